Context: an optimization exercise on an open-source flow, tuned for small area and a short achievable clock period. The choices shown serve that exercise and are no tape-out recipe. Where RTL was checked, it was by simulation tests only, not by an equivalence proof against the original. Order is by start time. A run may have started before the one above it ended, and the first run may already hold edits. The series may have gaps, and a smaller design here may also do less where the tests do not look. Function not checked in runs 3 to 6, 8, 10, 14 and 20: the RTL went through the layout flow alone.

==> flow/design.v <==
module chunk_fifo #(
   parameter int DEPTH = 8,
   parameter int DW    = 256
) (
   input  logic          clk,
   input  logic          reset,
   input  logic          bus_val,
   input  logic          bus_sop,
   input  logic          bus_eop,
   input  logic [5:0]    bus_vbc,
   input  logic [DW-1:0] bus_data,
   output logic          bus_ready,
   output logic          bus_o_val,
   output logic          bus_o_sop,
   output logic          bus_o_eop,
   output logic [5:0]    bus_o_vbc,
   output logic [DW-1:0] bus_o_data,
   input  logic          bus_o_ready,
   output logic          idle,
   output logic          err,
   output logic [15:0]   pkt_cnt
);
   localparam int AW = $clog2(DEPTH);
   localparam logic [AW:0] FULL_CNT = DEPTH;
   localparam logic S_IDLE   = 1'b0;
   localparam logic S_IN_PKT = 1'b1;
   typedef struct packed {
      logic          sop;
      logic          eop;
      logic [5:0]    vbc;
      logic [DW-1:0] data;
   } entry_t;
   localparam int EW = DW + 8;
   logic [EW-1:0] mem_q [DEPTH];
   entry_t        head;
   entry_t        wr_entry;
   logic [AW-1:0] wr_ptr_q, wr_ptr_d;
   logic [AW-1:0] rd_ptr_q, rd_ptr_d;
   logic [AW:0]   count_q, count_d;
   logic          state_q, state_d;
   logic          err_q, err_d;
   logic [15:0]   pkt_cnt_q, pkt_cnt_d;
   logic          ready, not_empty;
   logic          accept, bad_vbc, bad_frame, push, pop;
   assign ready     = (count_q < FULL_CNT);
   assign not_empty = (count_q != '0);
   assign head      = mem_q[rd_ptr_q];
   assign bus_ready  = ready;
   assign bus_o_val  = not_empty;
   assign bus_o_sop  = head.sop & not_empty;
   assign bus_o_eop  = head.eop & not_empty;
   assign bus_o_vbc  = head.vbc & {6{not_empty}};
   assign bus_o_data = head.data & {DW{not_empty}};
   assign idle    = ~not_empty & (state_q == S_IDLE);
   assign err     = err_q;
   assign pkt_cnt = pkt_cnt_q;
   always_comb begin
      accept    = bus_val & ready;
      bad_vbc   = (bus_vbc == 6'd0) | (bus_vbc > 6'd32) | ((bus_vbc < 6'd32) & ~bus_eop);
      bad_frame = (state_q == S_IDLE) ? ~bus_sop : bus_sop;
      push      = accept & ~bad_vbc & ~bad_frame;
      pop       = not_empty & bus_o_ready;
      wr_entry.sop  = bus_sop;
      wr_entry.eop  = bus_eop;
      wr_entry.vbc  = bus_vbc;
      wr_entry.data = bus_data;
   end
   always_comb begin
      state_d = state_q;
      err_d   = 1'b0;
      if (accept) begin
         if (bad_vbc | bad_frame) begin
            state_d = S_IDLE;
            err_d   = 1'b1;
         end else begin
            state_d = bus_eop ? S_IDLE : S_IN_PKT;
         end
      end
   end
   always_comb begin
      wr_ptr_d  = wr_ptr_q + AW'(push);
      rd_ptr_d  = rd_ptr_q + AW'(pop);
      count_d   = count_q + (AW+1)'(push) - (AW+1)'(pop);
      pkt_cnt_d = pkt_cnt_q;
      if (pop && head.eop && (pkt_cnt_q != 16'hFFFF)) begin
         pkt_cnt_d = pkt_cnt_q + 16'd1;
      end
   end
   always_ff @(posedge clk) begin
      if (reset) begin
         wr_ptr_q  <= '0;
         rd_ptr_q  <= '0;
         count_q   <= '0;
         state_q   <= S_IDLE;
         err_q     <= 1'b0;
         pkt_cnt_q <= '0;
      end else begin
         wr_ptr_q  <= wr_ptr_d;
         rd_ptr_q  <= rd_ptr_d;
         count_q   <= count_d;
         state_q   <= state_d;
         err_q     <= err_d;
         pkt_cnt_q <= pkt_cnt_d;
      end
   end
   always_ff @(posedge clk) begin
      if (push && !reset) begin
         mem_q[wr_ptr_q] <= wr_entry;
      end
   end
endmodule
==> flow/run.sh <==
#!/bin/bash
# synth_recipe.tcl (not shown) runs the flow's synth.tcl, then flattens the netlist and writes it again
# the make line also repeats each setting of config.mk as NAME=value (left out here)
make -C /OpenROAD-flow-scripts/flow DESIGN_CONFIG=/design/flow/config.mk WORK_HOME=/design/flow/orfs CLKGATE_MAP_FILE= SYNTH_SCRIPT=/design/flow/synth_recipe.tcl finish
==> flow/config.mk <==
export PLATFORM = sky130hd
export DESIGN_NAME = chunk_fifo
export DESIGN_NICKNAME = chunk_fifo
export VERILOG_FILES = /design/flow/design.v
export SDC_FILE = /design/flow/constraint.sdc
export NUM_CORES = 4
export LEC_CHECK = 0
export CAP_MARGIN = 20
export CORE_MARGIN = 2
export CORE_UTILIZATION = 40
export SLEW_MARGIN = 20
==> flow/constraint.sdc <==
create_clock -name core_clock -period 4.2 [get_ports {clk}]
set_input_delay 0.8400 -clock core_clock [delete_from_list [all_inputs] [get_ports {clk}]]
set_output_delay 0.8400 -clock core_clock [all_outputs]
set_load 0.01 [all_outputs]
==> flow_metrics.tcl, run 1 <==
set metrics [dict create \
    status "timing/DRC/antenna clean" \
    tns_ns 0 \
    fin_ws_ns 0.108 \
    cp_common_cell "buf_16" \
    drv_cap 0 \
    drt_wl_total_mm 199 \
    dp_hpwl_mm 129 \
    grt_usage_pct 19.2 \
    layout.nets 4666 \
    cts_buffers 211 \
    ys_seq_area_share_pct 78.7 \
    synthCells 3531 \
    async_flop_share_pct 0 \
    layout_common_cells "2112 x edfxtp_1, 526 x mux4_2, 478 x clkdlybuf4s50_1" \
    hold_class "flop to flop" \
    die_w_um 455 \
    cp_slowest_cell "mux4_2" \
    root_buffer "clkbuf_16" \
    grt-ovfl-total 0 \
    r2r-start "count_q[3]$_SDFF_PP0_" \
    cts_buffer_depth 3 \
    grt_max_degree 88 \
    path_class "flop to primary output" \
    numPortBuffers 551 \
    vias 38500 \
    rows 165 \
    dieArea_um2 207000 \
    drtAntennaViolNets 0 \
    arrival_ns 3.25 \
    whs_path_depth 2 \
    cp-end-kind "primary output" \
    cpPeakStageDelay_ns 0.54 \
    pin_count 552 \
    drive_gt1_share_pct 26.2 \
    synthTopCellsByArea "edfxtp_1 78%, mux4_2 15%, mux2i_1 3.3%" \
    ys.warnings.count 1 \
    cts_tree "built" \
    area_growth_pct 24.1 \
    drtIter0Drc 3300 \
    drv_slew 0 \
    h-tree-depth 4 \
    preCtsSetupSlack_ns 0.111 \
    r2r_cells 13 \
    via_per_inst 5.32 \
    insertion_delay_ns 0.86 \
    antenna_found_initial 26 \
    path_cells "buf_12 > buf_16 > buf_16 > mux4_2 > mux2i_2 > nor2_1 > clkdlybuf4s50_1" \
    cp_max_fo 26 \
    setup_viol 0 \
    worstMarginPinSlew_ns 0.764 \
    synth_cell_type_count 46 \
    start_util_pct 40.2 \
    netlist_area_um2 81300 \
    drt-pass1-iter-count 7 \
    layout_commonest_cell "edfxtp_1" \
    finClkSkew_ns 0.0449 \
    worstPathRequired_ns 3.36 \
    yosys.area.top_type "edfxtp_1" \
    yosysTopAreaCellShare_pct 78.0 \
    hold_violations 0 \
    syn_nets 3810 \
    wl_per_cell_um 27.5 \
    postSynthAreaPerCell_um2 23.0 \
    min_period_over_period_pct 97.4 \
    synth-edff-count 2112 \
    drcViolationCount 0 \
    relSlewSlack_pct 49.1 \
    ys_seq_elements 2140 \
    min_to "pkt_cnt_q[9]$_SDFFE_PP0P_" \
    fill_cells 16100 \
    regToRegSetupSlack_ns 1.24 \
    hp-start "pkt_cnt_q[9]$_SDFFE_PP0P_" \
    clk_pin_slew_ns 0.06 \
    gp_congestion 0.776 \
    rsz0062_at_grt "true" \
    cp-start-kind "flop" \
    fmax_mhz 244 \
    synth_flop_cell "edfxtp_1" \
    r2r-end "count_q[2]$_SDFF_PP0_" \
    fin_crit_ns 4.09 \
    grt_pass1_vias 39900 \
    core_um2 202000 \
    clock_sinks 2140 \
    die_y_um 455 \
    grt_pass1_wl_mm 288 \
]
-- per-layer routing --
metal  track usage [%]  vias up  wire [µm]  part of all wire (%)
li1                  -    16600          -                     -
met1              25.7    20600      82200                    41
met2              32.7     1093     102000                    51
met3              3.54      272      10800                   5.4
met4              4.66       26       4090                   2.1
met5                 0        -        195                 0.098
-- how the worst max path moves through the flow --
stage,startpoint,to,slack (ns)
after floorplan,bus_vbc[0],mem_q[1][0]$_DFFE_PP_,-4.92
after global placement,bus_vbc[0],count_q[2]$_SDFF_PP0_,-0.06
after detailed placement,bus_vbc[0],mem_q[5][64]$_DFFE_PP_,0.11
after CTS,rd_ptr_q[0]$_SDFF_PP0_,bus_o_data[0],-0.04
after global routing,rd_ptr_q[0]$_SDFF_PP0_,bus_o_data[163],-0.07
final,rd_ptr_q[0]$_SDFF_PP0_,bus_o_data[163],0.11
-- cell usage after synthesis (2+ instances only) --
master,instances
buf_1,22
a21oi_1,14
buf_2,69
o21ai_0,3
edfxtp_1,2112
nor2b_1,10
and3_1,2
nand2b_1,2
ha_1,10
xnor2_1,4
mux2_2,2
clkbuf_1,89
nand3_1,7
mux2i_1,266
or3_1,2
nand4_1,5
nor4_1,2
nand2_1,10
nor2_1,287
nor3_1,4
dfxtp_1,28
or4_1,9
o31ai_1,9
buf_4,5
mux4_2,526
o41ai_1,2
nand4b_1,2
inv_1,10
-- registers in the layout, summed over array words and instances, names as in the netlist --
register,cells
state_q,1
pkt_cnt_q,16
err_q,1
wr_ptr_q,3
mem_q,2112
rd_ptr_q,3
count_q,4
-- worst max-delay path: cells and delay by family, from the launching register on --
family                 cells  cell delay, ns
and+or+nand+nor            1            0.06
muxes                      2            0.74
DFF                        1            0.36
buffers and inverters      4            1.18
-- final cells by class --
class / count / area (µm²) / share of cell area [%]
multi-input combinational: 1196 / 16900 / 16.7
clock buffer: 253 / 5520 / 5.48
timing repair buffer: 828 / 9660 / 9.58
antenna: 8 / 20.0 / 0.0199
clock inverter: 134 / 1390 / 1.38
tap: 2672 / 3340 / 3.32
sequential: 2140 / 64000 / 63.5
inverter: 10 / 37.5 / 0.0372
-- cell families (layout without fill, tap and decap cells) --
kind of cell	Yosys count	after routing	synth area share (%)
flops	2140	2140	78.7
fa+ha+maj	11	11	0.179
mux	795	795	17.9
xor+xnor	5	5	0.0539
buf+inv	195	1225	1.03
other cells	0	8	0
simple gates	350	350	1.80
compound gates	35	35	0.294
-- what timing repair did --
item,4_1_cts,5_1_grt
setup endpoints to repair,244,87
hold endpoints to repair,0,0
setup buffers,17,18
cloned,10,1
hold buffers,0,0
pin swaps,0,0
gates resized for setup,116,63
-- stage by stage --
step                      utilization (%)  instances  hold slack (ns)  cell area, µm²
after floorplan                         -       3531            0.508           81300
after global placement               45.9       6800            0.492           92700
after detailed placement             45.9       6800            0.520           92700
after CTS                            49.7       7214            0.537          100000
after global routing                 49.9       7235            0.553          101000
final                                49.9       7241            0.527          101000
Power of run 1 is not shown: the default activity estimate is doubtful for this run.
==> run 2, diff against run 1 <==
==> flow/design.v (replaced) <==
module chunk_fifo #(
   parameter int DEPTH = 8,
   parameter int DW    = 256
) (
   input  logic          clk,
   input  logic          reset,
   input  logic          bus_val,
   input  logic          bus_sop,
   input  logic          bus_eop,
   input  logic [5:0]    bus_vbc,
   input  logic [DW-1:0] bus_data,
   output logic          bus_ready,
   output logic          bus_o_val,
   output logic          bus_o_sop,
   output logic          bus_o_eop,
   output logic [5:0]    bus_o_vbc,
   output logic [DW-1:0] bus_o_data,
   input  logic          bus_o_ready,
   output logic          idle,
   output logic          err,
   output logic [15:0]   pkt_cnt
);
   localparam int MD = DEPTH - 1;           
   localparam int CW = $clog2(MD + 1);
   localparam int EW = DW + 8;
   localparam logic S_IDLE   = 1'b0;
   localparam logic S_IN_PKT = 1'b1;
   logic [MD-1:0][EW-1:0] mem_q;
   logic [EW-1:0]         head_q, head_d, wr_entry;
   logic [MD-1:0]         wr_oh_q, wr_oh_d;     
   logic [MD-1:0]         rd_oh_q, rd_oh_d;     
   logic [MD-1:0]         mem_we_q, mem_we_d;   
   logic [CW-1:0]         mcnt_q, mcnt_d;       
   logic                  mem_ne_q, mem_ne_d;   
   logic                  valid_q, valid_d;     
   logic                  ready_q, ready_d;
   logic                  idle_q, idle_d;
   logic                  state_q, state_d;
   logic                  err_q, err_d;
   logic [15:0]           pkt_cnt_q, pkt_cnt_d;
   logic accept, good_vbc, bad_frame, push, pop, to_head, to_mem, refill;
   logic sel_hold, sel_bus;
   logic [MD-1:0] sel_mem;
   assign bus_ready  = ready_q;
   assign bus_o_val  = valid_q;
   assign bus_o_sop  = head_q[DW+7];
   assign bus_o_eop  = head_q[DW+6];
   assign bus_o_vbc  = head_q[DW+5:DW];
   assign bus_o_data = head_q[DW-1:0];
   assign idle       = idle_q;
   assign err        = err_q;
   assign pkt_cnt    = pkt_cnt_q;
   assign wr_entry = {bus_sop, bus_eop, bus_vbc, bus_data};
   always_comb begin
      accept    = bus_val & ready_q;
      good_vbc  = (bus_vbc == 6'd32) | (bus_eop & ~bus_vbc[5] & (bus_vbc[4:0] != 5'd0));
      bad_frame = (state_q == S_IDLE) ? ~bus_sop : bus_sop;
      push      = accept & good_vbc & ~bad_frame;
      pop       = valid_q & bus_o_ready;
      to_head   = push & (~valid_q | (bus_o_ready & ~mem_ne_q));
      to_mem    = push & ~to_head;
      refill    = pop & mem_ne_q;
   end
   always_comb begin
      state_d = state_q;
      err_d   = 1'b0;
      if (accept) begin
         if (~good_vbc | bad_frame) begin
            state_d = S_IDLE;
            err_d   = 1'b1;
         end else begin
            state_d = bus_eop ? S_IDLE : S_IN_PKT;
         end
      end
   end
   always_comb begin
      wr_oh_d   = to_mem ? {wr_oh_q[MD-2:0], wr_oh_q[MD-1]} : wr_oh_q;
      rd_oh_d   = refill ? {rd_oh_q[MD-2:0], rd_oh_q[MD-1]} : rd_oh_q;
      mcnt_d    = mcnt_q + CW'(to_mem) - CW'(refill);
      mem_ne_d  = (mcnt_d != '0);
      valid_d   = valid_q ? (~bus_o_ready | mem_ne_q | push) : push;
      ready_d   = ~(valid_d & (mcnt_d == CW'(MD)));
      mem_we_d  = wr_oh_d & {MD{mcnt_d != CW'(MD)}};
      idle_d    = ~valid_d & (state_d == S_IDLE);
      pkt_cnt_d = pkt_cnt_q;
      if (pop && head_q[DW+6] && (pkt_cnt_q != 16'hFFFF)) begin
         pkt_cnt_d = pkt_cnt_q + 16'd1;
      end
   end
   always_comb begin
      sel_hold = ~reset & valid_q & ~bus_o_ready;
      sel_mem  = {MD{~reset & refill}} & rd_oh_q;
      sel_bus  = ~reset & to_head;
      head_d   = {EW{sel_hold}} & head_q;
      for (int i = 0; i < MD; i++) begin
         head_d = head_d | ({EW{sel_mem[i]}} & mem_q[i]);
      end
      head_d = head_d | ({EW{sel_bus}} & wr_entry);
   end
   always_ff @(posedge clk) begin
      if (reset) begin
         wr_oh_q   <= MD'(1);
         rd_oh_q   <= MD'(1);
         mem_we_q  <= MD'(1);
         mcnt_q    <= '0;
         mem_ne_q  <= 1'b0;
         valid_q   <= 1'b0;
         ready_q   <= 1'b1;
         idle_q    <= 1'b1;
         state_q   <= S_IDLE;
         err_q     <= 1'b0;
         pkt_cnt_q <= '0;
      end else begin
         wr_oh_q   <= wr_oh_d;
         rd_oh_q   <= rd_oh_d;
         mem_we_q  <= mem_we_d;
         mcnt_q    <= mcnt_d;
         mem_ne_q  <= mem_ne_d;
         valid_q   <= valid_d;
         ready_q   <= ready_d;
         idle_q    <= idle_d;
         state_q   <= state_d;
         err_q     <= err_d;
         pkt_cnt_q <= pkt_cnt_d;
      end
   end
   always_ff @(posedge clk) begin
      head_q <= head_d;
   end
   always_ff @(posedge clk) begin
      for (int i = 0; i < MD; i++) begin
         if (mem_we_q[i]) mem_q[i] <= wr_entry;
      end
   end
endmodule
==> run 2 against run 1 <==
  * Via count increased by 22%
  * First-iteration DRC count increased by 31%
  * Fmax increased by 25%
  * Global-route usage increased by 2.2 points
  * Core utilization decreased by 1.2 points
  * Largest cell class unchanged
  * Critical path type is now primary input to flop
  * Sequential share of layout area increased by 1.7 points
  * Cell count increased by 13%
  * Final area decreased by 6.0%
  * Worst hold slack got worse by 0.077 ns
  * Non-clock buffer count decreased by 135
  * Die area decreased by 3.6%
  * Clock skew increased by 0.014 ns
==> flow_metrics.tcl, run 2 <==
set metrics [dict create \
    fin_util_pct 48.7 \
    drt_wl_total_mm 217 \
    pin_count 552 \
    largest_register "mem_q" \
    post-cts-setup-buffers 0 \
    ys_seq_elements 2158 \
    grt_max_degree 162 \
    ys_seq_area_share_pct 78.8 \
    via_per_inst 5.75 \
    antenna_found_initial 36 \
    crit_start "bus_vbc[1]" \
    die_w_um 446 \
    min_period_over_period_pct 78.0 \
    drtAntennaViolNets 0 \
    wl_per_cell_um 26.5 \
    vias 47000 \
    rows 162 \
    dp_hpwl_mm 115 \
    die_y_um 446 \
    synth_flop_cell "edfxtp_1" \
    fin_cells 8178 \
    h-tree-depth 4 \
    r2r-start "valid_q$_SDFF_PP0_" \
    root_buffer "clkbuf_16" \
    drt-pass1-iter-count 5 \
    status "timing/DRC/antenna clean" \
    relSlewSlack_pct 25.1 \
    dieArea_um2 199000 \
    area_growth_pct 21.1 \
    fin_area_um2 94800 \
    gp_congestion 0.774 \
    drv_slew 0 \
    cp-end-kind "flop" \
    worstMarginPinSlew_ns 1.12 \
    grt_usage_pct 21.4 \
    fill_cells 16300 \
    cts_buffers 215 \
    fin_crit_ns 3.27 \
    grt_pass1_wl_mm 318 \
    rsz0062_at_grt "false" \
    async_flop_share_pct 0 \
    synthTopCellsByArea "edfxtp_1 71%, dfxtp_1 7.9%, nand3_1 4.0%" \
    cp-start-kind "primary input" \
    netlist_area_um2 78300 \
    hold_class "flop to flop" \
    grt-ovfl-total 0 \
    cts_tree "built" \
    largest_reg_flops 1848 \
    syn_nets 5064 \
    core_um2 195000 \
    ys_top_cells_by_count "1848 x edfxtp_1, 632 x nand3_1, 322 x clkbuf_1" \
    yosys.area.top_type "edfxtp_1" \
    hp-start "mem_q[255]$_DFFE_PP_" \
    synth_cell_type_count 55 \
    clock_sinks 2158 \
    yosysTopAreaCellShare_pct 70.9 \
    fmax_mhz 305 \
    cp_max_fo 4 \
    numPortBuffers 551 \
    placed_area_um2 87600 \
    cts_buffer_depth 3 \
    drtIter0Drc 4317 \
    start_util_pct 40.2 \
    grt_pass1_vias 46900 \
    drv_cap 0 \
    drive_gt1_share_pct 9.24 \
    arrival_ns 3.99 \
    hold_violations 0 \
    layout.nets 5612 \
    cts-hold-fix-buffers 0 \
    worstPathRequired_ns 4.92 \
    cts-resized-gates 0 \
    synth_most_common_cell "edfxtp_1" \
    setup_viol 0 \
    postSynthAreaPerCell_um2 16.3 \
    synthCells 4792 \
    reg.largest.list "mem_q (1848), head_q (264), pkt_cnt_q (16)" \
    insertion_delay_ns 0.88 \
    clk_pin_slew_ns 0.06 \
    drcViolationCount 0 \
    layout_commonest_cell "edfxtp_1" \
    synth-edff-count 1848 \
    ys.warnings.count 1 \
    dpl.cell_count 7747 \
    layout_common_cells "1848 x edfxtp_1, 632 x nand3_1, 551 x clkdlybuf4s50_1" \
    path_class "primary input to flop" \
    finClkSkew_ns 0.0589 \
]
-- run 2: cell type report --
type | count | area, µm² | area share [%]
inverters | 116 | 435 | 0.459
multi-input cells | 2156 | 14800 | 15.6
clock buffers | 316 | 6090 | 6.42
flip-flops and latches | 2158 | 61700 | 65.1
clock inverters | 93 | 1060 | 1.12
diodes | 22 | 55.1 | 0.0581
well taps | 2624 | 3280 | 3.46
repair buffers | 693 | 7340 | 7.75
-- run 2: through the flow --
stage | TNS (ns) | worst slack, ns | hold WS (ns)
global placement | -0.0163 | -0.0163 | 0.442
finish | 0 | 0.925 | 0.449
global route | 0 | 0.724 | 0.481
detailed placement | 0 | 0.0852 | 0.448
floorplan | -663.11 | -2.51 | 0.428
CTS | 0 | 1.01 | 0.456
-- run 2: logic make-up (layout without fill, tap and decap cells) --
group | count (synthesis) | count (layout) | synth area share, %
flip-flops | 2158 | 2158 | 78.8
AO/OA/AOI/OAI | 1054 | 1054 | 11.6
adder cells (fa/ha/maj) | 4 | 4 | 0.0735
multiplexers | 21 | 21 | 0.280
XOR/XNOR | 4 | 4 | 0.0639
AND/OR/NAND/NOR | 1073 | 1073 | 6.85
buffers and inverters | 478 | 1218 | 2.37
other | 0 | 22 | 0
-- run 2: final timing paths --
kind	to	slack (ns)	cells past startpoint
max	mem_we_q[0]$_SDFF_PP1_	0.93	13
min	head_q[255]$_DFF_P_	0.45	2
max reg2reg	mem_we_q[0]$_SDFF_PP1_	1.21	11
min reg2reg	head_q[255]$_DFF_P_	0.45	2
-- run 2: layer usage --
layer / global-route usage, % / up-vias / wire length (µm)
met5: 0 / - / 206
met4: 7.74 / 28 / 6550
met3: 4.66 / 324 / 15500
met2: 35.5 / 1690 / 106000
met1: 27.6 / 24400 / 88400
li1: - / 20600 / -
-- run 2: critical path, cell delays in order --
cell and delay, ns:
clkdlybuf4s50_1 0.41, or4_1 0.59, o31ai_1 0.28, nand4_1 0.13
ha_1 0.32, inv_1 0.06, ha_1 0.14, inv_1 0.05
fa_1 0.50, nor2b_1 0.18, nand3_1 0.16, a31oi_1 0.21
o211ai_1 0.12
Power of run 2 is not shown: the default activity estimate is doubtful for this run.
==> run 3, diff against run 2 <==
--- a/flow/design.v
+++ b/flow/design.v
@@ -21,7 +21,6 @@
    output logic [15:0]   pkt_cnt
 );
    localparam int MD = DEPTH - 1;           
-   localparam int CW = $clog2(MD + 1);
    localparam int EW = DW + 8;
    localparam logic S_IDLE   = 1'b0;
    localparam logic S_IN_PKT = 1'b1;
@@ -30,8 +29,7 @@
    logic [MD-1:0]         wr_oh_q, wr_oh_d;     
    logic [MD-1:0]         rd_oh_q, rd_oh_d;     
    logic [MD-1:0]         mem_we_q, mem_we_d;   
-   logic [CW-1:0]         mcnt_q, mcnt_d;       
-   logic                  mem_ne_q, mem_ne_d;   
+   logic [MD-1:0]         mcnt_q, mcnt_d;       
    logic                  valid_q, valid_d;     
    logic                  ready_q, ready_d;
    logic                  idle_q, idle_d;
@@ -57,9 +55,9 @@
       bad_frame = (state_q == S_IDLE) ? ~bus_sop : bus_sop;
       push      = accept & good_vbc & ~bad_frame;
       pop       = valid_q & bus_o_ready;
-      to_head   = push & (~valid_q | (bus_o_ready & ~mem_ne_q));
+      to_head   = push & (~valid_q | (bus_o_ready & ~mcnt_q[0]));
       to_mem    = push & ~to_head;
-      refill    = pop & mem_ne_q;
+      refill    = pop & mcnt_q[0];
    end
    always_comb begin
       state_d = state_q;
@@ -76,11 +74,12 @@
    always_comb begin
       wr_oh_d   = to_mem ? {wr_oh_q[MD-2:0], wr_oh_q[MD-1]} : wr_oh_q;
       rd_oh_d   = refill ? {rd_oh_q[MD-2:0], rd_oh_q[MD-1]} : rd_oh_q;
-      mcnt_d    = mcnt_q + CW'(to_mem) - CW'(refill);
-      mem_ne_d  = (mcnt_d != '0);
-      valid_d   = valid_q ? (~bus_o_ready | mem_ne_q | push) : push;
-      ready_d   = ~(valid_d & (mcnt_d == CW'(MD)));
-      mem_we_d  = wr_oh_d & {MD{mcnt_d != CW'(MD)}};
+      mcnt_d    = mcnt_q;
+      if (to_mem & ~refill) mcnt_d = {mcnt_q[MD-2:0], 1'b1};
+      if (refill & ~to_mem) mcnt_d = {1'b0, mcnt_q[MD-1:1]};
+      valid_d   = valid_q ? (~bus_o_ready | mcnt_q[0] | push) : push;
+      ready_d   = ~(valid_d & mcnt_d[MD-1]);
+      mem_we_d  = wr_oh_d & {MD{~mcnt_d[MD-1]}};
       idle_d    = ~valid_d & (state_d == S_IDLE);
       pkt_cnt_d = pkt_cnt_q;
       if (pop && head_q[DW+6] && (pkt_cnt_q != 16'hFFFF)) begin
@@ -103,7 +102,6 @@
          rd_oh_q   <= MD'(1);
          mem_we_q  <= MD'(1);
          mcnt_q    <= '0;
-         mem_ne_q  <= 1'b0;
          valid_q   <= 1'b0;
          ready_q   <= 1'b1;
          idle_q    <= 1'b1;
@@ -115,7 +113,6 @@
          rd_oh_q   <= rd_oh_d;
          mem_we_q  <= mem_we_d;
          mcnt_q    <= mcnt_d;
-         mem_ne_q  <= mem_ne_d;
          valid_q   <= valid_d;
          ready_q   <= ready_d;
          idle_q    <= idle_d;
--- a/flow/config.mk
+++ b/flow/config.mk
@@ -7,5 +7,6 @@
 export LEC_CHECK = 0
 export CAP_MARGIN = 20
 export CORE_MARGIN = 2
-export CORE_UTILIZATION = 40
+export CORE_UTILIZATION = 60
+export SETUP_SLACK_MARGIN = 2.0
 export SLEW_MARGIN = 20
==> run 3 against run 2 <==
  * Register-to-register slack gained 0.85 ns
  * Via count shrank 8.2%
  * Fmax grew 50%
  * Sequential cell count grew 3
  * Worst hold slack lost 0.24 ns
  * Clock skew shrank 0.031 ns
  * Critical path type unchanged
==> flow_metrics.tcl, run 3 <==
set metrics [dict create \
    synthCells 3973 \
    synth_flop_cell "edfxtp_1" \
    fin_area_um2 90000 \
    drt-pass1-iter-count 12 \
    cts_buffers 205 \
    synthTopCellsByArea "edfxtp_1 74%, dfxtp_1 8.4%, a222oi_1 7.0%" \
    die_y_um 358 \
    netlist_area_um2 75000 \
    finClkSkew_ns 0.0281 \
    hold_violations 0 \
    drt_wl_total_mm 195 \
    placed_area_um2 82800 \
    cp_max_fo 37 \
    synth_comb_area_leader "compound AO/OA/AOI/OAI gates" \
    status "timing/DRC/antenna clean" \
    gp_congestion 0.795 \
    largest_register "mem_q" \
    wl_per_cell_um 30.3 \
    cp_common_cell "buf_4" \
    async_flop_share_pct 0 \
    regArea_um2 62200 \
    drtAntennaViolNets 0 \
    layout.nets 4869 \
    ys_seq_area_share_pct 82.3 \
    clk_pin_slew_ns 0.06 \
    drv_slew 0 \
    yosysTopAreaCellShare_pct 74.0 \
    ys_top_cells_by_count "1848 x edfxtp_1, 528 x a222oi_1, 313 x dfxtp_1" \
    cp-start-kind "primary input" \
    synthAdderAreaFrac_pct 0.0500 \
    multi_input_area_um2 11100 \
    fmax_mhz 457 \
    cts_buffer_depth 3 \
    dp_hpwl_mm 97.3 \
    path_class "primary input to flop" \
    path_cells "clkdlybuf4s15_2 > xnor2_4 > nor4_4 > buf_4 > buf_4 > o211ai_4 > buf_4 > clkbuf_16 > o2111ai_1" \
    grt_max_degree 121 \
    synth_cell_type_count 50 \
    hold_ws_ns 0.212 \
    hold_class "primary input to flop" \
    layout_common_cells "1848 x edfxtp_1, 528 x a222oi_1, 268 x inv_1" \
    synthXorXnorAreaFrac_pct 0.0117 \
    numPortBuffers 551 \
    grt_usage_pct 30.1 \
    syn_nets 4244 \
    cts-hold-fix-buffers 0 \
    start_util_pct 60.6 \
    relSlewSlack_pct 28.7 \
    synth_most_common_cell "edfxtp_1" \
    worstMarginPinSlew_ns 1.07 \
    root_buffer "clkbuf_16" \
    rsz0062_at_grt "true" \
    cpPeakStageDelay_ns 0.35 \
    min_period_over_period_pct 52.1 \
    grt-ovfl-total 0 \
    vias 43200 \
    die_w_um 358 \
    muxShareOfSynthArea_pct 0.350 \
    via_per_inst 6.71 \
    grt_pass1_vias 43400 \
    synth-simple-area-share_pct 0.872 \
    synth_compound_area_share_pct 13.3 \
    ys.warnings.count 1 \
    cts_tree "built" \
    postSynthAreaPerCell_um2 18.9 \
    arrival_ns 2.85 \
    yosys.area.top_type "edfxtp_1" \
    fin_crit_ns 2.19 \
    antenna_found_initial 44 \
    clock_sinks 2161 \
    pin_count 552 \
    worstPathRequired_ns 4.87 \
    core_um2 124000 \
    fill_cells 7590 \
    ys_seq_elements 2161 \
    area_growth_pct 20.0 \
    synth-edff-count 1848 \
    grt_pass1_wl_mm 283 \
    drcViolationCount 0 \
    tns_ns 0 \
    reg.largest.list "mem_q (1848), head_q (264), pkt_cnt_q (16)" \
    h-tree-depth 4 \
    setup_viol 0 \
    insertion_delay_ns 0.83 \
    cp_slowest_cell "clkbuf_16" \
    largest_reg_flops 1848 \
    layout_commonest_cell "edfxtp_1" \
    rows 129 \
    drive_gt1_share_pct 21.1 \
    cp-end-kind "flop" \
    dieArea_um2 128000 \
    drtIter0Drc 6353 \
    drv_cap 0 \
]
-- run 3: cell types whose count changed after synthesis, moves of 155 or more --
cell,before,now
a22o_1,312,0
nand3_1,632,11
o2111ai_1,89,265
a2111o_1,156,0
nand4_1,162,7
nand2_1,219,46
a222oi_1,0,528
-- run 3: timing repair --
| item | 4_1_cts | 5_1_grt |
|---|---|---|
| cloned | 3 | 4 |
| resized for setup | 1620 | 58 |
| setup buffers | 33 | 6 |
| pin swaps | 10 | 14 |
| endpoints found under the setup margin | 569 | 268 |
-- run 3: critical path: cells and delay by family --
family          cells  cell delay (ns)
buf+inv             5             1.26
compound gates      2             0.31
xor+xnor            1             0.30
simple gates        1             0.09
-- run 3: logic make-up after synthesis --
family	after synthesis
buffers and inverters	545
adders and majority gates	3
AOI/OAI and AO/OA	1107
and+or+nand+nor	131
DFF	2161
muxes	25
xor gates and xnor gates	1
-- run 3: worst paths after layout --
kind                           start                 endpoint  slack, ns  cells past startpoint
max                          bus_sop       head_q[80]$_DFF_P_       2.01                      9
max reg2reg       valid_q$_SDFF_PP0_      head_q[110]$_DFF_P_       2.06                      8
min                       bus_vbc[3]     mem_q[259]$_DFFE_PP_       0.21                      1
min reg2reg  rd_oh_q[4]$_SDFFE_PP0P_  rd_oh_q[4]$_SDFFE_PP0P_       0.46                      2
-- run 3: area by class of cell --
cell class,instances,share of cell area [%]
timing repair buffer,693,7.52
inverter,270,1.13
antenna,22,0.0612
sequential,2161,69.1
clock inverter,94,1.09
clock buffer,293,6.54
multi-input combinational,1267,12.3
tap,1637,2.28
-- run 3: per-layer routing --
| metal | GRT usage, % | vias up | part of all wire (%) | routed length (µm) |
|---|---|---|---|---|
| li1 | - | 18400 | - | - |
| met1 | 40.5 | 22200 | 38 | 74900 |
| met2 | 48.2 | 2229 | 48 | 93800 |
| met3 | 8.31 | 308 | 11 | 21100 |
| met4 | 9.56 | 54 | 2.4 | 4660 |
| met5 | 0 | - | 0.17 | 330 |
-- run 3: through the flow --
step	utilization [%]	std cells	worst slack, ns
4_1_cts	72.4	6405	1.97
3_5_place_dp	66.9	5982	0.476
3_3_place_gp	66.9	5982	0.523
5_1_grt	72.7	6426	1.93
6_report	72.7	6437	2.01
2_1_floorplan	-	3973	1.06
Power of run 3 is not shown: the default activity estimate is doubtful for this run.
==> run 4, diff against run 3 <==
--- a/flow/config.mk
+++ b/flow/config.mk
@@ -7,6 +7,5 @@
 export LEC_CHECK = 0
 export CAP_MARGIN = 20
 export CORE_MARGIN = 2
-export CORE_UTILIZATION = 60
-export SETUP_SLACK_MARGIN = 2.0
+export CORE_UTILIZATION = 40
 export SLEW_MARGIN = 20
==> run 4 against run 3 <==
  * Sequential share of layout area is 1.3 points lower
  * Worst setup slack got worse by 1.1 ns
  * Cell count up 13%
  * Final area up 1.3%
  * Register-to-register slack got worse by 0.81 ns
  * Sequential cell count stayed put
  * First-iteration DRC count down 8.9%
  * Fmax fell by 34%
  * Count of clock-buffer cells in the layout grew 13
  * Critical endpoint is now mem_we_q[3]$_SDFF_PP0_
==> flow_metrics.tcl, run 4 <==
set metrics [dict create \
    cp_max_fo 10 \
    cts_buffer_depth 3 \
    arrival_ns 4.06 \
    clk_pin_slew_ns 0.06 \
    largest_register "mem_q" \
    root_buffer "clkbuf_16" \
    grt_pass1_wl_mm 296 \
    drv_slew 0 \
    insertion_delay_ns 0.87 \
    start_util_pct 40.4 \
    cp-start-kind "primary input" \
    clock_sinks 2161 \
    worstMarginPinSlew_ns 1.04 \
    r2r-end "mem_we_q[3]$_SDFF_PP0_" \
    pin_count 552 \
    drcViolationCount 0 \
    status "timing/DRC/antenna clean" \
    ys_top_cells_by_count "1848 x edfxtp_1, 528 x a222oi_1, 313 x dfxtp_1" \
    drt-pass1-iter-count 8 \
    drv_cap 0 \
    drt_wl_total_mm 202 \
    fill_cells 15200 \
    setup_viol 0 \
    r2r_cells 8 \
    reg.largest.list "mem_q (1848), head_q (264), pkt_cnt_q (16)" \
    ys_seq_area_share_pct 82.3 \
    ys_seq_elements 2161 \
    gp_congestion 0.768 \
    antenna_found_initial 13 \
    cts_tree "built" \
    min_period_over_period_pct 79.1 \
    r2r-start "state_q$_SDFF_PP0_" \
    synth_cell_type_count 50 \
    cts-hold-fix-buffers 0 \
    async_flop_share_pct 0 \
    layout_commonest_cell "edfxtp_1" \
    hold_violations 0 \
    tns_ns 0 \
    fin_area_um2 91200 \
    dieArea_um2 191000 \
    grt-ovfl-total 0 \
    hold_class "flop to flop" \
    die_y_um 437 \
    regToRegSetupSlack_ns 1.25 \
    crit_end "mem_we_q[3]$_SDFF_PP0_" \
    grt_usage_pct 20.7 \
    synth_most_common_cell "edfxtp_1" \
    relSlewSlack_pct 30.5 \
    synthTopCellsByArea "edfxtp_1 74%, dfxtp_1 8.4%, a222oi_1 7.0%" \
    layout_common_cells "1848 x edfxtp_1, 551 x clkdlybuf4s50_1, 528 x a222oi_1" \
    finClkSkew_ns 0.0510 \
    core_um2 186000 \
    path_class "primary input to flop" \
    synth-edff-count 1848 \
    cts-resized-gates 0 \
    drive_gt1_share_pct 10.1 \
    crit_start "bus_vbc[3]" \
    syn_nets 4244 \
    layout.nets 4872 \
    h-tree-depth 4 \
    grt_pass1_vias 43100 \
    netlist_area_um2 75000 \
    synthCells 3973 \
    worstPathRequired_ns 4.94 \
    fmax_mhz 301 \
    area_growth_pct 21.6 \
    fin_crit_ns 3.32 \
    grt_max_degree 98 \
    placed_area_um2 84200 \
    die_w_um 437 \
    largest_reg_flops 1848 \
    cp-end-kind "flop" \
    yosysTopAreaCellShare_pct 74.0 \
    ys.warnings.count 1 \
    dp_hpwl_mm 109 \
    via_per_inst 5.89 \
    synth_flop_cell "edfxtp_1" \
    post-cts-setup-buffers 0 \
    vias 42900 \
    numPortBuffers 551 \
    yosys.area.top_type "edfxtp_1" \
    rsz0062_at_grt "false" \
    rows 158 \
    cts_buffers 211 \
    postSynthAreaPerCell_um2 18.9 \
    drtIter0Drc 5786 \
    drtAntennaViolNets 0 \
    wl_per_cell_um 27.8 \
]
run 4: worst min-delay path by stage:
stage,startpoint,to,slack (ns),depth (start not counted)
detailed placement,rd_oh_q[4]$_SDFFE_PP0P_,rd_oh_q[4]$_SDFFE_PP0P_,0.45,2
global route,mem_q[1462]$_DFFE_PP_,head_q[142]$_DFF_P_,0.50,2
finish,rd_oh_q[4]$_SDFFE_PP0P_,rd_oh_q[4]$_SDFFE_PP0P_,0.46,2
CTS,rd_oh_q[4]$_SDFFE_PP0P_,rd_oh_q[4]$_SDFFE_PP0P_,0.46,2
global placement,rd_oh_q[4]$_SDFFE_PP0P_,rd_oh_q[4]$_SDFFE_PP0P_,0.45,2
floorplan,rd_oh_q[4]$_SDFFE_PP0P_,rd_oh_q[4]$_SDFFE_PP0P_,0.44,2
run 4: cell families (layout without fill, tap and decap cells):
group / after synthesis / count (layout) / share of synthesized area (%)
mux: 25 / 25 / 0.350
fa+ha+maj: 3 / 3 / 0.0501
other cells: 0 / 9 / 0
simple gates: 131 / 131 / 0.872
buf+inv: 545 / 1361 / 3.12
compound gates: 1107 / 1107 / 13.3
xor+xnor: 1 / 1 / 0.0117
flops: 2161 / 2161 / 82.3
run 4: final cells by class:
type                            count  area [µm²]  share of cell area (%)
Clock buffer                      306        5990                    6.56
Inverter                          270        1010                    1.11
Antenna cell                        9        22.5                  0.0247
Clock inverter                     95         951                    1.04
Multi-Input combinational cell   1267       11000                    12.0
Timing Repair Buffer              690        7390                    8.10
Tap cell                         2480        3100                    3.40
Sequential cell                  2161       61800                    67.7
run 4: worst max-delay path: stages:
cell and delay [ns]:
clkdlybuf4s50_1 0.59, or4_4 0.58, nor4_4 0.39, o21a_2 0.22
ha_1 0.29, mux2_2 0.38, a21oi_1 0.45, nand2_1 0.15
mux2i_1 0.17
run 4: stage by stage:
stage | hold slack (ns) | util (%) | setup WS [ns] | instances
floorplan | 0.437 | - | -2.51 | 3973
global route | 0.503 | 49.1 | 0.751 | 7277
detailed placement | 0.452 | 45.3 | 0.0845 | 6867
finish | 0.464 | 49.1 | 0.879 | 7278
global placement | 0.446 | 45.3 | 0.138 | 6865
CTS | 0.460 | 49.1 | 1.01 | 7268
run 4: layer usage:
layer / track usage, % / vias to the layer above / share of wire [%]
met4: 5.87 / 10 / 2.2
li1: - / 18400 / -
met3: 3.43 / 284 / 7.3
met5: 0 / - / 0.034
met1: 28.2 / 22200 / 42
met2: 34.1 / 1902 / 49
Power of run 4 is not shown: the default activity estimate is doubtful for this run.
==> run 5, diff against run 4 <==
==> flow/flow/run.sh (new file) <==
#!/bin/bash
# Standard ORFS layout (standard.sh, unchanged synthesis), except that the port
# buffers are sky130_fd_sc_hd__buf_2 instead of the delay-cell buffer buffer_ports picks
# by default. Every make/OpenROAD/Yosys log stays under orfs/logs; make's own output goes
# to flow_make.log in this folder.
set -euo pipefail
bash standard.sh "BUFFER_PORTS_ARGS=-buffer_cell sky130_fd_sc_hd__buf_2" finish > flow_make.log 2>&1
==> flow/standard.sh (new file) <==
#!/bin/bash
# synth_recipe.tcl (not shown) runs the flow's synth.tcl, then flattens the netlist and writes it again
# the make line also repeats each setting of config.mk as NAME=value (left out here)
make -C /OpenROAD-flow-scripts/flow DESIGN_CONFIG=/design/flow/config.mk WORK_HOME=/design/flow/orfs CLKGATE_MAP_FILE= SYNTH_SCRIPT=/design/flow/synth_recipe.tcl "${@:-finish}"
--- a/flow/config.mk
+++ b/flow/config.mk
@@ -7,5 +7,6 @@
 export LEC_CHECK = 0
 export CAP_MARGIN = 20
 export CORE_MARGIN = 2
-export CORE_UTILIZATION = 40
+export CORE_UTILIZATION = 60
+export SETUP_SLACK_MARGIN = 2.0
 export SLEW_MARGIN = 20
removed: flow/run.sh
==> run 5 against run 4 <==
  * Die area shrank 33%
  * Synthesized cell count is the same
  * Sequential cell count is the same
  * Cell count shrank 12%
  * Still clean
  * Via count shrank 1.2%
  * Fmax grew 50%
  * Critical path depth is the same
  * Clock skew shrank 0.026 ns
  * Register-to-register slack gained 0.81 ns
  * Wire length shrank 6.2%
  * Synthesized area is the same
==> flow_metrics.tcl, run 5 <==
set metrics [dict create \
    dieArea_um2 128000 \
    fin_util_pct 70.6 \
    dp_hpwl_mm 96.1 \
    hold_class "primary input to flop" \
    ys_seq_area_share_pct 82.3 \
    postSynthAreaPerCell_um2 18.9 \
    regArea_um2 61900 \
    fill_cells 7871 \
    largest_register "mem_q" \
    cp-end-kind "flop" \
    synthTopCellsByArea "edfxtp_1 74%, dfxtp_1 8.4%, a222oi_1 7.0%" \
    cpPeakStageDelay_ns 0.56 \
    wl_per_cell_um 29.7 \
    drt-pass1-iter-count 10 \
    cp_slowest_cell "or4_4" \
    status "timing/DRC/antenna clean" \
    synth_cell_type_count 50 \
    setup_viol 0 \
    async_flop_share_pct 0 \
    min_period_over_period_pct 52.8 \
    clk_pin_slew_ns 0.06 \
    clock_sinks 2161 \
    relSlewSlack_pct 27.7 \
    r2r-start "ready_q$_SDFF_PP1_" \
    drt_wl_total_mm 190 \
    grt_max_degree 110 \
    drv_slew 0 \
    layout_common_cells "1848 x edfxtp_1, 528 x a222oi_1, 430 x buf_2" \
    layout.nets 4832 \
    grt_pass1_vias 42700 \
    rsz0062_at_grt "true" \
    hold_violations 0 \
    cp-start-kind "primary input" \
    h-tree-depth 4 \
    hp-start "bus_vbc[4]" \
    cts_tree "built" \
    layout_commonest_cell "edfxtp_1" \
    grt_pass1_wl_mm 278 \
    drtIter0Drc 5713 \
    largest_reg_flops 1848 \
    via_per_inst 6.62 \
    crit_start "bus_vbc[4]" \
    start_util_pct 60.6 \
    cts_buffer_depth 3 \
    insertion_delay_ns 0.82 \
    vias 42400 \
    ys.warnings.count 1 \
    reg.largest.list "mem_q (1848), head_q (264), pkt_cnt_q (16)" \
    drcViolationCount 0 \
    core_um2 124000 \
    tns_ns 0 \
    grt-ovfl-total 0 \
    pin_count 552 \
    grt_usage_pct 29.5 \
    ys_top_cells_by_count "1848 x edfxtp_1, 528 x a222oi_1, 313 x dfxtp_1" \
    rows 129 \
    ys_seq_elements 2161 \
    fmax_mhz 451 \
    arrival_ns 2.94 \
    cts-hold-fix-buffers 0 \
    placed_area_um2 79900 \
    path_cells "buf_12 > or4_4 > nor4_4 > o21a_2 > ha_4 > mux2_4 > a21oi_4 > nand2_1 > mux2i_1" \
    antenna_found_initial 78 \
    finClkSkew_ns 0.0252 \
    gp_congestion 0.791 \
    area_growth_pct 16.5 \
    synth_flop_cell "edfxtp_1" \
    cts_buffers 205 \
    synth_most_common_cell "edfxtp_1" \
    cp_max_fo 7 \
    syn_nets 4244 \
    yosys.area.top_type "edfxtp_1" \
    path_class "primary input to flop" \
    drtAntennaViolNets 0 \
    numPortBuffers 551 \
    root_buffer "clkbuf_16" \
    worstPathRequired_ns 4.92 \
    drive_gt1_share_pct 22.5 \
    worstMarginPinSlew_ns 1.09 \
    yosysTopAreaCellShare_pct 74.0 \
    fin_area_um2 87400 \
    netlist_area_um2 75000 \
    synthCells 3973 \
    die_w_um 358 \
    die_y_um 358 \
    fin_crit_ns 2.22 \
    drv_cap 0 \
    synth-edff-count 1848 \
    multi_input_area_um2 11100 \
]
run 5: cells by family (layout without fill, tap and decap cells):
| group | after synthesis | after routing | share of synthesized area (%) |
|---|---|---|---|
| AND/OR/NAND/NOR | 131 | 131 | 0.872 |
| other | 0 | 23 | 0 |
| AO/OA/AOI/OAI | 1107 | 1107 | 13.3 |
| flip-flops | 2161 | 2161 | 82.3 |
| multiplexers | 25 | 25 | 0.350 |
| XOR/XNOR | 1 | 1 | 0.0117 |
| buffers and inverters | 545 | 1311 | 3.12 |
| adder cells (fa/ha/maj) | 3 | 3 | 0.0501 |
run 5: critical path: cells and delay by family:
family                     cells  cell delay, ns
muxes                          2            0.44
buffers and inverters          1            0.11
AOI/OAI and AO/OA              2            0.49
adders and majority gates      1            0.15
and+or+nand+nor                3            0.90
run 5: per-stage QoR:
stage / instances / setup WS [ns] / hold WS [ns]
3_3_place_gp: 5970 / 0.724 / 0.445
6_report: 6399 / 1.98 / 0.239
2_1_floorplan: 3973 / 1.06 / 0.437
4_1_cts: 6369 / 1.98 / 0.232
5_1_grt: 6391 / 1.93 / 0.204
3_5_place_dp: 5970 / 0.704 / 0.453
run 5: per-layer routing:
layer  GRT usage (%)  part of all wire (%)
met5               0                  0.23
met1            39.3                    39
met3            8.48                    10
met4            9.29                   2.6
met2            47.6                    48
run 5: final cells by class:
type	count	share of cell area [%]
Sequential cell	2161	70.8
Multi-Input combinational cell	1267	12.7
Clock buffer	306	6.68
Timing Repair Buffer	656	5.42
Tap cell	1637	2.34
Inverter	270	1.16
Clock inverter	79	0.799
Antenna cell	23	0.0658
run 5: worst paths after layout:
path                                  end  slack [ns]  depth (start not counted)
setup reg to reg   mem_we_q[5]$_SDFF_PP0_        2.06                          8
setup / recovery   mem_we_q[5]$_SDFF_PP0_        1.98                          9
hold reg to reg   rd_oh_q[6]$_SDFFE_PP0P_        0.46                          2
hold / removal       mem_q[788]$_DFFE_PP_        0.24                          1
run 5: what timing repair did:
item	in CTS	in global routing
gates resized for setup	222	49
endpoints found under the setup margin	427	174
gates cloned	0	1
pin swaps	7	3
setup buffers	14	6
Power of run 5 is not shown: the default activity estimate is doubtful for this run.
==> run 6, diff against run 5 <==
--- a/flow/design.v
+++ b/flow/design.v
@@ -37,8 +37,6 @@
    logic                  err_q, err_d;
    logic [15:0]           pkt_cnt_q, pkt_cnt_d;
    logic accept, good_vbc, bad_frame, push, pop, to_head, to_mem, refill;
-   logic sel_hold, sel_bus;
-   logic [MD-1:0] sel_mem;
    assign bus_ready  = ready_q;
    assign bus_o_val  = valid_q;
    assign bus_o_sop  = head_q[DW+7];
@@ -49,15 +47,20 @@
    assign err        = err_q;
    assign pkt_cnt    = pkt_cnt_q;
    assign wr_entry = {bus_sop, bus_eop, bus_vbc, bus_data};
+   logic          rdy_pop;                  
+   logic [MD-1:0] we_if_mem, we_if_not;     
+   logic [MD-1:0] cnt_if_mem, cnt_if_not;
+   logic          rdy_if_mem, rdy_if_not;
    always_comb begin
       accept    = bus_val & ready_q;
       good_vbc  = (bus_vbc == 6'd32) | (bus_eop & ~bus_vbc[5] & (bus_vbc[4:0] != 5'd0));
       bad_frame = (state_q == S_IDLE) ? ~bus_sop : bus_sop;
       push      = accept & good_vbc & ~bad_frame;
       pop       = valid_q & bus_o_ready;
+      rdy_pop   = bus_o_ready & mcnt_q[0];
+      refill    = rdy_pop;
       to_head   = push & (~valid_q | (bus_o_ready & ~mcnt_q[0]));
-      to_mem    = push & ~to_head;
-      refill    = pop & mcnt_q[0];
+      to_mem    = push & valid_q & (~bus_o_ready | mcnt_q[0]);
    end
    always_comb begin
       state_d = state_q;
@@ -72,29 +75,50 @@
       end
    end
    always_comb begin
+      cnt_if_mem = rdy_pop ? mcnt_q : {mcnt_q[MD-2:0], 1'b1};
+      cnt_if_not = rdy_pop ? {1'b0, mcnt_q[MD-1:1]} : mcnt_q;
+      we_if_mem  = {wr_oh_q[MD-2:0], wr_oh_q[MD-1]} & {MD{~cnt_if_mem[MD-1]}};
+      we_if_not  = wr_oh_q & {MD{~cnt_if_not[MD-1]}};
+      rdy_if_mem = ~cnt_if_mem[MD-1];
+      rdy_if_not = ~(valid_q & cnt_if_not[MD-1]);
       wr_oh_d   = to_mem ? {wr_oh_q[MD-2:0], wr_oh_q[MD-1]} : wr_oh_q;
       rd_oh_d   = refill ? {rd_oh_q[MD-2:0], rd_oh_q[MD-1]} : rd_oh_q;
-      mcnt_d    = mcnt_q;
-      if (to_mem & ~refill) mcnt_d = {mcnt_q[MD-2:0], 1'b1};
-      if (refill & ~to_mem) mcnt_d = {1'b0, mcnt_q[MD-1:1]};
+      mcnt_d    = to_mem ? cnt_if_mem : cnt_if_not;
+      mem_we_d  = to_mem ? we_if_mem : we_if_not;
+      ready_d   = to_mem ? rdy_if_mem : rdy_if_not;
       valid_d   = valid_q ? (~bus_o_ready | mcnt_q[0] | push) : push;
-      ready_d   = ~(valid_d & mcnt_d[MD-1]);
-      mem_we_d  = wr_oh_d & {MD{~mcnt_d[MD-1]}};
       idle_d    = ~valid_d & (state_d == S_IDLE);
       pkt_cnt_d = pkt_cnt_q;
       if (pop && head_q[DW+6] && (pkt_cnt_q != 16'hFFFF)) begin
          pkt_cnt_d = pkt_cnt_q + 16'd1;
       end
    end
-   always_comb begin
-      sel_hold = ~reset & valid_q & ~bus_o_ready;
-      sel_mem  = {MD{~reset & refill}} & rd_oh_q;
-      sel_bus  = ~reset & to_head;
-      head_d   = {EW{sel_hold}} & head_q;
-      for (int i = 0; i < MD; i++) begin
-         head_d = head_d | ({EW{sel_mem[i]}} & mem_q[i]);
+   localparam int NS = 12;
+   localparam int SW = (EW + NS - 1) / NS;
+   for (genvar s = 0; s < NS; s++) begin : g_head
+      localparam int LO = s * SW;
+      localparam int W  = (LO + SW <= EW) ? SW : EW - LO;
+      logic [MD*W-1:0] mem_s;
+      for (genvar i = 0; i < MD; i++) begin : g_m
+         assign mem_s[i*W +: W] = mem_q[i][LO +: W];
       end
-      head_d = head_d | ({EW{sel_bus}} & wr_entry);
+      chunk_fifo_head_slice #(.W(W), .MD(MD)) u_slice (
+         .reset       (reset),
+         .bus_val     (bus_val),
+         .bus_sop     (bus_sop),
+         .bus_eop     (bus_eop),
+         .bus_vbc     (bus_vbc),
+         .bus_o_ready (bus_o_ready),
+         .ready_q     (ready_q),
+         .state_q     (state_q),
+         .valid_q     (valid_q),
+         .mem_ne_q    (mcnt_q[0]),
+         .rd_oh_q     (rd_oh_q),
+         .head_q      (head_q[LO +: W]),
+         .mem_q       (mem_s),
+         .wr_data     (wr_entry[LO +: W]),
+         .head_d      (head_d[LO +: W])
+      );
    end
    always_ff @(posedge clk) begin
       if (reset) begin
@@ -130,3 +154,40 @@
       end
    end
 endmodule
+module chunk_fifo_head_slice #(
+   parameter int W  = 22,
+   parameter int MD = 7
+) (
+   input  logic                 reset,
+   input  logic                 bus_val,
+   input  logic                 bus_sop,
+   input  logic                 bus_eop,
+   input  logic [5:0]           bus_vbc,
+   input  logic                 bus_o_ready,
+   input  logic                 ready_q,
+   input  logic                 state_q,
+   input  logic                 valid_q,
+   input  logic                 mem_ne_q,
+   input  logic [MD-1:0]        rd_oh_q,
+   input  logic [W-1:0]         head_q,
+   input  logic [MD*W-1:0]      mem_q,
+   input  logic [W-1:0]         wr_data,
+   output logic [W-1:0]         head_d
+);
+   logic good_vbc, good_frame, push, to_head, sel_hold, sel_bus;
+   logic [MD-1:0] sel_mem;
+   always_comb begin
+      good_vbc   = (bus_vbc == 6'd32) | (bus_eop & ~bus_vbc[5] & (bus_vbc[4:0] != 5'd0));
+      good_frame = state_q ? ~bus_sop : bus_sop;
+      push       = bus_val & ready_q & good_vbc & good_frame;
+      to_head    = push & (~valid_q | (bus_o_ready & ~mem_ne_q));
+      sel_hold   = ~reset & valid_q & ~bus_o_ready;
+      sel_mem    = {MD{~reset & bus_o_ready & mem_ne_q}} & rd_oh_q;
+      sel_bus    = ~reset & to_head;
+      head_d     = {W{sel_hold}} & head_q;
+      for (int i = 0; i < MD; i++) begin
+         head_d = head_d | ({W{sel_mem[i]}} & mem_q[i*W +: W]);
+      end
+      head_d = head_d | ({W{sel_bus}} & wr_data);
+   end
+endmodule
--- a/flow/config.mk
+++ b/flow/config.mk
@@ -10,3 +10,5 @@
 export CORE_UTILIZATION = 60
 export SETUP_SLACK_MARGIN = 2.0
 export SLEW_MARGIN = 20
+export SYNTH_HIERARCHICAL = 1
+export SYNTH_MINIMUM_KEEP_SIZE = 0
==> run 6 against run 5 <==
  * Final area rose by 2.4%
  * Clock skew fell by 0.0024 ns
  * Core utilization fell by 0.17 points
  * Sequential share of layout area fell by 1.6 points
  * Wire length rose by 7.7%
  * Synthesized cell count rose by 2.3%
  * Die area rose by 2.0%
  * Sequential cell count did not move
  * Global-route usage rose by 1.2 points
  * Non-clock buffer count rose by 50
  * Register-to-register slack got worse by 0.04 ns
  * Largest cell class unchanged
  * Critical endpoint is now mcnt_q[1]$_SDFFE_PP0P_
==> flow_metrics.tcl, run 6 <==
set metrics [dict create \
    finClkSkew_ns 0.0227 \
    pin_count 552 \
    grt-ovfl-total 0 \
    grt_pass1_vias 43900 \
    async_flop_share_pct 0 \
    area_growth_pct 16.9 \
    placed_area_um2 81800 \
    synth_most_common_cell "edfxtp_1" \
    yosys.area.top_type "edfxtp_1" \
    worstPathRequired_ns 4.90 \
    cts_buffers 206 \
    syn_nets 4332 \
    dieArea_um2 130000 \
    drtAntennaViolNets 0 \
    clk_pin_slew_ns 0.06 \
    gp_congestion 0.794 \
    status "timing/DRC/antenna clean" \
    setup_viol 0 \
    drv_slew 0 \
    fin_crit_ns 2.23 \
    grt_max_degree 86 \
    dp_hpwl_mm 106 \
    antenna_found_initial 64 \
    postSynthAreaPerCell_um2 18.8 \
    ys.warnings.count 8 \
    via_per_inst 6.83 \
    vias 45000 \
    drcViolationCount 0 \
    core_um2 127000 \
    ys_top_cells_by_count "1848 x edfxtp_1, 529 x a22oi_1, 313 x dfxtp_1" \
    drt-pass1-iter-count 9 \
    fin_area_um2 89500 \
    root_buffer "clkbuf_16" \
    yosysTopAreaCellShare_pct 72.5 \
    rsz0062_at_grt "true" \
    synth_cell_type_count 55 \
    layout.nets 4993 \
    grt_usage_pct 30.8 \
    hold_violations 0 \
    largest_reg_flops 1848 \
    path_class "primary input to flop" \
    reg.largest.list "mem_q (1848), head_q (264), pkt_cnt_q (16)" \
    die_y_um 361 \
    synthCells 4063 \
    cts-hold-fix-buffers 0 \
    cts_buffer_depth 3 \
    tns_ns 0 \
    arrival_ns 2.92 \
    die_w_um 361 \
    hold_class "primary input to flop" \
    rows 131 \
    grt_pass1_wl_mm 295 \
    worstMarginPinSlew_ns 1.13 \
    min_period_over_period_pct 53.1 \
    insertion_delay_ns 0.81 \
    largest_register "mem_q" \
    netlist_area_um2 76500 \
    cts_tree "built" \
    hold_ws_ns 0.297 \
    drive_gt1_share_pct 29.0 \
    ys_seq_area_share_pct 80.7 \
    drtIter0Drc 5552 \
    synthTopCellsByArea "edfxtp_1 73%, dfxtp_1 8.2%, a22oi_1 5.2%" \
    cp-start-kind "primary input" \
    drt_wl_total_mm 204 \
    drv_cap 0 \
    layout_common_cells "1848 x edfxtp_1, 529 x a22oi_1, 429 x buf_2" \
    fin_util_pct 70.4 \
    clock_sinks 2161 \
    numPortBuffers 551 \
    layout_commonest_cell "edfxtp_1" \
    start_util_pct 60.2 \
    h-tree-depth 4 \
    ys_seq_elements 2161 \
    synth_flop_cell "edfxtp_1" \
    cp-end-kind "flop" \
    fmax_mhz 449 \
    synth-edff-count 1848 \
    cp_max_fo 21 \
    relSlewSlack_pct 24.7 \
    wl_per_cell_um 31.0 \
]
run 6: cell count changes after synthesis, moves of 20 or more:
cell       previous run  this run
buf_8                20         0
a221o_2               0       264
a31oi_1               1       265
a22oi_1             264       529
o2111ai_1           265         2
a222oi_1            528       264
inv_1               269        19
run 6: worst paths after layout:
check                          start                endpoint  slack [ns]  depth (start not counted)
setup / recovery          bus_vbc[0]  mcnt_q[1]$_SDFFE_PP0P_        1.97                          6
hold / removal         bus_data[137]   mem_q[1721]$_DFFE_PP_        0.30                          1
setup reg to reg  valid_q$_SDFF_PP0_      head_q[39]$_DFF_P_        2.02                          6
hold reg to reg    head_q[8]$_DFF_P_       head_q[8]$_DFF_P_        0.48                          1
run 6: area by class of cell:
| cell class | instances | area (µm²) |
|---|---|---|
| multi-input combinational | 1630 | 13600 |
| inverter | 19 | 71.3 |
| clock buffer | 303 | 5890 |
| timing repair buffer | 706 | 5220 |
| tap | 1662 | 2080 |
| fill | 8095 | 37600 |
| sequential | 2161 | 62000 |
| clock inverter | 80 | 534 |
| antenna | 22 | 55.1 |
run 6: kinds of logic after synthesis:
logic type / count (synthesis) / synth area share [%]
AOI/OAI and AO/OA: 1405 / 15.7
and+or+nand+nor: 188 / 1.51
adders and majority gates: 1 / 0.0163
buffers and inverters: 272 / 1.58
xor gates and xnor gates: 22 / 0.252
DFF: 2161 / 80.7
muxes: 14 / 0.199
run 6: layer usage:
metal  vias up  GRT usage, %  wire (µm)
met4        52          9.42       5100
met1     23100          43.4      81400
met2      2248          48.0      96500
met3       359          7.58      21100
met5         -             0        294
li1      19200             -          -
run 6: repair_timing:
item | 4_1_cts | 5_1_grt
setup buffers | 21 | 6
pin swaps | 0 | 2
resized for setup | 273 | 52
setup endpoints to repair | 436 | 245
cloned | 0 | 1
run 6: critical path: stages:
cell,delay [ns]
buf_4,0.20
or4_4,0.56
or4b_2,0.65
a2111oi_2,0.43
a2111oi_2,0.08
o311a_1,0.15
run 6: through the flow:
stage | instances | worst slack [ns]
after floorplan | 4063 | 1.42
after global placement | 6149 | 1.04
after detailed placement | 6149 | 1.00
after CTS | 6553 | 1.93
after global routing | 6577 | 1.92
final | 6583 | 1.97
Power of run 6 is not shown: the default activity estimate is doubtful for this run.
==> run 7, diff against run 6 <==
==> flow/design.v (replaced) <==
module chunk_fifo #(
   parameter int DEPTH = 8,
   parameter int DW    = 256
) (
   input  logic          clk,
   input  logic          reset,
   input  logic          bus_val,
   input  logic          bus_sop,
   input  logic          bus_eop,
   input  logic [5:0]    bus_vbc,
   input  logic [DW-1:0] bus_data,
   output logic          bus_ready,
   output logic          bus_o_val,
   output logic          bus_o_sop,
   output logic          bus_o_eop,
   output logic [5:0]    bus_o_vbc,
   output logic [DW-1:0] bus_o_data,
   input  logic          bus_o_ready,
   output logic          idle,
   output logic          err,
   output logic [15:0]   pkt_cnt
);
   localparam int MD = DEPTH - 1;           
   localparam int EW = DW + 8;
   localparam logic S_IDLE   = 1'b0;
   localparam logic S_IN_PKT = 1'b1;
   logic [MD-1:0][EW-1:0] mem_q;
   logic [EW-1:0]         head_q, head_d, wr_entry;
   logic [MD-1:0]         wr_oh_q, wr_oh_d;       
   logic [MD-1:0]         rd_oh_q, rd_oh_d;       
   logic [MD-1:0]         mem_we_q, mem_we_d;     
   logic [MD-1:0]         mcnt_q, mcnt_d;         
   logic                  valid_q, valid_d;       
   logic                  ready_q, ready_d;
   logic                  wr_idle_q, wr_idle_d;   
   logic                  wr_inpkt_q, wr_inpkt_d; 
   logic                  idle_q, idle_d;
   logic                  state_q, state_d;
   logic                  err_q, err_d;
   logic [15:0]           pkt_cnt_q, pkt_cnt_d;
   logic accept, good, push, push_n, pop, refill, to_mem;
   logic [MD-1:0] we_if_mem, we_if_not;     
   logic [MD-1:0] cnt_if_mem, cnt_if_not;
   logic          rdy_if_mem, rdy_if_not;
   assign bus_ready  = ready_q;
   assign bus_o_val  = valid_q;
   assign bus_o_sop  = head_q[DW+7];
   assign bus_o_eop  = head_q[DW+6];
   assign bus_o_vbc  = head_q[DW+5:DW];
   assign bus_o_data = head_q[DW-1:0];
   assign idle       = idle_q;
   assign err        = err_q;
   assign pkt_cnt    = pkt_cnt_q;
   assign wr_entry = {bus_sop, bus_eop, bus_vbc, bus_data};
   chunk_fifo_wr_check u_check (
      .bus_val    (bus_val),
      .bus_sop    (bus_sop),
      .bus_eop    (bus_eop),
      .bus_vbc    (bus_vbc),
      .wr_idle_q  (wr_idle_q),
      .wr_inpkt_q (wr_inpkt_q),
      .good       (good),
      .push_n     (push_n)
   );
   assign push = ~push_n;
   always_comb begin
      accept = bus_val & ready_q;
      pop    = valid_q & bus_o_ready;
      refill = bus_o_ready & mcnt_q[0];
      to_mem = push & valid_q & (~bus_o_ready | mcnt_q[0]);
   end
   always_comb begin
      state_d = state_q;
      err_d   = 1'b0;
      if (accept) begin
         if (~good) begin
            state_d = S_IDLE;
            err_d   = 1'b1;
         end else begin
            state_d = bus_eop ? S_IDLE : S_IN_PKT;
         end
      end
   end
   always_comb begin
      cnt_if_mem = refill ? mcnt_q : {mcnt_q[MD-2:0], 1'b1};
      cnt_if_not = refill ? {1'b0, mcnt_q[MD-1:1]} : mcnt_q;
      we_if_mem  = {wr_oh_q[MD-2:0], wr_oh_q[MD-1]} & {MD{~cnt_if_mem[MD-1]}};
      we_if_not  = wr_oh_q & {MD{~cnt_if_not[MD-1]}};
      rdy_if_mem = ~cnt_if_mem[MD-1];
      rdy_if_not = ~(valid_q & cnt_if_not[MD-1]);
      wr_oh_d    = to_mem ? {wr_oh_q[MD-2:0], wr_oh_q[MD-1]} : wr_oh_q;
      rd_oh_d    = refill ? {rd_oh_q[MD-2:0], rd_oh_q[MD-1]} : rd_oh_q;
      mcnt_d     = to_mem ? cnt_if_mem : cnt_if_not;
      mem_we_d   = to_mem ? we_if_mem : we_if_not;
      ready_d    = to_mem ? rdy_if_mem : rdy_if_not;
      valid_d    = valid_q ? (~bus_o_ready | mcnt_q[0] | push) : push;
      idle_d     = ~valid_d & (state_d == S_IDLE);
      wr_idle_d  = ready_d & (state_d == S_IDLE);
      wr_inpkt_d = ready_d & (state_d == S_IN_PKT);
      pkt_cnt_d  = pkt_cnt_q;
      if (pop && head_q[DW+6] && (pkt_cnt_q != 16'hFFFF)) begin
         pkt_cnt_d = pkt_cnt_q + 16'd1;
      end
   end
   localparam int NS = 12;
   localparam int SW = (EW + NS - 1) / NS;
   for (genvar s = 0; s < NS; s++) begin : g_head
      localparam int LO = s * SW;
      localparam int W  = (LO + SW <= EW) ? SW : EW - LO;
      logic [MD*W-1:0] mem_s;
      for (genvar i = 0; i < MD; i++) begin : g_m
         assign mem_s[i*W +: W] = mem_q[i][LO +: W];
      end
      chunk_fifo_head_slice #(.W(W), .MD(MD)) u_slice (
         .reset       (reset),
         .push_n      (push_n),
         .bus_o_ready (bus_o_ready),
         .valid_q     (valid_q),
         .mem_ne_q    (mcnt_q[0]),
         .rd_oh_q     (rd_oh_q),
         .head_q      (head_q[LO +: W]),
         .mem_q       (mem_s),
         .wr_data     (wr_entry[LO +: W]),
         .head_d      (head_d[LO +: W])
      );
   end
   always_ff @(posedge clk) begin
      if (reset) begin
         wr_oh_q    <= MD'(1);
         rd_oh_q    <= MD'(1);
         mem_we_q   <= MD'(1);
         mcnt_q     <= '0;
         valid_q    <= 1'b0;
         ready_q    <= 1'b1;
         wr_idle_q  <= 1'b1;
         wr_inpkt_q <= 1'b0;
         idle_q     <= 1'b1;
         state_q    <= S_IDLE;
         err_q      <= 1'b0;
         pkt_cnt_q  <= '0;
      end else begin
         wr_oh_q    <= wr_oh_d;
         rd_oh_q    <= rd_oh_d;
         mem_we_q   <= mem_we_d;
         mcnt_q     <= mcnt_d;
         valid_q    <= valid_d;
         ready_q    <= ready_d;
         wr_idle_q  <= wr_idle_d;
         wr_inpkt_q <= wr_inpkt_d;
         idle_q     <= idle_d;
         state_q    <= state_d;
         err_q      <= err_d;
         pkt_cnt_q  <= pkt_cnt_d;
      end
   end
   always_ff @(posedge clk) begin
      head_q <= head_d;
   end
   always_ff @(posedge clk) begin
      for (int i = 0; i < MD; i++) begin
         if (mem_we_q[i]) mem_q[i] <= wr_entry;
      end
   end
endmodule
module chunk_fifo_wr_check (
   input  logic       bus_val,
   input  logic       bus_sop,
   input  logic       bus_eop,
   input  logic [5:0] bus_vbc,
   input  logic       wr_idle_q,
   input  logic       wr_inpkt_q,
   output logic       good,
   output logic       push_n
);
   logic lo_z0, lo_z1, lo_nz, vbc5_n, sop_n, g32_n, gsmall_n, vbc_bad, frame_n;
   chunk_fifo_g_nor3  u_z0 (.a(bus_vbc[0]), .b(bus_vbc[1]), .c(bus_vbc[2]), .y(lo_z0));
   chunk_fifo_g_nor2  u_z1 (.a(bus_vbc[3]), .b(bus_vbc[4]), .y(lo_z1));
   chunk_fifo_g_nand2 u_nz (.a(lo_z0), .b(lo_z1), .y(lo_nz));
   chunk_fifo_g_inv   u_i5 (.a(bus_vbc[5]), .y(vbc5_n));
   chunk_fifo_g_inv   u_is (.a(bus_sop), .y(sop_n));
   chunk_fifo_nand3   u_g32 (.a(bus_vbc[5]), .b(lo_z0), .c(lo_z1), .y(g32_n));
   chunk_fifo_nand3   u_gsm (.a(vbc5_n), .b(bus_eop), .c(lo_nz), .y(gsmall_n));
   chunk_fifo_g_and2  u_bad (.a(g32_n), .b(gsmall_n), .y(vbc_bad));
   chunk_fifo_g_a22oi u_fr (.a1(bus_sop), .a2(wr_idle_q), .b1(sop_n), .b2(wr_inpkt_q), .y(frame_n));
   chunk_fifo_g_nor2  u_good (.a(vbc_bad), .b(frame_n), .y(good));
   chunk_fifo_g_nand2 u_push (.a(bus_val), .b(good), .y(push_n));
endmodule
module chunk_fifo_head_slice #(
   parameter int W  = 22,
   parameter int MD = 7
) (
   input  logic            reset,
   input  logic            push_n,
   input  logic            bus_o_ready,
   input  logic            valid_q,
   input  logic            mem_ne_q,
   input  logic [MD-1:0]   rd_oh_q,
   input  logic [W-1:0]    head_q,
   input  logic [MD*W-1:0] mem_q,
   input  logic [W-1:0]    wr_data,
   output logic [W-1:0]    head_d
);
   logic sel_hold, sel_bus, head_busy;
   logic [MD-1:0] sel_mem;
   always_comb begin
      sel_hold = ~reset & valid_q & ~bus_o_ready;
      sel_mem  = {MD{~reset & bus_o_ready & mem_ne_q}} & rd_oh_q;
      head_busy = ~(~valid_q | (bus_o_ready & ~mem_ne_q));
   end
   chunk_fifo_g_nor3 u_sel_bus (.a(reset), .b(push_n), .c(head_busy), .y(sel_bus));
   for (genvar b = 0; b < W; b++) begin : g_bit
      logic [2:0] t;
      chunk_fifo_aoi222 u_t0 (
         .a1(sel_hold),   .b1(head_q[b]),
         .a2(sel_mem[0]), .b2(mem_q[0*W + b]),
         .a3(sel_mem[1]), .b3(mem_q[1*W + b]),
         .y (t[0])
      );
      chunk_fifo_aoi222 u_t1 (
         .a1(sel_mem[2]), .b1(mem_q[2*W + b]),
         .a2(sel_mem[3]), .b2(mem_q[3*W + b]),
         .a3(sel_mem[4]), .b3(mem_q[4*W + b]),
         .y (t[1])
      );
      chunk_fifo_aoi222 u_t2 (
         .a1(sel_mem[5]), .b1(mem_q[5*W + b]),
         .a2(sel_mem[6]), .b2(mem_q[6*W + b]),
         .a3(sel_bus),    .b3(wr_data[b]),
         .y (t[2])
      );
      chunk_fifo_nand3 u_or (.a(t[0]), .b(t[1]), .c(t[2]), .y(head_d[b]));
   end
endmodule
module chunk_fifo_aoi222 (
   input  logic a1, b1, a2, b2, a3, b3,
   output logic y
);
   assign y = ~((a1 & b1) | (a2 & b2) | (a3 & b3));
endmodule
module chunk_fifo_nand3 (
   input  logic a, b, c,
   output logic y
);
   assign y = ~(a & b & c);
endmodule
module chunk_fifo_g_inv (input logic a, output logic y);
   assign y = ~a;
endmodule
module chunk_fifo_g_nand2 (input logic a, b, output logic y);
   assign y = ~(a & b);
endmodule
module chunk_fifo_g_nor2 (input logic a, b, output logic y);
   assign y = ~(a | b);
endmodule
module chunk_fifo_g_nor3 (input logic a, b, c, output logic y);
   assign y = ~(a | b | c);
endmodule
module chunk_fifo_g_and2 (input logic a, b, output logic y);
   assign y = a & b;
endmodule
module chunk_fifo_g_a22oi (input logic a1, a2, b1, b2, output logic y);
   assign y = ~((a1 & a2) | (b1 & b2));
endmodule
--- a/flow/config.mk
+++ b/flow/config.mk
@@ -8,7 +8,7 @@
 export CAP_MARGIN = 20
 export CORE_MARGIN = 2
 export CORE_UTILIZATION = 60
-export SETUP_SLACK_MARGIN = 2.0
+export SETUP_SLACK_MARGIN = 2.2
 export SLEW_MARGIN = 20
 export SYNTH_HIERARCHICAL = 1
 export SYNTH_MINIMUM_KEEP_SIZE = 0
==> run 7 against run 6 <==
  * Still clean on timing, DRC and antenna
  * Worst setup slack improved by 0.037 ns
  * Core utilization rose by 3.0 points
  * Non-clock buffer count rose by 66
  * Cell count decreased by 3.3%
  * Synthesized cell count is 12% lower
  * Sequential share of layout area grew 0.49 points
  * Count of clock-buffer cells in the layout rose by 14
  * First-iteration DRC count up 41%
  * Final area down 0.19%
  * Worst hold slack lost 0.063 ns
  * Largest cell class unchanged
==> flow_metrics.tcl, run 7 <==
set metrics [dict create \
    worstPathRequired_ns 3.36 \
    area_growth_pct 21.8 \
    wl_per_cell_um 30.5 \
    cts-hold-fix-buffers 0 \
    ys_seq_elements 2163 \
    grt-ovfl-total 0 \
    reg.largest.list "mem_q (1848), head_q (264), pkt_cnt_q (16)" \
    die_y_um 354 \
    ys.warnings.count 8 \
    synth_cell_type_count 53 \
    grt_pass1_vias 41900 \
    largest_register "mem_q" \
    wl_met2_mm 92.3 \
    synth_flop_cell "edfxtp_1" \
    relSlewSlack_pct 22.3 \
    layout.nets 4809 \
    numPortBuffers 551 \
    arrival_ns 1.35 \
    drive_gt1_share_pct 30.1 \
    root_buffer "clkbuf_16" \
    cts_buffers 205 \
    synth-edff-count 1848 \
    hold_violations 0 \
    layout_commonest_cell "edfxtp_1" \
    synthTopCellsByArea "edfxtp_1 76%, a222oi_1 11%, dfxtp_1 8.6%" \
    gp_congestion 0.800 \
    worstMarginPinSlew_ns 1.16 \
    ys_seq_area_share_pct 84.3 \
    wl_met1_mm 73.6 \
    pin_count 552 \
    highest-signal-layer "met5" \
    finClkSkew_ns 0.0194 \
    min_period_over_period_pct 52.2 \
    cp_max_fo 2 \
    yosys.area.top_type "edfxtp_1" \
    via_per_inst 6.85 \
    fin_crit_ns 2.19 \
    clock_sinks 2163 \
    grt_usage_pct 30.5 \
    synth_most_common_cell "edfxtp_1" \
    cp-end-kind "primary output" \
    ys_top_cells_by_count "1848 x edfxtp_1, 792 x a222oi_1, 315 x dfxtp_1" \
    hold_class "primary input to flop" \
    drtIter0Drc 7842 \
    cp-start-kind "flop" \
    cts_tree "built" \
    drt_wl_total_mm 194 \
    rsz0062_at_grt "true" \
    largest_reg_flops 1848 \
    antenna_found_initial 75 \
    path_class "flop to primary output" \
    async_flop_share_pct 0 \
    cpPeakStageDelay_ns 0.41 \
    insertion_delay_ns 0.82 \
    h-tree-depth 4 \
    core_um2 122000 \
    start_util_pct 60.3 \
    layout_common_cells "1848 x edfxtp_1, 792 x a222oi_1, 297 x buf_6" \
    cts_buffer_depth 3 \
    critPathTopFamily "flip-flops" \
    dieArea_um2 125000 \
    drv_slew 0 \
    clk_pin_slew_ns 0.06 \
    fmax_mhz 456 \
    yosysTopAreaCellShare_pct 75.7 \
    drtAntennaViolNets 0 \
    dp_hpwl_mm 104 \
    cp_slowest_cell "dfxtp_4" \
    drv_cap 0 \
    status "timing/DRC/antenna clean" \
    rows 128 \
    syn_nets 3841 \
    regToRegSetupSlack_ns 2.24 \
    postSynthAreaPerCell_um2 20.5 \
    grt_pass1_wl_mm 281 \
    tns_ns 0 \
    drt-pass1-iter-count 10 \
    synthCells 3572 \
    setup_viol 0 \
    vias 43600 \
    die_w_um 354 \
    netlist_area_um2 73300 \
    path_buf_inv 1 \
    grt_max_degree 134 \
    drcViolationCount 0 \
    path_cells "buf_6" \
    met3_length_mm 22.9 \
]
run 7: changes by cell type after synthesis, sizes merged, moves of 16 or more:
cell	previous run	this run
a21oi	15	31
a221o	264	1
a222oi	264	792
a22oi	529	11
a31oi	265	0
and3	5	87
buf	26	5
clkbuf	227	6
nand3	19	287
nand3b	18	1
xor2	18	0
run 7: worst paths after layout:
| path | start | end | cells past startpoint |
|---|---|---|---|
| min | bus_vbc[2] | mem_q[1050]$_DFFE_PP_ | 1 |
| max | head_q[190]$_DFF_P_ | bus_o_data[190] | 1 |
| min reg2reg | mem_q[799]$_DFFE_PP_ | head_q[7]$_DFF_P_ | 2 |
| max reg2reg | valid_q$_SDFF_PP0_ | head_q[199]$_DFF_P_ | 6 |
run 7: cell type report:
type                            instances  area (µm²)
Inverter                               18        67.6
Fill cell                            7420       32300
Sequential cell                      2163       62300
Multi-Input combinational cell       1380       11700
Antenna cell                           24        60.1
Tap cell                             1625        2030
Clock inverter                         67         469
Clock buffer                          317        5920
Timing Repair Buffer                  772        6760
run 7: kinds of logic after synthesis:
kind of cell | after synthesis | share of synthesized area (%)
buf+inv | 29 | 0.157
mux | 5 | 0.0751
flops | 2163 | 84.3
fa+ha+maj | 1 | 0.0171
compound gates | 866 | 11.5
simple gates | 508 | 3.98
run 7: metrics by stage:
step	cells	utilization [%]	instance area [µm²]	setup slack [ns]	hold slack [ns]
after floorplan	3572	-	73500	1.71	0.440
after global placement	5893	65.6	79700	1.16	0.449
after detailed placement	5893	65.6	79700	1.13	0.452
after CTS	6319	73.1	88800	1.96	0.230
after global routing	6359	73.4	89300	1.98	0.193
final	6366	73.5	89300	2.01	0.234
run 7: per-layer routing:
metal,GRT usage (%),vias to the layer above
met1,42.4,22100
met5,0,-
met4,9.33,72
li1,-,18600
met2,47.4,2516
met3,8.77,385
run 7: modules after synthesis (local to each module, per instance), excerpt:
module              times used  cells inside  flops+latches
chunk_fifo_g_nand2           2             1              0
chunk_fifo_g_nor3           13             1              0
chunk_fifo_g_nor2            2             1              0
chunk_fifo_aoi222          792             1              0
chunk_fifo_g_a22oi           1             1              0
chunk_fifo_g_and2            1             1              0
chunk_fifo_nand3           266             1              0
chunk_fifo_g_inv             2             1              0
run 7: timing repair:
action | in CTS | in global routing
gates resized for setup | 724 | 61
gates cloned | 0 | 4
setup buffers | 42 | 19
pin swaps | 3 | 42
endpoints found under the setup margin | 657 | 555
Power of run 7 is not shown: the default activity estimate is doubtful for this run.
==> run 8, diff against run 7 <==
--- a/flow/design.v
+++ b/flow/design.v
@@ -34,11 +34,12 @@
    logic                  ready_q, ready_d;
    logic                  wr_idle_q, wr_idle_d;   
    logic                  wr_inpkt_q, wr_inpkt_d; 
-   logic                  idle_q, idle_d;
+   logic                  idle_q, idle_d, idle_d_pre;
    logic                  state_q, state_d;
    logic                  err_q, err_d;
    logic [15:0]           pkt_cnt_q, pkt_cnt_d;
-   logic accept, good, push, push_n, pop, refill, to_mem;
+   logic accept, good, push, pop, refill, to_mem;
+   logic g32_n, gsm_n, frame_n, val_n;
    logic [MD-1:0] we_if_mem, we_if_not;     
    logic [MD-1:0] cnt_if_mem, cnt_if_not;
    logic          rdy_if_mem, rdy_if_not;
@@ -59,48 +60,62 @@
       .bus_vbc    (bus_vbc),
       .wr_idle_q  (wr_idle_q),
       .wr_inpkt_q (wr_inpkt_q),
+      .g32_n      (g32_n),
+      .gsm_n      (gsm_n),
+      .frame_n    (frame_n),
+      .val_n      (val_n),
       .good       (good),
-      .push_n     (push_n)
+      .push       (push)
    );
-   assign push = ~push_n;
+   logic          mem_push;                 
+   logic [MD-1:0] wr_oh_p, mcnt_p, mem_we_p;
+   logic          ready_p, acc_n, st_keep, st_set, st_d_n, ready_d_n, valid_d_n;
+   logic [MD-1:0] wr_oh_dn, mcnt_dn, mem_we_dn;
    always_comb begin
-      accept = bus_val & ready_q;
-      pop    = valid_q & bus_o_ready;
-      refill = bus_o_ready & mcnt_q[0];
-      to_mem = push & valid_q & (~bus_o_ready | mcnt_q[0]);
-   end
-   always_comb begin
-      state_d = state_q;
-      err_d   = 1'b0;
-      if (accept) begin
-         if (~good) begin
-            state_d = S_IDLE;
-            err_d   = 1'b1;
-         end else begin
-            state_d = bus_eop ? S_IDLE : S_IN_PKT;
-         end
-      end
-   end
-   always_comb begin
+      accept   = bus_val & ready_q;
+      pop      = valid_q & bus_o_ready;
+      refill   = bus_o_ready & mcnt_q[0];
+      mem_push = valid_q & (~bus_o_ready | mcnt_q[0]);
+      to_mem   = push & mem_push;
       cnt_if_mem = refill ? mcnt_q : {mcnt_q[MD-2:0], 1'b1};
       cnt_if_not = refill ? {1'b0, mcnt_q[MD-1:1]} : mcnt_q;
       we_if_mem  = {wr_oh_q[MD-2:0], wr_oh_q[MD-1]} & {MD{~cnt_if_mem[MD-1]}};
       we_if_not  = wr_oh_q & {MD{~cnt_if_not[MD-1]}};
       rdy_if_mem = ~cnt_if_mem[MD-1];
       rdy_if_not = ~(valid_q & cnt_if_not[MD-1]);
-      wr_oh_d    = to_mem ? {wr_oh_q[MD-2:0], wr_oh_q[MD-1]} : wr_oh_q;
-      rd_oh_d    = refill ? {rd_oh_q[MD-2:0], rd_oh_q[MD-1]} : rd_oh_q;
-      mcnt_d     = to_mem ? cnt_if_mem : cnt_if_not;
-      mem_we_d   = to_mem ? we_if_mem : we_if_not;
-      ready_d    = to_mem ? rdy_if_mem : rdy_if_not;
-      valid_d    = valid_q ? (~bus_o_ready | mcnt_q[0] | push) : push;
-      idle_d     = ~valid_d & (state_d == S_IDLE);
-      wr_idle_d  = ready_d & (state_d == S_IDLE);
-      wr_inpkt_d = ready_d & (state_d == S_IN_PKT);
-      pkt_cnt_d  = pkt_cnt_q;
+      wr_oh_p  = mem_push ? {wr_oh_q[MD-2:0], wr_oh_q[MD-1]} : wr_oh_q;
+      mcnt_p   = mem_push ? cnt_if_mem : cnt_if_not;
+      mem_we_p = mem_push ? we_if_mem : we_if_not;
+      ready_p  = mem_push ? rdy_if_mem : rdy_if_not;
+      rd_oh_d   = refill ? {rd_oh_q[MD-2:0], rd_oh_q[MD-1]} : rd_oh_q;
+      pkt_cnt_d = pkt_cnt_q;
       if (pop && head_q[DW+6] && (pkt_cnt_q != 16'hFFFF)) begin
          pkt_cnt_d = pkt_cnt_q + 16'd1;
       end
+      acc_n   = ~accept;
+      st_set  = accept & ~bus_eop;
+      st_keep = ~accept & state_q;
+   end
+   for (genvar i = 0; i < MD; i++) begin : g_ctl
+      chunk_fifo_g_mux2i u_wr (.s(push), .a0(wr_oh_q[i]), .a1(wr_oh_p[i]), .y(wr_oh_dn[i]));
+      chunk_fifo_g_mux2i u_cn (.s(push), .a0(cnt_if_not[i]), .a1(mcnt_p[i]), .y(mcnt_dn[i]));
+      chunk_fifo_g_mux2i u_we (.s(push), .a0(we_if_not[i]), .a1(mem_we_p[i]), .y(mem_we_dn[i]));
+   end
+   chunk_fifo_g_mux2i u_rdy (.s(push), .a0(rdy_if_not), .a1(ready_p), .y(ready_d_n));
+   chunk_fifo_g_nor2  u_val (.a(push), .b(mem_push), .y(valid_d_n));
+   chunk_fifo_g_a21o  u_st  (.a1(good), .a2(st_set), .b1(st_keep), .y(state_d));
+   chunk_fifo_g_a21oi u_stn (.a1(good), .a2(st_set), .b1(st_keep), .y(st_d_n));
+   chunk_fifo_g_nor2  u_err (.a(good), .b(acc_n), .y(err_d));
+   chunk_fifo_g_nor3  u_idl (.a(push), .b(mem_push), .c(state_d), .y(idle_d_pre));
+   chunk_fifo_g_nor2  u_wi  (.a(ready_d_n), .b(state_d), .y(wr_idle_d));
+   chunk_fifo_g_nor2  u_wp  (.a(ready_d_n), .b(st_d_n), .y(wr_inpkt_d));
+   always_comb begin
+      wr_oh_d  = ~wr_oh_dn;
+      mcnt_d   = ~mcnt_dn;
+      mem_we_d = ~mem_we_dn;
+      ready_d  = ~ready_d_n;
+      valid_d  = ~valid_d_n;
+      idle_d   = idle_d_pre;
    end
    localparam int NS = 12;
    localparam int SW = (EW + NS - 1) / NS;
@@ -113,7 +128,10 @@
       end
       chunk_fifo_head_slice #(.W(W), .MD(MD)) u_slice (
          .reset       (reset),
-         .push_n      (push_n),
+         .g32_n       (g32_n),
+         .gsm_n       (gsm_n),
+         .frame_n     (frame_n),
+         .val_n       (val_n),
          .bus_o_ready (bus_o_ready),
          .valid_q     (valid_q),
          .mem_ne_q    (mcnt_q[0]),
@@ -169,28 +187,35 @@
    input  logic [5:0] bus_vbc,
    input  logic       wr_idle_q,
    input  logic       wr_inpkt_q,
+   output logic       g32_n,      
+   output logic       gsm_n,      
+   output logic       frame_n,    
+   output logic       val_n,
    output logic       good,
-   output logic       push_n
-);
-   logic lo_z0, lo_z1, lo_nz, vbc5_n, sop_n, g32_n, gsmall_n, vbc_bad, frame_n;
-   chunk_fifo_g_nor3  u_z0 (.a(bus_vbc[0]), .b(bus_vbc[1]), .c(bus_vbc[2]), .y(lo_z0));
-   chunk_fifo_g_nor2  u_z1 (.a(bus_vbc[3]), .b(bus_vbc[4]), .y(lo_z1));
-   chunk_fifo_g_nand2 u_nz (.a(lo_z0), .b(lo_z1), .y(lo_nz));
-   chunk_fifo_g_inv   u_i5 (.a(bus_vbc[5]), .y(vbc5_n));
-   chunk_fifo_g_inv   u_is (.a(bus_sop), .y(sop_n));
-   chunk_fifo_nand3   u_g32 (.a(bus_vbc[5]), .b(lo_z0), .c(lo_z1), .y(g32_n));
-   chunk_fifo_nand3   u_gsm (.a(vbc5_n), .b(bus_eop), .c(lo_nz), .y(gsmall_n));
-   chunk_fifo_g_and2  u_bad (.a(g32_n), .b(gsmall_n), .y(vbc_bad));
-   chunk_fifo_g_a22oi u_fr (.a1(bus_sop), .a2(wr_idle_q), .b1(sop_n), .b2(wr_inpkt_q), .y(frame_n));
-   chunk_fifo_g_nor2  u_good (.a(vbc_bad), .b(frame_n), .y(good));
-   chunk_fifo_g_nand2 u_push (.a(bus_val), .b(good), .y(push_n));
+   output logic       push
+);
+   logic lo_z0, lo_z1, lo_nz, vbc5_n, sop_n;
+   chunk_fifo_g_nor3   u_z0 (.a(bus_vbc[0]), .b(bus_vbc[1]), .c(bus_vbc[2]), .y(lo_z0));
+   chunk_fifo_g_nor2   u_z1 (.a(bus_vbc[3]), .b(bus_vbc[4]), .y(lo_z1));
+   chunk_fifo_g_nand2  u_nz (.a(lo_z0), .b(lo_z1), .y(lo_nz));
+   chunk_fifo_g_inv    u_i5 (.a(bus_vbc[5]), .y(vbc5_n));
+   chunk_fifo_g_inv    u_is (.a(bus_sop), .y(sop_n));
+   chunk_fifo_g_inv    u_iv (.a(bus_val), .y(val_n));
+   chunk_fifo_nand3    u_g32 (.a(bus_vbc[5]), .b(lo_z0), .c(lo_z1), .y(g32_n));
+   chunk_fifo_nand3    u_gsm (.a(vbc5_n), .b(bus_eop), .c(lo_nz), .y(gsm_n));
+   chunk_fifo_g_a22oi  u_fr (.a1(bus_sop), .a2(wr_idle_q), .b1(sop_n), .b2(wr_inpkt_q), .y(frame_n));
+   chunk_fifo_g_a21oi  u_good (.a1(g32_n), .a2(gsm_n), .b1(frame_n), .y(good));
+   chunk_fifo_g_a211oi u_push (.a1(g32_n), .a2(gsm_n), .b1(val_n), .c1(frame_n), .y(push));
 endmodule
 module chunk_fifo_head_slice #(
    parameter int W  = 22,
    parameter int MD = 7
 ) (
    input  logic            reset,
-   input  logic            push_n,
+   input  logic            g32_n,
+   input  logic            gsm_n,
+   input  logic            frame_n,
+   input  logic            val_n,
    input  logic            bus_o_ready,
    input  logic            valid_q,
    input  logic            mem_ne_q,
@@ -207,9 +232,11 @@
       sel_mem  = {MD{~reset & bus_o_ready & mem_ne_q}} & rd_oh_q;
       head_busy = ~(~valid_q | (bus_o_ready & ~mem_ne_q));
    end
-   chunk_fifo_g_nor3 u_sel_bus (.a(reset), .b(push_n), .c(head_busy), .y(sel_bus));
+   logic bus_off;
+   chunk_fifo_g_or3    u_off (.a(reset), .b(val_n), .c(head_busy), .y(bus_off));
+   chunk_fifo_g_a211oi u_sel_bus (.a1(g32_n), .a2(gsm_n), .b1(bus_off), .c1(frame_n), .y(sel_bus));
    for (genvar b = 0; b < W; b++) begin : g_bit
-      logic [2:0] t;
+      logic [3:0] t;
       chunk_fifo_aoi222 u_t0 (
          .a1(sel_hold),   .b1(head_q[b]),
          .a2(sel_mem[0]), .b2(mem_q[0*W + b]),
@@ -222,13 +249,13 @@
          .a3(sel_mem[4]), .b3(mem_q[4*W + b]),
          .y (t[1])
       );
-      chunk_fifo_aoi222 u_t2 (
-         .a1(sel_mem[5]), .b1(mem_q[5*W + b]),
-         .a2(sel_mem[6]), .b2(mem_q[6*W + b]),
-         .a3(sel_bus),    .b3(wr_data[b]),
+      chunk_fifo_g_a22oi u_t2 (
+         .a1(sel_mem[5]), .a2(mem_q[5*W + b]),
+         .b1(sel_mem[6]), .b2(mem_q[6*W + b]),
          .y (t[2])
       );
-      chunk_fifo_nand3 u_or (.a(t[0]), .b(t[1]), .c(t[2]), .y(head_d[b]));
+      chunk_fifo_g_nand2 u_t3 (.a(sel_bus), .b(wr_data[b]), .y(t[3]));
+      chunk_fifo_g_nand4 u_or (.a(t[0]), .b(t[1]), .c(t[2]), .d(t[3]), .y(head_d[b]));
    end
 endmodule
 module chunk_fifo_aoi222 (
@@ -261,3 +288,21 @@
 module chunk_fifo_g_a22oi (input logic a1, a2, b1, b2, output logic y);
    assign y = ~((a1 & a2) | (b1 & b2));
 endmodule
+module chunk_fifo_g_or3 (input logic a, b, c, output logic y);
+   assign y = a | b | c;
+endmodule
+module chunk_fifo_g_nand4 (input logic a, b, c, d, output logic y);
+   assign y = ~(a & b & c & d);
+endmodule
+module chunk_fifo_g_a21oi (input logic a1, a2, b1, output logic y);
+   assign y = ~((a1 & a2) | b1);
+endmodule
+module chunk_fifo_g_a211oi (input logic a1, a2, b1, c1, output logic y);
+   assign y = ~((a1 & a2) | b1 | c1);
+endmodule
+module chunk_fifo_g_mux2i (input logic s, a0, a1, output logic y);
+   assign y = ~(s ? a1 : a0);
+endmodule
+module chunk_fifo_g_a21o (input logic a1, a2, b1, output logic y);
+   assign y = (a1 & a2) | b1;
+endmodule
--- a/flow/config.mk
+++ b/flow/config.mk
@@ -8,7 +8,9 @@
 export CAP_MARGIN = 20
 export CORE_MARGIN = 2
 export CORE_UTILIZATION = 60
-export SETUP_SLACK_MARGIN = 2.2
+export CTS_CLUSTER_DIAMETER = 150
+export CTS_CLUSTER_SIZE = 30
+export SETUP_SLACK_MARGIN = 2.0
 export SLEW_MARGIN = 20
 export SYNTH_HIERARCHICAL = 1
 export SYNTH_MINIMUM_KEEP_SIZE = 0
==> run 8 against run 7 <==
  * First-iteration DRC count is 16% lower
  * Final area down 4.9%
  * Global-route usage down 1.1 points
  * Wire length fell by 0.24%
  * Sequential share of layout area up 3.1 points
  * Critical path type unchanged
  * Still clean
  * Worst setup slack better by 0.0081 ns
  * Critical path depth did not move
  * Count of clock-buffer cells in the layout shrank 169
  * Via count decreased by 0.70%
  * Clock skew rose by 0.012 ns
  * Fmax rose by 0.37%
==> flow_metrics.tcl, run 8 <==
set metrics [dict create \
    status "timing/DRC/antenna clean" \
    cpPeakStageDelay_ns 0.47 \
    drv_slew 0 \
    ys_seq_elements 2163 \
    path_buf_inv 1 \
    worstPathRequired_ns 3.36 \
    grt_pass1_wl_mm 281 \
    clk_pin_slew_ns 0.11 \
    fin_util_pct 67.7 \
    clock_sinks 2163 \
    wl_per_cell_um 30.2 \
    ys.warnings.count 8 \
    pin_count 552 \
    cts_buffer_depth 3 \
    via_per_inst 6.74 \
    largest_reg_flops 1848 \
    path_class "flop to primary output" \
    tns_ns 0 \
    netlist_area_um2 75700 \
    antenna_found_initial 77 \
    finClkSkew_ns 0.0312 \
    cp_max_fo 5 \
    fmax_mhz 458 \
    largest_register "mem_q" \
    drive_gt1_share_pct 24.7 \
    cts-hold-fix-buffers 0 \
    r2r-end "head_q[28]$_DFF_P_" \
    vias 43300 \
    numPortBuffers 551 \
    dp_hpwl_mm 108 \
    drt_wl_total_mm 194 \
    async_flop_share_pct 0 \
    dieArea_um2 129000 \
    h-tree-depth 3 \
    ys_seq_area_share_pct 81.7 \
    rsz0062_at_grt "true" \
    fin_area_um2 84900 \
    cp-start-kind "flop" \
    gp_congestion 0.806 \
    syn_nets 4157 \
    drt-pass1-iter-count 6 \
    cts_buffers 82 \
    relSlewSlack_pct 25.7 \
    area_growth_pct 12.2 \
    grt-ovfl-total 0 \
    postSynthAreaPerCell_um2 19.5 \
    placed_area_um2 82100 \
    path_cells "buf_2" \
    hold_class "primary input to flop" \
    fin_crit_ns 2.18 \
    synth_most_common_cell "edfxtp_1" \
    ys_top_cells_by_count "1848 x edfxtp_1, 528 x a222oi_1, 315 x dfxtp_1" \
    layout_common_cells "1848 x edfxtp_1, 540 x buf_2, 528 x a222oi_1" \
    drv_cap 0 \
    layout.nets 4947 \
    min_period_over_period_pct 52.0 \
    cp-end-kind "primary output" \
    drcViolationCount 0 \
    cp_slowest_cell "dfxtp_4" \
    min_to "mem_q[1538]$_DFFE_PP_" \
    start_util_pct 60.3 \
    worstMarginPinSlew_ns 1.11 \
    yosys.area.top_type "edfxtp_1" \
    synth_cell_type_count 49 \
    fill_cells 8393 \
    arrival_ns 1.34 \
    synthTopCellsByArea "edfxtp_1 73%, dfxtp_1 8.3%, a222oi_1 7.0%" \
    hp-start "bus_data[218]" \
    yosysTopAreaCellShare_pct 73.3 \
    whs_path_depth 1 \
    grt_pass1_vias 41600 \
    die_y_um 359 \
    reg.largest.list "mem_q (1848), head_q (264), pkt_cnt_q (16)" \
    layout_commonest_cell "edfxtp_1" \
    critPathTopFamily "flip-flops" \
    synth_flop_cell "edfxtp_1" \
    drtAntennaViolNets 0 \
    grt_usage_pct 29.4 \
    die_w_um 359 \
    synthCells 3888 \
    root_buffer "clkbuf_16" \
    setup_viol 0 \
    hold_violations 0 \
    synth-edff-count 1848 \
    cts_tree "built" \
    drtIter0Drc 6624 \
    grt_max_degree 83 \
    rows 130 \
    insertion_delay_ns 0.72 \
    regToRegSetupSlack_ns 2.03 \
    r2r_cells 5 \
    core_um2 125000 \
    r2r-start "rd_oh_q[1]$_SDFFE_PP0P_" \
]
==> run 8: cell types whose count changed after synthesis, moves of 16 or more <==
cell,delta
nand4_1,+262
nor2_1,+21
mux2i_1,+30
a21oi_1,-16
a22oi_2,+264
nand3_1,-282
nand2_1,+274
a222oi_1,-264
==> run 8: area by class of cell <==
class	count	area (µm²)	area share, %
flip-flops and latches	2163	61900	72.8
multi-input cells	1688	14000	16.4
repair buffers	718	4410	5.19
clock buffers	148	2410	2.83
well taps	1650	2060	2.43
inverters	25	97.6	0.115
diodes	31	77.6	0.0913
clock inverters	2	38.8	0.0457
==> run 8: metal layers <==
metal | GRT usage [%] | wire length, µm | vias to the layer above
met4 | 8.51 | 5280 | 60
met3 | 7.09 | 19900 | 322
met1 | 41.1 | 75800 | 22100
li1 | - | - | 18700
met5 | 0 | 370 | -
met2 | 46.6 | 92500 | 2086
==> run 8: cells by family after synthesis <==
kind of cell             count (synthesis)  synth area share [%]
AO/OA/AOI/OAI                          860                  12.1
adder cells (fa/ha/maj)                  1                0.0165
buffers and inverters                   37                 0.185
flip-flops                            2163                  81.7
multiplexers                            37                 0.499
AND/OR/NAND/NOR                        790                  5.55
==> run 8: modules after synthesis (local to each module, per instance), excerpt <==
module / cells inside / area [µm²] / flops+latches
chunk_fifo_g_nand4: 1 / 6.26 / 0
chunk_fifo_g_a211oi: 1 / 12.5 / 0
chunk_fifo_g_mux2i: 1 / 10.0 / 0
chunk_fifo_aoi222: 1 / 10.0 / 0
chunk_fifo_g_a22oi: 1 / 12.5 / 0
chunk_fifo: 2372 / 63000 / 2163
chunk_fifo_g_a21o: 1 / 7.51 / 0
chunk_fifo_g_a21oi: 1 / 8.76 / 0
chunk_fifo_g_inv: 1 / 3.75 / 0
chunk_fifo_nand3: 1 / 5.00 / 0
chunk_fifo_g_nor3: 1 / 10.0 / 0
chunk_fifo_g_nor2: 1 / 3.75 / 0
chunk_fifo_g_nand2: 1 / 3.75 / 0
==> run 8: worst reg2reg max path, cell delays in order (launching register included) <==
cell and delay [ns]:
dfxtp_1 0.69, buf_4 0.40, and3_2 0.58, buf_4 0.25, a222oi_1 0.10, nand4_1 0.11
==> run 8: worst max-delay path by stage <==
stage,from,endpoint,slack [ns],depth (start not counted)
2_1_floorplan,bus_vbc[2],wr_idle_q$_SDFF_PP1_,1.13,6
3_3_place_gp,bus_o_ready,wr_inpkt_q$_SDFF_PP0_,0.73,8
3_5_place_dp,bus_o_ready,head_q[100]$_DFF_P_,0.70,6
4_1_cts,valid_q$_SDFF_PP0_,bus_o_val,1.77,1
5_1_grt,valid_q$_SDFF_PP0_,bus_o_val,1.95,1
6_report,valid_q$_SDFF_PP0_,bus_o_val,2.02,1
==> run 8: through the flow <==
| stage | instances | setup slack (ns) | hold WS [ns] |
|---|---|---|---|
| after global routing | 6414 | 1.95 | 0.345 |
| final | 6425 | 2.02 | 0.374 |
| after global placement | 6233 | 0.733 | 0.447 |
| after CTS | 6391 | 1.77 | 0.327 |
| after detailed placement | 6233 | 0.703 | 0.454 |
| after floorplan | 3888 | 1.13 | 0.443 |
==> run 8: timing repair <==
action                                 4_1_cts  5_1_grt
setup buffers                                8        3
setup endpoints to repair                  285       91
gates cloned                                 0        0
pin swaps                                    1        0
endpoints found under the hold margin        0        0
resized for setup                           34       25
Power of run 8 is not shown: the default activity estimate is doubtful for this run.
==> run 9, diff against run 8 <==
==> flow/design.v: back to that of run 7 <==
==> run 9 against run 8 <==
  * Register-to-register slack better by 0.03 ns
  * Final area fell by 2.9%
  * Via count decreased by 2.4%
  * Synthesized area decreased by 3.1%
  * Critical endpoint is now bus_o_data[117]
  * Core utilization increased by 0.10 points
  * Highest routed layer unchanged
  * Sequential cell count is the same
  * Worst hold slack better by 0.0069 ns
==> flow_metrics.tcl, run 9 <==
set metrics [dict create \
    status "timing/DRC/antenna clean" \
    drive_gt1_share_pct 20.6 \
    cp_max_fo 2 \
    syn_nets 3841 \
    grt_max_degree 134 \
    die_y_um 354 \
    min_to "mem_q[289]$_DFFE_PP_" \
    wl_per_cell_um 31.1 \
    grt_usage_pct 29.3 \
    cts_buffer_depth 3 \
    crit_start "head_q[117]$_DFF_P_" \
    ys_top_cells_by_count "1848 x edfxtp_1, 792 x a222oi_1, 315 x dfxtp_1" \
    ys_seq_elements 2163 \
    synth-edff-count 1848 \
    netlist_area_um2 73300 \
    setup_viol 0 \
    arrival_ns 1.34 \
    grt_pass1_vias 39700 \
    start_util_pct 60.3 \
    reg.largest.list "mem_q (1848), head_q (264), pkt_cnt_q (16)" \
    hold_violations 0 \
    largest_register "mem_q" \
    multi_input_area_um2 11700 \
    tns_ns 0 \
    fill_cells 8140 \
    finClkSkew_ns 0.0355 \
    root_buffer "clkbuf_16" \
    insertion_delay_ns 0.72 \
    synthCells 3572 \
    dieArea_um2 125000 \
    synth_cell_type_count 53 \
    async_flop_share_pct 0 \
    postSynthAreaPerCell_um2 20.5 \
    worstPathRequired_ns 3.36 \
    cp_slowest_cell "dfxtp_1" \
    rsz0062_at_grt "false" \
    synthTopCellsByArea "edfxtp_1 76%, a222oi_1 11%, dfxtp_1 8.6%" \
    min_period_over_period_pct 51.8 \
    synth_flop_cell "edfxtp_1" \
    cts-hold-fix-buffers 0 \
    pin_count 552 \
    core_um2 122000 \
    path_cells "buf_2" \
    layout_commonest_cell "edfxtp_1" \
    grt-ovfl-total 0 \
    path_buf_inv 1 \
    cp-start-kind "flop" \
    worstMarginPinSlew_ns 1.09 \
    ys_seq_area_share_pct 84.3 \
    hold_class "primary input to flop" \
    via_per_inst 6.97 \
    relSlewSlack_pct 27.3 \
    grt_pass1_wl_mm 271 \
    whs_path_depth 1 \
    drt-pass1-iter-count 9 \
    gp_congestion 0.800 \
    cts_buffers 82 \
    cpPeakStageDelay_ns 0.45 \
    area_growth_pct 12.4 \
    critPathTopFamily "flip-flops" \
    clk_pin_slew_ns 0.11 \
    rows 128 \
    layout.nets 4633 \
    cts_tree "built" \
    cp-end-kind "primary output" \
    drv_cap 0 \
    r2r-end "head_q[137]$_DFF_P_" \
    path_class "flop to primary output" \
    drcViolationCount 0 \
    yosysTopAreaCellShare_pct 75.7 \
    drtIter0Drc 7829 \
    vias 42200 \
    largest_reg_flops 1848 \
    drv_slew 0 \
    hp-start "bus_data[25]" \
    clock_sinks 2163 \
    regToRegSetupSlack_ns 2.06 \
    regArea_um2 61900 \
    layout_common_cells "1848 x edfxtp_1, 792 x a222oi_1, 545 x buf_2" \
    r2r_cells 5 \
    die_w_um 354 \
    ys.warnings.count 8 \
    fmax_mhz 460 \
    yosys.area.top_type "edfxtp_1" \
    r2r-start "rd_oh_q[5]$_SDFFE_PP0P_" \
    antenna_found_initial 79 \
    h-tree-depth 3 \
    numPortBuffers 551 \
    drtAntennaViolNets 0 \
    fin_crit_ns 2.18 \
    synth_most_common_cell "edfxtp_1" \
    dp_hpwl_mm 104 \
    drt_wl_total_mm 189 \
]
run 9: timing repair:
item	in CTS	in global routing
endpoints found under the setup margin	287	278
pin swaps	0	11
cloned	0	2
gates resized for setup	27	22
setup buffers	7	3
run 9: worst max-delay path by stage:
| stage | to | cells past startpoint |
|---|---|---|
| 2_1_floorplan | mem_q[0]$_DFFE_PP_ | 0 |
| 3_3_place_gp | head_q[240]$_DFF_P_ | 6 |
| 3_5_place_dp | head_q[229]$_DFF_P_ | 6 |
| 4_1_cts | head_q[17]$_DFF_P_ | 6 |
| 5_1_grt | mcnt_q[1]$_SDFFE_PP0P_ | 10 |
| 6_report | bus_o_data[117] | 1 |
run 9: routing by layer:
layer | track usage [%] | share of wire (%) | vias to the layer above
met1 | 42.4 | 39 | 21500
met2 | 45.1 | 47 | 2335
li1 | - | - | 18000
met4 | 8.60 | 2.7 | 76
met3 | 7.04 | 11 | 313
met5 | 0 | 0.25 | -
run 9: area by class of cell:
cell class	instances	share of cell area (%)
Clock buffer	129	2.75
Inverter	18	0.0820
Tap cell	1625	2.47
Timing Repair Buffer	717	5.28
Antenna cell	25	0.0759
Multi-Input combinational cell	1382	14.2
Clock inverter	6	0.112
Sequential cell	2163	75.1
run 9: cell families (layout without fill, tap and decap cells):
group	Yosys count	count (layout)	share of synthesized area [%]
compound gates	866	866	11.5
flops	2163	2163	84.3
simple gates	508	510	3.98
buf+inv	29	870	0.157
fa+ha+maj	1	1	0.0171
mux	5	5	0.0751
other cells	0	25	0
run 9: through the flow:
stage          instances  hold slack, ns  setup slack, ns  area, µm²  utilization [%]
2_1_floorplan       3572           0.440             1.71      73500                -
3_3_place_gp        5893           0.449             1.16      79700             65.6
3_5_place_dp        5893           0.452             1.13      79700             65.6
4_1_cts             6035           0.339             1.94      82200             67.6
5_1_grt             6058           0.372             1.98      82400             67.8
6_report            6065           0.381             2.02      82400             67.8
run 9: per-module statistics from Yosys, one instance, submodules excluded, excerpt:
| module | cells inside | copies in the design |
|---|---|---|
| chunk_fifo_g_inv | 1 | 2 |
| chunk_fifo_g_nand2 | 1 | 2 |
| chunk_fifo_g_and2 | 1 | 1 |
| chunk_fifo_g_nor2 | 1 | 2 |
| chunk_fifo_g_nor3 | 1 | 13 |
| chunk_fifo_nand3 | 1 | 266 |
Power of run 9 is not shown: the default activity estimate is doubtful for this run.
==> run 10, diff against run 9 <==
==> flow/design.v: back to that of run 8 <==
--- a/flow/config.mk
+++ b/flow/config.mk
@@ -10,7 +10,7 @@
 export CORE_UTILIZATION = 60
 export CTS_CLUSTER_DIAMETER = 150
 export CTS_CLUSTER_SIZE = 30
-export SETUP_SLACK_MARGIN = 2.0
+export SETUP_SLACK_MARGIN = 2.25
 export SLEW_MARGIN = 20
 export SYNTH_HIERARCHICAL = 1
 export SYNTH_MINIMUM_KEEP_SIZE = 0
==> run 10 against run 9 <==
  * Still clean on timing, DRC and antenna
  * Sequential cell count stayed put
  * Fmax is 2.0% higher
  * First-iteration DRC count down 10%
  * Worst setup slack improved by 0.042 ns
  * Clock skew is 0.0044 ns lower
  * Synthesized cell count grew 8.8%
  * Critical path type is now flop to flop
==> flow_metrics.tcl, run 10 <==
set metrics [dict create \
    status "timing/DRC/antenna clean" \
    grt_pass1_wl_mm 285 \
    drt-pass1-iter-count 9 \
    grt_max_degree 83 \
    critPathTopFamily "buffers and inverters" \
    wl_per_cell_um 31.0 \
    crit_end "head_q[192]$_DFF_P_" \
    cts-hold-fix-buffers 0 \
    start_util_pct 60.3 \
    area_growth_pct 18.2 \
    arrival_ns 2.79 \
    pin_count 552 \
    cp_max_fo 6 \
    yosys.area.top_type "edfxtp_1" \
    worst-path-stages 10 \
    grt_usage_pct 29.8 \
    via_per_inst 6.79 \
    relSlewSlack_pct 42.4 \
    synth_cell_type_count 49 \
    placed_area_um2 82100 \
    drive_gt1_share_pct 35.5 \
    ys.warnings.count 8 \
    path_cells "buf_6 > buf_8 > a21boi_2 > or3_4 > a211oi_4 > buf_12 > buf_8 > buf_12 > nand2_2 > nand4_1" \
    r2r_cells 10 \
    r2r-start "valid_q$_SDFF_PP0_" \
    synth_flop_cell "edfxtp_1" \
    yosysTopAreaCellShare_pct 73.3 \
    root_buffer "clkbuf_16" \
    die_y_um 359 \
    clk_pin_slew_ns 0.12 \
    drt_wl_total_mm 203 \
    numPortBuffers 551 \
    fin_ws_ns 2.07 \
    layout_common_cells "1848 x edfxtp_1, 528 x a222oi_1, 309 x buf_6" \
    cts_buffers 82 \
    min_period_over_period_pct 50.8 \
    cp-start-kind "flop" \
    fin_area_um2 89400 \
    postSynthAreaPerCell_um2 19.5 \
    synth_most_common_cell "edfxtp_1" \
    ys_seq_area_share_pct 81.7 \
    grt_pass1_vias 42100 \
    gp_congestion 0.806 \
    preCtsSetupSlack_ns 0.703 \
    insertion_delay_ns 0.72 \
    crit_start "valid_q$_SDFF_PP0_" \
    ys_seq_elements 2163 \
    grt-ovfl-total 0 \
    dp_hpwl_mm 108 \
    synthTopCellsByArea "edfxtp_1 73%, dfxtp_1 8.3%, a222oi_1 7.0%" \
    path_buf_inv 5 \
    drtIter0Drc 7048 \
    netlist_area_um2 75700 \
    hold_class "primary input to flop" \
    syn_nets 4157 \
    fin_crit_ns 2.13 \
    clock_sinks 2163 \
    ys_top_cells_by_count "1848 x edfxtp_1, 528 x a222oi_1, 315 x dfxtp_1" \
    vias 44300 \
    layout_commonest_cell "edfxtp_1" \
    worstMarginPinSlew_ns 0.864 \
    rsz0062_at_grt "true" \
    fmax_mhz 469 \
    dieArea_um2 129000 \
    die_w_um 359 \
    async_flop_share_pct 0 \
    cts_tree "built" \
    synthCells 3888 \
    core_um2 125000 \
    h-tree-depth 3 \
    setup_viol 0 \
    cp-end-kind "flop" \
    cpPeakStageDelay_ns 0.41 \
    rows 130 \
    r2r-end "head_q[192]$_DFF_P_" \
    drcViolationCount 0 \
    regToRegSetupSlack_ns 2.07 \
    synth-edff-count 1848 \
    antenna_found_initial 79 \
    drtAntennaViolNets 0 \
    worstPathRequired_ns 4.85 \
    path_class "flop to flop" \
    largest_register "mem_q" \
    cts_buffer_depth 3 \
    largest_reg_flops 1848 \
    hold_violations 0 \
    layout.nets 5056 \
    cp_slowest_cell "dfxtp_4" \
    tns_ns 0 \
    reg.largest.list "mem_q (1848), head_q (264), pkt_cnt_q (16)" \
    drv_slew 0 \
    finClkSkew_ns 0.0311 \
    drv_cap 0 \
]
## run 10: changes by cell type in the layout (fill, tap and decap cells not counted), moves of 43 or more
cell,before,now
a222oi_1,792,528
nand2_1,35,170
dfxtp_2,25,275
nand2_2,1,97
buf_2,545,265
a22oi_2,1,265
dfxtp_1,279,16
nand3_1,286,2
buf_6,4,309
nand4_1,4,266
nand2_4,0,43
## run 10: worst min-delay path by stage
stage	slack [ns]	endpoint	start	cells past startpoint
after global placement	0.45	head_q[97]$_DFF_P_	mem_q[889]$_DFFE_PP_	2
after detailed placement	0.45	head_q[164]$_DFF_P_	mem_q[956]$_DFFE_PP_	2
after CTS	0.33	mem_q[1672]$_DFFE_PP_	bus_data[88]	1
after floorplan	0.44	head_q[0]$_DFF_P_	mem_q[792]$_DFFE_PP_	2
final	0.38	mem_q[375]$_DFFE_PP_	bus_data[111]	1
after global routing	0.35	mem_q[1205]$_DFFE_PP_	bus_data[149]	1
## run 10: timing repair
action,4_1_cts,5_1_grt
cloned,3,28
setup buffers,44,45
pin swaps,2,139
gates resized for setup,788,275
endpoints found under the setup margin,641,615
## run 10: routing by layer
| layer | wire, µm | track usage (%) |
|---|---|---|
| met5 | 390 | 0 |
| met4 | 5330 | 8.63 |
| met3 | 21600 | 7.09 |
| met2 | 97400 | 47.4 |
| met1 | 77900 | 41.6 |
## run 10: area by class of cell
type	count	area [µm²]
repair buffers	826	7830
multi-input cells	1689	14700
flip-flops and latches	2163	62200
fillers	7861	36000
well taps	1650	2060
clock buffers	148	2410
clock inverters	2	38.8
inverters	25	97.6
diodes	27	67.6
## run 10: cells by family after synthesis
| kind of cell | share of synthesized area, % |
|---|---|
| flip-flops | 81.7 |
| AO/OA/AOI/OAI | 12.1 |
| AND/OR/NAND/NOR | 5.55 |
| buffers and inverters | 0.185 |
| multiplexers | 0.499 |
| adder cells (fa/ha/maj) | 0.0165 |
## run 10: Yosys stat by module (local to each module, per instance), excerpt
| module | cells inside | area (µm²) | copies in the design |
|---|---|---|---|
| chunk_fifo_g_a22oi | 1 | 12.5 | 265 |
| chunk_fifo_aoi222 | 1 | 10.0 | 528 |
| chunk_fifo_g_or3 | 1 | 6.26 | 12 |
| chunk_fifo | 2372 | 63000 | 1 |
| chunk_fifo_g_a21oi | 1 | 8.76 | 2 |
| chunk_fifo_g_a211oi | 1 | 12.5 | 13 |
| chunk_fifo_g_nor2 | 1 | 3.75 | 5 |
| chunk_fifo_nand3 | 1 | 5.00 | 2 |
| chunk_fifo_g_nor3 | 1 | 10.0 | 2 |
| chunk_fifo_g_mux2i | 1 | 10.0 | 22 |
## run 10: per-stage QoR
stage | utilization [%] | instances | hold slack [ns]
floorplan | - | 3888 | 0.443
global placement | 65.5 | 6233 | 0.447
detailed placement | 65.5 | 6233 | 0.454
CTS | 69.8 | 6430 | 0.327
global route | 71.3 | 6524 | 0.346
finish | 71.3 | 6530 | 0.383
Power of run 10 is not shown: the default activity estimate is doubtful for this run.
==> run 11, diff against run 10 <==
==> flow/design.v: back to that of run 7 <==
==> flow/flow/run.sh (replaced) <==
#!/bin/bash
# Standard ORFS layout (standard.sh, unchanged synthesis), except that the port
# buffers are sky130_fd_sc_hd__buf_1 instead of the delay-cell buffer buffer_ports picks
# by default. Every make/OpenROAD/Yosys log stays under orfs/logs; make's own output goes
# to flow_make.log in this folder.
set -euo pipefail
bash standard.sh "BUFFER_PORTS_ARGS=-buffer_cell sky130_fd_sc_hd__buf_1" finish > flow_make.log 2>&1
--- a/flow/config.mk
+++ b/flow/config.mk
@@ -7,10 +7,10 @@
 export LEC_CHECK = 0
 export CAP_MARGIN = 20
 export CORE_MARGIN = 2
-export CORE_UTILIZATION = 60
+export CORE_UTILIZATION = 70
 export CTS_CLUSTER_DIAMETER = 150
 export CTS_CLUSTER_SIZE = 30
-export SETUP_SLACK_MARGIN = 2.25
+export SETUP_SLACK_MARGIN = 2.0
 export SLEW_MARGIN = 20
 export SYNTH_HIERARCHICAL = 1
 export SYNTH_MINIMUM_KEEP_SIZE = 0
==> run 11 against run 10 <==
  * Register-to-register slack lost 0.08 ns
  * Clock skew grew 0.0031 ns
  * Synthesized cell count shrank 8.1%
  * Worst setup slack lost 0.084 ns
  * Sequential share of layout area grew 6.2 points
  * Synthesized area shrank 3.1%
  * Die area shrank 17%
  * Highest routed layer unchanged
==> flow_metrics.tcl, run 11 <==
set metrics [dict create \
    r2r_cells 4 \
    area_growth_pct 11.3 \
    worstMarginPinSlew_ns 1.15 \
    layout_common_cells "1848 x edfxtp_1, 792 x a222oi_1, 476 x buf_1" \
    hold_class "primary input to flop" \
    multi_input_area_um2 11600 \
    postSynthAreaPerCell_um2 20.5 \
    path_class "flop to flop" \
    dieArea_um2 107000 \
    synth_most_common_cell "edfxtp_1" \
    tns_ns 0 \
    finClkSkew_ns 0.0342 \
    vias 42900 \
    cts_buffer_depth 3 \
    dp_hpwl_mm 102 \
    relSlewSlack_pct 23.0 \
    insertion_delay_ns 0.71 \
    fin_area_um2 81600 \
    drt-pass1-iter-count 10 \
    syn_nets 3841 \
    cts_buffers 82 \
    fin_util_pct 78.7 \
    drv_cap 0 \
    async_flop_share_pct 0 \
    synth_cell_type_count 53 \
    core_um2 104000 \
    fin_crit_ns 2.22 \
    pin_count 552 \
    hold_violations 0 \
    synthCells 3572 \
    fill_cells 5711 \
    drt_wl_total_mm 184 \
    arrival_ns 2.85 \
    reg.largest.list "mem_q (1848), head_q (264), pkt_cnt_q (16)" \
    placed_area_um2 78800 \
    status "timing/DRC/antenna clean" \
    numPortBuffers 551 \
    ys_seq_elements 2163 \
    grt_pass1_vias 40900 \
    grt-ovfl-total 0 \
    netlist_area_um2 73300 \
    cp-end-kind "flop" \
    largest_reg_flops 1848 \
    worstPathRequired_ns 4.83 \
    ys.warnings.count 8 \
    cp-start-kind "flop" \
    die_y_um 328 \
    clock_sinks 2163 \
    wl_per_cell_um 31.5 \
    synthTopCellsByArea "edfxtp_1 76%, a222oi_1 11%, dfxtp_1 8.6%" \
    yosysTopAreaCellShare_pct 75.7 \
    h-tree-depth 3 \
    antenna_found_initial 62 \
    clk_pin_slew_ns 0.12 \
    drv_slew 0 \
    drcViolationCount 0 \
    drive_gt1_share_pct 9.57 \
    regArea_um2 61900 \
    yosys.area.top_type "edfxtp_1" \
    whs_path_depth 1 \
    layout.nets 4637 \
    gp_congestion 0.840 \
    layout_commonest_cell "edfxtp_1" \
    synth-edff-count 1848 \
    largest_register "mem_q" \
    via_per_inst 7.36 \
    rsz0062_at_grt "false" \
    grt_max_degree 95 \
    root_buffer "clkbuf_16" \
    grt_pass1_wl_mm 264 \
    synth_flop_cell "edfxtp_1" \
    cts_tree "built" \
    start_util_pct 70.7 \
    rows 118 \
    fmax_mhz 451 \
    ys_seq_area_share_pct 84.3 \
    drtAntennaViolNets 0 \
    die_w_um 328 \
    cp_max_fo 12 \
    setup_viol 0 \
    min_period_over_period_pct 52.8 \
    ys_top_cells_by_count "1848 x edfxtp_1, 792 x a222oi_1, 315 x dfxtp_1" \
    drtIter0Drc 8368 \
    grt_usage_pct 33.6 \
]
-- run 11: cell count changes after synthesis, sizes merged, moves of 21 or more --
cell	previous run	this run
a222oi	528	792
a22oi	265	11
mux2i	31	1
nand2	310	37
nand3	6	287
nand4	267	7
nor2	40	19
-- run 11: layout make-up --
class / count / share of cell area (%)
clock inverters: 3 / 0.0675
inverters: 18 / 0.0828
repair buffers: 722 / 4.79
diodes: 27 / 0.0828
multi-input cells: 1381 / 14.3
clock buffers: 134 / 2.81
flip-flops and latches: 2163 / 75.8
well taps: 1380 / 2.12
-- run 11: metrics by stage --
step / hold WS, ns / cells / setup slack [ns]
floorplan: 0.440 / 3572 / 1.71
global placement: 0.454 / 5648 / 0.756
detailed placement: 0.454 / 5648 / 0.697
CTS: 0.430 / 5801 / 2.00
global route: 0.428 / 5823 / 2.00
finish: 0.429 / 5828 / 1.98
-- run 11: what timing repair did --
item	4_1_cts	5_1_grt
hold buffers	0	0
endpoints found under the setup margin	339	285
cloned	1	0
setup buffers	15	0
pin swaps	2	5
gates resized for setup	79	42
-- run 11: logic make-up (layout without fill, tap and decap cells) --
group / count (synthesis) / count (layout) / share of synthesized area [%]
AO/OA/AOI/OAI: 866 / 866 / 11.5
adder cells (fa/ha/maj): 1 / 1 / 0.0171
buffers and inverters: 29 / 877 / 0.157
flip-flops: 2163 / 2163 / 84.3
multiplexers: 5 / 5 / 0.0751
other: 0 / 27 / 0
AND/OR/NAND/NOR: 508 / 509 / 3.98
-- run 11: critical path, stage by stage (launching register included) --
cell and delay [ns]:
dfxtp_1 0.83, and3_1 0.74, buf_4 0.33, a222oi_1 0.10, nand3_1 0.12
-- run 11: Yosys stat by module, one instance, submodules excluded, a selection --
module              area [µm²]  times used  flip-flops and latches  cells inside
chunk_fifo_g_nor3         10.0          13                       0             1
chunk_fifo_g_a22oi        12.5           1                       0             1
chunk_fifo_nand3          5.00         266                       0             1
chunk_fifo               63000           1                    2163          2361
chunk_fifo_g_nor2         3.75           2                       0             1
chunk_fifo_g_inv          3.75           2                       0             1
chunk_fifo_g_and2         6.26           1                       0             1
chunk_fifo_aoi222         10.0         792                       0             1
chunk_fifo_g_nand2        3.75           2                       0             1
-- run 11: routing by layer --
metal	vias up	track usage (%)	share of wire [%]
li1	18100	-	-
met1	21400	46.4	35
met2	3000	52.9	48
met3	378	8.33	13
met4	66	12.8	3.7
met5	-	0	0.22
-- run 11: final timing paths --
| path | start | endpoint | slack, ns |
|---|---|---|---|
| min | bus_vbc[4] | mem_q[524]$_DFFE_PP_ | 0.43 |
| max reg2reg | rd_oh_q[6]$_SDFFE_PP0P_ | head_q[178]$_DFF_P_ | 1.98 |
| min reg2reg | mem_q[968]$_DFFE_PP_ | head_q[176]$_DFF_P_ | 0.48 |
| max | rd_oh_q[6]$_SDFFE_PP0P_ | head_q[178]$_DFF_P_ | 1.98 |
Power of run 11 is not shown: the default activity estimate is doubtful for this run.
==> run 12, diff against run 11 <==
--- a/flow/config.mk
+++ b/flow/config.mk
@@ -7,7 +7,7 @@
 export LEC_CHECK = 0
 export CAP_MARGIN = 20
 export CORE_MARGIN = 2
-export CORE_UTILIZATION = 70
+export CORE_UTILIZATION = 65
 export CTS_CLUSTER_DIAMETER = 150
 export CTS_CLUSTER_SIZE = 30
 export SETUP_SLACK_MARGIN = 2.0
==> run 12 against run 11 <==
  * Clock skew is 0.0096 ns lower
  * Global-route usage shrank 1.9 points
  * Sequential share of layout area down 0.097 points
  * Core utilization decreased by 5.9 points
  * Critical path depth decreased by 3
  * Sequential cell count unchanged
  * Register-to-register slack improved by 0.09 ns
==> flow_metrics.tcl, run 12 <==
set metrics [dict create \
    status "timing/DRC/antenna clean" \
    pin_count 552 \
    grt_pass1_vias 40400 \
    cp_max_fo 2 \
    fmax_mhz 461 \
    synth_most_common_cell "edfxtp_1" \
    synthCells 3572 \
    fin_util_pct 72.8 \
    path_cells "buf_1" \
    layout.nets 4629 \
    cp-start-kind "flop" \
    grt_usage_pct 31.7 \
    drtIter0Drc 8393 \
    netlist_area_um2 73300 \
    start_util_pct 65.4 \
    worstPathRequired_ns 3.36 \
    grt_pass1_wl_mm 269 \
    synth-edff-count 1848 \
    drv_slew 0 \
    async_flop_share_pct 0 \
    synth_cell_type_count 53 \
    reg.largest.list "mem_q (1848), head_q (264), pkt_cnt_q (16)" \
    drtAntennaViolNets 0 \
    path_buf_inv 1 \
    ys_top_cells_by_count "1848 x edfxtp_1, 792 x a222oi_1, 315 x dfxtp_1" \
    yosysTopAreaCellShare_pct 75.7 \
    hold_class "primary input to flop" \
    r2r-start "rd_oh_q[1]$_SDFFE_PP0P_" \
    syn_nets 3841 \
    critPathTopFamily "flip-flops" \
    layout_common_cells "1848 x edfxtp_1, 792 x a222oi_1, 462 x buf_1" \
    regToRegSetupSlack_ns 2.07 \
    grt_max_degree 99 \
    rsz0062_at_grt "false" \
    r2r_cells 5 \
    cts_tree "built" \
    min_period_over_period_pct 51.7 \
    clock_sinks 2163 \
    numPortBuffers 551 \
    r2r-end "head_q[193]$_DFF_P_" \
    core_um2 112000 \
    worstMarginPinSlew_ns 1.06 \
    fin_crit_ns 2.17 \
    hold_violations 0 \
    arrival_ns 1.33 \
    via_per_inst 7.10 \
    die_w_um 340 \
    cp_slowest_cell "dfxtp_1" \
    largest_register "mem_q" \
    ys_seq_area_share_pct 84.3 \
    tns_ns 0 \
    dieArea_um2 116000 \
    relSlewSlack_pct 29.4 \
    ys_seq_elements 2163 \
    root_buffer "clkbuf_16" \
    synth_flop_cell "edfxtp_1" \
    min_to "mem_q[1315]$_DFFE_PP_" \
    yosys.area.top_type "edfxtp_1" \
    rows 123 \
    die_y_um 340 \
    ys.warnings.count 8 \
    layout_commonest_cell "edfxtp_1" \
    h-tree-depth 3 \
    cts_buffer_depth 3 \
    drt_wl_total_mm 187 \
    clk_pin_slew_ns 0.11 \
    cpPeakStageDelay_ns 0.34 \
    path_class "flop to primary output" \
    setup_viol 0 \
    drive_gt1_share_pct 10.1 \
    hp-start "bus_vbc[3]" \
    cts_buffers 82 \
    vias 42200 \
    synthTopCellsByArea "edfxtp_1 76%, a222oi_1 11%, dfxtp_1 8.6%" \
    antenna_found_initial 50 \
    drt-pass1-iter-count 10 \
    fin_area_um2 81700 \
    placed_area_um2 78900 \
    wl_per_cell_um 31.5 \
    cp-end-kind "primary output" \
    finClkSkew_ns 0.0246 \
    area_growth_pct 11.5 \
    drv_cap 0 \
    whs_path_depth 1 \
    largest_reg_flops 1848 \
    drcViolationCount 0 \
    grt-ovfl-total 0 \
    gp_congestion 0.807 \
    dp_hpwl_mm 104 \
    insertion_delay_ns 0.72 \
    postSynthAreaPerCell_um2 20.5 \
]
run 12: cell counts after synthesis:
No cell type changed its count.
run 12: what timing repair did:
item                       in CTS  in global routing
setup buffers                   8                  4
setup endpoints to repair     350                311
pin swaps                       2                  9
gates cloned                    0                  0
gates resized for setup        91                 59
hold buffers                    0                  0
run 12: final cells by class:
cell class | count | area [µm²]
Timing Repair Buffer | 715 | 3860
Clock buffer | 138 | 2300
Inverter | 18 | 67.6
Tap cell | 1500 | 1880
Antenna cell | 24 | 60.1
Multi-Input combinational cell | 1380 | 11600
Sequential cell | 2163 | 61900
Clock inverter | 3 | 55.1
Fill cell | 6866 | 30500
run 12: metrics by stage:
stage	worst slack, ns	std cells	hold WS (ns)
after floorplan	1.71	3572	0.440
after global placement	0.846	5764	0.443
after detailed placement	0.736	5764	0.450
after CTS	1.83	5913	0.416
after global routing	2.00	5934	0.423
final	2.03	5941	0.431
run 12: per-module statistics from Yosys (local to each module, per instance), a selection:
module | cells inside | copies in the design
chunk_fifo | 2361 | 1
chunk_fifo_aoi222 | 1 | 792
chunk_fifo_g_a22oi | 1 | 1
chunk_fifo_g_and2 | 1 | 1
chunk_fifo_g_inv | 1 | 2
chunk_fifo_g_nand2 | 1 | 2
chunk_fifo_g_nor2 | 1 | 2
chunk_fifo_g_nor3 | 1 | 13
chunk_fifo_nand3 | 1 | 266
run 12: routing by layer:
metal | part of all wire (%) | track usage (%) | wire, µm
met5 | 0.16 | 0 | 298
met4 | 3.0 | 9.98 | 5530
met3 | 13 | 7.75 | 23600
met2 | 48 | 49.5 | 89700
met1 | 36 | 44.9 | 67800
run 12: worst max-delay path by stage:
stage	start	to	slack, ns	cells past startpoint
floorplan	mem_we_q[0]$_SDFF_PP1_	mem_q[0]$_DFFE_PP_	1.71	0
global placement	bus_o_ready	head_q[101]$_DFF_P_	0.85	5
detailed placement	bus_o_ready	head_q[70]$_DFF_P_	0.74	5
CTS	valid_q$_SDFF_PP0_	bus_o_val	1.83	1
global route	head_q[185]$_DFF_P_	bus_o_data[185]	2.00	1
finish	head_q[142]$_DFF_P_	bus_o_data[142]	2.03	1
run 12: cell families after synthesis:
| family | Yosys count | synth area share [%] |
|---|---|---|
| flops | 2163 | 84.3 |
| compound gates | 866 | 11.5 |
| buf+inv | 29 | 0.157 |
| fa+ha+maj | 1 | 0.0171 |
| simple gates | 508 | 3.98 |
| mux | 5 | 0.0751 |
Power of run 12 is not shown: the default activity estimate is doubtful for this run.
==> run 13, diff against run 12 <==
--- a/flow/config.mk
+++ b/flow/config.mk
@@ -5,12 +5,12 @@
 export SDC_FILE = /design/flow/constraint.sdc
 export NUM_CORES = 4
 export LEC_CHECK = 0
-export CAP_MARGIN = 20
+export CAP_MARGIN = 5
 export CORE_MARGIN = 2
 export CORE_UTILIZATION = 65
 export CTS_CLUSTER_DIAMETER = 150
 export CTS_CLUSTER_SIZE = 30
 export SETUP_SLACK_MARGIN = 2.0
-export SLEW_MARGIN = 20
+export SLEW_MARGIN = 5
 export SYNTH_HIERARCHICAL = 1
 export SYNTH_MINIMUM_KEEP_SIZE = 0
==> run 13 against run 12 <==
  * Register-to-register slack is essentially flat
  * Sequential cell count is the same
  * Worst hold slack is the same
  * Critical path depth unchanged
  * Die area did not move
  * Critical endpoint unchanged
  * Global-route usage did not move
  * Clock skew did not move
  * Worst setup slack stayed put
  * Fmax is the same
  * Synthesized area unchanged
  * Count of clock-buffer cells in the layout is the same
  * Largest cell class unchanged
==> flow_metrics.tcl, run 13 <==
set metrics [dict create \
    status "timing/DRC/antenna clean" \
    cp-start-kind "flop" \
    r2r-start "rd_oh_q[1]$_SDFFE_PP0P_" \
    hold_violations 0 \
    dpl.cell_count 5764 \
    grt_max_degree 99 \
    numPortBuffers 551 \
    finClkSkew_ns 0.0246 \
    critPathTopFamily "flip-flops" \
    clk_pin_slew_ns 0.11 \
    hp-start "bus_vbc[3]" \
    rsz0062_at_grt "false" \
    r2r_cells 5 \
    grt_pass1_vias 40400 \
    synth-edff-count 1848 \
    synthTopCellsByArea "edfxtp_1 76%, a222oi_1 11%, dfxtp_1 8.6%" \
    regToRegSetupSlack_ns 2.07 \
    tns_ns 0 \
    reg.largest.list "mem_q (1848), head_q (264), pkt_cnt_q (16)" \
    netlist_area_um2 73300 \
    path_cells "buf_1" \
    drv_slew 0 \
    cpPeakStageDelay_ns 0.34 \
    grt_usage_pct 31.7 \
    pin_count 552 \
    yosysTopAreaCellShare_pct 75.7 \
    gp_congestion 0.807 \
    worstMarginPinSlew_ns 1.06 \
    root_buffer "clkbuf_16" \
    ys_seq_area_share_pct 84.3 \
    layout_commonest_cell "edfxtp_1" \
    postSynthAreaPerCell_um2 20.5 \
    drive_gt1_share_pct 10.1 \
    worstPathRequired_ns 3.36 \
    worst-path-stages 1 \
    drt-pass1-iter-count 10 \
    rows 123 \
    drtAntennaViolNets 0 \
    core_um2 112000 \
    largest_reg_flops 1848 \
    path_buf_inv 1 \
    layout_common_cells "1848 x edfxtp_1, 792 x a222oi_1, 462 x buf_1" \
    cts_tree "built" \
    die_w_um 340 \
    arrival_ns 1.33 \
    path_class "flop to primary output" \
    vias 42200 \
    drtIter0Drc 8393 \
    drv_cap 0 \
    hold_class "primary input to flop" \
    die_y_um 340 \
    fin_crit_ns 2.17 \
    layout.nets 4629 \
    setup_viol 0 \
    cts_buffer_depth 3 \
    crit_end "bus_o_data[142]" \
    ys_seq_elements 2163 \
    drcViolationCount 0 \
    cp-end-kind "primary output" \
    fill_cells 6866 \
    via_per_inst 7.10 \
    antenna_found_initial 50 \
    cp_max_fo 2 \
    r2r-end "head_q[193]$_DFF_P_" \
    synth_flop_cell "edfxtp_1" \
    wl_per_cell_um 31.5 \
    cts_buffers 82 \
    clock_sinks 2163 \
    relSlewSlack_pct 29.4 \
    fmax_mhz 461 \
    async_flop_share_pct 0 \
    dp_hpwl_mm 104 \
    crit_start "head_q[142]$_DFF_P_" \
    insertion_delay_ns 0.72 \
    ys_top_cells_by_count "1848 x edfxtp_1, 792 x a222oi_1, 315 x dfxtp_1" \
    grt_pass1_wl_mm 269 \
    min_period_over_period_pct 51.7 \
    synthCells 3572 \
    synth_most_common_cell "edfxtp_1" \
    start_util_pct 65.4 \
    h-tree-depth 3 \
    synth_cell_type_count 53 \
    drt_wl_total_mm 187 \
    ys.warnings.count 8 \
    fin_cells 5941 \
    dieArea_um2 116000 \
    largest_register "mem_q" \
    syn_nets 3841 \
    yosys.area.top_type "edfxtp_1" \
    grt-ovfl-total 0 \
    cp_slowest_cell "dfxtp_1" \
    area_growth_pct 11.5 \
]
run 13: cell counts after synthesis:
No cell type changed its count.
run 13: repair_timing:
action                     in CTS  in global routing
cloned                          0                  0
setup buffers                   8                  4
setup endpoints to repair     350                311
pin swaps                       2                  9
hold buffers                    0                  0
gates resized for setup        91                 59
run 13: layout make-up:
type | instances | area [µm²] | area share (%)
Tap cell | 1500 | 1880 | 2.30
Sequential cell | 2163 | 61900 | 75.7
Clock buffer | 138 | 2300 | 2.82
Antenna cell | 24 | 60.1 | 0.0735
Multi-Input combinational cell | 1380 | 11600 | 14.2
Inverter | 18 | 67.6 | 0.0827
Clock inverter | 3 | 55.1 | 0.0674
Timing Repair Buffer | 715 | 3860 | 4.73
run 13: modules after synthesis (local to each module, per instance), excerpt:
module	flip-flops and latches	cells
chunk_fifo_g_and2	0	1
chunk_fifo_g_nor3	0	1
chunk_fifo_aoi222	0	1
chunk_fifo_g_a22oi	0	1
chunk_fifo_nand3	0	1
chunk_fifo_g_inv	0	1
chunk_fifo	2163	2361
chunk_fifo_g_nand2	0	1
chunk_fifo_g_nor2	0	1
run 13: logic make-up (layout without fill, tap and decap cells):
| kind of cell | after synthesis | after routing | share of synthesized area, % |
|---|---|---|---|
| buf+inv | 29 | 874 | 0.157 |
| compound gates | 866 | 866 | 11.5 |
| other cells | 0 | 24 | 0 |
| mux | 5 | 5 | 0.0751 |
| simple gates | 508 | 508 | 3.98 |
| flops | 2163 | 2163 | 84.3 |
| fa+ha+maj | 1 | 1 | 0.0171 |
run 13: worst register-to-register path, delay by kind of cell (launching register included):
| family | cells | cell delay (ns) |
|---|---|---|
| buffers and inverters | 2 | 0.67 |
| flip-flops | 1 | 0.66 |
| AND/OR/NAND/NOR | 2 | 0.62 |
| AO/OA/AOI/OAI | 1 | 0.12 |
run 13: metrics by stage:
stage                     worst slack, ns  hold slack [ns]  utilization (%)  area (µm²)
after floorplan                      1.71            0.440                -       73500
after global placement              0.846            0.443             70.3       78900
after detailed placement            0.736            0.450             70.3       78900
after CTS                            1.83            0.416             72.6       81500
after global routing                 2.00            0.423             72.8       81700
final                                2.03            0.431             72.8       81700
run 13: worst min-delay path by stage:
stage,endpoint,slack [ns],cells after the start
global route,mem_q[1316]$_DFFE_PP_,0.42,1
finish,mem_q[1315]$_DFFE_PP_,0.43,1
CTS,mem_q[758]$_DFFE_PP_,0.42,1
detailed placement,head_q[109]$_DFF_P_,0.45,2
global placement,head_q[24]$_DFF_P_,0.44,2
floorplan,head_q[0]$_DFF_P_,0.44,2
run 13: routing by layer:
metal,wire length [µm],vias up,share of wire [%],GRT usage [%]
li1,-,18000,-,-
met1,67800,21200,36,44.9
met2,89700,2576,48,49.5
met3,23600,311,13,7.75
met4,5530,48,3.0,9.98
met5,298,-,0.16,0
Power of run 13 is not shown: the default activity estimate is doubtful for this run.
==> run 14, diff against run 13 <==
==> flow/design.v: back to that of run 8 <==
==> flow/config.mk (replaced) <==
export PLATFORM = sky130hd
export DESIGN_NAME = chunk_fifo
export DESIGN_NICKNAME = chunk_fifo
export VERILOG_FILES = /design/flow/design.v
export SDC_FILE = /design/flow/constraint.sdc
export NUM_CORES = 4
export LEC_CHECK = 0
export CAP_MARGIN = 20
export CORE_MARGIN = 2
export CORE_UTILIZATION = 65
export CTS_CLUSTER_DIAMETER = 150
export CTS_CLUSTER_SIZE = 30
export SETUP_SLACK_MARGIN = 2.1
export SLEW_MARGIN = 20
export SYNTH_HIERARCHICAL = 1
export SYNTH_MINIMUM_KEEP_SIZE = 0
==> run 14 against run 13 <==
  * Critical path depth grew 1
  * Clock skew increased by 0.0093 ns
  * Count of clock-buffer cells in the layout grew 6
  * Critical endpoint is now bus_o_val
  * Largest cell class unchanged
  * Via count rose by 2.3%
  * Core utilization is 0.67 points higher
  * First-iteration DRC count shrank 26%
==> flow_metrics.tcl, run 14 <==
set metrics [dict create \
    cts_tree "built" \
    r2r-end "head_q[3]$_DFF_P_" \
    arrival_ns 1.35 \
    synthCells 3888 \
    drv_cap 0 \
    whs_path_depth 1 \
    clock_sinks 2163 \
    finClkSkew_ns 0.0339 \
    vias 43100 \
    ys_seq_elements 2163 \
    cts_buffers 82 \
    gp_congestion 0.794 \
    path_cells "buf_12 > buf_6" \
    hold_violations 0 \
    relSlewSlack_pct 31.9 \
    die_w_um 345 \
    hold_ws_ns 0.449 \
    h-tree-depth 3 \
    wl_per_cell_um 29.4 \
    rsz0062_at_grt "true" \
    grt_usage_pct 30.7 \
    cts_buffer_depth 3 \
    synth_cell_type_count 49 \
    postSynthAreaPerCell_um2 19.5 \
    netlist_area_um2 75700 \
    root_buffer "clkbuf_16" \
    hp-start "bus_vbc[3]" \
    synth_flop_cell "edfxtp_1" \
    grt-ovfl-total 0 \
    synth_most_common_cell "edfxtp_1" \
    path_class "flop to primary output" \
    cp-end-kind "primary output" \
    layout.nets 4979 \
    layout_commonest_cell "edfxtp_1" \
    reg.largest.list "mem_q (1848), head_q (264), pkt_cnt_q (16)" \
    hold_class "primary input to flop" \
    yosys.area.top_type "edfxtp_1" \
    numPortBuffers 551 \
    cp_slowest_cell "dfxtp_4" \
    fin_crit_ns 2.19 \
    cpPeakStageDelay_ns 0.39 \
    drcViolationCount 0 \
    regToRegSetupSlack_ns 2.16 \
    fin_util_pct 73.5 \
    yosysTopAreaCellShare_pct 73.3 \
    ys_seq_area_share_pct 81.7 \
    drv_slew 0 \
    ys_top_cells_by_count "1848 x edfxtp_1, 528 x a222oi_1, 315 x dfxtp_1" \
    synthTopCellsByArea "edfxtp_1 73%, dfxtp_1 8.3%, a222oi_1 7.0%" \
    drive_gt1_share_pct 21.9 \
    worstMarginPinSlew_ns 1.02 \
    die_y_um 345 \
    grt_max_degree 118 \
    worstPathRequired_ns 3.36 \
    drtAntennaViolNets 0 \
    ys.warnings.count 8 \
    r2r-start "rd_oh_q[3]$_SDFFE_PP0P_" \
    largest_register "mem_q" \
    min_to "mem_q[523]$_DFFE_PP_" \
    start_util_pct 65.3 \
    dp_hpwl_mm 105 \
    tns_ns 0 \
    insertion_delay_ns 0.72 \
    area_growth_pct 12.6 \
    grt_pass1_wl_mm 272 \
    r2r_cells 5 \
    cts-hold-fix-buffers 0 \
    pin_count 552 \
    synth-edff-count 1848 \
    setup_viol 0 \
    min_period_over_period_pct 52.2 \
    placed_area_um2 81300 \
    cp-start-kind "flop" \
    via_per_inst 6.83 \
    status "timing/DRC/antenna clean" \
    fmax_mhz 456 \
    grt_pass1_vias 41700 \
    antenna_found_initial 44 \
    cp_max_fo 2 \
    drt-pass1-iter-count 10 \
    dieArea_um2 119000 \
    clk_pin_slew_ns 0.11 \
    fin_area_um2 85200 \
    layout_common_cells "1848 x edfxtp_1, 528 x a222oi_1, 310 x nand2_1" \
    rows 125 \
    syn_nets 4157 \
    drtIter0Drc 6230 \
    async_flop_share_pct 0 \
    drt_wl_total_mm 186 \
    largest_reg_flops 1848 \
    core_um2 116000 \
]
run 14: cell types whose count changed after synthesis, sizes merged, moves of 10 or more:
cell,before,now
a211oi,0,16
a21oi,31,16
a222oi,792,528
a22oi,11,265
mux2i,1,31
nand2,37,310
nand3,287,6
nand4,7,267
nor2,19,40
nor2b,16,27
nor3,18,8
or3,2,16
run 14: layout make-up:
| class | count | area, µm² |
|---|---|---|
| clock buffers | 144 | 2310 |
| diodes | 19 | 47.5 |
| inverters | 25 | 97.6 |
| multi-input cells | 1688 | 14000 |
| clock inverters | 7 | 93.8 |
| repair buffers | 750 | 4720 |
| flip-flops and latches | 2163 | 62100 |
| fillers | 7078 | 30700 |
| well taps | 1524 | 1910 |
run 14: cells by family (layout without fill, tap and decap cells):
kind of cell | Yosys count | in the layout | share of synthesized area (%)
AO/OA/AOI/OAI | 860 | 860 | 12.1
adder cells (fa/ha/maj) | 1 | 1 | 0.0165
buffers and inverters | 37 | 926 | 0.185
flip-flops | 2163 | 2163 | 81.7
multiplexers | 37 | 37 | 0.499
other | 0 | 19 | 0
AND/OR/NAND/NOR | 790 | 790 | 5.55
run 14: critical path, delay by kind of cell, from the launching register on:
family                 cells  cell delay (ns)
DFF                        1             0.39
buffers and inverters      2             0.24
run 14: metal layers:
metal	vias up	GRT usage (%)	share of wire [%]
met4	46	8.23	2.1
li1	18800	-	-
met1	21900	42.6	38
met3	252	7.15	11
met5	-	0	0.16
met2	2134	49.8	49
run 14: worst max path at each step:
stage	startpoint	end	slack (ns)	depth (start not counted)
after global placement	bus_vbc[3]	wr_idle_q$_SDFF_PP1_	1.08	9
after CTS	valid_q$_SDFF_PP0_	bus_o_val	1.97	2
after global routing	valid_q$_SDFF_PP0_	bus_o_val	1.97	2
final	valid_q$_SDFF_PP0_	bus_o_val	2.01	2
after detailed placement	bus_vbc[4]	wr_idle_q$_SDFF_PP1_	1.06	9
after floorplan	bus_vbc[2]	wr_idle_q$_SDFF_PP1_	1.13	6
run 14: per-module statistics from Yosys, one instance, submodules excluded, a selection:
module | copies in the design | cells inside
chunk_fifo | 1 | 2372
chunk_fifo_g_mux2i | 22 | 1
chunk_fifo_g_nand4 | 264 | 1
chunk_fifo_g_a22oi | 265 | 1
chunk_fifo_g_nor3 | 2 | 1
chunk_fifo_g_nor2 | 5 | 1
chunk_fifo_g_nand2 | 265 | 1
chunk_fifo_g_or3 | 12 | 1
chunk_fifo_g_a21oi | 2 | 1
chunk_fifo_g_a211oi | 13 | 1
chunk_fifo_g_a21o | 1 | 1
chunk_fifo_g_inv | 3 | 1
run 14: what timing repair did:
| item | 4_1_cts | 5_1_grt |
|---|---|---|
| gates cloned | 1 | 0 |
| endpoints found under the setup margin | 529 | 224 |
| setup buffers | 22 | 9 |
| gates resized for setup | 494 | 108 |
| pin swaps | 3 | 2 |
run 14: stage by stage:
| step | std cells | worst slack, ns |
|---|---|---|
| floorplan | 3888 | 1.13 |
| global placement | 6118 | 1.08 |
| detailed placement | 6118 | 1.06 |
| CTS | 6292 | 1.97 |
| global route | 6316 | 1.97 |
| finish | 6320 | 2.01 |
Power of run 14 is not shown: the default activity estimate is doubtful for this run.
==> run 15, diff against run 14 <==
==> flow/design.v: back to that of run 7 <==
--- a/flow/config.mk
+++ b/flow/config.mk
@@ -10,7 +10,8 @@
 export CORE_UTILIZATION = 65
 export CTS_CLUSTER_DIAMETER = 150
 export CTS_CLUSTER_SIZE = 30
-export SETUP_SLACK_MARGIN = 2.1
+export SETUP_SLACK_MARGIN = 2.0
 export SLEW_MARGIN = 20
 export SYNTH_HIERARCHICAL = 1
 export SYNTH_MINIMUM_KEEP_SIZE = 0
+export TNS_END_PERCENT = 10
==> run 15 against run 14 <==
  * Critical path depth fell by 1
  * Wire length is 0.21% higher
  * Global-route usage up 0.88 points
  * Sequential share of layout area up 3.0 points
  * Worst hold slack worse by 0.022 ns
  * Die area decreased by 3.1%
  * Largest cell class unchanged
==> flow_metrics.tcl, run 15 <==
set metrics [dict create \
    status "timing/DRC/antenna clean" \
    hold_class "primary input to flop" \
    critPathTopFamily "buffers and inverters" \
    synth_compound_area_share_pct 11.5 \
    ys.warnings.count 8 \
    grt_pass1_wl_mm 269 \
    die_y_um 340 \
    synth-edff-count 1848 \
    async_flop_share_pct 0 \
    fin_crit_ns 2.29 \
    cts_buffer_depth 3 \
    drtIter0Drc 8443 \
    drive_gt1_share_pct 8.04 \
    clock_sinks 2163 \
    cts_buffers 82 \
    root_buffer "clkbuf_16" \
    path_buf_inv 1 \
    fmax_mhz 437 \
    rows 123 \
    synthAdderAreaFrac_pct 0.0171 \
    finClkSkew_ns 0.0258 \
    regArea_um2 61800 \
    cp_max_fo 2 \
    antenna_found_initial 52 \
    start_util_pct 65.4 \
    wl_per_cell_um 31.4 \
    gp_congestion 0.807 \
    drt_wl_total_mm 187 \
    rsz0062_at_grt "true" \
    setup_viol 0 \
    drv_cap 0 \
    min_period_over_period_pct 54.4 \
    core_um2 112000 \
    cp_slowest_cell "buf_1" \
    synth_flop_cell "edfxtp_1" \
    cp-end-kind "primary output" \
    synthCells 3572 \
    ys_seq_elements 2163 \
    syn_nets 3841 \
    muxShareOfSynthArea_pct 0.0751 \
    die_w_um 340 \
    drt-pass1-iter-count 10 \
    reg.largest.list "mem_q (1848), head_q (264), pkt_cnt_q (16)" \
    grt_max_degree 99 \
    layout_common_cells "1848 x edfxtp_1, 792 x a222oi_1, 540 x buf_1" \
    insertion_delay_ns 0.72 \
    fill_cells 6863 \
    grt_pass1_vias 40300 \
    yosys.area.top_type "edfxtp_1" \
    multi_input_area_um2 11700 \
    hold_violations 0 \
    h-tree-depth 3 \
    layout_commonest_cell "edfxtp_1" \
    largest_reg_flops 1848 \
    postSynthAreaPerCell_um2 20.5 \
    synth_cell_type_count 53 \
    pin_count 552 \
    area_growth_pct 11.2 \
    synthTopCellsByArea "edfxtp_1 76%, a222oi_1 11%, dfxtp_1 8.6%" \
    cts-hold-fix-buffers 0 \
    cpPeakStageDelay_ns 0.38 \
    numPortBuffers 551 \
    yosysTopAreaCellShare_pct 75.7 \
    synth_most_common_cell "edfxtp_1" \
    path_class "flop to primary output" \
    layout.nets 4630 \
    largest_register "mem_q" \
    clk_pin_slew_ns 0.11 \
    netlist_area_um2 73300 \
    synth-simple-area-share_pct 3.98 \
    dieArea_um2 116000 \
    cts_tree "built" \
    drtAntennaViolNets 0 \
    grt_usage_pct 31.6 \
    dp_hpwl_mm 104 \
    arrival_ns 1.45 \
    worstMarginPinSlew_ns 1.06 \
    synthXorXnorAreaFrac_pct 0 \
    relSlewSlack_pct 29.4 \
    cp-start-kind "flop" \
    path_cells "buf_1" \
    vias 42100 \
    via_per_inst 7.09 \
    grt-ovfl-total 0 \
    ys_top_cells_by_count "1848 x edfxtp_1, 792 x a222oi_1, 315 x dfxtp_1" \
    tns_ns 0 \
    worstPathRequired_ns 3.36 \
    ys_seq_area_share_pct 84.3 \
    synth_comb_area_leader "compound AO/OA/AOI/OAI gates" \
    drcViolationCount 0 \
    drv_slew 0 \
]
run 15: stage by stage:
stage	util (%)	setup slack [ns]	cells	hold slack (ns)	area, µm²
2_1_floorplan	-	1.71	3572	0.440	73500
3_3_place_gp	70.3	0.846	5764	0.443	78900
3_5_place_dp	70.3	0.736	5764	0.450	78900
4_1_cts	72.5	1.82	5908	0.416	81300
5_1_grt	72.7	1.84	5935	0.423	81500
6_report	72.7	1.91	5940	0.427	81600
run 15: metal layers:
layer	up-vias	share of wire (%)	global-route usage [%]
met3	303	13	7.97
met1	21200	36	44.7
met4	56	3.0	10.0
met2	2585	48	49.4
met5	-	0.19	0
li1	18000	-	-
run 15: area by class of cell:
type / instances / share of cell area [%]
multi-input cells: 1382 / 14.3
well taps: 1500 / 2.30
inverters: 18 / 0.0828
repair buffers: 714 / 4.52
clock inverters: 3 / 0.0675
clock buffers: 138 / 2.83
diodes: 22 / 0.0675
flip-flops and latches: 2163 / 75.8
run 15: worst paths after layout:
kind                                         startpoint                    end  slack [ns]  cells after the start
worst max-delay path                head_q[193]$_DFF_P_        bus_o_data[193]        1.91                      1
worst min-delay path                         bus_vbc[4]  mem_q[1844]$_DFFE_PP_        0.43                      1
worst max register to register  rd_oh_q[1]$_SDFFE_PP0P_    head_q[193]$_DFF_P_        2.04                      5
worst min register to register     mem_q[998]$_DFFE_PP_    head_q[206]$_DFF_P_        0.47                      2
run 15: cell families (layout without fill, tap and decap cells):
group / after synthesis / count (layout)
and+or+nand+nor: 508 / 510
buffers and inverters: 29 / 873
muxes: 5 / 5
other: 0 / 22
DFF: 2163 / 2163
adders and majority gates: 1 / 1
AOI/OAI and AO/OA: 866 / 866
run 15: Yosys stat by module, one instance, submodules excluded, excerpt:
module | cells inside | area [µm²] | flip-flops and latches | times used
chunk_fifo | 2361 | 63000 | 2163 | 1
chunk_fifo_aoi222 | 1 | 10.0 | 0 | 792
chunk_fifo_g_and2 | 1 | 6.26 | 0 | 1
chunk_fifo_g_inv | 1 | 3.75 | 0 | 2
chunk_fifo_g_nand2 | 1 | 3.75 | 0 | 2
chunk_fifo_g_nor2 | 1 | 3.75 | 0 | 2
chunk_fifo_nand3 | 1 | 5.00 | 0 | 266
run 15: what timing repair did:
| item | in CTS | in global routing |
|---|---|---|
| endpoints found under the setup margin | 350 | 374 |
| resized for setup | 22 | 21 |
| setup buffers | 3 | 8 |
| endpoints found under the hold margin | 0 | 0 |
| pin swaps | 1 | 7 |
| cloned | 0 | 2 |
Power of run 15 is not shown: the default activity estimate is doubtful for this run.
==> run 16, diff against run 15 <==
--- a/flow/config.mk
+++ b/flow/config.mk
@@ -10,8 +10,7 @@
 export CORE_UTILIZATION = 65
 export CTS_CLUSTER_DIAMETER = 150
 export CTS_CLUSTER_SIZE = 30
-export SETUP_SLACK_MARGIN = 2.0
+export SETUP_SLACK_MARGIN = 2.05
 export SLEW_MARGIN = 20
 export SYNTH_HIERARCHICAL = 1
 export SYNTH_MINIMUM_KEEP_SIZE = 0
-export TNS_END_PERCENT = 10
==> run 16 against run 15 <==
  * Cell count increased by 0.35%
  * Wire length grew 1.1%
  * Count of clock-buffer cells in the layout did not move
  * Non-clock buffer count up 18
  * Sequential cell count is the same
  * Core utilization up 0.74 points
  * Highest routed layer unchanged
  * Synthesized cell count stayed put
  * Sequential share of layout area down 0.67 points
==> flow_metrics.tcl, run 16 <==
set metrics [dict create \
    yosysTopAreaCellShare_pct 75.7 \
    ys.warnings.count 8 \
    status "timing/DRC/antenna clean" \
    worstPathRequired_ns 4.80 \
    largest_register "mem_q" \
    via_per_inst 7.13 \
    cp-end-kind "flop" \
    die_w_um 340 \
    grt-ovfl-total 0 \
    cts_buffers 82 \
    grt_pass1_wl_mm 270 \
    gp_congestion 0.807 \
    h-tree-depth 3 \
    ys_top_cells_by_count "1848 x edfxtp_1, 792 x a222oi_1, 315 x dfxtp_1" \
    drv_cap 0 \
    reg.largest.list "mem_q (1848), head_q (264), pkt_cnt_q (16)" \
    dieArea_um2 116000 \
    synth-edff-count 1848 \
    synthCells 3572 \
    yosys.area.top_type "edfxtp_1" \
    hold_class "primary input to flop" \
    cts-hold-fix-buffers 0 \
    cp_max_fo 8 \
    grt_usage_pct 31.8 \
    setup_viol 0 \
    syn_nets 3841 \
    antenna_found_initial 52 \
    insertion_delay_ns 0.72 \
    cp-start-kind "primary input" \
    netlist_area_um2 73300 \
    synthTopCellsByArea "edfxtp_1 76%, a222oi_1 11%, dfxtp_1 8.6%" \
    async_flop_share_pct 0 \
    drt_wl_total_mm 188 \
    grt_max_degree 99 \
    fmax_mhz 456 \
    ys_seq_elements 2163 \
    cts_buffer_depth 3 \
    layout_commonest_cell "edfxtp_1" \
    synth_flop_cell "edfxtp_1" \
    largest_reg_flops 1848 \
    drt-pass1-iter-count 9 \
    hold_violations 0 \
    vias 42500 \
    drive_gt1_share_pct 13.1 \
    relSlewSlack_pct 28.2 \
    die_y_um 340 \
    drv_slew 0 \
    wl_per_cell_um 31.6 \
    ys_seq_area_share_pct 84.3 \
    postSynthAreaPerCell_um2 20.5 \
    arrival_ns 2.79 \
    path_class "primary input to flop" \
    min_period_over_period_pct 52.2 \
    pin_count 552 \
    clock_sinks 2163 \
    clk_pin_slew_ns 0.11 \
    numPortBuffers 551 \
    drtIter0Drc 8407 \
    layout.nets 4647 \
    start_util_pct 65.4 \
    layout_common_cells "1848 x edfxtp_1, 792 x a222oi_1, 385 x buf_1" \
    cts_tree "built" \
    synth_most_common_cell "edfxtp_1" \
    dp_hpwl_mm 104 \
    drcViolationCount 0 \
    tns_ns 0 \
    synth_cell_type_count 53 \
    finClkSkew_ns 0.0262 \
    rsz0062_at_grt "true" \
    worstMarginPinSlew_ns 1.08 \
    area_growth_pct 12.4 \
    root_buffer "clkbuf_16" \
    core_um2 112000 \
    grt_pass1_vias 40300 \
    rows 123 \
    fin_crit_ns 2.19 \
    drtAntennaViolNets 0 \
]
## run 16: changes by cell type in the layout (fill, tap and decap cells not counted), sizes merged
| cell | before | now |
|---|---|---|
| clkbuf | 148 | 186 |
| buf | 704 | 684 |
| diode | 22 | 26 |
| and2b | 2 | 1 |
## run 16: critical path, stage by stage
cell	delay [ns]
buf_12	0.11
nor3_4	0.20
buf_4	0.14
nand3_2	0.05
and2_4	0.19
nor2_4	0.11
buf_12	0.12
nand2_8	0.10
and2b_4	0.41
o22ai_4	0.16
a221o_1	0.35
## run 16: Yosys stat by module (local to each module, per instance), excerpt
module	copies in the design	cells inside	area [µm²]
chunk_fifo_g_nor2	2	1	3.75
chunk_fifo	1	2361	63000
chunk_fifo_g_inv	2	1	3.75
chunk_fifo_g_nor3	13	1	10.0
chunk_fifo_nand3	266	1	5.00
chunk_fifo_g_and2	1	1	6.26
chunk_fifo_g_a22oi	1	1	12.5
chunk_fifo_aoi222	792	1	10.0
chunk_fifo_g_nand2	2	1	3.75
## run 16: stage by stage
stage	cell area, µm²	hold slack [ns]	util, %	std cells	setup slack (ns)
6_report	82400	0.330	73.4	5961	2.01
3_5_place_dp	78900	0.450	70.3	5764	0.736
3_3_place_gp	78900	0.443	70.3	5764	0.846
5_1_grt	82400	0.302	73.4	5952	1.96
2_1_floorplan	73500	0.440	-	3572	1.71
4_1_cts	81700	0.416	72.8	5917	2.02
## run 16: path summary, 6_finish.rpt
check                           from                     end  slack [ns]  cells past startpoint
min                       bus_vbc[2]   mem_q[1842]$_DFFE_PP_        0.33                      1
min reg2reg     mem_q[998]$_DFFE_PP_     head_q[206]$_DFF_P_        0.47                      2
max                       bus_vbc[2]  mem_we_q[0]$_SDFF_PP1_        2.01                     11
max reg2reg  rd_oh_q[1]$_SDFFE_PP0P_     head_q[101]$_DFF_P_        2.07                      4
## run 16: area by class of cell
class | instances | area (µm²)
well taps | 1500 | 1880
clock buffers | 138 | 2300
diodes | 26 | 65.1
fillers | 6798 | 29800
clock inverters | 3 | 55.1
inverters | 18 | 67.6
flip-flops and latches | 2163 | 61900
repair buffers | 732 | 4350
multi-input cells | 1381 | 11800
## run 16: metal layers
layer  wire length (µm)  track usage, %  part of all wire [%]
met1              68500            45.0                    36
met4               5250            9.76                   2.8
met5                325               0                  0.17
met3              23700            7.87                    13
met2              90700            49.7                    48
## run 16: kinds of logic after synthesis
kind of cell	share of synthesized area, %
fa+ha+maj	0.0171
mux	0.0751
simple gates	3.98
compound gates	11.5
buf+inv	0.157
flops	84.3
## run 16: repair_timing
item	in CTS	in global routing
gates resized for setup	196	147
setup buffers	12	11
endpoints found under the setup margin	436	354
pin swaps	2	75
cloned	0	7
Power of run 16 is not shown: the default activity estimate is doubtful for this run.
==> run 17, diff against run 16 <==
--- a/flow/config.mk
+++ b/flow/config.mk
@@ -10,7 +10,7 @@
 export CORE_UTILIZATION = 65
 export CTS_CLUSTER_DIAMETER = 150
 export CTS_CLUSTER_SIZE = 30
-export SETUP_SLACK_MARGIN = 2.05
+export SETUP_SLACK_MARGIN = 1.95
 export SLEW_MARGIN = 20
 export SYNTH_HIERARCHICAL = 1
 export SYNTH_MINIMUM_KEEP_SIZE = 0
==> run 17 against run 16 <==
  * Clock skew fell by 0.0010 ns
  * Core utilization fell by 0.69 points
  * Cell count fell by 0.34%
  * Final area fell by 0.93%
  * Critical path type is now flop to primary output
==> flow_metrics.tcl, run 17 <==
set metrics [dict create \
    layout.nets 4632 \
    cts_tree "built" \
    drtIter0Drc 8390 \
    rsz0062_at_grt "true" \
    fin_area_um2 81600 \
    worstMarginPinSlew_ns 1.07 \
    synth_flop_cell "edfxtp_1" \
    synth_cell_type_count 53 \
    grt-ovfl-total 0 \
    root_buffer "clkbuf_16" \
    drcViolationCount 0 \
    tns_ns 0 \
    synthTopCellsByArea "edfxtp_1 76%, a222oi_1 11%, dfxtp_1 8.6%" \
    synth_compound_area_share_pct 11.5 \
    netlist_area_um2 73300 \
    cts_buffer_depth 3 \
    dp_hpwl_mm 104 \
    synth-simple-area-share_pct 3.98 \
    core_um2 112000 \
    placed_area_um2 78900 \
    h-tree-depth 3 \
    cpPeakStageDelay_ns 0.35 \
    die_w_um 340 \
    ys.warnings.count 8 \
    start_util_pct 65.4 \
    dieArea_um2 116000 \
    layout_commonest_cell "edfxtp_1" \
    cts-hold-fix-buffers 0 \
    setup_viol 0 \
    cp_max_fo 2 \
    drv_cap 0 \
    arrival_ns 1.37 \
    clock_sinks 2163 \
    largest_register "mem_q" \
    ys_seq_area_share_pct 84.3 \
    worstPathRequired_ns 3.36 \
    rows 123 \
    fmax_mhz 453 \
    antenna_found_initial 52 \
    synthAdderAreaFrac_pct 0.0171 \
    relSlewSlack_pct 28.4 \
    grt_pass1_vias 40300 \
    min_period_over_period_pct 52.5 \
    gp_congestion 0.807 \
    die_y_um 340 \
    status "timing/DRC/antenna clean" \
    path_cells "buf_1" \
    insertion_delay_ns 0.72 \
    postSynthAreaPerCell_um2 20.5 \
    layout_common_cells "1848 x edfxtp_1, 792 x a222oi_1, 508 x buf_1" \
    path_buf_inv 1 \
    synthCells 3572 \
    fin_crit_ns 2.21 \
    drt_wl_total_mm 187 \
    cp-start-kind "flop" \
    synth-edff-count 1848 \
    cp-end-kind "primary output" \
    ys_top_cells_by_count "1848 x edfxtp_1, 792 x a222oi_1, 315 x dfxtp_1" \
    largest_reg_flops 1848 \
    muxShareOfSynthArea_pct 0.0751 \
    hold_violations 0 \
    async_flop_share_pct 0 \
    multi_input_area_um2 11600 \
    pin_count 552 \
    regArea_um2 61800 \
    yosysTopAreaCellShare_pct 75.7 \
    cp_slowest_cell "dfxtp_1" \
    wl_per_cell_um 31.5 \
    drive_gt1_share_pct 8.87 \
    hold_class "primary input to flop" \
    grt_max_degree 99 \
    numPortBuffers 551 \
    drtAntennaViolNets 0 \
    syn_nets 3841 \
    drv_slew 0 \
    synth_most_common_cell "edfxtp_1" \
    fill_cells 6876 \
    ys_seq_elements 2163 \
    grt_usage_pct 31.7 \
    cts_buffers 82 \
    finClkSkew_ns 0.0251 \
    yosys.area.top_type "edfxtp_1" \
    area_growth_pct 11.3 \
    vias 42300 \
    clk_pin_slew_ns 0.11 \
    via_per_inst 7.12 \
    drt-pass1-iter-count 10 \
    synth_comb_area_leader "compound AO/OA/AOI/OAI gates" \
    critPathTopFamily "flip-flops" \
    path_class "flop to primary output" \
    grt_pass1_wl_mm 269 \
    synthXorXnorAreaFrac_pct 0 \
    reg.largest.list "mem_q (1848), head_q (264), pkt_cnt_q (16)" \
]
-- run 17: worst paths after layout --
path	to	slack, ns	start	cells past startpoint
worst min-delay path	mem_q[1315]$_DFFE_PP_	0.43	bus_vbc[3]	1
worst max-delay path	bus_o_data[232]	1.99	head_q[232]$_DFF_P_	1
worst max register to register	head_q[47]$_DFF_P_	2.06	rd_oh_q[0]$_SDFFE_PP1P_	5
worst min register to register	head_q[206]$_DFF_P_	0.47	mem_q[998]$_DFFE_PP_	2
-- run 17: logic make-up (layout without fill, tap and decap cells) --
kind of cell               Yosys count  in the layout
DFF                               2163           2163
buffers and inverters               29            876
AOI/OAI and AO/OA                  866            866
other                                0             21
muxes                                5              5
adders and majority gates            1              1
and+or+nand+nor                    508            509
-- run 17: final cells by class --
type	count	area share, %
repair buffers	717	4.64
multi-input cells	1381	14.3
clock inverters	3	0.0675
flip-flops and latches	2163	75.8
well taps	1500	2.30
inverters	18	0.0828
diodes	21	0.0644
clock buffers	138	2.82
-- run 17: metal layers --
metal / up-vias / track usage [%] / routed length (µm)
met5: - / 0 / 353
met4: 56 / 10.1 / 5430
met3: 311 / 7.94 / 22800
met2: 2496 / 49.4 / 90300
met1: 21400 / 44.8 / 68200
li1: 18000 / - / -
-- run 17: Yosys stat by module, one instance, submodules excluded, a selection --
module | flip-flops and latches | cells inside | times used
chunk_fifo_nand3 | 0 | 1 | 266
chunk_fifo_g_inv | 0 | 1 | 2
chunk_fifo_g_nor3 | 0 | 1 | 13
chunk_fifo_aoi222 | 0 | 1 | 792
chunk_fifo_g_nand2 | 0 | 1 | 2
chunk_fifo | 2163 | 2361 | 1
chunk_fifo_g_nor2 | 0 | 1 | 2
chunk_fifo_g_and2 | 0 | 1 | 1
chunk_fifo_g_a22oi | 0 | 1 | 1
-- run 17: metrics by stage --
step	hold slack (ns)	cells	setup WS [ns]	util [%]
after floorplan	0.440	3572	1.71	-
after global placement	0.443	5764	0.846	70.3
final	0.427	5941	1.99	72.8
after detailed placement	0.450	5764	0.736	70.3
after CTS	0.416	5912	1.83	72.6
after global routing	0.423	5937	1.91	72.7
-- run 17: repair_timing --
action / 4_1_cts / 5_1_grt
setup buffers: 6 / 8
gates resized for setup: 46 / 34
gates cloned: 1 / 0
setup endpoints to repair: 304 / 299
endpoints found under the hold margin: 0 / 0
pin swaps: 2 / 3
Power of run 17 is not shown: the default activity estimate is doubtful for this run.
==> run 18, diff against run 17 <==
--- a/flow/config.mk
+++ b/flow/config.mk
@@ -10,7 +10,8 @@
 export CORE_UTILIZATION = 65
 export CTS_CLUSTER_DIAMETER = 150
 export CTS_CLUSTER_SIZE = 30
-export SETUP_SLACK_MARGIN = 1.95
+export PLACE_DENSITY = 0.72
+export SETUP_SLACK_MARGIN = 2.0
 export SLEW_MARGIN = 20
 export SYNTH_HIERARCHICAL = 1
 export SYNTH_MINIMUM_KEEP_SIZE = 0
==> run 18 against run 17 <==
  * Critical path type is now flop to flop
  * Via count shrank 0.18%
  * Sequential cell count unchanged
  * Count of clock-buffer cells in the layout increased by 5
  * Clock skew increased by 0.0062 ns
  * Core utilization increased by 0.16 points
  * Critical path depth up 3
  * Worst setup slack improved by 0.035 ns
  * Sequential share of layout area shrank 0.12 points
  * Cell count is 0.29% higher
  * Synthesized cell count unchanged
==> flow_metrics.tcl, run 18 <==
set metrics [dict create \
    status "timing/DRC/antenna clean" \
    drv_cap 0 \
    insertion_delay_ns 0.72 \
    ys.warnings.count 8 \
    drtAntennaViolNets 0 \
    grt_usage_pct 31.2 \
    crit_end "head_q[136]$_DFF_P_" \
    drive_gt1_share_pct 10.1 \
    tns_ns 0 \
    clk_pin_slew_ns 0.12 \
    cp_max_fo 12 \
    critPathTopFamily "flip-flops" \
    finClkSkew_ns 0.0313 \
    worstPathRequired_ns 4.86 \
    setup_viol 0 \
    clock_sinks 2163 \
    drt_wl_total_mm 185 \
    drcViolationCount 0 \
    cts_buffer_depth 3 \
    dp_hpwl_mm 103 \
    layout_commonest_cell "edfxtp_1" \
    grt-ovfl-total 0 \
    cpPeakStageDelay_ns 0.84 \
    ys_top_cells_by_count "1848 x edfxtp_1, 792 x a222oi_1, 315 x dfxtp_1" \
    r2r-start "rd_oh_q[2]$_SDFFE_PP0P_" \
    arrival_ns 2.83 \
    min_period_over_period_pct 51.7 \
    start_util_pct 65.4 \
    crit_start "rd_oh_q[2]$_SDFFE_PP0P_" \
    r2r-end "head_q[136]$_DFF_P_" \
    pin_count 552 \
    layout_common_cells "1848 x edfxtp_1, 792 x a222oi_1, 462 x buf_1" \
    synth_cell_type_count 53 \
    via_per_inst 7.09 \
    root_buffer "clkbuf_16" \
    cp-start-kind "flop" \
    path_buf_inv 1 \
    antenna_found_initial 50 \
    rsz0062_at_grt "true" \
    cp_slowest_cell "dfxtp_1" \
    hold_class "primary input to flop" \
    fin_crit_ns 2.17 \
    synth_most_common_cell "edfxtp_1" \
    synth-edff-count 1848 \
    core_um2 112000 \
    path_cells "and3_1 > buf_4 > a222oi_1 > nand3_1" \
    r2r_cells 4 \
    synthTopCellsByArea "edfxtp_1 76%, a222oi_1 11%, dfxtp_1 8.6%" \
    ys_seq_elements 2163 \
    gp_congestion 0.799 \
    die_w_um 340 \
    grt_max_degree 108 \
    fmax_mhz 460 \
    largest_reg_flops 1848 \
    path_class "flop to flop" \
    largest_register "mem_q" \
    area_growth_pct 11.6 \
    drt-pass1-iter-count 12 \
    wl_per_cell_um 31.1 \
    synthCells 3572 \
    grt_pass1_vias 40600 \
    numPortBuffers 551 \
    hold_violations 0 \
    yosys.area.top_type "edfxtp_1" \
    synth_flop_cell "edfxtp_1" \
    regToRegSetupSlack_ns 2.03 \
    worstMarginPinSlew_ns 1.08 \
    syn_nets 3841 \
    die_y_um 340 \
    cp-end-kind "flop" \
    layout.nets 4630 \
    drtIter0Drc 8107 \
    netlist_area_um2 73300 \
    postSynthAreaPerCell_um2 20.5 \
    rows 123 \
    fin_util_pct 72.9 \
    dieArea_um2 116000 \
    vias 42200 \
    ys_seq_area_share_pct 84.3 \
    async_flop_share_pct 0 \
    relSlewSlack_pct 27.8 \
    cts_buffers 82 \
    reg.largest.list "mem_q (1848), head_q (264), pkt_cnt_q (16)" \
    cts_tree "built" \
    grt_pass1_wl_mm 266 \
    h-tree-depth 3 \
    yosysTopAreaCellShare_pct 75.7 \
    worst-path-stages 4 \
    drv_slew 0 \
]
==> run 18: worst reg2reg max path, delay by kind of cell (launching register included) <==
family	cells	cell delay [ns]
compound gates	1	0.14
buf+inv	1	0.33
flops	1	0.84
simple gates	2	0.80
==> run 18: cell type report <==
class / count / area [µm²]
Multi-Input combinational cell: 1380 / 11600
Clock buffer: 143 / 2300
Clock inverter: 7 / 97.6
Fill cell: 6808 / 30400
Antenna cell: 31 / 77.6
Inverter: 18 / 67.6
Tap cell: 1500 / 1880
Timing Repair Buffer: 716 / 3890
Sequential cell: 2163 / 61900
==> run 18: worst min-delay path by stage <==
stage | cells after the start | to | startpoint
CTS | 1 | mem_q[343]$_DFFE_PP_ | bus_data[79]
detailed placement | 2 | head_q[243]$_DFF_P_ | mem_q[1035]$_DFFE_PP_
global placement | 2 | head_q[121]$_DFF_P_ | mem_q[913]$_DFFE_PP_
global route | 1 | mem_q[260]$_DFFE_PP_ | bus_vbc[4]
finish | 1 | mem_q[260]$_DFFE_PP_ | bus_vbc[4]
floorplan | 2 | head_q[0]$_DFF_P_ | mem_q[792]$_DFFE_PP_
==> run 18: cells by family after synthesis <==
kind of cell	count (synthesis)	synth area share, %
multiplexers	5	0.0751
AO/OA/AOI/OAI	866	11.5
buffers and inverters	29	0.157
flip-flops	2163	84.3
AND/OR/NAND/NOR	508	3.98
adder cells (fa/ha/maj)	1	0.0171
==> run 18: layer usage <==
metal,global-route usage [%],part of all wire [%]
met1,43.2,35
met2,48.4,48
met3,7.71,13
met4,12.9,3.9
met5,0,0.16
==> run 18: stage by stage <==
step	cell area [µm²]	instances	setup slack, ns	hold WS (ns)
floorplan	73500	3572	1.71	0.440
global placement	78900	5766	1.04	0.450
detailed placement	78900	5766	0.961	0.453
CTS	81600	5926	1.96	0.416
global route	81800	5949	1.99	0.408
finish	81800	5958	2.03	0.428
==> run 18: timing repair <==
action	in CTS	in global routing
setup buffers	10	1
gates resized for setup	106	48
endpoints found under the setup margin	351	294
hold endpoints to repair	0	0
pin swaps	1	11
hold buffers	0	0
==> run 18: Yosys stat by module, one instance, submodules excluded, excerpt <==
module | cells | area, µm² | flip-flops and latches | times used
chunk_fifo_nand3 | 1 | 5.00 | 0 | 266
chunk_fifo | 2361 | 63000 | 2163 | 1
chunk_fifo_g_a22oi | 1 | 12.5 | 0 | 1
chunk_fifo_g_inv | 1 | 3.75 | 0 | 2
chunk_fifo_aoi222 | 1 | 10.0 | 0 | 792
chunk_fifo_g_nor2 | 1 | 3.75 | 0 | 2
chunk_fifo_g_nand2 | 1 | 3.75 | 0 | 2
chunk_fifo_g_and2 | 1 | 6.26 | 0 | 1
chunk_fifo_g_nor3 | 1 | 10.0 | 0 | 13
Power of run 18 is not shown: the default activity estimate is doubtful for this run.
==> run 19, diff against run 18 <==
--- a/flow/design.v
+++ b/flow/design.v
@@ -24,7 +24,8 @@
    localparam int EW = DW + 8;
    localparam logic S_IDLE   = 1'b0;
    localparam logic S_IN_PKT = 1'b1;
-   logic [MD-1:0][EW-1:0] mem_q;
+   logic [MD-1:0][EW-2:0] mem_q;
+   logic [MD-1:0][EW-1:0] mem_view;
    logic [EW-1:0]         head_q, head_d, wr_entry;
    logic [MD-1:0]         wr_oh_q, wr_oh_d;       
    logic [MD-1:0]         rd_oh_q, rd_oh_d;       
@@ -102,14 +103,14 @@
          pkt_cnt_d = pkt_cnt_q + 16'd1;
       end
    end
-   localparam int NS = 12;
+   localparam int NS = 8;
    localparam int SW = (EW + NS - 1) / NS;
    for (genvar s = 0; s < NS; s++) begin : g_head
       localparam int LO = s * SW;
       localparam int W  = (LO + SW <= EW) ? SW : EW - LO;
       logic [MD*W-1:0] mem_s;
       for (genvar i = 0; i < MD; i++) begin : g_m
-         assign mem_s[i*W +: W] = mem_q[i][LO +: W];
+         assign mem_s[i*W +: W] = mem_view[i][LO +: W];
       end
       chunk_fifo_head_slice #(.W(W), .MD(MD)) u_slice (
          .reset       (reset),
@@ -158,8 +159,11 @@
    end
    always_ff @(posedge clk) begin
       for (int i = 0; i < MD; i++) begin
-         if (mem_we_q[i]) mem_q[i] <= wr_entry;
-      end
+         if (mem_we_q[i]) mem_q[i] <= {wr_entry[EW-1:DW+6], wr_entry[DW+4:0]};
+      end
+   end
+   for (genvar i = 0; i < MD; i++) begin : g_view
+      assign mem_view[i] = {mem_q[i][EW-2:DW+5], (mem_q[i][DW+4:DW] == 5'd0), mem_q[i][DW+4:0]};
    end
 endmodule
 module chunk_fifo_wr_check (
==> run 19 against run 18 <==
  * Wire length shrank 1.8%
  * Critical path type is now flop to primary output
  * Sequential cell count is 7 lower
  * Synthesized cell count is 1.0% lower
  * Largest cell class unchanged
  * Cell count fell by 1.6%
  * Count of clock-buffer cells in the layout fell by 6
  * Via count decreased by 1.1%
  * Non-clock buffer count down 30
  * Fmax shrank 0.63%
  * Worst setup slack got worse by 0.014 ns
  * Worst hold slack improved by 0.013 ns
  * Synthesized area is 0.72% lower
==> flow_metrics.tcl, run 19 <==
set metrics [dict create \
    status "timing/DRC/antenna clean" \
    netlist_area_um2 72800 \
    r2r-start "rd_oh_q[1]$_SDFFE_PP0P_" \
    drv_slew 0 \
    drive_gt1_share_pct 9.00 \
    regToRegSetupSlack_ns 2.08 \
    via_per_inst 7.12 \
    synthCells 3536 \
    async_flop_share_pct 0 \
    dp_hpwl_mm 98.7 \
    drcViolationCount 0 \
    cp-start-kind "flop" \
    clock_sinks 2156 \
    cts-hold-fix-buffers 0 \
    hold_ws_ns 0.441 \
    syn_nets 3805 \
    start_util_pct 65.7 \
    fmax_mhz 457 \
    cts_buffers 81 \
    fin_crit_ns 2.19 \
    tns_ns 0 \
    fin_ws_ns 2.01 \
    layout_common_cells "1841 x edfxtp_1, 792 x a222oi_1, 458 x buf_1" \
    grt_busiest_layer "met2" \
    cp-end-kind "primary output" \
    drtIter0Drc 8489 \
    synth_cell_type_count 46 \
    synth_flop_cell "edfxtp_1" \
    dieArea_um2 115000 \
    numPortBuffers 551 \
    root_buffer "clkbuf_16" \
    met1_usage_pct 43.0 \
    clk_pin_slew_ns 0.12 \
    critPathTopFamily "flip-flops" \
    fill_cells 6758 \
    wl_per_cell_um 31.0 \
    yosysTopAreaCellShare_pct 75.9 \
    use_met2_pct 48.3 \
    grt-ovfl-total 0 \
    cts_buffer_depth 3 \
    drt-pass1-iter-count 10 \
    path_cells "buf_12 > buf_8" \
    layout_commonest_cell "edfxtp_1" \
    vias 41800 \
    die_w_um 339 \
    worstMarginPinSlew_ns 1.05 \
    synthTopCellsByArea "edfxtp_1 76%, a222oi_1 11%, dfxtp_1 8.7%" \
    r2r-end "head_q[24]$_DFF_P_" \
    cts_tree "built" \
    gp_congestion 0.802 \
    largest_register "mem_q" \
    grt_usage_pct 31.0 \
    synth_most_common_cell "edfxtp_1" \
    setup_viol 0 \
    drtAntennaViolNets 0 \
    whs_path_depth 1 \
    arrival_ns 1.35 \
    grt_max_degree 71 \
    layout.nets 4564 \
    path_buf_inv 2 \
    path_class "flop to primary output" \
    drv_cap 0 \
    pin_count 552 \
    ys_seq_elements 2156 \
    largest_reg_flops 1841 \
    relSlewSlack_pct 29.8 \
    synth-edff-count 1841 \
    grt_pass1_wl_mm 264 \
    min_period_over_period_pct 52.1 \
    drt_wl_total_mm 182 \
    preCtsSetupSlack_ns 0.893 \
    cp_slowest_cell "dfxtp_4" \
    finClkSkew_ns 0.0239 \
    h-tree-depth 3 \
    rsz0062_at_grt "true" \
    die_y_um 339 \
    area_growth_pct 11.3 \
    cpPeakStageDelay_ns 0.38 \
    insertion_delay_ns 0.71 \
    ys_seq_area_share_pct 84.6 \
    core_um2 111000 \
    yosys.area.top_type "edfxtp_1" \
    reg.largest.list "mem_q (1841), head_q (264), pkt_cnt_q (16)" \
    hold_violations 0 \
    ys_top_cells_by_count "1841 x edfxtp_1, 792 x a222oi_1, 315 x dfxtp_1" \
    rows 122 \
    ys.warnings.count 8 \
    hp-start "bus_vbc[3]" \
    min_to "mem_q[259]$_DFFE_PP_" \
    cp_max_fo 3 \
    r2r_cells 4 \
    hold_class "primary input to flop" \
    grt_pass1_vias 40400 \
    postSynthAreaPerCell_um2 20.6 \
    antenna_found_initial 50 \
    worstPathRequired_ns 3.36 \
    use_met3_pct 9.03 \
]
-- run 19: cell count changes in the layout (fill, tap and decap cells not counted), sizes merged, moves of 6 or more --
cell    change
nand2      +10
nor2        +6
or4         +8
diode      -15
and3       -29
buf        -32
nand3       -6
edfxtp      -7
-- run 19: area by class of cell --
cell class | instances | area [µm²] | area share [%]
Sequential cell | 2156 | 61700 | 76.1
Multi-Input combinational cell | 1357 | 11300 | 13.9
Timing Repair Buffer | 686 | 3730 | 4.60
Clock buffer | 137 | 2260 | 2.79
Tap cell | 1488 | 1860 | 2.30
Clock inverter | 7 | 101 | 0.125
Inverter | 13 | 48.8 | 0.0602
Antenna cell | 16 | 40.0 | 0.0494
-- run 19: repair_timing --
action,4_1_cts,5_1_grt
pin swaps,1,3
setup buffers,5,3
gates resized for setup,134,51
gates cloned,1,1
setup endpoints to repair,350,192
-- run 19: kinds of logic after synthesis --
family	synth area share (%)
adder cells (fa/ha/maj)	0.0172
multiplexers	0.0619
buffers and inverters	0.143
AO/OA/AOI/OAI	11.5
AND/OR/NAND/NOR	3.67
flip-flops	84.6
-- run 19: how the worst max path moves through the flow --
stage | end | cells past startpoint | slack [ns] | from
6_report | bus_o_val | 2 | 2.01 | valid_q$_SDFF_PP0_
2_1_floorplan | head_q[0]$_DFF_P_ | 8 | 1.55 | bus_vbc[1]
4_1_cts | bus_o_val | 2 | 1.93 | valid_q$_SDFF_PP0_
3_3_place_gp | head_q[236]$_DFF_P_ | 11 | 1.00 | bus_vbc[4]
5_1_grt | bus_o_val | 2 | 1.96 | valid_q$_SDFF_PP0_
3_5_place_dp | wr_idle_q$_SDFF_PP1_ | 11 | 0.89 | bus_vbc[4]
-- run 19: Yosys stat by module (local to each module, per instance), a selection --
| module | cell area (µm²) | cells | copies in the design | flip-flops and latches |
|---|---|---|---|---|
| chunk_fifo | 62800 | 2373 | 1 | 2156 |
| chunk_fifo_aoi222 | 10.0 | 1 | 792 | 0 |
| chunk_fifo_g_a22oi | 12.5 | 1 | 1 | 0 |
| chunk_fifo_g_and2 | 6.26 | 1 | 1 | 0 |
| chunk_fifo_g_inv | 3.75 | 1 | 2 | 0 |
| chunk_fifo_g_nand2 | 3.75 | 1 | 2 | 0 |
| chunk_fifo_g_nor2 | 3.75 | 1 | 2 | 0 |
| chunk_fifo_g_nor3 | 10.0 | 1 | 9 | 0 |
| chunk_fifo_nand3 | 5.00 | 1 | 266 | 0 |
-- run 19: per-stage QoR --
stage          utilization (%)  cells  cell area, µm²
2_1_floorplan                -   3536           72900
3_3_place_gp              70.5   5690           78100
4_1_cts                   72.9   5840           80800
5_1_grt                   73.1   5859           81000
3_5_place_dp              70.5   5690           78100
6_report                  73.1   5860           81000
-- run 19: layer usage --
| layer | vias up | routed length, µm | part of all wire (%) |
|---|---|---|---|
| li1 | 17800 | - | - |
| met1 | 21000 | 66200 | 36 |
| met2 | 2564 | 86200 | 47 |
| met3 | 289 | 23600 | 13 |
| met4 | 62 | 5170 | 2.8 |
| met5 | - | 379 | 0.21 |
Power of run 19 is not shown: the default activity estimate is doubtful for this run.
==> run 20, diff against run 19 <==
--- a/flow/design.v
+++ b/flow/design.v
@@ -103,7 +103,7 @@
          pkt_cnt_d = pkt_cnt_q + 16'd1;
       end
    end
-   localparam int NS = 8;
+   localparam int NS = 6;
    localparam int SW = (EW + NS - 1) / NS;
    for (genvar s = 0; s < NS; s++) begin : g_head
       localparam int LO = s * SW;
==> run 20 against run 19 <==
  * Non-clock buffer count did not move
  * Sequential cell count did not move
  * Final area increased by 0.16%
  * Clock skew rose by 0.014 ns
  * Die area fell by 0.24%
  * First-iteration DRC count decreased by 2.5%
  * Critical path depth unchanged
  * Wire length fell by 0.37%
  * Global-route usage down 0.15 points
  * Still clean on timing, DRC and antenna
  * Via count about the same
  * Register-to-register slack worse by 0.02 ns
==> flow_metrics.tcl, run 20 <==
set metrics [dict create \
    largest_reg_flops 1841 \
    drive_gt1_share_pct 9.62 \
    fin_area_um2 81100 \
    cts_tree "built" \
    clock_sinks 2156 \
    dieArea_um2 114000 \
    die_y_um 338 \
    synthCells 3512 \
    ys.warnings.count 8 \
    r2r_cells 5 \
    setup_viol 0 \
    drt_wl_total_mm 181 \
    h-tree-depth 3 \
    wl_per_cell_um 30.9 \
    fmax_mhz 451 \
    whs_path_depth 1 \
    regToRegSetupSlack_ns 2.06 \
    gp_congestion 0.828 \
    drv_cap 0 \
    netlist_area_um2 72600 \
    ys_top_cells_by_count "1841 x edfxtp_1, 792 x a222oi_1, 315 x dfxtp_1" \
    via_per_inst 7.14 \
    ys_seq_elements 2156 \
    ys_seq_area_share_pct 84.8 \
    cpPeakStageDelay_ns 0.39 \
    grt_pass1_wl_mm 263 \
    start_util_pct 65.6 \
    rows 122 \
    insertion_delay_ns 0.72 \
    min_period_over_period_pct 52.8 \
    cp-start-kind "flop" \
    reg.largest.list "mem_q (1841), head_q (264), pkt_cnt_q (16)" \
    hp-start "bus_vbc[1]" \
    arrival_ns 1.38 \
    status "timing/DRC/antenna clean" \
    hold_class "primary input to flop" \
    cts_buffer_depth 3 \
    layout_commonest_cell "edfxtp_1" \
    dpl.cell_count 5660 \
    r2r-end "head_q[180]$_DFF_P_" \
    area_growth_pct 11.7 \
    cts-hold-fix-buffers 0 \
    cts_buffers 81 \
    yosysTopAreaCellShare_pct 76.1 \
    largest_register "mem_q" \
    drv_slew 0 \
    worstMarginPinSlew_ns 1.10 \
    cp-end-kind "primary output" \
    synth_cell_type_count 46 \
    path_class "flop to primary output" \
    drt-pass1-iter-count 10 \
    pin_count 552 \
    grt_usage_pct 30.8 \
    grt_pass1_vias 40000 \
    drcViolationCount 0 \
    path_cells "buf_12 > buf_8" \
    fin_crit_ns 2.22 \
    die_w_um 338 \
    synthTopCellsByArea "edfxtp_1 76%, a222oi_1 11%, dfxtp_1 8.7%" \
    synth_flop_cell "edfxtp_1" \
    r2r-start "mcnt_q[0]$_SDFFE_PP0P_" \
    async_flop_share_pct 0 \
    rsz0062_at_grt "true" \
    placed_area_um2 78100 \
    grt_max_degree 93 \
    postSynthAreaPerCell_um2 20.7 \
    antenna_found_initial 48 \
    relSlewSlack_pct 26.4 \
    tns_ns 0 \
    min_to "mem_q[257]$_DFFE_PP_" \
    clk_pin_slew_ns 0.11 \
    dp_hpwl_mm 101 \
    cp_max_fo 6 \
    core_um2 111000 \
    numPortBuffers 551 \
    grt-ovfl-total 0 \
    drtIter0Drc 8276 \
    cp_slowest_cell "dfxtp_4" \
    syn_nets 3781 \
    fin_cells 5851 \
    hold_violations 0 \
    vias 41800 \
    synth_most_common_cell "edfxtp_1" \
    layout_common_cells "1841 x edfxtp_1, 792 x a222oi_1, 463 x buf_1" \
    finClkSkew_ns 0.0376 \
    fin_util_pct 73.3 \
    root_buffer "clkbuf_16" \
    drtAntennaViolNets 0 \
    yosys.area.top_type "edfxtp_1" \
    synth-edff-count 1841 \
    worstPathRequired_ns 3.36 \
    layout.nets 4539 \
]
-- run 20: cell count changes after synthesis --
cell      delta
inv_1        -2
and3_1      -14
nor2b_4      -2
nor3b_1      -2
a21boi_0     -2
nor3_2       -2
-- run 20: Yosys stat by module (local to each module, per instance), a selection --
module              cells inside  area, µm²  times used
chunk_fifo_g_nor3              1       10.0           7
chunk_fifo_aoi222              1       10.0         792
chunk_fifo_g_inv               1       3.75           2
chunk_fifo                  2373      62800           1
chunk_fifo_nand3               1       5.00         266
chunk_fifo_g_nand2             1       3.75           2
chunk_fifo_g_nor2              1       3.75           2
chunk_fifo_g_and2              1       6.26           1
chunk_fifo_g_a22oi             1       12.5           1
-- run 20: final cells by class --
type,instances,area [µm²]
Clock buffer,145,2350
Tap cell,1488,1860
Multi-Input combinational cell,1334,11200
Inverter,11,41.3
Antenna cell,28,70.1
Sequential cell,2156,61700
Clock inverter,3,47.5
Timing Repair Buffer,686,3900
Fill cell,6689,29500
-- run 20: worst max-delay path: cells and delay by family, from the launching register on --
kind     cells  cell delay (ns)
flops        1             0.39
buf+inv      2             0.27
-- run 20: logic make-up (layout without fill, tap and decap cells) --
kind of cell / after synthesis / in the layout / synth area share [%]
AO/OA/AOI/OAI: 860 / 860 / 11.5
adder cells (fa/ha/maj): 1 / 1 / 0.0172
buffers and inverters: 22 / 845 / 0.133
flip-flops: 2156 / 2156 / 84.8
multiplexers: 4 / 4 / 0.0620
other: 0 / 28 / 0
AND/OR/NAND/NOR: 469 / 469 / 3.47
-- run 20: routing by layer --
metal | vias to the layer above | global-route usage [%] | wire, µm
li1 | 17800 | - | -
met1 | 21000 | 43.4 | 65000
met2 | 2662 | 48.0 | 87300
met3 | 297 | 7.20 | 22800
met4 | 46 | 11.3 | 5570
met5 | - | 0 | 274
-- run 20: worst max-delay path by stage --
stage	start	end	slack, ns
4_1_cts	valid_q$_SDFF_PP0_	bus_o_val	1.90
6_report	valid_q$_SDFF_PP0_	bus_o_val	1.98
3_5_place_dp	bus_vbc[0]	head_q[209]$_DFF_P_	0.92
3_3_place_gp	bus_vbc[0]	head_q[179]$_DFF_P_	1.0
5_1_grt	valid_q$_SDFF_PP0_	bus_o_val	1.95
2_1_floorplan	bus_vbc[1]	head_q[0]$_DFF_P_	1.42
-- run 20: stage by stage --
stage                     hold WS [ns]  setup WS (ns)
after floorplan                  0.440           1.42
after global placement           0.452          0.998
after detailed placement         0.453          0.923
after CTS                        0.385           1.90
after global routing             0.409           1.95
final                            0.426           1.98
-- run 20: repair_timing --
action,4_1_cts,5_1_grt
cloned,2,1
endpoints found under the setup margin,357,268
pin swaps,2,5
setup buffers,1,11
gates resized for setup,124,48
Power of run 20 is not shown: the default activity estimate is doubtful for this run.

re-timing with driven ports:
No port has a modelled driver above. Below, the same layouts with a new extraction and two added sets of constraints. Step 1 sets driving cells, clkbuf_16 on the clock port and buf_2 on the other inputs (assumed; they add their load-dependent delay and slew). Step 2, shift: input delay + t, output delay - t, t = (earliest + latest rising clock arrival at the registers) / 2. This alone moves slack from input paths to output paths. Three values: ideal, step 1, step 2; two values: the first two.
run	t (ns)	setup WS [ns]	pins driven straight from the clock port
run 1	0.918	0.108 / 0.025 / 0.112	1
run 2	0.924	0.925 / 0.982 / 0.058	1
run 3	0.895	2.012 / 1.941 / 1.144	1
run 4	0.922	0.879 / 0.937 / 0.014	1
run 5	0.883	1.982 / 1.945 / 1.102	1
run 6	0.885	1.971 / 1.920 / 1.087	1
run 7	0.893	2.008 / 1.925 / 1.323	1
run 8	0.788	2.016 / 1.937 / 1.265	1
run 9	0.782	2.025 / 1.943 / 1.315	1
run 10	0.790	2.067 / 1.998 / 1.331	1
run 11	0.770	1.982 / 1.952 / 1.272	1
run 12	0.781	2.031 / 1.955 / 1.317	1
run 13	0.781	2.031 / 1.955 / 1.317	1
run 14	0.782	2.007 / 1.930 / 1.345	1
run 15	0.780	1.914 / 1.838 / 1.258	1
run 16	0.784	2.008 / 1.990 / 1.246	1
run 17	0.784	1.993 / 1.918 / 1.273	1
run 18	0.784	2.028 / 1.953 / 1.258	1
run 19	0.772	2.014 / 1.941 / 1.329	1
run 20	0.778	1.984 / 1.908 / 1.196	1
After both steps setup and hold are still met in every run listed. For run 6, which loses most, drivers alone change the setup slack by -0.051 ns; drivers and shift together by -0.884 ns.
